What follows belongs to an exercise in optimizing a design on an open flow for small area, a short achievable clock period and few clock cycles; a production flow would make more cautious choices. RTL that was checked went through simulation tests only; none was proved equivalent to the original. Runs are listed by start time; runs that overlapped did not see each other's results, and the first one shown may already differ from the original design. Some runs may be left out. An edit can pass the tests and still lose a function that they never use. Function not checked in runs 2, 3, 5 to 7, 9 and 10: the RTL went through the layout flow alone.

[run.sh]
#!/bin/bash
# synth_recipe.tcl (not shown) runs the flow's synth.tcl, then flattens the netlist and writes it again
# the make line also repeats each setting of config.mk as NAME=value (left out here)
make -C /OpenROAD-flow-scripts/flow DESIGN_CONFIG=/design/flow/config.mk WORK_HOME=/design/flow/orfs CLKGATE_MAP_FILE= SYNTH_SCRIPT=/design/flow/synth_recipe.tcl finish
[config.mk]
export PLATFORM = sky130hd
export DESIGN_NAME = armCore
export DESIGN_NICKNAME = armCore
export VERILOG_FILES = /design/flow/design.v
export SDC_FILE = /design/flow/constraint.sdc
export NUM_CORES = 4
export LEC_CHECK = 0
export CAP_MARGIN = 20
export CORE_MARGIN = 2
export CORE_UTILIZATION = 40
export SLEW_MARGIN = 20
[constraint.sdc]
create_clock -name core_clock -period 14.0 [get_ports {clk}]
set_input_delay 2.8000 -clock core_clock [delete_from_list [all_inputs] [get_ports {clk}]]
set_output_delay 2.8000 -clock core_clock [all_outputs]
set_load 0.01 [all_outputs]
[design.v]
`default_nettype none
package isaPkg;
	typedef enum logic [3:0] {
		COND_EQ = 4'b0000,
		COND_NE = 4'b0001,
		COND_CS = 4'b0010,
		COND_CC = 4'b0011,
		COND_MI = 4'b0100,
		COND_PL = 4'b0101,
		COND_VS = 4'b0110,
		COND_VC = 4'b0111,
		COND_HI = 4'b1000,
		COND_LS = 4'b1001,
		COND_GE = 4'b1010,
		COND_LT = 4'b1011,
		COND_GT = 4'b1100,
		COND_LE = 4'b1101,
		COND_AL = 4'b1110
	} condCode_t;
	typedef enum logic [1:0] {
		OP_DP     = 2'b00,
		OP_MEM    = 2'b01,
		OP_BRANCH = 2'b10
	} opClass_t;
	typedef enum logic [3:0] {
		FN_AND = 4'b0000,
		FN_EOR = 4'b0001,
		FN_SUB = 4'b0010,
		FN_ADD = 4'b0100,
		FN_ORR = 4'b1100
	} dpFunct_t;
	typedef enum logic [2:0] {
		ALU_ADD = 3'b000,
		ALU_SUB = 3'b001,
		ALU_AND = 3'b010,
		ALU_ORR = 3'b011,
		ALU_EOR = 3'b100,
		ALU_MUL = 3'b101
	} aluOp_t;
	typedef struct packed {
		logic n;
		logic z;
		logic c;
		logic v;
	} aluFlags_t;
endpackage
`default_nettype wire
`default_nettype none
package ctrlPkg;
	typedef enum logic [3:0] {
		FETCH    = 4'd0,
		DECODE   = 4'd1,
		MEMADR   = 4'd2,
		MEMRD    = 4'd3,
		MEMWB    = 4'd4,
		MEMWR    = 4'd5,
		EXECUTER = 4'd6,
		EXECUTEI = 4'd7,
		ALUWB    = 4'd8,
		BRANCH   = 4'd9
	} cpuState_t;
	typedef enum logic [1:0] {
		SRCB_REG  = 2'b00,
		SRCB_IMM  = 2'b01,
		SRCB_STEP = 2'b10
	} srcBSel_t;
	typedef enum logic [1:0] {
		RES_ALUOUT = 2'b00,
		RES_DATA   = 2'b01,
		RES_ALU    = 2'b10
	} resultSel_t;
	typedef enum logic [1:0] {
		IMM_8      = 2'b00,
		IMM_12     = 2'b01,
		IMM_BRANCH = 2'b10
	} immSel_t;
endpackage
`default_nettype wire
`default_nettype none
module registerFile (
	input  logic                       clk,
	input  logic                       writeEn,
	input  logic [4-1:0] readAddr1,
	input  logic [4-1:0] readAddr2,
	input  logic [4-1:0] writeAddr,
	input  logic [32-1:0]       writeData,
	input  logic [32-1:0]       pcValue,
	output logic [32-1:0]       readData1,
	output logic [32-1:0]       readData2
);
	logic [32-1:0] regs [0:15-1];
	always_ff @(posedge clk) begin
		if (writeEn)
			regs[writeAddr] <= writeData;
	end
	assign readData1 = (readAddr1 == 4'(15)) ? pcValue : regs[readAddr1];
	assign readData2 = (readAddr2 == 4'(15)) ? pcValue : regs[readAddr2];
endmodule
`default_nettype wire
`default_nettype none
import isaPkg::*;
module aluUnit (
	input  logic [32-1:0] srcA,
	input  logic [32-1:0] srcB,
	input  isaPkg::aluOp_t       aluOp,
	output logic [32-1:0] aluResult,
	output isaPkg::aluFlags_t    aluFlags
);
	logic                 subtract, arith;
	logic [32-1:0] bInv;
	logic [32:0]   sum;
	assign subtract = (aluOp == ALU_SUB);
	assign arith    = (aluOp == ALU_ADD) || subtract;
	assign bInv = subtract ? ~srcB : srcB;
	assign sum  = {1'b0, srcA} + {1'b0, bInv} + {{32{1'b0}}, subtract};
	always_comb begin
		case (aluOp)
			ALU_AND: aluResult = srcA & srcB;
			ALU_ORR: aluResult = srcA | srcB;
			ALU_EOR: aluResult = srcA ^ srcB;
			ALU_MUL: aluResult = srcA * srcB;   
			default: aluResult = sum[32-1:0];
		endcase
	end
	assign aluFlags.n = aluResult[32-1];
	assign aluFlags.z = (aluResult == '0);
	assign aluFlags.c = arith && sum[32];
	assign aluFlags.v = arith && !(srcA[32-1] ^ srcB[32-1] ^ subtract)
		&& (srcA[32-1] ^ sum[32-1]);
endmodule
`default_nettype wire
`default_nettype none
import ctrlPkg::*;
module operandPath (
	input  logic                 clk,
	input  logic                 reset,
	input  logic [32-1:0] readData,
	input  logic [32-1:0] result,
	input  logic                 irWrite,
	input  logic                 regWrite,
	input  logic                 ra1Pc,
	input  logic                 ra2Rd,
	input  logic                 mulRegs,
	input  ctrlPkg::immSel_t     immSel,
	input  logic                 srcASel,
	input  ctrlPkg::srcBSel_t    srcBSel,
	input  logic [32-1:0] pcValue,
	output logic [32-1:0] instr,
	output logic [32-1:0] srcA,
	output logic [32-1:0] srcB,
	output logic [32-1:0] writeData
);
	logic [4-1:0] ra1, ra2, wa;
	logic [32-1:0]       rd1, rd2, opA, opB, extImm;
	always_ff @(posedge clk or posedge reset) begin
		if (reset)
			instr <= '0;
		else if (irWrite)
			instr <= readData;
	end
	assign ra1 = ra1Pc ? 4'(15) : (mulRegs ? instr[3:0] : instr[19:16]);
	assign ra2 = ra2Rd ? instr[15:12] : (mulRegs ? instr[11:8] : instr[3:0]);
	assign wa  = mulRegs ? instr[19:16] : instr[15:12];
	registerFile regs (
		.clk       (clk),
		.writeEn   (regWrite),
		.readAddr1 (ra1),
		.readAddr2 (ra2),
		.writeAddr (wa),
		.writeData (result),
		.pcValue   (result),
		.readData1 (rd1),
		.readData2 (rd2)
	);
	always_ff @(posedge clk) begin
		opA <= rd1;
		opB <= rd2;
	end
	always_comb begin
		case (immSel)
			IMM_8:      extImm = {{(32 - 8){1'b0}}, instr[7:0]};
			IMM_12:     extImm = {{(32 - 12){1'b0}}, instr[11:0]};
			IMM_BRANCH: extImm = {{(32 - 26){instr[23]}}, instr[23:0], 2'b00};
			default:    extImm = '0;
		endcase
	end
	assign srcA = srcASel ? pcValue : opA;
	always_comb begin
		case (srcBSel)
			SRCB_IMM:  srcB = extImm;
			SRCB_STEP: srcB = 32'(4);
			default:   srcB = opB;
		endcase
	end
	assign writeData = opB;
endmodule
`default_nettype wire
`default_nettype none
import ctrlPkg::*;
module resultPath (
	input  logic                 clk,
	input  logic                 reset,
	input  logic [32-1:0] readData,
	input  logic [32-1:0] aluResult,
	input  logic                 pcWrite,
	input  logic                 adrSrc,
	input  ctrlPkg::resultSel_t  resultSel,
	output logic [32-1:0] result,
	output logic [32-1:0] pcValue,
	output logic [32-1:0] adr
);
	logic [32-1:0] aluOut, loadData;
	always_ff @(posedge clk or posedge reset) begin
		if (reset)
			pcValue <= '0;
		else if (pcWrite)
			pcValue <= result;
	end
	always_ff @(posedge clk) begin
		aluOut   <= aluResult;
		loadData <= readData;
	end
	always_comb begin
		case (resultSel)
			RES_DATA: result = loadData;
			RES_ALU:  result = aluResult;
			default:  result = aluOut;
		endcase
	end
	assign adr = adrSrc ? result : pcValue;
endmodule
`default_nettype wire
`default_nettype none
import isaPkg::*;
import ctrlPkg::*;
module controlUnit (
	input  logic                 clk,
	input  logic                 reset,
	input  logic [32-1:0] instr,
	input  isaPkg::aluFlags_t    aluFlags,
	output logic                 pcWrite,
	output logic                 memWrite,
	output logic                 regWrite,
	output logic                 irWrite,
	output logic                 adrSrc,
	output logic                 srcASel,
	output ctrlPkg::srcBSel_t    srcBSel,
	output ctrlPkg::resultSel_t  resultSel,
	output ctrlPkg::immSel_t     immSel,
	output logic                 ra1Pc,
	output logic                 ra2Rd,
	output logic                 mulRegs,
	output isaPkg::aluOp_t       aluOp
);
	ctrlPkg::cpuState_t state, nextState;
	isaPkg::aluFlags_t flags;
	isaPkg::opClass_t  opClass;
	isaPkg::dpFunct_t  funct;
	isaPkg::condCode_t cond;
	logic      isMul, isArith, immOp, isLoad, sBit;
	logic      condEx, condPass, ge;
	logic      nextPc, regW, memW, branch, aluDec;
	logic      destIsPc, pcRedirect;
	logic      flagWriteNZ, flagWriteCV;
	assign opClass = isaPkg::opClass_t'(instr[27:26]);
	assign funct   = isaPkg::dpFunct_t'(instr[24:21]);
	assign cond    = isaPkg::condCode_t'(instr[31:28]);
	assign immOp   = instr[25];
	assign isLoad  = instr[20];
	assign sBit    = instr[20];
	assign isMul   = (instr[27:22] == 6'b000000) && (instr[7:4] == 4'b1001);
	assign isArith = !isMul && (funct == FN_ADD || funct == FN_SUB);
	always_ff @(posedge clk or posedge reset) begin
		if (reset)
			state <= FETCH;
		else
			state <= nextState;
	end
	always_comb begin
		nextState = FETCH;
		case (state)
			FETCH: nextState = DECODE;
			DECODE: begin
				case (opClass)
					OP_DP:     nextState = immOp ? EXECUTEI : EXECUTER;
					OP_MEM:    nextState = MEMADR;
					OP_BRANCH: nextState = BRANCH;
					default:   nextState = FETCH;
				endcase
			end
			MEMADR:   nextState = isLoad ? MEMRD : MEMWR;
			MEMRD:    nextState = MEMWB;
			EXECUTER: nextState = ALUWB;
			EXECUTEI: nextState = ALUWB;
			default:  nextState = FETCH;
		endcase
	end
	always_comb begin
		irWrite   = 1'b0;
		adrSrc    = 1'b0;
		srcASel   = 1'b0;
		srcBSel   = SRCB_REG;
		resultSel = RES_ALUOUT;
		nextPc    = 1'b0;
		regW      = 1'b0;
		memW      = 1'b0;
		branch    = 1'b0;
		aluDec    = 1'b0;
		case (state)
			FETCH: begin
				irWrite   = 1'b1;
				srcASel   = 1'b1;
				srcBSel   = SRCB_STEP;
				resultSel = RES_ALU;
				nextPc    = 1'b1;
			end
			DECODE: begin
				srcASel   = 1'b1;
				srcBSel   = SRCB_STEP;
				resultSel = RES_ALU;
			end
			MEMADR: srcBSel = SRCB_IMM;
			MEMRD:  adrSrc = 1'b1;
			MEMWB: begin
				resultSel = RES_DATA;
				regW      = 1'b1;
			end
			MEMWR: begin
				adrSrc = 1'b1;
				memW   = 1'b1;
			end
			EXECUTER: aluDec = 1'b1;
			EXECUTEI: begin
				srcBSel = SRCB_IMM;
				aluDec  = 1'b1;
			end
			ALUWB: regW = 1'b1;
			BRANCH: begin
				srcBSel   = SRCB_IMM;
				resultSel = RES_ALU;
				branch    = 1'b1;
			end
			default: ;
		endcase
	end
	always_comb begin
		aluOp = ALU_ADD;
		if (aluDec) begin
			if (isMul)
				aluOp = ALU_MUL;
			else begin
				case (funct)
					FN_SUB:  aluOp = ALU_SUB;
					FN_AND:  aluOp = ALU_AND;
					FN_ORR:  aluOp = ALU_ORR;
					FN_EOR:  aluOp = ALU_EOR;
					default: aluOp = ALU_ADD;
				endcase
			end
		end
	end
	assign ra1Pc   = (opClass == OP_BRANCH);
	assign ra2Rd   = (opClass == OP_MEM);
	assign mulRegs = isMul;
	assign immSel  = (opClass == OP_MEM) ? IMM_12 : (opClass == OP_BRANCH) ? IMM_BRANCH : IMM_8;
	assign ge = (flags.n == flags.v);
	always_comb begin
		case (cond)
			COND_EQ: condEx = flags.z;
			COND_NE: condEx = !flags.z;
			COND_CS: condEx = flags.c;
			COND_CC: condEx = !flags.c;
			COND_MI: condEx = flags.n;
			COND_PL: condEx = !flags.n;
			COND_VS: condEx = flags.v;
			COND_VC: condEx = !flags.v;
			COND_HI: condEx = flags.c && !flags.z;
			COND_LS: condEx = !(flags.c && !flags.z);
			COND_GE: condEx = ge;
			COND_LT: condEx = !ge;
			COND_GT: condEx = !flags.z && ge;
			COND_LE: condEx = !(!flags.z && ge);
			COND_AL: condEx = 1'b1;
			default: condEx = 1'b0;
		endcase
	end
	always_ff @(posedge clk or posedge reset) begin
		if (reset)
			condPass <= 1'b0;
		else if (state == DECODE)
			condPass <= condEx;
	end
	assign flagWriteNZ = aluDec && sBit && condPass;
	assign flagWriteCV = flagWriteNZ && isArith;
	always_ff @(posedge clk or posedge reset) begin
		if (reset)
			flags <= '0;
		else begin
			if (flagWriteNZ) begin
				flags.n <= aluFlags.n;
				flags.z <= aluFlags.z;
			end
			if (flagWriteCV) begin
				flags.c <= aluFlags.c;
				flags.v <= aluFlags.v;
			end
		end
	end
	assign destIsPc   = (isMul ? instr[19:16] : instr[15:12]) == 4'(15);
	assign pcRedirect = (regW && destIsPc) || branch;
	assign pcWrite  = nextPc || (pcRedirect && condPass);
	assign regWrite = regW && condPass && !destIsPc;
	assign memWrite = memW && condPass;
endmodule
`default_nettype wire
`default_nettype none
import isaPkg::*;
import ctrlPkg::*;
module armCore (
	input  logic                 clk,
	input  logic                 reset,
	input  logic [32-1:0] readData,
	output logic                 memWrite,
	output logic [32-1:0] adr,
	output logic [32-1:0] writeData
);
	logic [32-1:0] instr, srcA, srcB, aluResult, result, pcValue;
	isaPkg::aluFlags_t  aluFlags;
	isaPkg::aluOp_t     aluOp;
	ctrlPkg::srcBSel_t   srcBSel;
	ctrlPkg::resultSel_t resultSel;
	ctrlPkg::immSel_t    immSel;
	logic       pcWrite, regWrite, irWrite, adrSrc, srcASel;
	logic       ra1Pc, ra2Rd, mulRegs;
	controlUnit ctrl (.*);
	operandPath operands (.*);
	aluUnit alu (.*);
	resultPath results (.*);
endmodule
`default_nettype wire
==> flow_metrics.env, run 1 <==
export IMPL_postCtsHoldBufs=0
export IMPL_hold_viol_final=0
export IMPL_syn_inst=4895
export IMPL_holdCritPathClass="register to register"
export IMPL_setup_viol=0
export IMPL_initial_core_util=0.402
export IMPL_areaGrowthSynthToFinish_pct=12.4
export IMPL_fin_nets=5633
export IMPL_synth_area_top_cells="edfxtp_1 (29%), fa_1 (16%), nand2_1 (6.1%)"
export IMPL_clock_latency_ps=630
export IMPL_synth_nets=5566
export IMPL_ys_seq_elements=681
export IMPL_yosysMostFrequentCell="nand2_1"
export IMPL_cts_tree="built"
export IMPL_grt_overflow=0
export IMPL_fp_dieArea_um2=128000
export IMPL_required_ps=11200
export IMPL_cts_buffer_depth=3
export IMPL_grt_pass1_vias=39100
export IMPL_cts_buffers_inserted=75
export IMPL_num_vias=39700
export IMPL_h_tree_depth=3
export IMPL_ys_flop_type="edfxtp_1"
export IMPL_dpl_worst_slack_ps=-54.0
export IMPL_crit_arrival_ps=10880
export IMPL_drt_initial_drc_count=4574
export IMPL_worst_pin_slew_ps=1170
export IMPL_drtPass1Iterations=9
export IMPL_async_reset_ff_frac=0.107
export IMPL_place_hpwl_um=130000
export IMPL_worst_setup_path_end_kind="output port"
export IMPL_num_io_pins=99
export IMPL_syn_cell_area_um2=50200
export IMPL_synth_edf_count=480
export IMPL_gp_congestion=1.03
export IMPL_root_buffer="clkbuf_16"
export IMPL_vias_per_cell=5.95
export IMPL_critPathBufInv=8
export IMPL_rows=130
export IMPL_max_slew_margin_rel=0.217
export IMPL_grt_antenna_before_repair=8
export IMPL_numPortBuffers=98
export IMPL_drc=0
export IMPL_layout_setup_ws_ps=316
export IMPL_crit_fanout=19
export IMPL_status="complete, no violations"
export IMPL_ant_nets=0
export IMPL_crit_top_cell="fa_1"
export IMPL_grt_max_degree=168
export IMPL_clk_pin_slew_ps=70
export IMPL_placed_cells=6522
export IMPL_fmax_mhz=73.1
export IMPL_synth_cell_type_count=89
export IMPL_grtUsageTotal=0.289
export IMPL_fin_skew_ps=27.9
export IMPL_cpPeakStageDelay_ps=630
export IMPL_grt_pass1_wl_um=270000
export IMPL_die_x_um=358
export IMPL_coreArea_um2=125000
export IMPL_cpMaxStageDelayCell="inv_1"
export IMPL_ys_seq_area_frac=0.374
export IMPL_fin_crit_sh=0.977
export IMPL_synth_top_cells_by_count="nand2_1 (819), nor2_1 (528), edfxtp_1 (480)"
export IMPL_path_delay_family="adder cells"
export IMPL_startpoint_type="register"
export IMPL_setup_tns_ps=0
export IMPL_drive_gt1_frac=0.121
export IMPL_drv_slew=0
export IMPL_period_minus_slack_ps=13680
export IMPL_cts_sinks=681
export IMPL_drv_cap=0
export IMPL_worstSetupPathType="register to output port"
export IMPL_routed_wl_um=186000
export IMPL_synth_top_area_cell="edfxtp_1"
export IMPL_die_h_um=358
export IMPL_yosys_area_top_type_share=0.287
export IMPL_yosysWarningCount=5
export IMPL_wl_per_cell_um=27.9
export IMPL_hold_slack_ps=528
export IMPL_syn_mean_instance_area_um2=10.3
export IMPL_final_cells=6678
what timing repair did:
item | 4_1_cts | 5_1_grt
pin swaps | 1 | 5
setup endpoints to repair | 10 | 16
hold endpoints to repair | 0 | 0
setup buffers | 5 | 8
gates cloned | 0 | 0
gates resized for setup | 8 | 25
cell type report:
cell class	instances	area, um2
Fill cell	11800	68600
Clock buffer	99	2080
Inverter	476	1810
Multi-Input combinational cell	3441	28800
Antenna cell	3	7.51
Clock inverter	41	412
Sequential cell	681	18800
Timing Repair Buffer	287	2460
Tap cell	1650	2060
layer usage:
layer | vias up | global-route usage | part of all wire
li1 | 17000 | - | -
met1 | 20100 | 0.389 | 0.40
met2 | 2237 | 0.455 | 0.45
met3 | 425 | 0.0568 | 0.10
met4 | 0 | 0.125 | 0.048
met5 | - | 0 | 0
final timing paths:
check	start	end	slack, ps	depth (start not counted)
max	ctrl.state[3]$_DFF_PP0_	adr[20]	320	30
min	results.pcValue[12]$_DFFE_PP0P_	results.pcValue[12]$_DFFE_PP0P_	530	1
max reg2reg	ctrl.state[3]$_DFF_PP0_	ctrl.flags[2]$_DFFE_PP0P_	3430	30
min reg2reg	results.pcValue[12]$_DFFE_PP0P_	results.pcValue[12]$_DFFE_PP0P_	530	1
max in group asynchronous	reset	results.pcValue[30]$_DFFE_PP0P_	10230	3
min in group asynchronous	reset	operands.instr[29]$_DFFE_PP0P_	2490	2
per-stage QoR:
step                      instance area [um2]  utilization
after global routing                    56500        0.451
after global placement                  53700        0.429
after floorplan                         50200            -
final                                   56500        0.451
after detailed placement                53700        0.429
after CTS                               56300        0.450
sequential cells by signal, indices dropped and copies added, names as in the netlist:
| register | count |
|---|---|
| operands.regs.regs | 480 |
| operands.instr | 32 |
| operands.opA | 32 |
| operands.opB | 32 |
| results.aluOut | 32 |
| results.loadData | 32 |
| results.pcValue | 32 |
| ctrl.flags | 4 |
| ctrl.state | 4 |
| ctrl.condPass | 1 |
cell families after synthesis:
logic type	count (synthesis)	synth area share
AOI/OAI and AO/OA	721	0.0982
xor gates and xnor gates	127	0.0249
adders and majority gates	637	0.220
buffers and inverters	773	0.0591
DFF	681	0.374
muxes	293	0.0856
and+or+nand+nor	1663	0.138
layout by cell type, fill, tap and decap left out, types with 31 or more instances in the layout:
cell	synthesis	routed
a211oi_1	44	43
a21o_1	31	31
a21oi_1	139	137
a22oi_1	52	49
a311oi_1	88	88
a31oi_1	37	37
and3_1	68	66
buf_4	5	183
clkbuf_16	0	77
clkdlybuf4s50_1	0	98
dfrtp_1	73	72
dfxtp_1	128	128
edfxtp_1	480	480
fa_1	409	409
ha_1	228	225
inv_1	455	450
mux2_2	115	115
mux2i_1	80	79
mux4_2	98	98
nand2_1	819	819
nand3_1	118	117
nor2_1	528	510
o21ai_0	151	123
xnor2_1	93	93
Testbench counts, summed over its fixed seeds: cycles 64,334.
Power of run 1 is left out: the tool's default activity adds up to more than one toggle a clock period on the data nets, which glitch-free logic cannot reach.
==> run 2, diff against run 1 <==
==> design.v (replaced) <==
`default_nettype none
package isaPkg;
	typedef enum logic [3:0] {
		COND_EQ = 4'b0000,
		COND_NE = 4'b0001,
		COND_CS = 4'b0010,
		COND_CC = 4'b0011,
		COND_MI = 4'b0100,
		COND_PL = 4'b0101,
		COND_VS = 4'b0110,
		COND_VC = 4'b0111,
		COND_HI = 4'b1000,
		COND_LS = 4'b1001,
		COND_GE = 4'b1010,
		COND_LT = 4'b1011,
		COND_GT = 4'b1100,
		COND_LE = 4'b1101,
		COND_AL = 4'b1110
	} condCode_t;
	typedef enum logic [1:0] {
		OP_DP     = 2'b00,
		OP_MEM    = 2'b01,
		OP_BRANCH = 2'b10
	} opClass_t;
	typedef enum logic [3:0] {
		FN_AND = 4'b0000,
		FN_EOR = 4'b0001,
		FN_SUB = 4'b0010,
		FN_ADD = 4'b0100,
		FN_ORR = 4'b1100
	} dpFunct_t;
	typedef enum logic [2:0] {
		ALU_ADD = 3'b000,
		ALU_SUB = 3'b001,
		ALU_AND = 3'b010,
		ALU_ORR = 3'b011,
		ALU_EOR = 3'b100,
		ALU_MUL = 3'b101
	} aluOp_t;
	typedef struct packed {
		logic n;
		logic z;
		logic c;
		logic v;
	} aluFlags_t;
endpackage
`default_nettype wire
`default_nettype none
package ctrlPkg;
	typedef enum logic [3:0] {
		FETCH    = 4'd0,
		DECODE   = 4'd1,
		MEMADR   = 4'd2,
		MEMRD    = 4'd3,
		MEMWB    = 4'd4,
		MEMWR    = 4'd5,
		EXECUTER = 4'd6,
		EXECUTEI = 4'd7,
		ALUWB    = 4'd8,
		BRANCH   = 4'd9
	} cpuState_t;
	typedef enum logic [1:0] {
		SRCB_REG  = 2'b00,
		SRCB_IMM  = 2'b01,
		SRCB_STEP = 2'b10
	} srcBSel_t;
	typedef enum logic [1:0] {
		RES_ALUOUT = 2'b00,
		RES_DATA   = 2'b01,
		RES_ALU    = 2'b10
	} resultSel_t;
	typedef enum logic [1:0] {
		IMM_8      = 2'b00,
		IMM_12     = 2'b01,
		IMM_BRANCH = 2'b10
	} immSel_t;
endpackage
`default_nettype wire
`default_nettype none
module armCore (
	input  logic        clk,
	input  logic        reset,
	input  logic [31:0] readData,
	output logic        memWrite,
	output logic [31:0] adr,
	output logic [31:0] writeData
);
	logic [31:0] regs [0:14];
	logic        fN, fZ, fC, fV;
	logic [31:0] pcReg;             
	logic [31:0] ir;
	logic        irValid;
	logic [15:0] selA, selB;        
	logic [31:0] pc8D;              
	logic        eValid;
	logic [3:0]  eCond, eFn, eRd;
	logic        eDP, eMul, eLoad, eB, ePred, eS, eArith, eSub, eRdPc;
	logic        eMemGo;            
	logic        memWReg;
	logic [31:0] opA, opB;          
	logic [31:0] dAdr;              
	logic [31:0] wdReg;             
	logic [2:0]  mulCnt;
	function automatic logic condOk(input logic [3:0] c, input logic n, input logic z,
	                                input logic cf, input logic v);
		case (c)
			4'b0000: condOk = z;
			4'b0001: condOk = !z;
			4'b0010: condOk = cf;
			4'b0011: condOk = !cf;
			4'b0100: condOk = n;
			4'b0101: condOk = !n;
			4'b0110: condOk = v;
			4'b0111: condOk = !v;
			4'b1000: condOk = cf && !z;
			4'b1001: condOk = !(cf && !z);
			4'b1010: condOk = (n == v);
			4'b1011: condOk = (n != v);
			4'b1100: condOk = !z && (n == v);
			4'b1101: condOk = !(!z && (n == v));
			4'b1110: condOk = 1'b1;
			default: condOk = 1'b0;
		endcase
	endfunction
	logic        condE, passE, mulStep, mulFin, eBusy;
	assign condE   = condOk(eCond, fN, fZ, fC, fV);
	assign passE   = eValid && condE;
	assign mulFin  = (mulCnt == 3'd4);
	assign mulStep = passE && eMul && !mulFin;
	assign eBusy   = mulStep;
	logic [32:0] sum;
	logic [31:0] res;
	assign sum = {1'b0, opA} + {1'b0, opB} + {32'd0, eSub};
	always_comb begin
		res = sum[31:0];
		if (eDP) begin
			case (eFn)
				4'b0000: res = opA & opB;
				4'b0001: res = opA ^ opB;
				4'b1100: res = opA | opB;
				default: res = sum[31:0];
			endcase
		end
	end
	logic [8:0]  rsWin;
	logic [31:0] csS, csC;
	always_comb begin
		case (mulCnt[1:0])
			2'd0:    rsWin = opB[31:23];
			2'd1:    rsWin = opB[23:15];
			2'd2:    rsWin = opB[15:7];
			default: rsWin = {opB[7:0], 1'b0};
		endcase
	end
	function automatic logic [63:0] csa(input logic [31:0] a, input logic [31:0] b, input logic [31:0] c);
		logic [31:0] s, k;
		s = a ^ b ^ c;
		k = (a & b) | (a & c) | (b & c);
		csa = {k[30:0], 1'b0, s};
	endfunction
	logic [31:0] row [0:5];
	logic [31:0] l1 [0:3];
	logic [31:0] l2 [0:2];
	logic [3:0]  bNeg;
	always_comb begin
		for (int i = 0; i < 4; i++) begin
			logic x2, x1, x0, one, two;
			logic [31:0] mag;
			x2 = rsWin[2 * i + 2];
			x1 = rsWin[2 * i + 1];
			x0 = rsWin[2 * i];
			one = x1 ^ x0;
			two = (x2 && !x1 && !x0) || (!x2 && x1 && x0);
			bNeg[i] = x2 && !(x1 && x0);
			mag = one ? opA : (two ? {opA[30:0], 1'b0} : 32'd0);
			row[i] = (mag ^ {32{bNeg[i]}}) << (2 * i);
		end
		row[4] = (mulCnt == 3'd0) ? 32'd0 : {dAdr[23:0], 8'd0};
		row[5] = {(mulCnt == 3'd0) ? 24'd0 : wdReg[23:0],
		          1'b0, bNeg[3], 1'b0, bNeg[2], 1'b0, bNeg[1], 1'b0, bNeg[0]};
		{l1[1], l1[0]} = csa(row[0], row[1], row[2]);
		{l1[3], l1[2]} = csa(row[3], row[4], row[5]);
		{l2[1], l2[0]} = csa(l1[0], l1[1], l1[2]);
		l2[2] = l1[3];
		{csC, csS} = csa(l2[0], l2[1], l2[2]);
	end
	logic        ldE, wen, jumpE;
	logic [31:0] wd, jumpTarget;
	assign ldE        = eMemGo && eLoad;
	assign wd         = ldE ? readData : res;
	assign wen        = (passE && ((eDP && !eRdPc) || (eMul && mulFin))) || (ldE && !eRdPc);
	assign jumpE      = (passE && eDP && eRdPc) || (ldE && eRdPc) || (eValid && eB && (condE != ePred));
	assign jumpTarget = ldE ? readData : res;
	always_ff @(posedge clk) begin
		if (wen)
			regs[eRd] <= wd;
	end
	always_ff @(posedge clk or posedge reset) begin
		if (reset) begin
			fN <= 1'b0;
			fZ <= 1'b0;
			fC <= 1'b0;
			fV <= 1'b0;
		end else if (passE && eS && ((eDP && !eRdPc) || (eMul && mulFin))) begin
			fN <= res[31];
			fZ <= (res == 32'd0);
			if (eArith) begin
				fC <= sum[32];
				fV <= !(opA[31] ^ opB[31]) && (opA[31] ^ sum[31]);
			end
		end
	end
	logic        isDP, isMem, isB, isMul, immOp, isLoad;
	logic [3:0]  fn, rdF, rnF;
	assign isMul  = (ir[27:22] == 6'b000000) && (ir[7:4] == 4'b1001);
	assign isDP   = (ir[27:26] == 2'b00) && !isMul;
	assign isMem  = (ir[27:26] == 2'b01);
	assign isB    = (ir[27:26] == 2'b10);
	assign immOp  = ir[25];
	assign isLoad = ir[20];
	assign fn     = ir[24:21];
	assign rdF    = isMul ? ir[19:16] : ir[15:12];
	assign rnF    = ir[19:16];
	logic [31:0] rdA, rdB, rdAf, rdBf;
	always_comb begin
		rdA = selA[15] ? pc8D : 32'd0;
		rdB = selB[15] ? pc8D : 32'd0;
		for (int r = 0; r < 15; r++) begin
			if (selA[r]) rdA = rdA | regs[r];
			if (selB[r]) rdB = rdB | regs[r];
		end
	end
	assign rdAf = (wen && selA[eRd]) ? wd : rdA;
	assign rdBf = (wen && selB[eRd]) ? wd : rdB;
	logic condD, flagsBusy, dStall, dAdv, dTake, memGoD, isSub;
	assign condD     = condOk(ir[31:28], fN, fZ, fC, fV);
	assign flagsBusy = eValid && eS && (eDP || eMul);
	assign dStall    = isMem && ((eValid && (eDP || eMul || eLoad) && eRd == rnF)
	                             || (ir[31:28] != 4'b1110 && flagsBusy));
	assign dAdv      = irValid && !eBusy && !dStall && !jumpE;
	assign dTake     = dAdv && isB && (flagsBusy || condD);
	assign memGoD    = isMem && condD;
	assign isSub     = isDP && (fn == 4'b0010);
	logic [31:0] addD, offB;
	assign offB = {{6{ir[23]}}, ir[23:0], 2'b00};
	assign addD = rdA + (isMem ? {20'd0, ir[11:0]} : offB);
	logic [31:0] opBD;
	always_comb begin
		if (isB)
			opBD = dTake ? 32'hFFFF_FFFC : offB;
		else if (immOp && isDP)
			opBD = {24'd0, ir[7:0]} ^ {32{isSub}};
		else
			opBD = rdBf ^ {32{isSub}};
	end
	function automatic logic [3:0] portA(input logic [31:0] i);
		if (i[27:26] == 2'b10)
			portA = 4'd15;
		else if (i[27:22] == 6'b000000 && i[7:4] == 4'b1001)
			portA = i[3:0];
		else
			portA = i[19:16];
	endfunction
	function automatic logic [3:0] portB(input logic [31:0] i);
		if (i[27:26] == 2'b01)
			portB = i[15:12];
		else if (i[27:22] == 6'b000000 && i[7:4] == 4'b1001)
			portB = i[11:8];
		else
			portB = i[3:0];
	endfunction
	logic irLoad;
	assign irLoad = !eMemGo && (!irValid || dAdv) && !jumpE && !dTake;
	always_ff @(posedge clk or posedge reset) begin
		if (reset) begin
			pcReg   <= 32'd0;
			irValid <= 1'b0;
			eValid  <= 1'b0;
			eMemGo  <= 1'b0;
			memWReg <= 1'b0;
			mulCnt  <= 3'd0;
		end else begin
			mulCnt <= mulStep ? mulCnt + 3'd1 : 3'd0;
			if (jumpE)
				pcReg <= jumpTarget;
			else if (dTake)
				pcReg <= addD;
			else if (irLoad)
				pcReg <= {pcReg[31:2] + 30'd1, pcReg[1:0]};
			if (jumpE || dTake)
				irValid <= 1'b0;
			else if (irLoad)
				irValid <= 1'b1;
			else if (dAdv)
				irValid <= 1'b0;
			if (!eBusy) begin
				eValid  <= dAdv;
				eMemGo  <= dAdv && memGoD;
				memWReg <= dAdv && memGoD && !isLoad;
			end
		end
	end
	always_ff @(posedge clk) begin
		if (irLoad) begin
			ir   <= readData;
			selA <= 16'(1) << portA(readData);
			selB <= 16'(1) << portB(readData);
			pc8D <= {pcReg[31:2] + 30'd2, pcReg[1:0]};
		end
		if (dAdv) begin
			eCond  <= ir[31:28];
			eFn    <= fn;
			eRd    <= rdF;
			eDP    <= isDP;
			eMul   <= isMul;
			eLoad  <= isLoad;
			eB     <= isB;
			ePred  <= dTake;
			eS     <= ir[20];
			eArith <= isDP && (fn == 4'b0010 || fn == 4'b0100);
			eSub   <= isSub;
			eRdPc  <= (rdF == 4'd15);
			opA    <= rdAf;
			opB    <= opBD;
		end else if (mulStep && mulCnt == 3'd3) begin
			opA <= csS;
			opB <= csC;
		end
		dAdr  <= mulStep ? csS : addD;
		wdReg <= mulStep ? csC : rdBf;
	end
	assign adr       = eMemGo ? dAdr : pcReg;
	assign memWrite  = memWReg;
	assign writeData = wdReg;
endmodule
`default_nettype wire
==> flow/run.sh (new file) <==
#!/bin/bash
# Standard layout, with repair_timing asked for setup slack margin given in
# flow/margin.txt (ns) at every stage where the standard flow repairs timing.
set -euo pipefail
MARGIN=$(cat flow/margin.txt)
bash standard.sh SETUP_SLACK_MARGIN=$MARGIN finish > standard.log 2>&1
==> flow/margin.txt (new file) <==
9
==> standard.sh (new file) <==
#!/bin/bash
# synth_recipe.tcl (not shown) runs the flow's synth.tcl, then flattens the netlist and writes it again
# the make line also repeats each setting of config.mk as NAME=value (left out here)
make -C /OpenROAD-flow-scripts/flow DESIGN_CONFIG=/design/flow/config.mk WORK_HOME=/design/flow/orfs CLKGATE_MAP_FILE= SYNTH_SCRIPT=/design/flow/synth_recipe.tcl "${@:-finish}"
removed: run.sh
==> run 2 against run 1 <==
  * Register-to-register slack better by 5500 ps
  * Hold slack worse by 68 ps
  * Area after synthesis down 9.3%
  * Cell count down 12%
==> flow_metrics.env, run 2 <==
export IMPL_status="complete, no violations"
export IMPL_hp_start="ir[24]$_DFFE_PP_"
export IMPL_routed_wl_um=203000
export IMPL_num_io_pins=99
export IMPL_synth_top_area_cell="edfxtp_1"
export IMPL_yosysMostFrequentCell="edfxtp_1"
export IMPL_syn_inst=4208
export IMPL_synth_top_cells_by_count="edfxtp_1 (660), nand2_1 (377), a22oi_1 (303)"
export IMPL_largest_register_ff_count=480
export IMPL_setup_tns_ps=0
export IMPL_fp_dieArea_um2=117000
export IMPL_postCtsHoldBufs=0
export IMPL_place_hpwl_um=132000
export IMPL_grt_pass1_wl_um=279000
export IMPL_synth_edf_count=660
export IMPL_async_reset_ff_frac=0.0561
export IMPL_startpoint_type="register"
export IMPL_ys_seq_elements=767
export IMPL_h_tree_depth=3
export IMPL_areaGrowthSynthToFinish_pct=15.0
export IMPL_crit_arrival_ps=5480
export IMPL_die_x_um=342
export IMPL_final_common_cell="edfxtp_1"
export IMPL_synth_nets=4461
export IMPL_cts_buffers_inserted=86
export IMPL_drtPass1Iterations=8
export IMPL_drv_cap=0
export IMPL_worst_setup_path_end_kind="register"
export IMPL_r2r_slack_ps=8960
export IMPL_vias_per_cell=6.79
export IMPL_required_ps=14440
export IMPL_rsz0062_at_grt="yes"
export IMPL_clock_latency_ps=700
export IMPL_ant_nets=0
export IMPL_grt_pass1_vias=36900
export IMPL_period_minus_slack_ps=5040
export IMPL_hold_end="eFn[3]$_DFFE_PP_"
export IMPL_root_buffer="clkbuf_16"
export IMPL_coreArea_um2=113000
export IMPL_worst_pin_slew_ps=1260
export IMPL_grt_antenna_before_repair=11
export IMPL_holdCritPathClass="register to register"
export IMPL_wl_per_cell_um=34.7
export IMPL_gp_congestion=1.02
export IMPL_rows=123
export IMPL_synth_area_top_cells="edfxtp_1 (43%), a22oi_1 (5.0%), fa_1 (4.5%)"
export IMPL_ys_flop_type="edfxtp_1"
export IMPL_cts_buffer_depth=3
export IMPL_die_h_um=342
export IMPL_drc=0
export IMPL_most_common_layout_cells="edfxtp_1 (660), nand2_1 (375), a22oi_1 (301)"
export IMPL_ys_seq_area_frac=0.487
export IMPL_drive_gt1_frac=0.114
export IMPL_hold_viol_final=0
export IMPL_numPortBuffers=98
export IMPL_drv_slew=0
export IMPL_initial_core_util=0.404
export IMPL_r2r_cells=12
export IMPL_drt_initial_drc_count=7219
export IMPL_cts_tree="built"
export IMPL_worstSetupPathType="register to register"
export IMPL_whs_path_depth=0
export IMPL_largest_register="regs"
export IMPL_setup_viol=0
export IMPL_fin_crit_sh=0.360
export IMPL_grt_max_degree=80
export IMPL_critPathLaunch="opA[3]$_DFFE_PP_"
export IMPL_syn_mean_instance_area_um2=10.8
export IMPL_r2r_start="opA[3]$_DFFE_PP_"
export IMPL_synth_cell_type_count=91
export IMPL_grt_overflow=0
export IMPL_fin_nets=4519
export IMPL_fin_skew_ps=38.6
export IMPL_syn_cell_area_um2=45600
export IMPL_yosys_area_top_type_share=0.435
export IMPL_crit_fanout=19
export IMPL_cts_sinks=767
export IMPL_nFillCells=10300
export IMPL_yosysWarningCount=4
export IMPL_reg2reg_to="opB[17]$_DFFE_PP_"
export IMPL_clk_pin_slew_ps=60
export IMPL_grtUsageTotal=0.335
export IMPL_max_slew_margin_rel=0.154
export IMPL_num_vias=39700
export IMPL_fmax_mhz=199
## run 2: repair_timing
item                                    4_1_cts  5_1_grt
endpoints found under the setup margin      135      167
pin swaps                                     2       20
resized for setup                            53       64
gates cloned                                  5        7
setup buffers                                10       39
## run 2: final cells by class
cell class / count / area (um2) / share of cell area
flip-flops and latches: 767 / 22200 / 0.423
diodes: 8 / 20.0 / 0.000382
well taps: 1500 / 1880 / 0.0358
multi-input cells: 2898 / 21900 / 0.418
clock inverters: 54 / 626 / 0.0119
repair buffers: 283 / 2660 / 0.0507
inverters: 230 / 863 / 0.0165
clock buffers: 106 / 2260 / 0.0431
## run 2: logic make-up after synthesis
group | Yosys count | share of synthesized area
mux | 136 | 0.0343
simple gates | 1028 | 0.109
buf+inv | 545 | 0.0452
xor+xnor | 231 | 0.0444
compound gates | 1282 | 0.204
fa+ha+maj | 219 | 0.0769
flops | 767 | 0.487
## run 2: layer usage
| layer | track usage | up-vias | share of wire | routed length (um) |
|---|---|---|---|---|
| met5 | 0 | - | 0.00028 | 56 |
| met4 | 0.204 | 10 | 0.073 | 14900 |
| met3 | 0.101 | 735 | 0.14 | 28800 |
| met2 | 0.498 | 3411 | 0.43 | 86800 |
| met1 | 0.431 | 19400 | 0.36 | 72300 |
| li1 | - | 16100 | - | - |
## run 2: critical path, cell delays in order, from the launching register on
cell and delay [ps]:
edfxtp_1 650, ha_1 410, a21o_1 200, or3_1 370
o21ai_1 310, o21ai_0 280, a21o_1 240, a311oi_1 950
a21oi_2 120, buf_4 290, o211ai_1 480, xnor2_1 120
a21oi_1 380
## run 2: worst max-delay path by stage
stage	to	slack [ps]	cells past startpoint
after detailed placement	selA[1]$_SDFFCE_PP0P_	8130	6
after global routing	opA[31]$_DFFE_PP_	8930	21
after floorplan	regs[13][0]$_DFFE_PP_	8340	10
after global placement	selA[1]$_SDFFCE_PP0P_	8240	6
after CTS	adr[3]	8880	3
final	opB[17]$_DFFE_PP_	8960	12
## run 2: stage by stage
stage	utilization	std cells	instance area [um2]	setup WS (ps)	hold WS (ps)
after floorplan	-	4208	45600	8340	417
after global placement	0.430	5617	48500	8240	454
after detailed placement	0.430	5617	48500	8130	448
after CTS	0.458	5792	51600	8880	462
after global routing	0.464	5838	52400	8930	491
final	0.465	5846	52400	8960	461
Power of run 2 is left out for the same reason.
==> run 3, diff against run 2 <==
--- a/design.v
+++ b/design.v
@@ -90,8 +90,9 @@
 	logic [31:0] pcReg;             
 	logic [31:0] ir;
 	logic        irValid;
-	logic [15:0] selA, selB;        
+	logic [3:0]  raA, raB;          
 	logic [31:0] pc8D;              
+	logic        irFok;             
 	logic        eValid;
 	logic [3:0]  eCond, eFn, eRd;
 	logic        eDP, eMul, eLoad, eB, ePred, eS, eArith, eSub, eRdPc;
@@ -142,14 +143,27 @@
 			endcase
 		end
 	end
-	logic [8:0]  rsWin;
+	function automatic logic [11:0] boothEnc(input logic [8:0] w);
+		logic [11:0] e;
+		for (int i = 0; i < 4; i++) begin
+			logic x2, x1, x0;
+			x2 = w[2 * i + 2];
+			x1 = w[2 * i + 1];
+			x0 = w[2 * i];
+			e[i]     = x1 ^ x0;
+			e[4 + i] = (x2 && !x1 && !x0) || (!x2 && x1 && x0);
+			e[8 + i] = x2 && !(x1 && x0);
+		end
+		boothEnc = e;
+	endfunction
+	logic [3:0]  bOne, bTwo, bNeg;
+	logic [8:0]  rsNext;
 	logic [31:0] csS, csC;
 	always_comb begin
 		case (mulCnt[1:0])
-			2'd0:    rsWin = opB[31:23];
-			2'd1:    rsWin = opB[23:15];
-			2'd2:    rsWin = opB[15:7];
-			default: rsWin = {opB[7:0], 1'b0};
+			2'd0:    rsNext = opB[23:15];
+			2'd1:    rsNext = opB[15:7];
+			default: rsNext = {opB[7:0], 1'b0};
 		endcase
 	end
 	function automatic logic [63:0] csa(input logic [31:0] a, input logic [31:0] b, input logic [31:0] c);
@@ -161,18 +175,10 @@
 	logic [31:0] row [0:5];
 	logic [31:0] l1 [0:3];
 	logic [31:0] l2 [0:2];
-	logic [3:0]  bNeg;
 	always_comb begin
 		for (int i = 0; i < 4; i++) begin
-			logic x2, x1, x0, one, two;
 			logic [31:0] mag;
-			x2 = rsWin[2 * i + 2];
-			x1 = rsWin[2 * i + 1];
-			x0 = rsWin[2 * i];
-			one = x1 ^ x0;
-			two = (x2 && !x1 && !x0) || (!x2 && x1 && x0);
-			bNeg[i] = x2 && !(x1 && x0);
-			mag = one ? opA : (two ? {opA[30:0], 1'b0} : 32'd0);
+			mag = bOne[i] ? opA : (bTwo[i] ? {opA[30:0], 1'b0} : 32'd0);
 			row[i] = (mag ^ {32{bNeg[i]}}) << (2 * i);
 		end
 		row[4] = (mulCnt == 3'd0) ? 32'd0 : {dAdr[23:0], 8'd0};
@@ -222,6 +228,9 @@
 	assign rdF    = isMul ? ir[19:16] : ir[15:12];
 	assign rnF    = ir[19:16];
 	logic [31:0] rdA, rdB, rdAf, rdBf;
+	logic [15:0] selA, selB;
+	assign selA = 16'(1) << raA;
+	assign selB = 16'(1) << raB;
 	always_comb begin
 		rdA = selA[15] ? pc8D : 32'd0;
 		rdB = selB[15] ? pc8D : 32'd0;
@@ -230,24 +239,27 @@
 			if (selB[r]) rdB = rdB | regs[r];
 		end
 	end
-	assign rdAf = (wen && selA[eRd]) ? wd : rdA;
-	assign rdBf = (wen && selB[eRd]) ? wd : rdB;
-	logic condD, flagsBusy, dStall, dAdv, dTake, memGoD, isSub;
+	assign rdAf = (wen && raA == eRd) ? wd : rdA;
+	assign rdBf = (wen && raB == eRd) ? wd : rdB;
+	logic condD, flagsBusy, dStall, dAdv, dTake, memGoD, isSub, needFall;
 	assign condD     = condOk(ir[31:28], fN, fZ, fC, fV);
 	assign flagsBusy = eValid && eS && (eDP || eMul);
 	assign dStall    = isMem && ((eValid && (eDP || eMul || eLoad) && eRd == rnF)
 	                             || (ir[31:28] != 4'b1110 && flagsBusy));
 	assign dAdv      = irValid && !eBusy && !dStall && !jumpE;
-	assign dTake     = dAdv && isB && (flagsBusy || condD);
+	assign needFall  = !flagsBusy && !condD;
+	assign dTake     = dAdv && isB && (needFall || !irFok);
 	assign memGoD    = isMem && condD;
 	assign isSub     = isDP && (fn == 4'b0010);
 	logic [31:0] addD, offB;
 	assign offB = {{6{ir[23]}}, ir[23:0], 2'b00};
 	assign addD = rdA + (isMem ? {20'd0, ir[11:0]} : offB);
+	logic [31:0] dTarget;
+	assign dTarget = needFall ? {pc8D[31:2] - 30'd1, pc8D[1:0]} : addD;
 	logic [31:0] opBD;
 	always_comb begin
 		if (isB)
-			opBD = dTake ? 32'hFFFF_FFFC : offB;
+			opBD = needFall ? offB : 32'hFFFF_FFFC;
 		else if (immOp && isDP)
 			opBD = {24'd0, ir[7:0]} ^ {32{isSub}};
 		else
@@ -269,6 +281,11 @@
 		else
 			portB = i[3:0];
 	endfunction
+	logic        fBr, fOk;
+	logic [7:0]  fT;
+	assign fBr = (readData[27:26] == 2'b10);
+	assign fT  = {2'b00, pcReg[7:2]} + {{2{readData[5]}}, readData[5:0]} + 8'd2;
+	assign fOk = (readData[23:5] == 19'd0 || readData[23:5] == 19'h7FFFF) && fT[7:6] == 2'b00;
 	logic irLoad;
 	assign irLoad = !eMemGo && (!irValid || dAdv) && !jumpE && !dTake;
 	always_ff @(posedge clk or posedge reset) begin
@@ -284,9 +301,9 @@
 			if (jumpE)
 				pcReg <= jumpTarget;
 			else if (dTake)
-				pcReg <= addD;
+				pcReg <= dTarget;
 			else if (irLoad)
-				pcReg <= {pcReg[31:2] + 30'd1, pcReg[1:0]};
+				pcReg <= fBr ? {pcReg[31:8], fT[5:0], pcReg[1:0]} : {pcReg[31:2] + 30'd1, pcReg[1:0]};
 			if (jumpE || dTake)
 				irValid <= 1'b0;
 			else if (irLoad)
@@ -303,9 +320,10 @@
 	always_ff @(posedge clk) begin
 		if (irLoad) begin
 			ir   <= readData;
-			selA <= 16'(1) << portA(readData);
-			selB <= 16'(1) << portB(readData);
+			raA  <= portA(readData);
+			raB  <= portB(readData);
 			pc8D <= {pcReg[31:2] + 30'd2, pcReg[1:0]};
+			irFok <= fOk;
 		end
 		if (dAdv) begin
 			eCond  <= ir[31:28];
@@ -315,14 +333,17 @@
 			eMul   <= isMul;
 			eLoad  <= isLoad;
 			eB     <= isB;
-			ePred  <= dTake;
+			ePred  <= !needFall;
 			eS     <= ir[20];
 			eArith <= isDP && (fn == 4'b0010 || fn == 4'b0100);
 			eSub   <= isSub;
 			eRdPc  <= (rdF == 4'd15);
 			opA    <= rdAf;
 			opB    <= opBD;
-		end else if (mulStep && mulCnt == 3'd3) begin
+			{bNeg, bTwo, bOne} <= boothEnc(rdBf[31:23]);
+		end else if (mulStep)
+			{bNeg, bTwo, bOne} <= boothEnc(rsNext);
+		if (!dAdv && mulStep && mulCnt == 3'd3) begin
 			opA <= csS;
 			opB <= csC;
 		end
==> flow/run.sh (replaced) <==
#!/bin/bash
# Standard layout (standard.sh: ORFS from the standard synthesis to
# finish), with two changes passed to ORFS's make:
#  - repair_timing aims for the setup slack margin in flow/margin.txt (ns),
#    at each stage where the standard flow repairs timing;
#  - clock tree synthesis inserts no dummy loads.
# Each tool's output goes to standard.log and ORFS's own logs under orfs/logs.
set -euo pipefail
MARGIN=$(cat flow/margin.txt)
bash standard.sh SETUP_SLACK_MARGIN=$MARGIN \
	"CTS_ARGS=-sink_clustering_enable -repair_clock_nets -dont_use_dummy_load" \
	finish > standard.log 2>&1
==> flow/margin.txt (replaced) <==
9.5
--- a/config.mk
+++ b/config.mk
@@ -7,5 +7,5 @@
 export LEC_CHECK = 0
 export CAP_MARGIN = 20
 export CORE_MARGIN = 2
-export CORE_UTILIZATION = 40
+export CORE_UTILIZATION = 60
 export SLEW_MARGIN = 20
==> run 3 against run 2 <==
  * Hold slack better by 32 ps
  * Die area down 31%
  * Utilization up 24 points
  * Clock skew up 53 ps
  * Largest cell class is now multi-input combinational cells
==> flow_metrics.env, run 3 <==
export IMPL_crit_arrival_ps=2010
export IMPL_fin_nets=4883
export IMPL_fin_crit_sh=0.343
export IMPL_placed_cells=5374
export IMPL_hold_viol_final=0
export IMPL_root_buffer="clkbuf_16"
export IMPL_cpPeakStageDelay_ps=420
export IMPL_syn_cell_area_um2=46800
export IMPL_ys_seq_area_frac=0.467
export IMPL_synth_top_area_cell="edfxtp_1"
export IMPL_wl_per_cell_um=37.3
export IMPL_routed_wl_met3_um=34600
export IMPL_wl_met2_um=87000
export IMPL_clk_pin_slew_ps=60
export IMPL_syn_inst=4457
export IMPL_synth_edf_count=648
export IMPL_largest_register="regs"
export IMPL_setup_tns_ps=0
export IMPL_numPortBuffers=98
export IMPL_grt_pass1_wl_um=287000
export IMPL_grt_pass1_vias=39200
export IMPL_drtPass1Iterations=9
export IMPL_yosys_area_top_type_share=0.416
export IMPL_wl_met1_um=67700
export IMPL_synth_top_cells_by_count="edfxtp_1 (648), nand2_1 (429), a22oi_1 (328)"
export IMPL_drv_slew=0
export IMPL_syn_mean_instance_area_um2=10.5
export IMPL_cts_sinks=756
export IMPL_largest_register_ff_count=480
export IMPL_critPathBufInv=4
export IMPL_cpMaxStageDelayCell="dfrtp_2"
export IMPL_routed_wl_um=211000
export IMPL_worst_pin_slew_ps=1120
export IMPL_top_layer_used="met5"
export IMPL_worstSetupPathType="register to output port"
export IMPL_grt_overflow=0
export IMPL_final_cells=5658
export IMPL_final_common_cell="edfxtp_1"
export IMPL_areaGrowthSynthToFinish_pct=16.2
export IMPL_period_minus_slack_ps=4810
export IMPL_ys_flop_type="edfxtp_1"
export IMPL_ys_seq_elements=756
export IMPL_h_tree_depth=3
export IMPL_drive_gt1_frac=0.153
export IMPL_rsz0062_at_grt="yes"
export IMPL_fmax_mhz=208
export IMPL_clock_latency_ps=670
export IMPL_required_ps=11200
export IMPL_most_common_layout_cells="edfxtp_1 (648), nand2_1 (418), a22oi_1 (325)"
export IMPL_grt_max_degree=90
export IMPL_worst_setup_path_end_kind="output port"
export IMPL_yosysWarningCount=4
export IMPL_cts_buffer_depth=3
export IMPL_rows=102
export IMPL_yosysMostFrequentCell="edfxtp_1"
export IMPL_drc=0
export IMPL_synth_area_top_cells="edfxtp_1 (42%), a22oi_1 (5.3%), fa_1 (4.4%)"
export IMPL_gp_congestion=1.07
export IMPL_cts_tree="built"
export IMPL_startpoint_type="register"
export IMPL_async_reset_ff_frac=0.0569
export IMPL_drt_initial_drc_count=8388
export IMPL_coreArea_um2=77300
export IMPL_synth_cell_type_count=102
export IMPL_vias_per_cell=7.60
export IMPL_die_h_um=283
export IMPL_grt_antenna_before_repair=12
export IMPL_ant_nets=0
export IMPL_drv_cap=0
export IMPL_place_hpwl_um=131000
export IMPL_synth_nets=4729
export IMPL_setup_viol=0
export IMPL_crit_chain="buf_12 -> buf_12 -> clkbuf_16 -> mux2_4 -> buf_6"
export IMPL_num_vias=43000
export IMPL_initial_core_util=0.605
export IMPL_fin_skew_ps=92.0
export IMPL_status="complete, no violations"
export IMPL_cts_buffers_inserted=82
export IMPL_path_delay_family="buffers and inverters"
export IMPL_fp_dieArea_um2=80300
export IMPL_die_x_um=283
export IMPL_grtUsageTotal=0.501
export IMPL_max_slew_margin_rel=0.256
export IMPL_holdCritPathClass="register to register"
export IMPL_crit_fanout=5
export IMPL_num_io_pins=99
export IMPL_nFillCells=5732
export IMPL_crit_top_cell="buf_12"
==> run 3: changes by cell type after synthesis, moves of 21 or more <==
| cell | delta |
|---|---|
| a21o_1 | +24 |
| a21oi_1 | +37 |
| a22oi_1 | +25 |
| and4_1 | +25 |
| clkbuf_1 | +30 |
| inv_1 | +21 |
| nand2_1 | +52 |
| nor3_1 | +24 |
| o21ai_0 | -52 |
| xor2_1 | +27 |
==> run 3: metal layers <==
layer,vias to the layer above,GRT usage
li1,17100,-
met1,20400,0.606
met2,4321,0.730
met3,1155,0.184
met4,10,0.383
met5,-,0.0101
==> run 3: worst paths after layout <==
| path | end | cells past startpoint | start | slack [ps] |
|---|---|---|---|---|
| hold / removal | mulCnt[0]$_DFF_PP0_ | 1 | mulCnt[0]$_DFF_PP0_ | 490 |
| min in group asynchronous | pcReg[22]$_DFFE_PP0P_ | 3 | reset | 2640 |
| max in group asynchronous | eMemGo$_DFFE_PP0N_ | 3 | reset | 10780 |
| setup / recovery | adr[31] | 5 | eMemGo$_DFFE_PP0N_ | 9190 |
| setup reg to reg | pcReg[16]$_DFFE_PP0P_ | 22 | raA[1]$_SDFFCE_PP1P_ | 9300 |
| hold reg to reg | mulCnt[0]$_DFF_PP0_ | 1 | mulCnt[0]$_DFF_PP0_ | 490 |
==> run 3: repair_timing <==
item                                    CTS  global route
gates cloned                              6            10
setup buffers                            68           108
hold buffers                              0             0
endpoints found under the setup margin  347           270
resized for setup                       310           192
pin swaps                                26            63
==> run 3: cell type report <==
| class | instances | area [um2] | share of cell area |
|---|---|---|---|
| multi-input cells | 3111 | 24100 | 0.443 |
| diodes | 9 | 22.5 | 0.000414 |
| clock buffers | 82 | 2050 | 0.0377 |
| inverters | 251 | 963 | 0.0177 |
| repair buffers | 409 | 4100 | 0.0754 |
| flip-flops and latches | 756 | 21800 | 0.402 |
| well taps | 1040 | 1300 | 0.0239 |
==> run 3: logic make-up after synthesis <==
| logic type | share of synthesized area |
|---|---|
| buffers and inverters | 0.0482 |
| and+or+nand+nor | 0.121 |
| DFF | 0.467 |
| xor gates and xnor gates | 0.0506 |
| adders and majority gates | 0.0801 |
| muxes | 0.0269 |
| AOI/OAI and AO/OA | 0.207 |
==> run 3: through the flow <==
stage | cell area [um2] | hold WS, ps | util | setup slack [ps]
CTS | 52500 | 492 | 0.679 | 9190
global placement | 49100 | 488 | 0.635 | 8150
finish | 54400 | 493 | 0.703 | 9190
global route | 54400 | 510 | 0.703 | 9210
floorplan | 46900 | 417 | - | 8200
detailed placement | 49100 | 487 | 0.635 | 8100
Power of run 3 is left out for the same reason.
==> run 4, diff against run 3 <==
--- a/design.v
+++ b/design.v
@@ -123,6 +123,31 @@
 			default: condOk = 1'b0;
 		endcase
 	endfunction
+	function automatic logic [32:0] addPP(input logic [31:0] a, input logic [31:0] b, input logic ci);
+		logic [31:0] p, g, pp, gg, c;
+		p = a ^ b;
+		g = a & b;
+		gg = g;
+		pp = p;
+		gg[0] = g[0] | (p[0] & ci);
+		for (int l = 0; l < 5; l++) begin
+			logic [31:0] gn, pn;
+			gn = gg;
+			pn = pp;
+			for (int i = 0; i < 32; i++) begin
+				if ((i >> l) & 1) begin
+					int j;
+					j = ((i >> l) << l) - 1;
+					gn[i] = gg[i] | (pp[i] & gg[j]);
+					pn[i] = pp[i] & pp[j];
+				end
+			end
+			gg = gn;
+			pp = pn;
+		end
+		c = {gg[30:0], ci};
+		addPP = {gg[31], p ^ c};
+	endfunction
 	logic        condE, passE, mulStep, mulFin, eBusy;
 	assign condE   = condOk(eCond, fN, fZ, fC, fV);
 	assign passE   = eValid && condE;
@@ -131,7 +156,7 @@
 	assign eBusy   = mulStep;
 	logic [32:0] sum;
 	logic [31:0] res;
-	assign sum = {1'b0, opA} + {1'b0, opB} + {32'd0, eSub};
+	assign sum = addPP(opA, opB, eSub);
 	always_comb begin
 		res = sum[31:0];
 		if (eDP) begin
@@ -253,7 +278,9 @@
 	assign isSub     = isDP && (fn == 4'b0010);
 	logic [31:0] addD, offB;
 	assign offB = {{6{ir[23]}}, ir[23:0], 2'b00};
-	assign addD = rdA + (isMem ? {20'd0, ir[11:0]} : offB);
+	logic [32:0] addDc;
+	assign addDc = addPP(rdA, isMem ? {20'd0, ir[11:0]} : offB, 1'b0);
+	assign addD  = addDc[31:0];
 	logic [31:0] dTarget;
 	assign dTarget = needFall ? {pc8D[31:2] - 30'd1, pc8D[1:0]} : addD;
 	logic [31:0] opBD;
@@ -284,10 +311,18 @@
 	logic        fBr, fOk;
 	logic [7:0]  fT;
 	assign fBr = (readData[27:26] == 2'b10);
-	assign fT  = {2'b00, pcReg[7:2]} + {{2{readData[5]}}, readData[5:0]} + 8'd2;
+	logic [6:0]  pcLo2;
+	logic [32:0] fSum;
+	assign pcLo2 = {1'b0, pcReg[7:2]} + 7'd2;
+	assign fSum  = addPP({25'd0, pcLo2}, {{26{readData[5]}}, readData[5:0]}, 1'b0);
+	assign fT    = fSum[7:0];
 	assign fOk = (readData[23:5] == 19'd0 || readData[23:5] == 19'h7FFFF) && fT[7:6] == 2'b00;
 	logic irLoad;
 	assign irLoad = !eMemGo && (!irValid || dAdv) && !jumpE && !dTake;
+	logic [31:0] pcOther, pcNext;
+	assign pcOther = jumpE ? jumpTarget : dTake ? dTarget
+	               : irLoad ? {pcReg[31:2] + 30'd1, pcReg[1:0]} : pcReg;
+	assign pcNext  = (irLoad && fBr) ? {pcReg[31:8], fT[5:0], pcReg[1:0]} : pcOther;
 	always_ff @(posedge clk or posedge reset) begin
 		if (reset) begin
 			pcReg   <= 32'd0;
@@ -298,12 +333,7 @@
 			mulCnt  <= 3'd0;
 		end else begin
 			mulCnt <= mulStep ? mulCnt + 3'd1 : 3'd0;
-			if (jumpE)
-				pcReg <= jumpTarget;
-			else if (dTake)
-				pcReg <= dTarget;
-			else if (irLoad)
-				pcReg <= fBr ? {pcReg[31:8], fT[5:0], pcReg[1:0]} : {pcReg[31:2] + 30'd1, pcReg[1:0]};
+			pcReg <= pcNext;
 			if (jumpE || dTake)
 				irValid <= 1'b0;
 			else if (irLoad)
--- a/config.mk
+++ b/config.mk
@@ -9,3 +9,4 @@
 export CORE_MARGIN = 2
 export CORE_UTILIZATION = 60
 export SLEW_MARGIN = 20
+export TNS_END_PERCENT = 10
==> run 4 against run 3 <==
  * Sequential share of layout area is 1.9 points higher
  * Hold slack worse by 20 ps
  * Wire length is 7.8% lower
  * Flip-flop and latch count stayed put
  * Global-route usage is 1.7 points lower
  * Critical path depth is 1 higher
  * Synthesized cell count is 3.3% lower
  * Die area is 1.8% lower
  * Cell count is 5.3% lower
  * Critical path type is now input pin to register
  * Register-to-register slack better by 70 ps
==> flow_metrics.env, run 4 <==
export IMPL_status="complete, no violations"
export IMPL_cts_sinks=756
export IMPL_hold_viol_final=0
export IMPL_drv_cap=0
export IMPL_clock_latency_ps=680
export IMPL_cts_buffers_inserted=80
export IMPL_yosysWarningCount=4
export IMPL_die_x_um=281
export IMPL_cts_tree="built"
export IMPL_wl_met2_um=82400
export IMPL_numPortBuffers=98
export IMPL_num_io_pins=99
export IMPL_syn_mean_instance_area_um2=10.7
export IMPL_routed_wl_met3_um=29300
export IMPL_fin_skew_ps=94.9
export IMPL_fmax_mhz=211
export IMPL_synth_top_cells_by_count="edfxtp_1 (648), nand2_1 (385), nor2_1 (273)"
export IMPL_postCtsHoldBufs=0
export IMPL_wl_met1_um=64200
export IMPL_grt_pass1_wl_um=270000
export IMPL_synth_cell_type_count=97
export IMPL_routed_wl_um=194000
export IMPL_setup_tns_ps=0
export IMPL_grt_overflow=0
export IMPL_clk_pin_slew_ps=60
export IMPL_most_common_layout_cells="edfxtp_1 (648), nand2_1 (377), inv_1 (252)"
export IMPL_drc=0
export IMPL_crit_fanout=17
export IMPL_synth_nets=4585
export IMPL_hold_end="eFn[3]$_DFFE_PP_"
export IMPL_areaGrowthSynthToFinish_pct=13.1
export IMPL_initial_core_util=0.606
export IMPL_rsz0062_at_grt="yes"
export IMPL_place_hpwl_um=127000
export IMPL_root_buffer="clkbuf_16"
export IMPL_holdCritPathClass="register to register"
export IMPL_ys_seq_area_frac=0.475
export IMPL_drtPass1Iterations=7
export IMPL_r2r_slack_ps=9370
export IMPL_yosysMostFrequentCell="edfxtp_1"
export IMPL_rows=101
export IMPL_drv_slew=0
export IMPL_largest_register_ff_count=480
export IMPL_final_common_cell="edfxtp_1"
export IMPL_syn_inst=4310
export IMPL_reg2reg_to="pcReg[25]$_DFFE_PP0P_"
export IMPL_die_h_um=281
export IMPL_largest_register="regs"
export IMPL_r2r_start="raA[2]$_SDFFCE_PN1P_"
export IMPL_r2r_cells=18
export IMPL_drt_initial_drc_count=6799
export IMPL_drive_gt1_frac=0.122
export IMPL_grtUsageTotal=0.484
export IMPL_required_ps=14330
export IMPL_worst_pin_slew_ps=1210
export IMPL_wl_per_cell_um=36.3
export IMPL_max_slew_margin_rel=0.189
export IMPL_vias_per_cell=7.55
export IMPL_fp_dieArea_um2=78800
export IMPL_gp_congestion=1.03
export IMPL_hp_start="ir[24]$_DFFE_PP_"
export IMPL_whs_path_depth=0
export IMPL_fin_crit_sh=0.339
export IMPL_cts_buffer_depth=3
export IMPL_num_vias=40400
export IMPL_startpoint_type="input pin"
export IMPL_grt_max_degree=76
export IMPL_worst_setup_path_end_kind="register"
export IMPL_coreArea_um2=75800
export IMPL_crit_arrival_ps=5080
export IMPL_ys_flop_type="edfxtp_1"
export IMPL_period_minus_slack_ps=4740
export IMPL_ys_seq_elements=756
export IMPL_fin_nets=4653
export IMPL_synth_top_area_cell="edfxtp_1"
export IMPL_grt_antenna_before_repair=6
export IMPL_syn_cell_area_um2=45900
export IMPL_grt_pass1_vias=37500
export IMPL_ant_nets=0
export IMPL_setup_viol=0
export IMPL_h_tree_depth=3
export IMPL_synth_area_top_cells="edfxtp_1 (42%), fa_1 (4.9%), a221oi_1 (4.1%)"
export IMPL_async_reset_ff_frac=0.0569
export IMPL_synth_edf_count=648
export IMPL_top_layer_used="met5"
export IMPL_yosys_area_top_type_share=0.423
export IMPL_worstSetupPathType="input pin to register"
[run 4: changes by cell type in the layout (fill, tap and decap cells not counted), sizes merged, moves of 29 or more]
cell          before  now
a22o             155  206
nand3             74  103
nor2             214  274
a221oi           162  217
buf              330  204
a22oi            328  231
dlymetal6s2s       3   32
nand2            429  386
[run 4: logic make-up (layout without fill, tap and decap cells)]
kind of cell	Yosys count	after routing	share of synthesized area
adder cells (fa/ha/maj)	241	241	0.0841
AO/OA/AOI/OAI	1254	1254	0.203
AND/OR/NAND/NOR	1103	1104	0.113
buffers and inverters	580	645	0.0484
multiplexers	118	118	0.0273
other	0	2	0
XOR/XNOR	258	258	0.0492
flip-flops	756	756	0.475
[run 4: worst max-delay path, cell delays in order]
cell and delay [ps]:
clkdlybuf4s50_1 560, a21oi_1 610, and2_1 250, inv_1 330, mux2i_1 400, a21oi_1 110
[run 4: repair_timing]
action,in CTS,in global routing
resized for setup,80,164
gates cloned,3,4
endpoints found under the setup margin,311,268
pin swaps,15,49
setup buffers,28,67
[run 4: worst max path at each step]
stage          slack, ps               endpoint  cells past startpoint                 start
2_1_floorplan       9420   regs[0][0]$_DFFE_PP_                      9        fV$_DFFE_PP0P_
3_3_place_gp        8440  pcReg[17]$_DFFE_PP0P_                     19  raA[1]$_SDFFCE_PN1P_
3_5_place_dp        8360  pcReg[19]$_DFFE_PP0P_                     18  raA[1]$_SDFFCE_PN1P_
4_1_cts             9040                adr[23]                      4    eMemGo$_DFFE_PP0N_
5_1_grt             9170  pcReg[25]$_DFFE_PP0P_                     17  raA[2]$_SDFFCE_PN1P_
6_report            9260      opA[22]$_DFFE_PP_                      6          readData[22]
[run 4: metrics by stage]
| step | setup WS (ps) | hold slack (ps) | instance area (um2) | cells | util |
|---|---|---|---|---|---|
| finish | 9260 | 473 | 51900 | 5356 | 0.685 |
| global route | 9170 | 493 | 51900 | 5355 | 0.685 |
| CTS | 9040 | 475 | 50700 | 5283 | 0.669 |
| detailed placement | 8360 | 457 | 48100 | 5172 | 0.635 |
| global placement | 8440 | 443 | 48100 | 5172 | 0.635 |
| floorplan | 9420 | 417 | 46000 | 4310 | - |
[run 4: metal layers]
metal | up-vias | global-route usage
met4 | 10 | 0.371
li1 | 16400 | -
met2 | 3695 | 0.708
met1 | 19300 | 0.596
met3 | 1010 | 0.160
met5 | - | 0
[run 4: area by class of cell]
class	instances	area, um2
multi-input cells	2975	23000
well taps	978	1220
flip-flops and latches	756	21800
diodes	2	5.00
repair buffers	305	2900
fillers	5760	23900
inverters	260	987
clock buffers	80	2000
Testbench counts for the RTL of run 4, summed over its fixed seeds: cycles 24,997.
Power of run 4 is left out for the same reason.
==> run 5, diff against run 4 <==
--- a/design.v
+++ b/design.v
@@ -101,7 +101,8 @@
 	logic [31:0] opA, opB;          
 	logic [31:0] dAdr;              
 	logic [31:0] wdReg;             
-	logic [2:0]  mulCnt;
+	logic [2:0]  mulCnt;            
+	logic        mulFirst;          
 	function automatic logic condOk(input logic [3:0] c, input logic n, input logic z,
 	                                input logic cf, input logic v);
 		case (c)
@@ -206,8 +207,8 @@
 			mag = bOne[i] ? opA : (bTwo[i] ? {opA[30:0], 1'b0} : 32'd0);
 			row[i] = (mag ^ {32{bNeg[i]}}) << (2 * i);
 		end
-		row[4] = (mulCnt == 3'd0) ? 32'd0 : {dAdr[23:0], 8'd0};
-		row[5] = {(mulCnt == 3'd0) ? 24'd0 : wdReg[23:0],
+		row[4] = mulFirst ? 32'd0 : {dAdr[23:0], 8'd0};
+		row[5] = {mulFirst ? 24'd0 : wdReg[23:0],
 		          1'b0, bNeg[3], 1'b0, bNeg[2], 1'b0, bNeg[1], 1'b0, bNeg[0]};
 		{l1[1], l1[0]} = csa(row[0], row[1], row[2]);
 		{l1[3], l1[2]} = csa(row[3], row[4], row[5]);
@@ -269,8 +270,9 @@
 	logic condD, flagsBusy, dStall, dAdv, dTake, memGoD, isSub, needFall;
 	assign condD     = condOk(ir[31:28], fN, fZ, fC, fV);
 	assign flagsBusy = eValid && eS && (eDP || eMul);
-	assign dStall    = isMem && ((eValid && (eDP || eMul || eLoad) && eRd == rnF)
-	                             || (ir[31:28] != 4'b1110 && flagsBusy));
+	assign dStall    = (isMem && ((eValid && (eDP || eMul || eLoad) && eRd == rnF)
+	                              || (ir[31:28] != 4'b1110 && flagsBusy)))
+	                || (isMul && eValid && (eDP || eMul || eLoad) && eRd == raB);
 	assign dAdv      = irValid && !eBusy && !dStall && !jumpE;
 	assign needFall  = !flagsBusy && !condD;
 	assign dTake     = dAdv && isB && (needFall || !irFok);
@@ -323,6 +325,18 @@
 	assign pcOther = jumpE ? jumpTarget : dTake ? dTarget
 	               : irLoad ? {pcReg[31:2] + 30'd1, pcReg[1:0]} : pcReg;
 	assign pcNext  = (irLoad && fBr) ? {pcReg[31:8], fT[5:0], pcReg[1:0]} : pcOther;
+	logic [1:0] lzB;
+	logic [8:0] rsFirst;
+	assign lzB = (rdB[31:7] == 25'd0) ? 2'd3 : (rdB[31:15] == 17'd0) ? 2'd2
+	           : (rdB[31:23] == 9'd0) ? 2'd1 : 2'd0;
+	always_comb begin
+		case (lzB)
+			2'd0:    rsFirst = rdB[31:23];
+			2'd1:    rsFirst = rdB[23:15];
+			2'd2:    rsFirst = rdB[15:7];
+			default: rsFirst = {rdB[7:0], 1'b0};
+		endcase
+	end
 	always_ff @(posedge clk or posedge reset) begin
 		if (reset) begin
 			pcReg   <= 32'd0;
@@ -332,7 +346,10 @@
 			memWReg <= 1'b0;
 			mulCnt  <= 3'd0;
 		end else begin
-			mulCnt <= mulStep ? mulCnt + 3'd1 : 3'd0;
+			if (mulStep)
+				mulCnt <= mulCnt + 3'd1;
+			else if (dAdv)
+				mulCnt <= {1'b0, lzB};
 			pcReg <= pcNext;
 			if (jumpE || dTake)
 				irValid <= 1'b0;
@@ -370,9 +387,13 @@
 			eRdPc  <= (rdF == 4'd15);
 			opA    <= rdAf;
 			opB    <= opBD;
-			{bNeg, bTwo, bOne} <= boothEnc(rdBf[31:23]);
+			{bNeg, bTwo, bOne} <= boothEnc(rsFirst);
 		end else if (mulStep)
 			{bNeg, bTwo, bOne} <= boothEnc(rsNext);
+		if (dAdv)
+			mulFirst <= 1'b1;
+		else if (mulStep)
+			mulFirst <= 1'b0;
 		if (!dAdv && mulStep && mulCnt == 3'd3) begin
 			opA <= csS;
 			opB <= csC;
==> flow/run.sh (replaced) <==
#!/bin/bash
# Standard layout (standard.sh: ORFS from the standard synthesis to
# finish), with two changes passed to ORFS's make:
#  - repair_timing aims for the setup slack margin in flow/margin.txt (ns),
#    at each stage where the standard flow repairs timing;
#  - clock tree synthesis inserts no dummy loads, and clusters up to 30
#    registers within 100 um under each clock buffer.
# Each tool's output goes to standard.log and ORFS's own logs under orfs/logs.
set -euo pipefail
MARGIN=$(cat flow/margin.txt)
bash standard.sh SETUP_SLACK_MARGIN=$MARGIN \
	"CTS_ARGS=-sink_clustering_enable -repair_clock_nets -dont_use_dummy_load -sink_clustering_size 30 -sink_clustering_max_diameter 100" \
	finish > standard.log 2>&1
==> run 5 against run 4 <==
  * Critical endpoint is now opB[14]$_DFFE_PP_
  * Wire length rose by 10%
  * Register-to-register slack got worse by 220 ps
  * Sequential share of layout area fell by 2.0 points
  * Maximum frequency decreased by 3.0%
  * Largest cell class unchanged
  * Setup slack got worse by 150 ps
  * Cell count up 6.8%
==> flow_metrics.env, run 5 <==
export IMPL_status="complete, no violations"
export IMPL_crit_arrival_ps=5230
export IMPL_wl_per_cell_um=37.5
export IMPL_fp_dieArea_um2=81900
export IMPL_cts_sinks=757
export IMPL_ys_flop_type="edfxtp_1"
export IMPL_ys_seq_area_frac=0.457
export IMPL_final_common_cell="edfxtp_1"
export IMPL_r2r_slack_ps=9150
export IMPL_r2r_start="opA[0]$_DFFE_PP_"
export IMPL_drc=0
export IMPL_clk_pin_slew_ps=120
export IMPL_place_hpwl_um=142000
export IMPL_synth_nets=4782
export IMPL_grt_pass1_wl_um=297000
export IMPL_setup_tns_ps=0
export IMPL_rows=103
export IMPL_root_buffer="clkbuf_16"
export IMPL_r2r_cells=13
export IMPL_cts_tree="built"
export IMPL_drt_initial_drc_count=8136
export IMPL_grt_overflow=0
export IMPL_hold_viol_final=0
export IMPL_hold_end="pc8D[1]$_DFFE_PP_"
export IMPL_crit_fanout=18
export IMPL_cts_buffer_depth=3
export IMPL_grt_max_degree=89
export IMPL_initial_core_util=0.606
export IMPL_num_io_pins=99
export IMPL_syn_cell_area_um2=47800
export IMPL_yosys_area_top_type_share=0.407
export IMPL_routed_wl_um=214000
export IMPL_max_slew_margin_rel=0.128
export IMPL_whs_path_depth=0
export IMPL_holdCritPathClass="register to register"
export IMPL_reg2reg_to="opB[14]$_DFFE_PP_"
export IMPL_ys_seq_elements=757
export IMPL_worstSetupPathType="input pin to register"
export IMPL_nFillCells=6027
export IMPL_grtUsageTotal=0.511
export IMPL_fin_nets=4937
export IMPL_seq_area_um2=21900
export IMPL_clock_latency_ps=650
export IMPL_most_common_layout_cells="edfxtp_1 (648), nand2_1 (373), a22oi_1 (268)"
export IMPL_drive_gt1_frac=0.155
export IMPL_largest_register="regs"
export IMPL_vias_per_cell=7.56
export IMPL_yosysWarningCount=4
export IMPL_fmax_mhz=205
export IMPL_synth_area_top_cells="edfxtp_1 (41%), fa_1 (4.7%), a22oi_1 (4.2%)"
export IMPL_worst_setup_path_end_kind="register"
export IMPL_hp_start="pcReg[1]$_DFFE_PP0P_"
export IMPL_synth_top_area_cell="edfxtp_1"
export IMPL_worst_pin_slew_ps=1300
export IMPL_grt_antenna_before_repair=8
export IMPL_final_core_util=0.692
export IMPL_startpoint_type="input pin"
export IMPL_synth_cell_type_count=101
export IMPL_coreArea_um2=78900
export IMPL_postCtsHoldBufs=0
export IMPL_areaGrowthSynthToFinish_pct=14.2
export IMPL_gp_congestion=1.08
export IMPL_drv_slew=0
export IMPL_drtPass1Iterations=7
export IMPL_multi_input_area_um2=25000
export IMPL_fin_skew_ps=99.3
export IMPL_largest_register_ff_count=480
export IMPL_cts_buffers_inserted=37
export IMPL_die_x_um=286
export IMPL_grt_pass1_vias=39900
export IMPL_fin_crit_sh=0.349
export IMPL_numPortBuffers=98
export IMPL_required_ps=14350
export IMPL_ant_nets=0
export IMPL_stdcell_area_um2=54600
export IMPL_placed_cell_area_um2=50000
export IMPL_async_reset_ff_frac=0.0568
export IMPL_num_vias=43300
export IMPL_period_minus_slack_ps=4890
export IMPL_synth_top_cells_by_count="edfxtp_1 (648), nand2_1 (383), a22oi_1 (270)"
export IMPL_syn_inst=4507
export IMPL_syn_mean_instance_area_um2=10.6
export IMPL_setup_viol=0
export IMPL_synth_edf_count=648
export IMPL_yosysMostFrequentCell="edfxtp_1"
export IMPL_die_h_um=286
export IMPL_rsz0062_at_grt="yes"
export IMPL_h_tree_depth=2
export IMPL_drv_cap=0
## run 5: kinds of logic (layout without fill, tap and decap cells)
family	Yosys count	in the layout	share of synthesized area
AO/OA/AOI/OAI	1224	1225	0.182
multiplexers	270	270	0.0627
XOR/XNOR	252	252	0.0462
AND/OR/NAND/NOR	1181	1182	0.121
other	0	11	0
buffers and inverters	582	733	0.0493
adder cells (fa/ha/maj)	241	241	0.0809
flip-flops	757	757	0.457
## run 5: timing repair
action | in CTS | in global routing
setup endpoints to repair | 316 | 291
setup buffers | 137 | 64
gates resized for setup | 308 | 135
pin swaps | 62 | 52
gates cloned | 12 | 4
## run 5: how the worst max path moves through the flow
stage	slack [ps]	startpoint	cells after the start	to
6_report	9110	readData[14]	6	opB[14]$_DFFE_PP_
5_1_grt	9020	opA[0]$_DFFE_PP_	17	fZ$_DFFE_PP0P_
4_1_cts	9230	eMemGo$_DFFE_PP0N_	5	adr[26]
3_5_place_dp	8210	raA[0]$_SDFFCE_PN1P_	20	pcReg[27]$_DFFE_PP0P_
3_3_place_gp	8250	raA[3]$_SDFFCE_PN1P_	20	pcReg[27]$_DFFE_PP0P_
2_1_floorplan	9130	readData[28]	5	opB[28]$_DFFE_PP_
## run 5: worst max-delay path, cell delays in order
cell and delay (ps):
clkdlybuf4s50_1 640, mux2_2 730, mux2i_1 430, nor2_1 180
nor2_1 50, or3_1 390
## run 5: final cells by class
| class | count | share of cell area |
|---|---|---|
| multi-input cells | 3170 | 0.458 |
| clock buffers | 37 | 0.0170 |
| well taps | 1050 | 0.0241 |
| flip-flops and latches | 757 | 0.401 |
| repair buffers | 442 | 0.0820 |
| inverters | 254 | 0.0178 |
| diodes | 11 | 0.000505 |
## run 5: stage by stage
| step | hold slack [ps] | worst slack, ps | instances |
|---|---|---|---|
| floorplan | 438 | 9130 | 4507 |
| CTS | 503 | 9230 | 5642 |
| global route | 524 | 9020 | 5710 |
| detailed placement | 475 | 8210 | 5456 |
| global placement | 481 | 8250 | 5456 |
| finish | 518 | 9110 | 5721 |
## run 5: layer usage
layer | vias to the layer above | GRT usage | wire, um
li1 | 17200 | - | -
met3 | 1222 | 0.159 | 32200
met4 | 4 | 0.441 | 24200
met1 | 20700 | 0.631 | 70200
met2 | 4202 | 0.729 | 87700
met5 | - | 0 | 32
Power of run 5 is left out for the same reason.
==> run 6, diff against run 5 <==
--- a/design.v
+++ b/design.v
@@ -242,7 +242,7 @@
 			end
 		end
 	end
-	logic        isDP, isMem, isB, isMul, immOp, isLoad;
+	logic        isDP, isMem, isB, isMul, immOp, isLoad, isPcAdd;
 	logic [3:0]  fn, rdF, rnF;
 	assign isMul  = (ir[27:22] == 6'b000000) && (ir[7:4] == 4'b1001);
 	assign isDP   = (ir[27:26] == 2'b00) && !isMul;
@@ -253,6 +253,8 @@
 	assign fn     = ir[24:21];
 	assign rdF    = isMul ? ir[19:16] : ir[15:12];
 	assign rnF    = ir[19:16];
+	assign isPcAdd = isDP && immOp && fn == 4'b0100 && !ir[20] && rnF == 4'd15
+	               && ir[15:12] == 4'd15 && ir[11:8] == 4'd0;
 	logic [31:0] rdA, rdB, rdAf, rdBf;
 	logic [15:0] selA, selB;
 	assign selA = 16'(1) << raA;
@@ -275,20 +277,20 @@
 	                || (isMul && eValid && (eDP || eMul || eLoad) && eRd == raB);
 	assign dAdv      = irValid && !eBusy && !dStall && !jumpE;
 	assign needFall  = !flagsBusy && !condD;
-	assign dTake     = dAdv && isB && (needFall || !irFok);
+	assign dTake     = dAdv && ((isB && (needFall || !irFok)) || (isPcAdd && !needFall));
 	assign memGoD    = isMem && condD;
 	assign isSub     = isDP && (fn == 4'b0010);
 	logic [31:0] addD, offB;
 	assign offB = {{6{ir[23]}}, ir[23:0], 2'b00};
 	logic [32:0] addDc;
-	assign addDc = addPP(rdA, isMem ? {20'd0, ir[11:0]} : offB, 1'b0);
+	assign addDc = addPP(rdA, (isMem || isPcAdd) ? {20'd0, ir[11:0]} : offB, 1'b0);
 	assign addD  = addDc[31:0];
 	logic [31:0] dTarget;
 	assign dTarget = needFall ? {pc8D[31:2] - 30'd1, pc8D[1:0]} : addD;
 	logic [31:0] opBD;
 	always_comb begin
-		if (isB)
-			opBD = needFall ? offB : 32'hFFFF_FFFC;
+		if (isB || isPcAdd)
+			opBD = (needFall && isB) ? offB : 32'hFFFF_FFFC;
 		else if (immOp && isDP)
 			opBD = {24'd0, ir[7:0]} ^ {32{isSub}};
 		else
@@ -376,10 +378,10 @@
 			eCond  <= ir[31:28];
 			eFn    <= fn;
 			eRd    <= rdF;
-			eDP    <= isDP;
+			eDP    <= isDP && !isPcAdd;
 			eMul   <= isMul;
 			eLoad  <= isLoad;
-			eB     <= isB;
+			eB     <= isB || isPcAdd;
 			ePred  <= !needFall;
 			eS     <= ir[20];
 			eArith <= isDP && (fn == 4'b0010 || fn == 4'b0100);
==> flow/run.sh (replaced) <==
#!/bin/bash
# Standard layout (standard.sh: ORFS from the standard synthesis to
# finish), with two changes passed to ORFS's make:
#  - repair_timing aims for the setup slack margin in flow/margin.txt (ns),
#    at each stage where the standard flow repairs timing;
#  - clock tree synthesis inserts no dummy loads.
# Each tool's output goes to standard.log and ORFS's own logs under orfs/logs.
set -euo pipefail
MARGIN=$(cat flow/margin.txt)
bash standard.sh SETUP_SLACK_MARGIN=$MARGIN \
	"CTS_ARGS=-sink_clustering_enable -repair_clock_nets -dont_use_dummy_load" \
	finish > standard.log 2>&1
==> run 6 against run 5 <==
  * Count of clock-buffer cells in the layout increased by 45
  * Cell area increased by 0.73%
  * Setup slack got worse by 53 ps
  * Still clean on timing, DRC and antenna
  * Flip-flop and latch count unchanged
  * Via count decreased by 1.3%
  * Clock skew decreased by 13 ps
  * Maximum frequency decreased by 1.1%
  * Synthesized cell count decreased by 0.29%
  * Die area about the same
  * Largest cell class unchanged
  * Utilization increased by 0.50 points
  * Register-to-register slack got worse by 90 ps
  * Critical path type is now register to register
  * Highest routed layer unchanged
==> flow_metrics.env, run 6 <==
export IMPL_status="complete, no violations"
export IMPL_grt_antenna_before_repair=6
export IMPL_drv_slew=0
export IMPL_ys_flop_type="edfxtp_1"
export IMPL_worst_pin_slew_ps=1300
export IMPL_layout_setup_ws_ps=9060
export IMPL_vias_per_cell=7.49
export IMPL_crit_fanout=63
export IMPL_drc=0
export IMPL_wl_per_cell_um=36.7
export IMPL_hold_viol_final=0
export IMPL_ys_seq_area_frac=0.457
export IMPL_synth_nets=4769
export IMPL_required_ps=14350
export IMPL_holdCritPathClass="register to register"
export IMPL_synth_compound_area_frac=0.183
export IMPL_numPortBuffers=98
export IMPL_place_hpwl_um=138000
export IMPL_r2r_start="raB[3]$_DFFE_PP_"
export IMPL_yosysWarningCount=4
export IMPL_cts_sinks=757
export IMPL_routed_wl_um=209000
export IMPL_hold_end="eCond[0]$_DFFE_PP_"
export IMPL_fin_crit_sh=0.353
export IMPL_grt_max_degree=104
export IMPL_fmax_mhz=202
export IMPL_synth_edf_count=648
export IMPL_synth_cell_type_count=110
export IMPL_worstSetupPathType="register to register"
export IMPL_yosysMostFrequentCell="edfxtp_1"
export IMPL_clk_pin_slew_ps=60
export IMPL_drtPass1Iterations=9
export IMPL_r2r_cells=12
export IMPL_reg2reg_to="opB[5]$_DFFE_PP_"
export IMPL_coreArea_um2=78900
export IMPL_max_slew_margin_rel=0.129
export IMPL_nFillCells=5873
export IMPL_die_h_um=286
export IMPL_r2r_slack_ps=9060
export IMPL_fin_skew_ps=86.3
export IMPL_yosys_area_share_simple=0.122
export IMPL_gp_congestion=1.04
export IMPL_worst_setup_path_end_kind="register"
export IMPL_synth_xor_area_frac=0.0486
export IMPL_ys_seq_elements=757
export IMPL_num_io_pins=99
export IMPL_die_x_um=286
export IMPL_postCtsHoldBufs=0
export IMPL_setup_viol=0
export IMPL_syn_cell_area_um2=47800
export IMPL_h_tree_depth=3
export IMPL_dpl_worst_slack_ps=8340
export IMPL_synth_comb_area_leader="compound AO/OA/AOI/OAI gates"
export IMPL_rows=103
export IMPL_grt_pass1_vias=39500
export IMPL_rsz0062_at_grt="yes"
export IMPL_num_vias=42700
export IMPL_cts_tree="built"
export IMPL_initial_core_util=0.606
export IMPL_syn_mean_instance_area_um2=10.6
export IMPL_yosys_area_top_type_share=0.407
export IMPL_placed_cells=5438
export IMPL_muxShareOfSynthArea=0.0573
export IMPL_drv_cap=0
export IMPL_areaGrowthSynthToFinish_pct=15.0
export IMPL_async_reset_ff_frac=0.0568
export IMPL_startpoint_type="register"
export IMPL_fin_nets=4927
export IMPL_multi_input_area_um2=24700
export IMPL_hp_start="ir[28]$_DFFE_PP_"
export IMPL_syn_inst=4494
export IMPL_root_buffer="clkbuf_16"
export IMPL_largest_register="regs"
export IMPL_grtUsageTotal=0.497
export IMPL_grt_overflow=0
export IMPL_ant_nets=0
export IMPL_cts_buffer_depth=3
export IMPL_drive_gt1_frac=0.152
export IMPL_final_common_cell="edfxtp_1"
export IMPL_most_common_layout_cells="edfxtp_1 (648), nand2_1 (387), inv_1 (252)"
export IMPL_largest_register_ff_count=480
export IMPL_synth_top_cells_by_count="edfxtp_1 (648), nand2_1 (395), nor2_1 (268)"
export IMPL_synth_area_top_cells="edfxtp_1 (41%), fa_1 (4.7%), ha_1 (3.4%)"
export IMPL_cts_buffers_inserted=82
export IMPL_seq_area_um2=21900
export IMPL_setup_tns_ps=0
export IMPL_fp_dieArea_um2=81900
export IMPL_grt_pass1_wl_um=289000
export IMPL_clock_latency_ps=690
export IMPL_synthAdderAreaFrac=0.0808
export IMPL_synth_top_area_cell="edfxtp_1"
export IMPL_period_minus_slack_ps=4940
export IMPL_crit_arrival_ps=5290
export IMPL_final_cells=5704
export IMPL_whs_path_depth=0
export IMPL_drt_initial_drc_count=8122
-- run 6: kinds of logic (layout without fill, tap and decap cells) --
group / Yosys count / count (layout)
AOI/OAI and AO/OA: 1220 / 1222
and+or+nand+nor: 1174 / 1175
DFF: 757 / 757
buffers and inverters: 594 / 747
xor gates and xnor gates: 265 / 265
muxes: 243 / 243
adders and majority gates: 241 / 241
other: 0 / 4
-- run 6: area by class of cell --
type	instances	area share
Clock buffer	82	0.0373
Timing Repair Buffer	401	0.0734
Antenna cell	4	0.000182
Multi-Input combinational cell	3146	0.449
Sequential cell	757	0.398
Tap cell	1050	0.0239
Inverter	264	0.0184
-- run 6: worst max path at each step --
stage / start / end / cells after the start
after floorplan: eCond[3]$_DFFE_PP_ / regs[7][0]$_DFFE_PP_ / 8
after global placement: readData[14] / opB[14]$_DFFE_PP_ / 8
after detailed placement: ir[26]$_DFFE_PP_ / pcReg[17]$_DFFE_PP0P_ / 20
after CTS: eMemGo$_DFFE_PP0N_ / adr[5] / 5
after global routing: opA[0]$_DFFE_PP_ / fZ$_DFFE_PP0P_ / 18
final: raB[3]$_DFFE_PP_ / opB[5]$_DFFE_PP_ / 12
-- run 6: timing repair --
action | CTS | global route
setup endpoints to repair | 317 | 293
resized for setup | 238 | 109
setup buffers | 94 | 65
pin swaps | 42 | 41
cloned | 14 | 6
-- run 6: critical path, cell delays in order, from the launching register on --
cell	delay (ps)
edfxtp_1	350
buf_8	410
buf_8	420
nand2b_1	560
nor3_1	1010
a221oi_1	200
o2111ai_1	180
a221oi_2	150
mux2i_1	470
mux2i_1	170
xnor2_1	160
o221ai_1	290
nand2_1	90
-- run 6: metal layers --
metal  track usage  up-vias  routed length [um]
met3         0.155     1158               31600
met4         0.387        8               22100
met2         0.731     4125               87000
met1         0.613    20300               68600
met5             0        -                  56
li1              -    17200                   -
-- run 6: metrics by stage --
step	util	cell area (um2)	hold WS [ps]
3_5_place_dp	0.634	50000	497
3_3_place_gp	0.633	49900	471
4_1_cts	0.683	53800	512
2_1_floorplan	-	47800	443
6_report	0.697	55000	518
5_1_grt	0.697	54900	518
Power of run 6 is left out for the same reason.
==> run 7, diff against run 6 <==
--- a/design.v
+++ b/design.v
@@ -90,7 +90,7 @@
 	logic [31:0] pcReg;             
 	logic [31:0] ir;
 	logic        irValid;
-	logic [3:0]  raA, raB;          
+	logic [15:0] selA, selB;        
 	logic [31:0] pc8D;              
 	logic        irFok;             
 	logic        eValid;
@@ -101,8 +101,7 @@
 	logic [31:0] opA, opB;          
 	logic [31:0] dAdr;              
 	logic [31:0] wdReg;             
-	logic [2:0]  mulCnt;            
-	logic        mulFirst;          
+	logic [2:0]  mulCnt;
 	function automatic logic condOk(input logic [3:0] c, input logic n, input logic z,
 	                                input logic cf, input logic v);
 		case (c)
@@ -207,8 +206,8 @@
 			mag = bOne[i] ? opA : (bTwo[i] ? {opA[30:0], 1'b0} : 32'd0);
 			row[i] = (mag ^ {32{bNeg[i]}}) << (2 * i);
 		end
-		row[4] = mulFirst ? 32'd0 : {dAdr[23:0], 8'd0};
-		row[5] = {mulFirst ? 24'd0 : wdReg[23:0],
+		row[4] = (mulCnt == 3'd0) ? 32'd0 : {dAdr[23:0], 8'd0};
+		row[5] = {(mulCnt == 3'd0) ? 24'd0 : wdReg[23:0],
 		          1'b0, bNeg[3], 1'b0, bNeg[2], 1'b0, bNeg[1], 1'b0, bNeg[0]};
 		{l1[1], l1[0]} = csa(row[0], row[1], row[2]);
 		{l1[3], l1[2]} = csa(row[3], row[4], row[5]);
@@ -242,7 +241,7 @@
 			end
 		end
 	end
-	logic        isDP, isMem, isB, isMul, immOp, isLoad, isPcAdd;
+	logic        isDP, isMem, isB, isMul, immOp, isLoad;
 	logic [3:0]  fn, rdF, rnF;
 	assign isMul  = (ir[27:22] == 6'b000000) && (ir[7:4] == 4'b1001);
 	assign isDP   = (ir[27:26] == 2'b00) && !isMul;
@@ -253,12 +252,7 @@
 	assign fn     = ir[24:21];
 	assign rdF    = isMul ? ir[19:16] : ir[15:12];
 	assign rnF    = ir[19:16];
-	assign isPcAdd = isDP && immOp && fn == 4'b0100 && !ir[20] && rnF == 4'd15
-	               && ir[15:12] == 4'd15 && ir[11:8] == 4'd0;
 	logic [31:0] rdA, rdB, rdAf, rdBf;
-	logic [15:0] selA, selB;
-	assign selA = 16'(1) << raA;
-	assign selB = 16'(1) << raB;
 	always_comb begin
 		rdA = selA[15] ? pc8D : 32'd0;
 		rdB = selB[15] ? pc8D : 32'd0;
@@ -267,30 +261,29 @@
 			if (selB[r]) rdB = rdB | regs[r];
 		end
 	end
-	assign rdAf = (wen && raA == eRd) ? wd : rdA;
-	assign rdBf = (wen && raB == eRd) ? wd : rdB;
+	assign rdAf = (wen && selA[eRd]) ? wd : rdA;
+	assign rdBf = (wen && selB[eRd]) ? wd : rdB;
 	logic condD, flagsBusy, dStall, dAdv, dTake, memGoD, isSub, needFall;
 	assign condD     = condOk(ir[31:28], fN, fZ, fC, fV);
 	assign flagsBusy = eValid && eS && (eDP || eMul);
-	assign dStall    = (isMem && ((eValid && (eDP || eMul || eLoad) && eRd == rnF)
-	                              || (ir[31:28] != 4'b1110 && flagsBusy)))
-	                || (isMul && eValid && (eDP || eMul || eLoad) && eRd == raB);
+	assign dStall    = isMem && ((eValid && (eDP || eMul || eLoad) && eRd == rnF)
+	                             || (ir[31:28] != 4'b1110 && flagsBusy));
 	assign dAdv      = irValid && !eBusy && !dStall && !jumpE;
 	assign needFall  = !flagsBusy && !condD;
-	assign dTake     = dAdv && ((isB && (needFall || !irFok)) || (isPcAdd && !needFall));
+	assign dTake     = dAdv && isB && (needFall || !irFok);
 	assign memGoD    = isMem && condD;
 	assign isSub     = isDP && (fn == 4'b0010);
 	logic [31:0] addD, offB;
 	assign offB = {{6{ir[23]}}, ir[23:0], 2'b00};
 	logic [32:0] addDc;
-	assign addDc = addPP(rdA, (isMem || isPcAdd) ? {20'd0, ir[11:0]} : offB, 1'b0);
+	assign addDc = addPP(rdA, isMem ? {20'd0, ir[11:0]} : offB, 1'b0);
 	assign addD  = addDc[31:0];
 	logic [31:0] dTarget;
 	assign dTarget = needFall ? {pc8D[31:2] - 30'd1, pc8D[1:0]} : addD;
 	logic [31:0] opBD;
 	always_comb begin
-		if (isB || isPcAdd)
-			opBD = (needFall && isB) ? offB : 32'hFFFF_FFFC;
+		if (isB)
+			opBD = needFall ? offB : 32'hFFFF_FFFC;
 		else if (immOp && isDP)
 			opBD = {24'd0, ir[7:0]} ^ {32{isSub}};
 		else
@@ -327,18 +320,6 @@
 	assign pcOther = jumpE ? jumpTarget : dTake ? dTarget
 	               : irLoad ? {pcReg[31:2] + 30'd1, pcReg[1:0]} : pcReg;
 	assign pcNext  = (irLoad && fBr) ? {pcReg[31:8], fT[5:0], pcReg[1:0]} : pcOther;
-	logic [1:0] lzB;
-	logic [8:0] rsFirst;
-	assign lzB = (rdB[31:7] == 25'd0) ? 2'd3 : (rdB[31:15] == 17'd0) ? 2'd2
-	           : (rdB[31:23] == 9'd0) ? 2'd1 : 2'd0;
-	always_comb begin
-		case (lzB)
-			2'd0:    rsFirst = rdB[31:23];
-			2'd1:    rsFirst = rdB[23:15];
-			2'd2:    rsFirst = rdB[15:7];
-			default: rsFirst = {rdB[7:0], 1'b0};
-		endcase
-	end
 	always_ff @(posedge clk or posedge reset) begin
 		if (reset) begin
 			pcReg   <= 32'd0;
@@ -348,10 +329,7 @@
 			memWReg <= 1'b0;
 			mulCnt  <= 3'd0;
 		end else begin
-			if (mulStep)
-				mulCnt <= mulCnt + 3'd1;
-			else if (dAdv)
-				mulCnt <= {1'b0, lzB};
+			mulCnt <= mulStep ? mulCnt + 3'd1 : 3'd0;
 			pcReg <= pcNext;
 			if (jumpE || dTake)
 				irValid <= 1'b0;
@@ -369,8 +347,8 @@
 	always_ff @(posedge clk) begin
 		if (irLoad) begin
 			ir   <= readData;
-			raA  <= portA(readData);
-			raB  <= portB(readData);
+			selA <= 16'(1) << portA(readData);
+			selB <= 16'(1) << portB(readData);
 			pc8D <= {pcReg[31:2] + 30'd2, pcReg[1:0]};
 			irFok <= fOk;
 		end
@@ -378,10 +356,10 @@
 			eCond  <= ir[31:28];
 			eFn    <= fn;
 			eRd    <= rdF;
-			eDP    <= isDP && !isPcAdd;
+			eDP    <= isDP;
 			eMul   <= isMul;
 			eLoad  <= isLoad;
-			eB     <= isB || isPcAdd;
+			eB     <= isB;
 			ePred  <= !needFall;
 			eS     <= ir[20];
 			eArith <= isDP && (fn == 4'b0010 || fn == 4'b0100);
@@ -389,13 +367,9 @@
 			eRdPc  <= (rdF == 4'd15);
 			opA    <= rdAf;
 			opB    <= opBD;
-			{bNeg, bTwo, bOne} <= boothEnc(rsFirst);
+			{bNeg, bTwo, bOne} <= boothEnc(rdBf[31:23]);
 		end else if (mulStep)
 			{bNeg, bTwo, bOne} <= boothEnc(rsNext);
-		if (dAdv)
-			mulFirst <= 1'b1;
-		else if (mulStep)
-			mulFirst <= 1'b0;
 		if (!dAdv && mulStep && mulCnt == 3'd3) begin
 			opA <= csS;
 			opB <= csC;
==> run 7 against run 6 <==
  * Still clean
  * Die area decreased by 2.8%
  * Clock skew increased by 23 ps
  * Register-to-register slack improved by 230 ps
  * Non-clock buffer count decreased by 122
  * Count of clock-buffer cells in the layout increased by 3
  * Flip-flop and latch count increased by 23
  * Cell area decreased by 5.8%
  * Maximum frequency increased by 3.9%
  * Critical endpoint is now adr[12]
  * Highest routed layer unchanged
==> flow_metrics.env, run 7 <==
export IMPL_status="complete, no violations"
export IMPL_grtUsageTotal=0.481
export IMPL_final_common_cell="edfxtp_1"
export IMPL_grt_overflow=0
export IMPL_setup_tns_ps=0
export IMPL_yosys_area_top_type_share=0.435
export IMPL_cpMaxStageDelayCell="dfrtp_2"
export IMPL_die_h_um=282
export IMPL_rsz0062_at_grt="yes"
export IMPL_seq_area_um2=22600
export IMPL_setup_viol=0
export IMPL_wl_per_cell_um=36.0
export IMPL_drv_slew=0
export IMPL_synth_nets=4578
export IMPL_coreArea_um2=76300
export IMPL_final_cells=5390
export IMPL_cts_buffers_inserted=85
export IMPL_ant_nets=0
export IMPL_clock_latency_ps=680
export IMPL_syn_cell_area_um2=46400
export IMPL_fp_dieArea_um2=79600
export IMPL_drive_gt1_frac=0.108
export IMPL_cts_buffer_depth=3
export IMPL_worstSetupPathType="register to output port"
export IMPL_synth_area_top_cells="edfxtp_1 (43%), a22oi_1 (5.4%), fa_1 (4.9%)"
export IMPL_period_minus_slack_ps=4760
export IMPL_ys_seq_elements=780
export IMPL_drc=0
export IMPL_max_slew_margin_rel=0.253
export IMPL_drtPass1Iterations=7
export IMPL_nFillCells=5938
export IMPL_crit_fanout=8
export IMPL_holdCritPathClass="register to register"
export IMPL_syn_inst=4303
export IMPL_crit_chain="buf_12 -> buf_6 -> buf_16 -> mux2_2 -> buf_2"
export IMPL_syn_mean_instance_area_um2=10.8
export IMPL_hold_viol_final=0
export IMPL_drt_initial_drc_count=7308
export IMPL_routed_wl_um=194000
export IMPL_r2r_start="opA[0]$_DFFE_PP_"
export IMPL_placed_cells=5236
export IMPL_areaGrowthSynthToFinish_pct=11.6
export IMPL_ys_seq_area_frac=0.486
export IMPL_num_vias=40300
export IMPL_most_common_layout_cells="edfxtp_1 (672), nand2_1 (412), a22oi_1 (336)"
export IMPL_fmax_mhz=210
export IMPL_synth_cell_type_count=85
export IMPL_clk_pin_slew_ps=50
export IMPL_largest_register_ff_count=480
export IMPL_placed_cell_area_um2=48600
export IMPL_vias_per_cell=7.48
export IMPL_fin_skew_ps=109
export IMPL_fin_crit_sh=0.340
export IMPL_place_hpwl_um=125000
export IMPL_worst_pin_slew_ps=1120
export IMPL_fin_nets=4633
export IMPL_required_ps=11200
export IMPL_largest_register="regs"
export IMPL_grt_pass1_vias=37300
export IMPL_synth_edf_count=672
export IMPL_cts_sinks=780
export IMPL_worst_setup_path_end_kind="output port"
export IMPL_num_io_pins=99
export IMPL_hold_slack_ps=460
export IMPL_cts_tree="built"
export IMPL_gp_congestion=1.05
export IMPL_rows=101
export IMPL_ys_flop_type="edfxtp_1"
export IMPL_multi_input_area_um2=22300
export IMPL_grt_antenna_before_repair=11
export IMPL_h_tree_depth=3
export IMPL_initial_core_util=0.608
export IMPL_die_x_um=282
export IMPL_grt_pass1_wl_um=269000
export IMPL_crit_arrival_ps=1960
export IMPL_stdcell_area_um2=51800
export IMPL_cpPeakStageDelay_ps=490
export IMPL_synth_top_cells_by_count="edfxtp_1 (672), nand2_1 (415), a22oi_1 (336)"
export IMPL_numPortBuffers=98
export IMPL_critPathLaunch="eMemGo$_DFFE_PP0N_"
export IMPL_startpoint_type="register"
export IMPL_grt_max_degree=78
export IMPL_async_reset_ff_frac=0.0551
export IMPL_drv_cap=0
export IMPL_synth_top_area_cell="edfxtp_1"
export IMPL_yosysWarningCount=4
export IMPL_hp_start="ir[24]$_DFFE_PP_"
export IMPL_yosysMostFrequentCell="edfxtp_1"
export IMPL_root_buffer="clkbuf_16"
[run 7: through the flow]
stage	util	setup slack (ps)
2_1_floorplan	-	9300
3_3_place_gp	0.636	8230
3_5_place_dp	0.636	8210
4_1_cts	0.670	9250
5_1_grt	0.678	9150
6_report	0.678	9240
[run 7: logic make-up after synthesis]
group | Yosys count | share of synthesized area
adder cells (fa/ha/maj) | 241 | 0.0832
flip-flops | 780 | 0.486
multiplexers | 135 | 0.0330
AND/OR/NAND/NOR | 1070 | 0.107
buffers and inverters | 573 | 0.0470
AO/OA/AOI/OAI | 1250 | 0.196
XOR/XNOR | 254 | 0.0481
[run 7: area by class of cell]
type | instances | share of cell area
clock buffers | 85 | 0.0411
diodes | 4 | 0.000193
well taps | 1030 | 0.0249
flip-flops and latches | 780 | 0.436
repair buffers | 279 | 0.0479
inverters | 260 | 0.0192
multi-input cells | 2952 | 0.431
[run 7: worst paths after layout]
| kind | endpoint | slack [ps] | depth (start not counted) |
|---|---|---|---|
| max | adr[12] | 9240 | 5 |
| min | eFn[3]$_DFFE_PP_ | 460 | 0 |
| max reg2reg | opB[19]$_DFFE_PP_ | 9290 | 12 |
| min reg2reg | eFn[3]$_DFFE_PP_ | 460 | 0 |
| max in group asynchronous | eMemGo$_DFFE_PP0N_ | 10710 | 3 |
| min in group asynchronous | pcReg[6]$_DFFE_PP0P_ | 2700 | 3 |
[run 7: timing repair]
action / CTS / global route
endpoints found under the hold margin: 0 / 0
endpoints found under the setup margin: 330 / 250
gates resized for setup: 208 / 68
setup buffers: 18 / 41
pin swaps: 6 / 25
hold buffers: 0 / 0
cloned: 5 / 1
[run 7: critical path, delay by kind of cell (launching register included)]
family                 cells  cell delay [ps]
DFF                        1              490
muxes                      1              340
buffers and inverters      4              510
[run 7: routing by layer]
metal | vias up | global-route usage | part of all wire
li1 | 16300 | - | -
met1 | 19300 | 0.607 | 0.34
met2 | 3772 | 0.695 | 0.41
met3 | 943 | 0.163 | 0.16
met4 | 14 | 0.341 | 0.091
met5 | - | 0 | 0.00053
Power of run 7 is left out for the same reason.
==> run 8, diff against run 7 <==
--- a/design.v
+++ b/design.v
@@ -101,7 +101,8 @@
 	logic [31:0] opA, opB;          
 	logic [31:0] dAdr;              
 	logic [31:0] wdReg;             
-	logic [2:0]  mulCnt;
+	logic [2:0]  mulCnt;            
+	logic        mulFirst;          
 	function automatic logic condOk(input logic [3:0] c, input logic n, input logic z,
 	                                input logic cf, input logic v);
 		case (c)
@@ -206,8 +207,8 @@
 			mag = bOne[i] ? opA : (bTwo[i] ? {opA[30:0], 1'b0} : 32'd0);
 			row[i] = (mag ^ {32{bNeg[i]}}) << (2 * i);
 		end
-		row[4] = (mulCnt == 3'd0) ? 32'd0 : {dAdr[23:0], 8'd0};
-		row[5] = {(mulCnt == 3'd0) ? 24'd0 : wdReg[23:0],
+		row[4] = mulFirst ? 32'd0 : {dAdr[23:0], 8'd0};
+		row[5] = {mulFirst ? 24'd0 : wdReg[23:0],
 		          1'b0, bNeg[3], 1'b0, bNeg[2], 1'b0, bNeg[1], 1'b0, bNeg[0]};
 		{l1[1], l1[0]} = csa(row[0], row[1], row[2]);
 		{l1[3], l1[2]} = csa(row[3], row[4], row[5]);
@@ -241,7 +242,7 @@
 			end
 		end
 	end
-	logic        isDP, isMem, isB, isMul, immOp, isLoad;
+	logic        isDP, isMem, isB, isMul, immOp, isLoad, isPcAdd;
 	logic [3:0]  fn, rdF, rnF;
 	assign isMul  = (ir[27:22] == 6'b000000) && (ir[7:4] == 4'b1001);
 	assign isDP   = (ir[27:26] == 2'b00) && !isMul;
@@ -252,6 +253,8 @@
 	assign fn     = ir[24:21];
 	assign rdF    = isMul ? ir[19:16] : ir[15:12];
 	assign rnF    = ir[19:16];
+	assign isPcAdd = isDP && immOp && fn == 4'b0100 && !ir[20] && rnF == 4'd15
+	               && ir[15:12] == 4'd15 && ir[11:8] == 4'd0;
 	logic [31:0] rdA, rdB, rdAf, rdBf;
 	always_comb begin
 		rdA = selA[15] ? pc8D : 32'd0;
@@ -266,24 +269,23 @@
 	logic condD, flagsBusy, dStall, dAdv, dTake, memGoD, isSub, needFall;
 	assign condD     = condOk(ir[31:28], fN, fZ, fC, fV);
 	assign flagsBusy = eValid && eS && (eDP || eMul);
-	assign dStall    = isMem && ((eValid && (eDP || eMul || eLoad) && eRd == rnF)
-	                             || (ir[31:28] != 4'b1110 && flagsBusy));
+	assign dStall    = (isMem && ((eValid && (eDP || eMul || eLoad) && eRd == rnF)
+	                              || (ir[31:28] != 4'b1110 && flagsBusy)))
+	                || (isMul && eValid && (eDP || eMul || eLoad) && selB[eRd]);
 	assign dAdv      = irValid && !eBusy && !dStall && !jumpE;
 	assign needFall  = !flagsBusy && !condD;
-	assign dTake     = dAdv && isB && (needFall || !irFok);
+	assign dTake     = dAdv && ((isB && (needFall || !irFok)) || (isPcAdd && !needFall));
 	assign memGoD    = isMem && condD;
 	assign isSub     = isDP && (fn == 4'b0010);
 	logic [31:0] addD, offB;
 	assign offB = {{6{ir[23]}}, ir[23:0], 2'b00};
 	logic [32:0] addDc;
-	assign addDc = addPP(rdA, isMem ? {20'd0, ir[11:0]} : offB, 1'b0);
+	assign addDc = addPP(rdA, (isMem || isPcAdd) ? {20'd0, ir[11:0]} : (needFall ? 32'hFFFF_FFFC : offB), 1'b0);
 	assign addD  = addDc[31:0];
-	logic [31:0] dTarget;
-	assign dTarget = needFall ? {pc8D[31:2] - 30'd1, pc8D[1:0]} : addD;
 	logic [31:0] opBD;
 	always_comb begin
-		if (isB)
-			opBD = needFall ? offB : 32'hFFFF_FFFC;
+		if (isB || isPcAdd)
+			opBD = (needFall && isB) ? offB : 32'hFFFF_FFFC;
 		else if (immOp && isDP)
 			opBD = {24'd0, ir[7:0]} ^ {32{isSub}};
 		else
@@ -317,9 +319,21 @@
 	logic irLoad;
 	assign irLoad = !eMemGo && (!irValid || dAdv) && !jumpE && !dTake;
 	logic [31:0] pcOther, pcNext;
-	assign pcOther = jumpE ? jumpTarget : dTake ? dTarget
+	assign pcOther = jumpE ? jumpTarget : dTake ? addD
 	               : irLoad ? {pcReg[31:2] + 30'd1, pcReg[1:0]} : pcReg;
 	assign pcNext  = (irLoad && fBr) ? {pcReg[31:8], fT[5:0], pcReg[1:0]} : pcOther;
+	logic [1:0] lzB;
+	logic [8:0] rsFirst;
+	assign lzB = (rdB[31:7] == 25'd0) ? 2'd3 : (rdB[31:15] == 17'd0) ? 2'd2
+	           : (rdB[31:23] == 9'd0) ? 2'd1 : 2'd0;
+	always_comb begin
+		case (lzB)
+			2'd0:    rsFirst = rdB[31:23];
+			2'd1:    rsFirst = rdB[23:15];
+			2'd2:    rsFirst = rdB[15:7];
+			default: rsFirst = {rdB[7:0], 1'b0};
+		endcase
+	end
 	always_ff @(posedge clk or posedge reset) begin
 		if (reset) begin
 			pcReg   <= 32'd0;
@@ -329,7 +343,10 @@
 			memWReg <= 1'b0;
 			mulCnt  <= 3'd0;
 		end else begin
-			mulCnt <= mulStep ? mulCnt + 3'd1 : 3'd0;
+			if (mulStep)
+				mulCnt <= mulCnt + 3'd1;
+			else if (dAdv)
+				mulCnt <= {1'b0, lzB};
 			pcReg <= pcNext;
 			if (jumpE || dTake)
 				irValid <= 1'b0;
@@ -356,10 +373,10 @@
 			eCond  <= ir[31:28];
 			eFn    <= fn;
 			eRd    <= rdF;
-			eDP    <= isDP;
+			eDP    <= isDP && !isPcAdd;
 			eMul   <= isMul;
 			eLoad  <= isLoad;
-			eB     <= isB;
+			eB     <= isB || isPcAdd;
 			ePred  <= !needFall;
 			eS     <= ir[20];
 			eArith <= isDP && (fn == 4'b0010 || fn == 4'b0100);
@@ -367,9 +384,13 @@
 			eRdPc  <= (rdF == 4'd15);
 			opA    <= rdAf;
 			opB    <= opBD;
-			{bNeg, bTwo, bOne} <= boothEnc(rdBf[31:23]);
+			{bNeg, bTwo, bOne} <= boothEnc(rsFirst);
 		end else if (mulStep)
 			{bNeg, bTwo, bOne} <= boothEnc(rsNext);
+		if (dAdv)
+			mulFirst <= 1'b1;
+		else if (mulStep)
+			mulFirst <= 1'b0;
 		if (!dAdv && mulStep && mulCnt == 3'd3) begin
 			opA <= csS;
 			opB <= csC;
==> run 8 against run 7 <==
  * Still clean on timing, DRC and antenna
  * Global-route usage increased by 0.55 points
  * First-iteration DRC count decreased by 2.1%
  * Wire length increased by 0.70%
  * Setup slack got worse by 65 ps
  * Utilization increased by 0.56 points
  * Via count decreased by 0.33%
  * Synthesized cell count decreased by 1.2%
  * Critical path depth increased by 13
  * Maximum frequency decreased by 1.4%
  * Critical path type is now register to register
==> flow_metrics.env, run 8 <==
export IMPL_syn_mean_instance_area_um2=10.9
export IMPL_reg2reg_to="pcReg[15]$_DFFE_PP0P_"
export IMPL_crit_arrival_ps=5340
export IMPL_drc=0
export IMPL_crit_fanout=33
export IMPL_fin_skew_ps=114
export IMPL_worstSetupPathType="register to register"
export IMPL_numPortBuffers=98
export IMPL_routed_wl_um=195000
export IMPL_num_vias=40200
export IMPL_h_tree_depth=3
export IMPL_hold_viol_final=0
export IMPL_hold_end="eFn[3]$_DFFE_PP_"
export IMPL_syn_inst=4252
export IMPL_drv_slew=0
export IMPL_hp_start="ir[24]$_DFFE_PP_"
export IMPL_place_hpwl_um=126000
export IMPL_period_minus_slack_ps=4820
export IMPL_grtUsageTotal=0.486
export IMPL_yosys_area_top_type_share=0.435
export IMPL_grt_antenna_before_repair=10
export IMPL_startpoint_type="register"
export IMPL_syn_cell_area_um2=46400
export IMPL_ys_flop_type="edfxtp_1"
export IMPL_gp_congestion=1.00
export IMPL_largest_register_ff_count=480
export IMPL_synth_top_area_cell="edfxtp_1"
export IMPL_worst_setup_path_end_kind="register"
export IMPL_initial_core_util=0.608
export IMPL_root_buffer="clkbuf_16"
export IMPL_r2r_start="selA[12]$_SDFFCE_PN0P_"
export IMPL_fin_crit_sh=0.344
export IMPL_fmax_mhz=207
export IMPL_drv_cap=0
export IMPL_rows=101
export IMPL_areaGrowthSynthToFinish_pct=12.4
export IMPL_r2r_slack_ps=9180
export IMPL_setup_tns_ps=0
export IMPL_largest_register="regs"
export IMPL_num_io_pins=99
export IMPL_grt_pass1_vias=37300
export IMPL_grt_max_degree=73
export IMPL_die_h_um=282
export IMPL_coreArea_um2=76200
export IMPL_grt_pass1_wl_um=272000
export IMPL_fp_dieArea_um2=79500
export IMPL_cts_tree="built"
export IMPL_wl_per_cell_um=36.3
export IMPL_synth_cell_type_count=90
export IMPL_drtPass1Iterations=8
export IMPL_r2r_cells=18
export IMPL_drt_initial_drc_count=7152
export IMPL_max_slew_margin_rel=0.311
export IMPL_synth_top_cells_by_count="edfxtp_1 (672), nand2_1 (344), a22oi_1 (283)"
export IMPL_clock_latency_ps=690
export IMPL_required_ps=14510
export IMPL_whs_path_depth=0
export IMPL_synth_edf_count=672
export IMPL_drive_gt1_frac=0.120
export IMPL_yosysWarningCount=4
export IMPL_clk_pin_slew_ps=60
export IMPL_synth_nets=4526
export IMPL_holdCritPathClass="register to register"
export IMPL_final_common_cell="edfxtp_1"
export IMPL_grt_overflow=0
export IMPL_synth_area_top_cells="edfxtp_1 (44%), fa_1 (4.9%), a22oi_1 (4.6%)"
export IMPL_status="complete, no violations"
export IMPL_cts_buffers_inserted=86
export IMPL_yosysMostFrequentCell="edfxtp_1"
export IMPL_setup_viol=0
export IMPL_ys_seq_area_frac=0.487
export IMPL_die_x_um=282
export IMPL_cts_sinks=781
export IMPL_most_common_layout_cells="edfxtp_1 (672), nand2_1 (340), a22oi_1 (282)"
export IMPL_vias_per_cell=7.47
export IMPL_ant_nets=0
export IMPL_fin_nets=4618
export IMPL_cts_buffer_depth=3
export IMPL_async_reset_ff_frac=0.0551
export IMPL_ys_seq_elements=781
export IMPL_rsz0062_at_grt="yes"
export IMPL_worst_pin_slew_ps=1030
==> run 8: cell count changes after synthesis, sizes merged, moves of 29 or more <==
cell | previous run | this run
nand2 | 415 | 347
a22oi | 336 | 283
nand2b | 20 | 68
nand3 | 96 | 57
nor2 | 235 | 272
a221oi | 148 | 184
a22o | 156 | 187
o22ai | 37 | 8
==> run 8: cell families (layout without fill, tap and decap cells) <==
family | after synthesis | in the layout | share of synthesized area
compound gates | 1251 | 1251 | 0.198
mux | 124 | 124 | 0.0308
other cells | 0 | 6 | 0
buf+inv | 571 | 660 | 0.0481
simple gates | 1056 | 1057 | 0.110
fa+ha+maj | 240 | 240 | 0.0831
flops | 781 | 781 | 0.487
xor+xnor | 229 | 229 | 0.0434
==> run 8: cell type report <==
class                           count  area [um2]
Multi-Input combinational cell   2901       22300
Fill cell                        5788       24100
Antenna cell                        6        15.0
Tap cell                         1030        1290
Inverter                          265        1000
Timing Repair Buffer              309        2760
Sequential cell                   781       22600
Clock buffer                       86        2150
==> run 8: worst max path at each step <==
stage / startpoint / endpoint / slack [ps] / cells after the start
floorplan: eRd[0]$_DFFE_PP_ / irFok$_DFFE_PP_ / 8340 / 11
global placement: ir[26]$_DFFE_PP_ / dAdr[31]$_DFF_P_ / 7990 / 19
detailed placement: ir[26]$_DFFE_PP_ / dAdr[31]$_DFF_P_ / 7840 / 19
CTS: eMemGo$_DFFE_PP0N_ / adr[22] / 9200 / 5
global route: ir[28]$_DFFE_PP_ / pcReg[30]$_DFFE_PP0P_ / 9090 / 21
finish: selA[12]$_SDFFCE_PN0P_ / pcReg[15]$_DFFE_PP0P_ / 9180 / 18
==> run 8: timing repair <==
| action | CTS | global route |
|---|---|---|
| cloned | 6 | 0 |
| hold buffers | 0 | 0 |
| resized for setup | 225 | 56 |
| pin swaps | 49 | 27 |
| setup endpoints to repair | 301 | 353 |
| setup buffers | 65 | 27 |
==> run 8: layer usage <==
layer / vias to the layer above / GRT usage / routed length [um]
met2: 3728 / 0.701 / 81100
met4: 8 / 0.362 / 18700
met3: 1012 / 0.166 / 29700
met5: - / 0 / 46
li1: 16200 / - / -
met1: 19200 / 0.608 / 65500
==> run 8: per-stage QoR <==
step                      setup slack, ps  instances  hold WS, ps  area (um2)  utilization
after floorplan                      8340       4252          437       46400            -
after global placement               7990       5188          539       48500        0.636
after detailed placement             7840       5188          543       48500        0.636
after CTS                            9200       5345          546       51700        0.678
after global routing                 9090       5372          561       52100        0.684
final                                9180       5378          549       52100        0.684
==> run 8: critical path, stage by stage (launching register included) <==
cell	delay (ps)
edfxtp_1	360
buf_4	380
a221oi_1	410
nand4_1	360
ha_2	330
fa_2	390
a21o_1	190
a21o_1	200
a2111oi_4	390
o21bai_4	130
buf_4	160
buf_6	120
buf_4	150
a21oi_1	280
o21bai_1	190
a21oi_1	220
xnor2_1	180
o21ai_0	110
a21oi_1	150
Testbench counts for the RTL of run 8, summed over its fixed seeds: cycles 23,856.
Power of run 8 is left out for the same reason.
==> run 9, diff against run 8 <==
--- a/design.v
+++ b/design.v
@@ -277,11 +277,16 @@
 	assign dTake     = dAdv && ((isB && (needFall || !irFok)) || (isPcAdd && !needFall));
 	assign memGoD    = isMem && condD;
 	assign isSub     = isDP && (fn == 4'b0010);
-	logic [31:0] addD, offB;
+	logic [31:0] addrD, brD, offB;
+	logic [12:0] addrLo;
+	logic [19:0] baseHiInc;
+	assign addrLo    = {1'b0, rdA[11:0]} + {1'b0, ir[11:0]};
+	assign baseHiInc = rdA[31:12] + 20'd1;
+	assign addrD     = {addrLo[12] ? baseHiInc : rdA[31:12], addrLo[11:0]};
+	logic [32:0] brDc;
 	assign offB = {{6{ir[23]}}, ir[23:0], 2'b00};
-	logic [32:0] addDc;
-	assign addDc = addPP(rdA, (isMem || isPcAdd) ? {20'd0, ir[11:0]} : (needFall ? 32'hFFFF_FFFC : offB), 1'b0);
-	assign addD  = addDc[31:0];
+	assign brDc = addPP(pc8D, isPcAdd ? {20'd0, ir[11:0]} : (needFall ? 32'hFFFF_FFFC : offB), 1'b0);
+	assign brD  = brDc[31:0];
 	logic [31:0] opBD;
 	always_comb begin
 		if (isB || isPcAdd)
@@ -319,7 +324,7 @@
 	logic irLoad;
 	assign irLoad = !eMemGo && (!irValid || dAdv) && !jumpE && !dTake;
 	logic [31:0] pcOther, pcNext;
-	assign pcOther = jumpE ? jumpTarget : dTake ? addD
+	assign pcOther = jumpE ? jumpTarget : dTake ? brD
 	               : irLoad ? {pcReg[31:2] + 30'd1, pcReg[1:0]} : pcReg;
 	assign pcNext  = (irLoad && fBr) ? {pcReg[31:8], fT[5:0], pcReg[1:0]} : pcOther;
 	logic [1:0] lzB;
@@ -395,7 +400,7 @@
 			opA <= csS;
 			opB <= csC;
 		end
-		dAdr  <= mulStep ? csS : addD;
+		dAdr  <= mulStep ? csS : addrD;
 		wdReg <= mulStep ? csC : rdBf;
 	end
 	assign adr       = eMemGo ? dAdr : pcReg;
==> run 9 against run 8 <==
  * Highest routed layer unchanged
  * Critical path depth shrank 14
  * Global-route usage shrank 1.2 points
  * Maximum frequency grew 0.75%
  * Wire length grew 1.4%
  * Still clean
  * Via count grew 2.0%
  * Non-clock buffer count shrank 14
  * Largest cell class is now multi-input combinational cells
  * Sequential share of layout area shrank 0.87 points
  * Area after synthesis grew 2.1%
  * Synthesized cell count grew 2.7%
  * Register-to-register slack gained 110 ps
==> flow_metrics.env, run 9 <==
export IMPL_fmax_mhz=209
export IMPL_drive_gt1_frac=0.119
export IMPL_critPathBufInv=3
export IMPL_cts_tree="built"
export IMPL_startpoint_type="register"
export IMPL_root_buffer="clkbuf_16"
export IMPL_gp_congestion=1.04
export IMPL_crit_cells=4
export IMPL_areaGrowthSynthToFinish_pct=12.3
export IMPL_cts_buffer_depth=3
export IMPL_cpPeakStageDelay_ps=490
export IMPL_async_reset_ff_frac=0.0551
export IMPL_reg2reg_to="wdReg[29]$_DFF_P_"
export IMPL_grt_antenna_before_repair=13
export IMPL_final_common_cell="edfxtp_1"
export IMPL_place_hpwl_um=127000
export IMPL_setup_viol=0
export IMPL_required_ps=11200
export IMPL_wl_per_cell_um=36.1
export IMPL_num_vias=41000
export IMPL_worstSetupPathType="register to output port"
export IMPL_critPathLaunch="eMemGo$_DFFE_PP0N_"
export IMPL_yosysWarningCount=4
export IMPL_hold_viol_final=0
export IMPL_fp_dieArea_um2=81200
export IMPL_coreArea_um2=78600
export IMPL_cts_buffers_inserted=84
export IMPL_largest_register_ff_count=480
export IMPL_yosys_area_top_type_share=0.426
export IMPL_rsz0062_at_grt="yes"
export IMPL_ant_nets=0
export IMPL_syn_mean_instance_area_um2=10.8
export IMPL_syn_inst=4367
export IMPL_synth_area_top_cells="edfxtp_1 (43%), fa_1 (4.8%), a22oi_1 (4.6%)"
export IMPL_grt_pass1_wl_um=275000
export IMPL_fin_crit_sh=0.342
export IMPL_largest_register="regs"
export IMPL_numPortBuffers=98
export IMPL_r2r_slack_ps=9290
export IMPL_worst_pin_slew_ps=1090
export IMPL_routed_wl_um=198000
export IMPL_crit_fanout=11
export IMPL_crit_arrival_ps=1990
export IMPL_ys_seq_elements=781
export IMPL_holdCritPathClass="register to register"
export IMPL_status="complete, no violations"
export IMPL_grt_overflow=0
export IMPL_die_x_um=285
export IMPL_synth_edf_count=672
export IMPL_fin_nets=4724
export IMPL_initial_core_util=0.602
export IMPL_num_io_pins=99
export IMPL_clk_pin_slew_ps=60
export IMPL_drc=0
export IMPL_yosysMostFrequentCell="edfxtp_1"
export IMPL_synth_nets=4655
export IMPL_grtUsageTotal=0.474
export IMPL_die_h_um=285
export IMPL_crit_chain="buf_6 -> bufbuf_16 -> o21ai_4 -> buf_2"
export IMPL_max_slew_margin_rel=0.272
export IMPL_cts_sinks=781
export IMPL_drtPass1Iterations=16
export IMPL_r2r_start="opA[0]$_DFFE_PP_"
export IMPL_vias_per_cell=7.47
export IMPL_synth_top_cells_by_count="edfxtp_1 (672), nor2_1 (305), a22oi_1 (293)"
export IMPL_h_tree_depth=3
export IMPL_drv_cap=0
export IMPL_postCtsHoldBufs=0
export IMPL_cpMaxStageDelayCell="dfrtp_2"
export IMPL_path_delay_family="buffers and inverters"
export IMPL_synth_cell_type_count=103
export IMPL_r2r_cells=14
export IMPL_period_minus_slack_ps=4790
export IMPL_nFillCells=5993
export IMPL_grt_max_degree=73
export IMPL_most_common_layout_cells="edfxtp_1 (672), a22oi_1 (293), nor2_1 (288)"
export IMPL_drv_slew=0
export IMPL_cp_endpoint="adr[3]"
export IMPL_worst_setup_path_end_kind="output port"
export IMPL_clock_latency_ps=680
export IMPL_drt_initial_drc_count=7221
export IMPL_setup_tns_ps=0
export IMPL_grt_pass1_vias=37900
export IMPL_syn_cell_area_um2=47300
export IMPL_ys_seq_area_frac=0.477
export IMPL_synth_top_area_cell="edfxtp_1"
export IMPL_rows=103
export IMPL_ys_flop_type="edfxtp_1"
export IMPL_fin_skew_ps=104
## run 9: kinds of logic (layout without fill, tap and decap cells)
group / after synthesis / count (layout) / share of synthesized area
mux: 126 / 126 / 0.0309
fa+ha+maj: 254 / 254 / 0.0852
simple gates: 1084 / 1087 / 0.113
xor+xnor: 254 / 254 / 0.0470
buf+inv: 583 / 647 / 0.0474
other cells: 0 / 5 / 0
flops: 781 / 781 / 0.477
compound gates: 1285 / 1285 / 0.200
## run 9: layout make-up
cell class	count	area (um2)	area share
flip-flops and latches	781	22600	0.425
inverters	268	1010	0.0189
multi-input cells	3006	23400	0.440
diodes	5	12.5	0.000235
well taps	1050	1310	0.0247
repair buffers	295	2750	0.0517
clock buffers	84	2100	0.0395
## run 9: repair_timing
item | CTS | global route
resized for setup | 186 | 123
cloned | 8 | 2
pin swaps | 8 | 52
setup buffers | 19 | 59
endpoints found under the setup margin | 413 | 338
endpoints found under the hold margin | 0 | 0
## run 9: through the flow
stage          instances  instance area [um2]  hold WS (ps)  utilization  setup WS (ps)
6_report            5489                53200           597        0.676           9210
2_1_floorplan       4367                47400           424            -           9300
3_3_place_gp        5312                49400           565        0.629           8230
4_1_cts             5423                52100           595        0.663           9240
3_5_place_dp        5312                49400           575        0.629           8240
5_1_grt             5484                53200           614        0.676           9230
## run 9: routing by layer
layer | global-route usage | share of wire | vias up
met1 | 0.598 | 0.34 | 19700
met4 | 0.334 | 0.090 | 12
met5 | 0 | 0.00042 | -
met3 | 0.148 | 0.15 | 939
li1 | - | - | 16600
met2 | 0.698 | 0.42 | 3706
## run 9: worst min-delay path by stage
| stage | slack, ps | to | depth (start not counted) | from |
|---|---|---|---|---|
| CTS | 590 | mulCnt[0]$_DFFE_PP0P_ | 1 | mulCnt[0]$_DFFE_PP0P_ |
| detailed placement | 580 | eFn[3]$_DFFE_PP_ | 0 | ir[24]$_DFFE_PP_ |
| global placement | 570 | mulFirst$_SDFFE_PP1P_ | 2 | mulFirst$_SDFFE_PP1P_ |
| global route | 610 | mulCnt[0]$_DFFE_PP0P_ | 1 | mulCnt[0]$_DFFE_PP0P_ |
| floorplan | 420 | eCond[1]$_DFFE_PP_ | 0 | ir[29]$_DFFE_PP_ |
| finish | 600 | eFn[3]$_DFFE_PP_ | 0 | ir[24]$_DFFE_PP_ |
Power of run 9 is left out for the same reason.
==> run 10, diff against run 9 <==
--- a/design.v
+++ b/design.v
@@ -278,11 +278,9 @@
 	assign memGoD    = isMem && condD;
 	assign isSub     = isDP && (fn == 4'b0010);
 	logic [31:0] addrD, brD, offB;
-	logic [12:0] addrLo;
-	logic [19:0] baseHiInc;
-	assign addrLo    = {1'b0, rdA[11:0]} + {1'b0, ir[11:0]};
-	assign baseHiInc = rdA[31:12] + 20'd1;
-	assign addrD     = {addrLo[12] ? baseHiInc : rdA[31:12], addrLo[11:0]};
+	logic [32:0] addrDc;
+	assign addrDc = addPP(rdA, {20'd0, ir[11:0]}, 1'b0);
+	assign addrD  = addrDc[31:0];
 	logic [32:0] brDc;
 	assign offB = {{6{ir[23]}}, ir[23:0], 2'b00};
 	assign brDc = addPP(pc8D, isPcAdd ? {20'd0, ir[11:0]} : (needFall ? 32'hFFFF_FFFC : offB), 1'b0);
==> run 10 against run 9 <==
  * Still clean
  * Wire length increased by 3.1%
  * Global-route usage grew 1.2 points
  * Hold slack got worse by 31 ps
  * Critical path depth up 4
  * Cell area is 0.19% lower
  * Critical path type is now input pin to register
  * Register-to-register slack worse by 60 ps
  * Non-clock buffer count is 16 higher
  * Count of clock-buffer cells in the layout up 1
  * Clock skew fell by 35 ps
==> flow_metrics.env, run 10 <==
export IMPL_ys_seq_area_frac=0.477
export IMPL_worst_setup_path_end_kind="register"
export IMPL_largest_register_ff_count=480
export IMPL_initial_core_util=0.608
export IMPL_period_minus_slack_ps=4880
export IMPL_drv_cap=0
export IMPL_ys_seq_elements=781
export IMPL_grtUsageTotal=0.486
export IMPL_areaGrowthSynthToFinish_pct=12.2
export IMPL_root_buffer="clkbuf_16"
export IMPL_setup_viol=0
export IMPL_synth_area_top_cells="edfxtp_1 (43%), fa_1 (5.0%), a22oi_1 (4.5%)"
export IMPL_grt_pass1_vias=37900
export IMPL_grt_antenna_before_repair=19
export IMPL_async_reset_ff_frac=0.0551
export IMPL_yosysMostFrequentCell="edfxtp_1"
export IMPL_ys_flop_type="edfxtp_1"
export IMPL_place_hpwl_um=130000
export IMPL_num_io_pins=99
export IMPL_num_vias=41400
export IMPL_drive_gt1_frac=0.122
export IMPL_max_slew_margin_rel=0.223
export IMPL_postCtsHoldBufs=0
export IMPL_die_h_um=285
export IMPL_crit_fanout=10
export IMPL_fin_nets=4699
export IMPL_grt_overflow=0
export IMPL_holdCritPathClass="register to register"
export IMPL_syn_inst=4315
export IMPL_clk_pin_slew_ps=60
export IMPL_syn_cell_area_um2=47300
export IMPL_startpoint_type="input pin"
export IMPL_yosys_area_top_type_share=0.427
export IMPL_worst_pin_slew_ps=1130
export IMPL_fin_skew_ps=69.4
export IMPL_synth_top_cells_by_count="edfxtp_1 (672), nand2_1 (318), a22oi_1 (284)"
export IMPL_rsz0062_at_grt="yes"
export IMPL_drc=0
export IMPL_required_ps=14400
export IMPL_vias_per_cell=7.58
export IMPL_synth_edf_count=672
export IMPL_synth_nets=4605
export IMPL_cts_buffers_inserted=85
export IMPL_final_common_cell="edfxtp_1"
export IMPL_grt_max_degree=77
export IMPL_routed_wl_um=204000
export IMPL_synth_cell_type_count=115
export IMPL_coreArea_um2=77700
export IMPL_crit_arrival_ps=5280
export IMPL_drv_slew=0
export IMPL_die_x_um=285
export IMPL_cts_buffer_depth=3
export IMPL_setup_tns_ps=0
export IMPL_yosysWarningCount=4
export IMPL_largest_register="regs"
export IMPL_hold_viol_final=0
export IMPL_drtPass1Iterations=8
export IMPL_numPortBuffers=98
export IMPL_ant_nets=0
export IMPL_worstSetupPathType="input pin to register"
export IMPL_stdcell_area_um2=53100
export IMPL_fmax_mhz=205
export IMPL_synth_top_area_cell="edfxtp_1"
export IMPL_fin_crit_sh=0.349
export IMPL_rows=102
export IMPL_gp_congestion=1.08
export IMPL_most_common_layout_cells="edfxtp_1 (672), nand2_1 (311), a22oi_1 (283)"
export IMPL_placed_cell_area_um2=49200
export IMPL_drt_initial_drc_count=7767
export IMPL_cts_sinks=781
export IMPL_cts_tree="built"
export IMPL_clock_latency_ps=670
export IMPL_h_tree_depth=3
export IMPL_syn_mean_instance_area_um2=11.0
export IMPL_fp_dieArea_um2=81100
export IMPL_wl_per_cell_um=37.4
export IMPL_status="complete, no violations"
export IMPL_grt_pass1_wl_um=280000
==> run 10: final cells by class <==
class	instances	area (um2)
diodes	11	27.5
fillers	5943	24700
multi-input cells	2954	23100
well taps	1040	1300
repair buffers	311	2930
inverters	276	1040
clock buffers	85	2130
flip-flops and latches	781	22600
==> run 10: kinds of logic (layout without fill, tap and decap cells) <==
kind of cell               after synthesis  in the layout  synth area share
AOI/OAI and AO/OA                     1293           1293             0.201
and+or+nand+nor                       1040           1044             0.109
DFF                                    781            781             0.477
buffers and inverters                  584            672            0.0498
adders and majority gates              256            256            0.0863
xor gates and xnor gates               229            229            0.0431
muxes                                  132            132            0.0325
other                                    0             11                 0
==> run 10: worst max-delay path: stages <==
cell	delay (ps)
clkdlybuf4s50_1	580
nor4_2	680
nand4_1	170
buf_4	220
mux2i_1	130
o21ai_0	380
nand2b_1	250
nor2_1	60
==> run 10: what timing repair did <==
action | in CTS | in global routing
setup buffers | 9 | 92
pin swaps | 4 | 43
endpoints found under the setup margin | 277 | 412
resized for setup | 76 | 173
gates cloned | 5 | 11
==> run 10: per-stage QoR <==
stage / util / cells / hold slack (ps) / setup WS (ps)
floorplan: - / 4315 / 442 / 8330
global placement: 0.633 / 5245 / 546 / 8110
detailed placement: 0.633 / 5245 / 546 / 8150
CTS: 0.664 / 5344 / 553 / 9140
global route: 0.683 / 5451 / 564 / 9140
finish: 0.683 / 5458 / 566 / 9120
==> run 10: worst paths after layout <==
check | slack (ps) | cells after the start | to | from
worst max-delay path | 9120 | 8 | selB[4]$_SDFFCE_PP0P_ | readData[22]
worst min-delay path | 570 | 2 | mulCnt[2]$_DFFE_PP0P_ | mulCnt[2]$_DFFE_PP0P_
worst max register to register | 9230 | 11 | bOne[3]$_DFFE_PP_ | selB[9]$_SDFFCE_PN0P_
worst min register to register | 570 | 2 | mulCnt[2]$_DFFE_PP0P_ | mulCnt[2]$_DFFE_PP0P_
max in group asynchronous | 10620 | 3 | fN$_DFFE_PP0P_ | reset
min in group asynchronous | 2740 | 3 | pcReg[18]$_DFFE_PP0P_ | reset
==> run 10: routing by layer <==
| metal | up-vias | share of wire | GRT usage |
|---|---|---|---|
| li1 | 16500 | - | - |
| met3 | 1007 | 0.17 | 0.178 |
| met4 | 16 | 0.084 | 0.323 |
| met2 | 4094 | 0.41 | 0.697 |
| met1 | 19800 | 0.33 | 0.619 |
| met5 | - | 0.00063 | 0 |
Power of run 10 is left out for the same reason.
==> run 11, diff against run 10 <==
--- a/design.v
+++ b/design.v
@@ -277,14 +277,11 @@
 	assign dTake     = dAdv && ((isB && (needFall || !irFok)) || (isPcAdd && !needFall));
 	assign memGoD    = isMem && condD;
 	assign isSub     = isDP && (fn == 4'b0010);
-	logic [31:0] addrD, brD, offB;
-	logic [32:0] addrDc;
-	assign addrDc = addPP(rdA, {20'd0, ir[11:0]}, 1'b0);
-	assign addrD  = addrDc[31:0];
-	logic [32:0] brDc;
+	logic [31:0] addD, offB;
 	assign offB = {{6{ir[23]}}, ir[23:0], 2'b00};
-	assign brDc = addPP(pc8D, isPcAdd ? {20'd0, ir[11:0]} : (needFall ? 32'hFFFF_FFFC : offB), 1'b0);
-	assign brD  = brDc[31:0];
+	logic [32:0] addDc;
+	assign addDc = addPP(rdA, (isMem || isPcAdd) ? {20'd0, ir[11:0]} : (needFall ? 32'hFFFF_FFFC : offB), 1'b0);
+	assign addD  = addDc[31:0];
 	logic [31:0] opBD;
 	always_comb begin
 		if (isB || isPcAdd)
@@ -322,7 +319,7 @@
 	logic irLoad;
 	assign irLoad = !eMemGo && (!irValid || dAdv) && !jumpE && !dTake;
 	logic [31:0] pcOther, pcNext;
-	assign pcOther = jumpE ? jumpTarget : dTake ? brD
+	assign pcOther = jumpE ? jumpTarget : dTake ? addD
 	               : irLoad ? {pcReg[31:2] + 30'd1, pcReg[1:0]} : pcReg;
 	assign pcNext  = (irLoad && fBr) ? {pcReg[31:8], fT[5:0], pcReg[1:0]} : pcOther;
 	logic [1:0] lzB;
@@ -398,7 +395,7 @@
 			opA <= csS;
 			opB <= csC;
 		end
-		dAdr  <= mulStep ? csS : addrD;
+		dAdr  <= mulStep ? csS : addD;
 		wdReg <= mulStep ? csC : rdBf;
 	end
 	assign adr       = eMemGo ? dAdr : pcReg;
==> flow/margin.txt (replaced) <==
9.1
==> run 11 against run 10 <==
  * Global-route usage decreased by 0.84 points
  * Register-to-register slack got worse by 350 ps
  * Non-clock buffer count is 46 lower
==> flow_metrics.env, run 11 <==
export IMPL_yosys_area_share_simple=0.110
export IMPL_yosys_area_top_type_share=0.435
export IMPL_clk_pin_slew_ps=60
export IMPL_ys_seq_elements=781
export IMPL_synth_area_top_cells="edfxtp_1 (44%), fa_1 (4.9%), a22oi_1 (4.6%)"
export IMPL_rows=101
export IMPL_root_buffer="clkbuf_16"
export IMPL_required_ps=11200
export IMPL_num_vias=39800
export IMPL_synth_cell_type_count=90
export IMPL_synth_comb_area_leader="compound AO/OA/AOI/OAI gates"
export IMPL_grt_pass1_vias=36800
export IMPL_yosysMostFrequentCell="edfxtp_1"
export IMPL_routed_wl_um=192000
export IMPL_drive_gt1_frac=0.0935
export IMPL_fin_skew_ps=113
export IMPL_cts_sinks=781
export IMPL_most_common_layout_cells="edfxtp_1 (672), nand2_1 (342), a22oi_1 (282)"
export IMPL_ant_nets=0
export IMPL_hp_start="ir[24]$_DFFE_PP_"
export IMPL_ys_flop_type="edfxtp_1"
export IMPL_routed_wl_met3_um=28600
export IMPL_period_minus_slack_ps=5150
export IMPL_syn_cell_area_um2=46400
export IMPL_worstSetupPathType="register to output port"
export IMPL_crit_arrival_ps=2350
export IMPL_clock_latency_ps=690
export IMPL_synth_top_cells_by_count="edfxtp_1 (672), nand2_1 (344), a22oi_1 (283)"
export IMPL_cts_buffer_depth=3
export IMPL_setup_viol=0
export IMPL_drtPass1Iterations=6
export IMPL_cpPeakStageDelay_ps=540
export IMPL_initial_core_util=0.608
export IMPL_fmax_mhz=194
export IMPL_async_reset_ff_frac=0.0551
export IMPL_muxShareOfSynthArea=0.0308
export IMPL_coreArea_um2=76200
export IMPL_final_common_cell="edfxtp_1"
export IMPL_startpoint_type="register"
export IMPL_setup_tns_ps=0
export IMPL_synth_xor_area_frac=0.0434
export IMPL_fin_nets=4574
export IMPL_max_slew_margin_rel=0.315
export IMPL_grtUsageTotal=0.478
export IMPL_num_io_pins=99
export IMPL_rsz0062_at_grt="yes"
export IMPL_drc=0
export IMPL_largest_register="regs"
export IMPL_die_h_um=282
export IMPL_grt_antenna_before_repair=12
export IMPL_wl_met2_um=80400
export IMPL_r2r_start="selB[4]$_SDFFCE_PP0P_"
export IMPL_grt_pass1_wl_um=267000
export IMPL_drv_slew=0
export IMPL_wl_per_cell_um=36.0
export IMPL_grt_max_degree=73
export IMPL_syn_inst=4252
export IMPL_areaGrowthSynthToFinish_pct=10.6
export IMPL_cts_buffers_inserted=86
export IMPL_critPathLaunch="eMemGo$_DFFE_PP0N_"
export IMPL_drt_initial_drc_count=7149
export IMPL_vias_per_cell=7.46
export IMPL_multi_input_area_um2=22000
export IMPL_synth_top_area_cell="edfxtp_1"
export IMPL_h_tree_depth=3
export IMPL_synthAdderAreaFrac=0.0831
export IMPL_worst_setup_path_end_kind="output port"
export IMPL_holdCritPathClass="register to register"
export IMPL_wl_met1_um=65800
export IMPL_worst_pin_slew_ps=1030
export IMPL_seq_area_um2=22600
export IMPL_nFillCells=5893
export IMPL_place_hpwl_um=126000
export IMPL_synth_compound_area_frac=0.198
export IMPL_synth_edf_count=672
export IMPL_fin_crit_sh=0.368
export IMPL_hold_viol_final=0
export IMPL_crit_chain="buf_4 -> mux2_2 -> clkdlybuf4s50_1"
export IMPL_cts_tree="built"
export IMPL_syn_mean_instance_area_um2=10.9
export IMPL_cpMaxStageDelayCell="dfrtp_4"
export IMPL_grt_overflow=0
export IMPL_ys_seq_area_frac=0.487
export IMPL_yosysWarningCount=4
export IMPL_numPortBuffers=98
export IMPL_crit_fanout=4
export IMPL_gp_congestion=1.00
export IMPL_largest_register_ff_count=480
export IMPL_top_layer_used="met5"
export IMPL_die_x_um=282
export IMPL_drv_cap=0
export IMPL_status="complete, no violations"
export IMPL_synth_nets=4526
export IMPL_fp_dieArea_um2=79500
run 11: cell count changes after synthesis, sizes merged, moves of 7 or more:
| cell | change |
|---|---|
| a21oi | +7 |
| a2bb2oi | +11 |
| and2 | +12 |
| buf | -53 |
| clkbuf | +51 |
| ha | -12 |
| inv | -9 |
| mux2 | -15 |
| nand2 | +28 |
| nand3 | -18 |
| nor2 | +12 |
| nor4b | -7 |
| o21ai | -37 |
| o31ai | -10 |
run 11: critical path: cells and delay by family (launching register included):
| family | cells | cell delay (ps) |
|---|---|---|
| buf+inv | 2 | 740 |
| mux | 1 | 410 |
| flops | 1 | 540 |
run 11: final timing paths:
path	to	slack, ps	cells past startpoint
worst max-delay path	adr[7]	8850	3
worst max register to register	bTwo[3]$_DFFE_PP_	8880	11
max in group asynchronous	pcReg[2]$_DFFE_PP0P_	10730	3
worst min register to register	eFn[3]$_DFFE_PP_	550	0
min in group asynchronous	pcReg[24]$_DFFE_PP0P_	2670	3
worst min-delay path	eFn[3]$_DFFE_PP_	550	0
run 11: final cells by class:
cell class,instances,share of cell area
Multi-Input combinational cell,2901,0.428
Timing Repair Buffer,265,0.0444
Clock buffer,86,0.0420
Antenna cell,5,0.000244
Sequential cell,781,0.441
Tap cell,1030,0.0251
Inverter,265,0.0195
run 11: kinds of logic after synthesis:
logic type / count (synthesis)
AOI/OAI and AO/OA: 1251
xor gates and xnor gates: 229
adders and majority gates: 240
buffers and inverters: 571
DFF: 781
muxes: 124
and+or+nand+nor: 1056
run 11: what timing repair did:
action	4_1_cts	5_1_grt
hold buffers	0	0
setup buffers	10	41
cloned	2	1
pin swaps	8	2
resized for setup	38	20
endpoints found under the setup margin	140	229
run 11: metrics by stage:
stage               utilization  hold WS (ps)  std cells  instance area, um2  worst slack (ps)
CTS                       0.667           546       5286               50800              8850
detailed placement        0.636           543       5188               48500              7840
floorplan                     -           437       4252               46400              8340
global route              0.673           561       5328               51300              8870
finish                    0.673           551       5333               51300              8850
global placement          0.636           539       5188               48500              7990
run 11: per-layer routing:
| metal | global-route usage | vias to the layer above |
|---|---|---|
| met1 | 0.606 | 19200 |
| li1 | - | 16100 |
| met2 | 0.690 | 3620 |
| met3 | 0.156 | 913 |
| met4 | 0.344 | 12 |
| met5 | 0 | - |
Testbench counts for the RTL of run 11, summed over its fixed seeds: cycles 23,856.
Power of run 11 is left out for the same reason.
==> run 12, diff against run 11 <==
==> run.sh (new file) <==
#!/bin/bash
# synth_recipe.tcl (not shown) runs the flow's synth.tcl, then flattens the netlist and writes it again
# the make line also repeats each setting of config.mk as NAME=value (left out here)
make -C /OpenROAD-flow-scripts/flow DESIGN_CONFIG=/design/flow/config.mk WORK_HOME=/design/flow/orfs CLKGATE_MAP_FILE= SYNTH_SCRIPT=/design/flow/synth_recipe.tcl finish
--- a/config.mk
+++ b/config.mk
@@ -8,5 +8,6 @@
 export CAP_MARGIN = 20
 export CORE_MARGIN = 2
 export CORE_UTILIZATION = 60
+export SETUP_SLACK_MARGIN = 5
 export SLEW_MARGIN = 20
 export TNS_END_PERCENT = 10
removed: flow/run.sh
removed: flow/margin.txt
removed: standard.sh
==> run 12 against run 11 <==
  * Cell count grew 0.13%
  * Clock skew fell by 65 ps
  * Critical path depth increased by 16
  * Utilization rose by 0.11 points
  * Sequential share of layout area is 0.091 points lower
  * Critical path type is now register to register
  * Largest cell class unchanged
==> flow_metrics.env, run 12 <==
export IMPL_status="complete, no violations"
export IMPL_crit_fanout=36
export IMPL_grt_pass1_vias=37000
export IMPL_required_ps=14510
export IMPL_hold_slack_ps=589
export IMPL_rsz0062_at_grt="no"
export IMPL_worstSetupPathType="register to register"
export IMPL_startpoint_type="register"
export IMPL_holdCritPathClass="register to register"
export IMPL_drv_slew=0
export IMPL_crit_chain="nor2_1 -> and2_1 -> nand4b_1 -> nor4_1 -> a21oi_2 -> buf_4 -> nor2_1 -> a21oi_1 -> ha_1 -> a21o_1 -> a21o_1 -> a2111oi_0 -> o21bai_1 -> a311o_1 -> a31oi_1 -> o21ai_0 -> o41ai_1 -> xor2_1 -> o21ai_1"
export IMPL_synth_cell_type_count=90
export IMPL_setup_viol=0
export IMPL_yosysWarningCount=4
export IMPL_ctsResizeCount=0
export IMPL_antenna_cells=0
export IMPL_root_buffer="clkbuf_16"
export IMPL_hold_viol_final=0
export IMPL_ys_seq_area_frac=0.487
export IMPL_grt_antenna_before_repair=7
export IMPL_setup_tns_ps=0
export IMPL_grtUsageTotal=0.476
export IMPL_fin_nets=4516
export IMPL_synth_top_cells_by_count="edfxtp_1 (672), nand2_1 (344), a22oi_1 (283)"
export IMPL_async_reset_ff_frac=0.0551
export IMPL_areaGrowthSynthToFinish_pct=10.8
export IMPL_worst_setup_path_end_kind="register"
export IMPL_numPortBuffers=98
export IMPL_synth_top_area_cell="edfxtp_1"
export IMPL_die_x_um=282
export IMPL_final_common_cell="edfxtp_1"
export IMPL_post_cts_buffers=0
export IMPL_drtPass1Iterations=7
export IMPL_period_minus_slack_ps=6380
export IMPL_syn_cell_area_um2=46400
export IMPL_drive_gt1_frac=0.0838
export IMPL_max_slew_margin_rel=0.158
export IMPL_fin_skew_ps=48.5
export IMPL_path_delay_family="compound AO/OA/AOI/OAI gates"
export IMPL_clk_pin_slew_ps=60
export IMPL_ys_flop_type="edfxtp_1"
export IMPL_ys_seq_elements=781
export IMPL_postCtsHoldBufs=0
export IMPL_drc=0
export IMPL_initial_core_util=0.608
export IMPL_num_io_pins=99
export IMPL_critPathBufInv=1
export IMPL_yosysMostFrequentCell="edfxtp_1"
export IMPL_routed_wl_um=191000
export IMPL_rows=101
export IMPL_crit_arrival_ps=6880
export IMPL_drv_cap=0
export IMPL_fp_dieArea_um2=79500
export IMPL_fmax_mhz=157
export IMPL_ant_nets=0
export IMPL_cts_buffer_depth=3
export IMPL_die_h_um=282
export IMPL_grt_overflow=0
export IMPL_syn_mean_instance_area_um2=10.9
export IMPL_place_hpwl_um=125000
export IMPL_gp_congestion=1.04
export IMPL_yosys_area_top_type_share=0.435
export IMPL_worst_pin_slew_ps=1250
export IMPL_synth_area_top_cells="edfxtp_1 (44%), fa_1 (4.9%), a22oi_1 (4.6%)"
export IMPL_cts_sinks=781
export IMPL_grt_max_degree=69
export IMPL_largest_register="regs"
export IMPL_clock_latency_ps=650
export IMPL_drt_initial_drc_count=6873
export IMPL_coreArea_um2=76200
export IMPL_fin_crit_sh=0.455
export IMPL_nFillCells=5862
export IMPL_cpMaxStageDelayCell="nor4_1"
export IMPL_most_common_layout_cells="edfxtp_1 (672), nand2_1 (342), a22oi_1 (282)"
export IMPL_cts_tree="built"
export IMPL_multi_input_area_um2=21800
export IMPL_wl_per_cell_um=35.7
export IMPL_grt_pass1_wl_um=267000
export IMPL_cpPeakStageDelay_ps=620
export IMPL_num_vias=39500
export IMPL_largest_register_ff_count=480
export IMPL_synth_edf_count=672
export IMPL_synth_nets=4526
export IMPL_h_tree_depth=3
export IMPL_vias_per_cell=7.40
export IMPL_seq_area_um2=22600
export IMPL_cts_buffers_inserted=84
export IMPL_syn_inst=4252
[run 12: changes by cell type in the layout (fill, tap and decap cells not counted), moves of 4 or more]
cell / change
buf_4: -50
bufinv_16: +14
clkbuf_1: +14
clkinv_1: +13
clkinv_2: +13
o21ai_0: +10
o21ai_1: -6
clkbuf_8: +5
clkinvlp_4: +5
diode_2: -5
dfrtp_1: +4
[run 12: per-layer routing]
metal | wire length, um | vias to the layer above | global-route usage
met5 | 78 | - | 0
met1 | 66300 | 19000 | 0.609
met2 | 79400 | 3543 | 0.688
met3 | 27800 | 880 | 0.145
met4 | 16900 | 12 | 0.341
li1 | - | 16100 | -
[run 12: worst register-to-register path, cell delays in order, from the launching register on]
cell	delay, ps
edfxtp_1	460
nor2_1	290
and2_1	600
nand4b_1	180
nor4_1	620
a21oi_2	50
buf_4	280
nor2_1	140
a21oi_1	70
ha_1	320
a21o_1	160
a21o_1	200
a2111oi_0	590
o21bai_1	420
a311o_1	470
a31oi_1	390
o21ai_0	180
o41ai_1	540
xor2_1	210
o21ai_1	70
[run 12: logic make-up (layout without fill, tap and decap cells)]
logic type | count (synthesis) | after routing | share of synthesized area
mux | 124 | 124 | 0.0308
compound gates | 1251 | 1251 | 0.198
buf+inv | 571 | 629 | 0.0481
fa+ha+maj | 240 | 240 | 0.0831
simple gates | 1056 | 1056 | 0.110
xor+xnor | 229 | 229 | 0.0434
flops | 781 | 781 | 0.487
[run 12: stage by stage]
stage	instances	utilization	cell area, um2	setup slack, ps
3_3_place_gp	5185	0.636	48400	8000
3_5_place_dp	5186	0.636	48400	7880
5_1_grt	5340	0.674	51400	7200
2_1_floorplan	4252	-	46400	6780
6_report	5340	0.674	51400	7620
4_1_cts	5340	0.674	51300	7820
[run 12: final timing paths]
path | startpoint | endpoint | slack [ps] | cells past startpoint
setup / recovery | ir[26]$_DFFE_PP_ | dAdr[31]$_DFF_P_ | 7620 | 19
hold / removal | ir[24]$_DFFE_PP_ | eFn[3]$_DFFE_PP_ | 590 | 0
setup reg to reg | ir[26]$_DFFE_PP_ | dAdr[31]$_DFF_P_ | 7620 | 19
hold reg to reg | ir[24]$_DFFE_PP_ | eFn[3]$_DFFE_PP_ | 590 | 0
max in group asynchronous | reset | eMemGo$_DFFE_PP0N_ | 10750 | 3
min in group asynchronous | reset | pcReg[30]$_DFFE_PP0P_ | 2670 | 3
[run 12: cell type report]
type                    instances  area share
flip-flops and latches        781       0.440
multi-input cells            2900       0.424
clock buffers                 103      0.0433
repair buffers                210      0.0355
well taps                    1030      0.0251
inverters                     265      0.0194
clock inverters                51      0.0133
Power of run 12 is left out for the same reason.
==> run 13, diff against run 12 <==
==> flow/run.sh (new file) <==
#!/bin/bash
# Standard layout (standard.sh: ORFS from the standard synthesis to
# finish), with two changes passed to ORFS's make:
#  - repair_timing aims for the setup slack margin in flow/margin.txt (ns),
#    at each stage where the standard flow repairs timing;
#  - clock tree synthesis inserts no dummy loads.
# Each tool's output goes to standard.log and ORFS's own logs under orfs/logs.
set -euo pipefail
MARGIN=$(cat flow/margin.txt)
bash standard.sh SETUP_SLACK_MARGIN=$MARGIN \
	"CTS_ARGS=-sink_clustering_enable -repair_clock_nets -dont_use_dummy_load" \
	finish > standard.log 2>&1
==> flow/margin.txt (new file) <==
9.5
==> standard.sh (new file) <==
#!/bin/bash
# synth_recipe.tcl (not shown) runs the flow's synth.tcl, then flattens the netlist and writes it again
# the make line also repeats each setting of config.mk as NAME=value (left out here)
make -C /OpenROAD-flow-scripts/flow DESIGN_CONFIG=/design/flow/config.mk WORK_HOME=/design/flow/orfs CLKGATE_MAP_FILE= SYNTH_SCRIPT=/design/flow/synth_recipe.tcl "${@:-finish}"
--- a/config.mk
+++ b/config.mk
@@ -8,6 +8,5 @@
 export CAP_MARGIN = 20
 export CORE_MARGIN = 2
 export CORE_UTILIZATION = 60
-export SETUP_SLACK_MARGIN = 5
 export SLEW_MARGIN = 20
-export TNS_END_PERCENT = 10
+export TNS_END_PERCENT = 0
removed: run.sh
==> run 13 against run 12 <==
  * Register-to-register slack improved by 1500 ps
  * Wire length rose by 1.8%
  * Hold slack got worse by 35 ps
  * Non-clock buffer count rose by 79
  * Count of clock-buffer cells in the layout fell by 17
  * Area after synthesis did not move
  * Maximum frequency rose by 31%
  * Critical path type unchanged
  * Critical endpoint is now bTwo[3]$_DFFE_PP_
==> flow_metrics.env, run 13 <==
export IMPL_status="complete, no violations"
export IMPL_cts_buffer_depth=3
export IMPL_r2r_cells=11
export IMPL_fin_crit_sh=0.348
export IMPL_clk_pin_slew_ps=60
export IMPL_yosysWarningCount=4
export IMPL_cts_tree="built"
export IMPL_ys_seq_area_frac=0.487
export IMPL_wl_met2_um=80700
export IMPL_drv_slew=0
export IMPL_synth_top_area_cell="edfxtp_1"
export IMPL_initial_core_util=0.608
export IMPL_final_common_cell="edfxtp_1"
export IMPL_wl_met1_um=65600
export IMPL_areaGrowthSynthToFinish_pct=11.5
export IMPL_die_x_um=282
export IMPL_crit_arrival_ps=5290
export IMPL_crit_fanout=29
export IMPL_fmax_mhz=205
export IMPL_synth_cell_type_count=90
export IMPL_cpPeakStageDelay_ps=630
export IMPL_yosys_area_top_type_share=0.435
export IMPL_num_vias=39900
export IMPL_vias_per_cell=7.45
export IMPL_coreArea_um2=76200
export IMPL_final_core_util=0.678
export IMPL_hold_slack_ps=553
export IMPL_period_minus_slack_ps=4870
export IMPL_grt_overflow=0
export IMPL_cts_buffers_inserted=86
export IMPL_top_layer_used="met5"
export IMPL_clock_latency_ps=690
export IMPL_gp_congestion=1.00
export IMPL_drtPass1Iterations=7
export IMPL_grt_max_degree=73
export IMPL_setup_tns_ps=0
export IMPL_nFillCells=5830
export IMPL_hold_viol_final=0
export IMPL_routed_wl_met3_um=29300
export IMPL_grtUsageTotal=0.484
export IMPL_worst_setup_path_end_kind="register"
export IMPL_cpMaxStageDelayCell="and4_1"
export IMPL_holdCritPathClass="register to register"
export IMPL_largest_register="regs"
export IMPL_grt_pass1_vias=37100
export IMPL_postCtsHoldBufs=0
export IMPL_async_reset_ff_frac=0.0551
export IMPL_fin_skew_ps=114
export IMPL_critPathBufInv=1
export IMPL_numPortBuffers=98
export IMPL_most_common_layout_cells="edfxtp_1 (672), nand2_1 (341), a22oi_1 (282)"
export IMPL_drive_gt1_frac=0.110
export IMPL_synth_nets=4526
export IMPL_cts_sinks=781
export IMPL_synth_area_top_cells="edfxtp_1 (44%), fa_1 (4.9%), a22oi_1 (4.6%)"
export IMPL_rsz0062_at_grt="yes"
export IMPL_drt_initial_drc_count=7030
export IMPL_worst_pin_slew_ps=1040
export IMPL_drc=0
export IMPL_required_ps=14420
export IMPL_place_hpwl_um=126000
export IMPL_yosysMostFrequentCell="edfxtp_1"
export IMPL_die_h_um=282
export IMPL_num_io_pins=99
export IMPL_ant_nets=0
export IMPL_max_slew_margin_rel=0.308
export IMPL_crit_cells=11
export IMPL_grt_antenna_before_repair=4
export IMPL_setup_viol=0
export IMPL_rows=101
export IMPL_path_delay_family="simple AND/OR/NAND/NOR gates"
export IMPL_grt_pass1_wl_um=270000
export IMPL_routed_wl_um=194000
export IMPL_synth_top_cells_by_count="edfxtp_1 (672), nand2_1 (344), a22oi_1 (283)"
export IMPL_wl_per_cell_um=36.2
export IMPL_drv_cap=0
export IMPL_fin_nets=4598
export IMPL_syn_cell_area_um2=46400
export IMPL_root_buffer="clkbuf_16"
export IMPL_synth_edf_count=672
export IMPL_largest_register_ff_count=480
export IMPL_h_tree_depth=3
export IMPL_syn_mean_instance_area_um2=10.9
export IMPL_worstSetupPathType="register to register"
export IMPL_fp_dieArea_um2=79500
export IMPL_syn_inst=4252
export IMPL_ys_seq_elements=781
export IMPL_ys_flop_type="edfxtp_1"
export IMPL_whs_path_depth=0
export IMPL_crit_chain="buf_4 -> a22o_1 -> a221oi_1 -> and4_1 -> nand2_1 -> or3_1 -> nor3_2 -> mux2i_2 -> nand4_1 -> o31a_1 -> a21oi_1"
export IMPL_startpoint_type="register"
run 13: path summary, 6_finish.rpt:
kind	slack, ps	to	start
max reg2reg	9130	bTwo[3]$_DFFE_PP_	selB[4]$_SDFFCE_PP0P_
max	9130	bTwo[3]$_DFFE_PP_	selB[4]$_SDFFCE_PP0P_
min in group asynchronous	2660	pcReg[24]$_DFFE_PP0P_	reset
min	550	eFn[3]$_DFFE_PP_	ir[24]$_DFFE_PP_
max in group asynchronous	10710	pcReg[2]$_DFFE_PP0P_	reset
min reg2reg	550	eFn[3]$_DFFE_PP_	ir[24]$_DFFE_PP_
run 13: cell type report:
cell class / count / area (um2) / area share
Timing Repair Buffer: 289 / 2550 / 0.0493
Multi-Input combinational cell: 2901 / 22100 / 0.428
Sequential cell: 781 / 22600 / 0.437
Clock buffer: 86 / 2150 / 0.0416
Inverter: 265 / 997 / 0.0193
Tap cell: 1030 / 1290 / 0.0249
Antenna cell: 1 / 2.50 / 0.0000484
run 13: what timing repair did:
item / CTS / global route
endpoints found under the setup margin: 301 / 342
gates resized for setup: 182 / 46
gates cloned: 6 / 0
pin swaps: 15 / 30
setup buffers: 46 / 26
run 13: layer usage:
layer / up-vias / track usage
li1: 16200 / -
met1: 19100 / 0.606
met2: 3670 / 0.697
met3: 933 / 0.162
met4: 6 / 0.362
met5: - / 0
run 13: per-stage QoR:
stage	setup WS (ps)	cell area (um2)	std cells
after floorplan	8340	46400	4252
after global placement	7990	48500	5188
after detailed placement	7840	48500	5188
after CTS	9200	51300	5326
after global routing	9120	51700	5352
final	9130	51700	5353
run 13: logic make-up after synthesis:
kind of cell / count (synthesis) / synth area share
adders and majority gates: 240 / 0.0831
xor gates and xnor gates: 229 / 0.0434
buffers and inverters: 571 / 0.0481
and+or+nand+nor: 1056 / 0.110
muxes: 124 / 0.0308
AOI/OAI and AO/OA: 1251 / 0.198
DFF: 781 / 0.487
Power of run 13 is left out for the same reason.
==> run 14, diff against run 13 <==
==> flow/margin.txt (replaced) <==
10
--- a/config.mk
+++ b/config.mk
@@ -9,4 +9,4 @@
 export CORE_MARGIN = 2
 export CORE_UTILIZATION = 60
 export SLEW_MARGIN = 20
-export TNS_END_PERCENT = 0
+export TNS_END_PERCENT = 10
==> run 14 against run 13 <==
  * Still clean on timing, DRC and antenna
  * Hold slack got worse by 5.2 ps
  * Count of clock-buffer cells in the layout unchanged
  * First-iteration DRC count increased by 3.1%
  * Highest routed layer unchanged
  * Wire length increased by 2.4%
  * Flip-flop and latch count unchanged
  * Register-to-register slack got worse by 40 ps
  * Critical endpoint is now dAdr[28]$_DFF_P_
  * Via count increased by 2.5%
  * Sequential share of layout area decreased by 1.5 points
  * Clock skew increased by 2.0 ps
  * Cell area increased by 3.5%
  * Critical path depth increased by 9
  * Area after synthesis unchanged
==> flow_metrics.env, run 14 <==
export IMPL_numPortBuffers=98
export IMPL_die_x_um=282
export IMPL_ant_nets=0
export IMPL_syn_cell_area_um2=46400
export IMPL_syn_mean_instance_area_um2=10.9
export IMPL_h_tree_depth=3
export IMPL_grt_overflow=0
export IMPL_num_io_pins=99
export IMPL_fp_dieArea_um2=79500
export IMPL_fin_nets=4690
export IMPL_syn_inst=4252
export IMPL_setup_tns_ps=0
export IMPL_nFillCells=5586
export IMPL_die_h_um=282
export IMPL_gp_congestion=1.00
export IMPL_fin_crit_sh=0.351
export IMPL_areaGrowthSynthToFinish_pct=15.4
export IMPL_synth_area_top_cells="edfxtp_1 (44%), fa_1 (4.9%), a22oi_1 (4.6%)"
export IMPL_drive_gt1_frac=0.159
export IMPL_coreArea_um2=76200
export IMPL_hold_end="eFn[3]$_DFFE_PP_"
export IMPL_largest_register="regs"
export IMPL_reg2reg_to="dAdr[28]$_DFF_P_"
export IMPL_grt_max_degree=73
export IMPL_worst_pin_slew_ps=1050
export IMPL_synth_top_cells_by_count="edfxtp_1 (672), nand2_1 (344), a22oi_1 (283)"
export IMPL_initial_core_util=0.608
export IMPL_cts_buffers_inserted=86
export IMPL_place_hpwl_um=126000
export IMPL_drv_slew=0
export IMPL_grt_pass1_vias=37700
export IMPL_largest_register_ff_count=480
export IMPL_required_ps=14460
export IMPL_r2r_slack_ps=9090
export IMPL_synth_nets=4526
export IMPL_drc=0
export IMPL_crit_fanout=8
export IMPL_worstSetupPathType="register to register"
export IMPL_cts_buffer_depth=3
export IMPL_most_common_layout_cells="edfxtp_1 (672), nand2_1 (337), a22oi_1 (282)"
export IMPL_ys_seq_elements=781
export IMPL_worst_setup_path_end_kind="register"
export IMPL_r2r_start="ir[29]$_DFFE_PP_"
export IMPL_grt_pass1_wl_um=274000
export IMPL_rows=101
export IMPL_ys_seq_area_frac=0.487
export IMPL_met1_usage=0.607
export IMPL_crit_arrival_ps=5380
export IMPL_drt_initial_drc_count=7249
export IMPL_drv_cap=0
export IMPL_fin_skew_ps=116
export IMPL_routed_wl_um=199000
export IMPL_final_common_cell="edfxtp_1"
export IMPL_hp_start="ir[24]$_DFFE_PP_"
export IMPL_clk_pin_slew_ps=60
export IMPL_grt_util_met2=0.704
export IMPL_cts_sinks=781
export IMPL_yosys_area_top_type_share=0.435
export IMPL_num_vias=40900
export IMPL_period_minus_slack_ps=4910
export IMPL_r2r_cells=20
export IMPL_vias_per_cell=7.51
export IMPL_wl_per_cell_um=36.4
export IMPL_yosysMostFrequentCell="edfxtp_1"
export IMPL_async_reset_ff_frac=0.0551
export IMPL_rsz0062_at_grt="yes"
export IMPL_root_buffer="clkbuf_16"
export IMPL_cts_tree="built"
export IMPL_ys_flop_type="edfxtp_1"
export IMPL_max_slew_margin_rel=0.300
export IMPL_synth_edf_count=672
export IMPL_setup_viol=0
export IMPL_hold_slack_ps=548
export IMPL_synth_top_area_cell="edfxtp_1"
export IMPL_whs_path_depth=0
export IMPL_grtUsageTotal=0.490
export IMPL_drtPass1Iterations=6
export IMPL_grt_antenna_before_repair=9
export IMPL_yosysWarningCount=4
export IMPL_holdCritPathClass="register to register"
export IMPL_grt_busiest_layer="met2"
export IMPL_final_core_util=0.702
export IMPL_status="complete, no violations"
export IMPL_clock_latency_ps=690
export IMPL_hold_viol_final=0
export IMPL_synth_cell_type_count=90
export IMPL_startpoint_type="register"
export IMPL_fmax_mhz=203
export IMPL_gr_usage_met3=0.173
## run 14: how the worst max path moves through the flow
stage          depth (start not counted)          startpoint  slack [ps]                to
3_3_place_gp                          19    ir[26]$_DFFE_PP_        7990  dAdr[31]$_DFF_P_
4_1_cts                                4  eMemGo$_DFFE_PP0N_        9200           adr[12]
5_1_grt                               21      fZ$_DFFE_PP0P_        9020  dAdr[28]$_DFF_P_
3_5_place_dp                          19    ir[26]$_DFFE_PP_        7840  dAdr[31]$_DFF_P_
6_report                              20    ir[29]$_DFFE_PP_        9090  dAdr[28]$_DFF_P_
2_1_floorplan                         11    eRd[0]$_DFFE_PP_        8340   irFok$_DFFE_PP_
## run 14: logic make-up (layout without fill, tap and decap cells)
group / after synthesis / after routing / synth area share
fa+ha+maj: 240 / 240 / 0.0831
flops: 781 / 781 / 0.487
xor+xnor: 229 / 229 / 0.0434
buf+inv: 571 / 730 / 0.0481
other cells: 0 / 3 / 0
compound gates: 1251 / 1252 / 0.198
simple gates: 1056 / 1058 / 0.110
mux: 124 / 124 / 0.0308
## run 14: metal layers
| metal | wire [um] | share of wire |
|---|---|---|
| met1 | 66100 | 0.33 |
| met2 | 82100 | 0.41 |
| met3 | 30900 | 0.16 |
| met4 | 19400 | 0.097 |
| met5 | 80 | 0.00040 |
## run 14: critical path, stage by stage (launching register included)
cell and delay [ps]:
edfxtp_1 410, nor2b_1 180, a221oi_1 320, nor2_1 80, a221o_2 420, nor3_4 220
buf_6 150, buf_12 130, nor2_4 30, a21oi_2 140, ha_1 270, a21o_1 240
a2111oi_4 460, o21bai_4 160, a311o_1 410, buf_4 170, a31oi_4 180, o2bb2ai_4 160
nor2_1 70, o31a_1 260, mux2_2 270
## run 14: what timing repair did
| action | 4_1_cts | 5_1_grt |
|---|---|---|
| pin swaps | 106 | 66 |
| endpoints found under the setup margin | 749 | 560 |
| gates resized for setup | 409 | 166 |
| gates cloned | 8 | 3 |
| setup buffers | 93 | 66 |
| hold buffers | 0 | 0 |
## run 14: metrics by stage
step	instances	setup WS [ps]	cell area, um2
2_1_floorplan	4252	8340	46400
3_3_place_gp	5188	7990	48500
3_5_place_dp	5188	7840	48500
4_1_cts	5375	9200	52400
5_1_grt	5444	9020	53500
6_report	5447	9090	53500
## run 14: final cells by class
class / instances / area [um2] / area share
timing repair buffer: 379 / 3500 / 0.0654
inverter: 265 / 1010 / 0.0189
tap: 1030 / 1290 / 0.0241
sequential: 781 / 22600 / 0.422
clock buffer: 86 / 2150 / 0.0402
antenna: 3 / 7.51 / 0.000140
multi-input combinational: 2903 / 23000 / 0.429
Power of run 14 is left out for the same reason.
==> run 15, diff against run 14 <==
==> flow/margin.txt (replaced) <==
9.5
--- a/config.mk
+++ b/config.mk
@@ -7,6 +7,6 @@
 export LEC_CHECK = 0
 export CAP_MARGIN = 20
 export CORE_MARGIN = 2
-export CORE_UTILIZATION = 60
+export CORE_UTILIZATION = 65
 export SLEW_MARGIN = 20
 export TNS_END_PERCENT = 10
==> run 15 against run 14 <==
  * Still clean
  * Utilization up 4.0 points
  * Hold slack improved by 21 ps
  * Area after synthesis unchanged
  * First-iteration DRC count up 9.2%
  * Maximum frequency rose by 2.3%
  * Synthesized cell count unchanged
  * Cell area down 2.5%
  * Count of clock-buffer cells in the layout shrank 3
  * Non-clock buffer count shrank 60
  * Via count increased by 0.20%
  * Die area down 7.6%
  * Clock skew fell by 21 ps
  * Critical endpoint is now adr[29]
  * Largest cell class is now registers
==> flow_metrics.env, run 15 <==
export IMPL_status="complete, no violations"
export IMPL_rows=97
export IMPL_grt_overflow=0
export IMPL_path_delay_family="buffers and inverters"
export IMPL_final_common_cell="edfxtp_1"
export IMPL_initial_core_util=0.660
export IMPL_crit_fanout=6
export IMPL_cpPeakStageDelay_ps=450
export IMPL_h_tree_depth=3
export IMPL_drv_slew=0
export IMPL_gp_congestion=1.07
export IMPL_yosysWarningCount=4
export IMPL_drv_cap=0
export IMPL_die_h_um=271
export IMPL_muxShareOfSynthArea=0.0308
export IMPL_period_minus_slack_ps=4800
export IMPL_critPathBufInv=3
export IMPL_synth_nets=4526
export IMPL_areaGrowthSynthToFinish_pct=12.5
export IMPL_crit_chain="buf_12 -> buf_16 -> mux2_2 -> clkdlybuf4s15_2"
export IMPL_ant_nets=0
export IMPL_grt_antenna_before_repair=13
export IMPL_synth_top_area_cell="edfxtp_1"
export IMPL_synth_cell_type_count=90
export IMPL_grt_pass1_wl_um=270000
export IMPL_root_buffer="clkbuf_16"
export IMPL_die_x_um=271
export IMPL_holdCritPathClass="register to register"
export IMPL_cts_sinks=781
export IMPL_rsz0062_at_grt="yes"
export IMPL_numPortBuffers=98
export IMPL_synth_area_top_cells="edfxtp_1 (44%), fa_1 (4.9%), a22oi_1 (4.6%)"
export IMPL_yosys_area_top_type_share=0.435
export IMPL_synth_top_cells_by_count="edfxtp_1 (672), nand2_1 (344), a22oi_1 (283)"
export IMPL_drc=0
export IMPL_fin_crit_sh=0.343
export IMPL_clock_latency_ps=660
export IMPL_place_hpwl_um=122000
export IMPL_cts_tree="built"
export IMPL_largest_register_ff_count=480
export IMPL_syn_mean_instance_area_um2=10.9
export IMPL_hold_viol_final=0
export IMPL_fp_dieArea_um2=73500
export IMPL_ys_flop_type="edfxtp_1"
export IMPL_coreArea_um2=70300
export IMPL_required_ps=11200
export IMPL_clk_pin_slew_ps=50
export IMPL_ys_seq_elements=781
export IMPL_async_reset_ff_frac=0.0551
export IMPL_largest_register="regs"
export IMPL_fin_nets=4625
export IMPL_synth_xor_area_frac=0.0434
export IMPL_vias_per_cell=7.74
export IMPL_ys_seq_area_frac=0.487
export IMPL_drive_gt1_frac=0.125
export IMPL_startpoint_type="register"
export IMPL_grtUsageTotal=0.517
export IMPL_cts_buffers_inserted=83
export IMPL_fmax_mhz=208
export IMPL_max_slew_margin_rel=0.264
export IMPL_syn_cell_area_um2=46400
export IMPL_synth_compound_area_frac=0.198
export IMPL_grt_max_degree=68
export IMPL_fin_skew_ps=94.8
export IMPL_most_common_layout_cells="edfxtp_1 (672), nand2_1 (339), a22oi_1 (282)"
export IMPL_crit_arrival_ps=2000
export IMPL_routed_wl_um=192000
export IMPL_syn_inst=4252
export IMPL_worst_pin_slew_ps=1100
export IMPL_synth_comb_area_leader="compound AO/OA/AOI/OAI gates"
export IMPL_num_io_pins=99
export IMPL_cts_buffer_depth=3
export IMPL_wl_per_cell_um=36.3
export IMPL_yosysMostFrequentCell="edfxtp_1"
export IMPL_synthAdderAreaFrac=0.0831
export IMPL_num_vias=41000
export IMPL_drt_initial_drc_count=7913
export IMPL_drtPass1Iterations=9
export IMPL_worst_setup_path_end_kind="output port"
export IMPL_setup_viol=0
export IMPL_synth_edf_count=672
export IMPL_grt_pass1_vias=37900
export IMPL_setup_tns_ps=0
export IMPL_worstSetupPathType="register to output port"
export IMPL_yosys_area_share_simple=0.110
export IMPL_cpMaxStageDelayCell="dfrtp_2"
export IMPL_r2r_slack_ps=9220
run 15: routing by layer:
layer,track usage,wire [um],vias up
met1,0.640,61000,19100
met2,0.726,78000,4456
li1,-,-,16200
met5,0.00789,187,-
met4,0.388,19300,16
met3,0.208,33900,1196
run 15: area by class of cell:
cell class	count	area [um2]
Antenna cell	6	15.0
Clock buffer	83	2080
Fill cell	4841	18100
Inverter	265	997
Multi-Input combinational cell	2901	22400
Sequential cell	781	22600
Tap cell	940	1180
Timing Repair Buffer	319	2950
run 15: repair_timing:
| item | CTS | global route |
|---|---|---|
| gates cloned | 8 | 2 |
| hold buffers | 0 | 0 |
| resized for setup | 227 | 93 |
| setup buffers | 56 | 48 |
| pin swaps | 35 | 34 |
| setup endpoints to repair | 375 | 364 |
run 15: final timing paths:
check,from,endpoint,cells after the start
max,eMemGo$_DFFE_PP0N_,adr[29],4
min,ir[20]$_DFFE_PP_,eLoad$_DFFE_PP_,0
max reg2reg,selA[14]$_SDFFCE_PN0P_,dAdr[28]$_DFF_P_,18
min reg2reg,ir[20]$_DFFE_PP_,eLoad$_DFFE_PP_,0
max in group asynchronous,reset,eMemGo$_DFFE_PP0N_,3
min in group asynchronous,reset,pcReg[26]$_DFFE_PP0P_,3
run 15: logic make-up (layout without fill, tap and decap cells):
logic type	count (synthesis)	in the layout
AOI/OAI and AO/OA	1251	1251
xor gates and xnor gates	229	229
adders and majority gates	240	240
buffers and inverters	571	667
DFF	781	781
muxes	124	124
other	0	6
and+or+nand+nor	1056	1057
run 15: metrics by stage:
stage                     cells  instance area, um2  setup slack, ps  utilization  hold WS (ps)
after floorplan            4252               46400             8340            -           437
after global placement     5092               48300             8070        0.687           539
after detailed placement   5092               48300             8010        0.687           550
after CTS                  5239               51400             9280        0.732           571
after global routing       5290               52200             9110        0.742           554
final                      5295               52200             9200        0.742           569
run 15: worst reg2reg max path: stages (launching register included):
cell       delay, ps
edfxtp_1         450
buf_12           220
a22o_1           250
a221oi_2         190
and3_1           190
nand4_1           90
buf_4            190
ha_2             180
fa_1             460
a21o_1           200
a21o_1           210
a2111oi_4        440
o21bai_4         180
a311o_2          490
a31oi_4          210
o2bb2ai_4        160
nor2_2            60
o31a_1           260
mux2_2           260
Power of run 15 is left out for the same reason.

## port drivers added, routing unchanged
The flow's constraints put no driver on any port. The routed layouts listed below were extracted and timed again, unchanged, in two steps.
Step 1 (the two cells are an assumption about what drives the block):
set clk [get_ports {clk}]
set_driving_cell -lib_cell sky130_fd_sc_hd__clkbuf_16 $clk
set_driving_cell -lib_cell sky130_fd_sc_hd__buf_2 [delete_from_list [all_inputs] $clk]
Step 2 times the ports against the registers' clock, not the clock port: input delays grow and output delays shrink by t, the midpoint of the rising clock arrivals with the driver on.
a / b / c = ideal ports / drivers / drivers and shift; a / b = the first two.
run | t (ns) | setup WS [ns] | latest minus earliest clock arrival (ns)
run 1 | 0.681 | 0.316 / 0.253 / 0.935 | 0.029 / 0.029
run 2 | 0.756 | 8.962 / 8.935 / 8.579 | 0.039 / 0.039
run 3 | 0.701 | 9.193 / 9.120 / 8.858 | 0.092 / 0.092
run 4 | 0.701 | 9.257 / 9.257 / 8.602 | 0.095 / 0.096
run 5 | 0.677 | 9.112 / 9.098 / 8.468 | 0.102 / 0.103
run 6 | 0.711 | 9.058 / 8.995 / 8.533 | 0.086 / 0.086
run 7 | 0.696 | 9.243 / 9.169 / 8.650 | 0.110 / 0.109
run 8 | 0.701 | 9.177 / 9.124 / 8.621 | 0.114 / 0.114
run 9 | 0.700 | 9.213 / 9.143 / 8.613 | 0.104 / 0.104
run 10 | 0.706 | 9.118 / 9.052 / 8.404 | 0.069 / 0.069
run 11 | 0.700 | 8.849 / 8.783 / 8.345 | 0.113 / 0.113
run 12 | 0.701 | 7.625 / 7.625 / 7.625 | 0.048 / 0.049
run 13 | 0.699 | 9.127 / 9.127 / 8.594 | 0.114 / 0.114
run 14 | 0.699 | 9.086 / 9.086 / 8.762 | 0.116 / 0.116
run 15 | 0.681 | 9.197 / 9.131 / 8.579 | 0.097 / 0.097
After both steps every run listed still meets setup and hold. The setup slack of run 10, which loses most, moves by -0.066 ns with the drivers and by -0.714 ns with both steps.
